Source: an optimization exercise on an open RTL-to-GDS flow (aim: small area). Production flows keep margins and buffers that such runs may drop. Function was checked by simulation only, so behaviour that the tests miss may differ from the original. Runs are listed by start time; runs that overlapped did not see each other's results, and the first one shown may already differ from the original design. Not every run is shown, and edits may drop behaviour that the tests do not exercise. Power and IR drop assume default switching activity.

**flow/design.v**
```verilog
`timescale 1ns/1ps
module coef_capture (
    input  logic             clk,
    input  logic             rst,
    input  logic             enable,
    input  logic [64*11-1:0] coef_in,
    output logic [64*23-1:0] ext_block,
    output logic             ext_valid
);
    always_ff @(posedge clk) begin
        if (rst) begin
            ext_valid <= 1'b0;
        end else begin
            ext_valid <= enable;
        end
    end
    always_ff @(posedge clk) begin
        if (rst) begin
            ext_block <= '0;
        end else if (enable) begin
            for (int lane = 0; lane < 64; lane++) begin
                ext_block[lane*23 +: 23] <= {{12{coef_in[lane*11 + 10]}}, coef_in[lane*11 +: 11]};
            end
        end
    end
endmodule
`timescale 1ns/1ps
module recip_multiply #(
    parameter logic [64*8-1:0] QUANT_TABLE = {64{8'd99}}
) (
    input  logic             clk,
    input  logic             rst,
    input  logic             ext_valid,
    input  logic [64*23-1:0] ext_block,
    output logic [64*23-1:0] prod_block,
    output logic             prod_valid
);
    logic [64*13-1:0] recip;
    logic [64*23-1:0] mult_block;
    logic             mult_valid;
    for (genvar lane = 0; lane < 64; lane++) begin : g_recip
        localparam logic [7:0] DIVISOR = QUANT_TABLE[lane*8 +: 8];
        localparam integer RECIP_INT = 4096 / DIVISOR;
        assign recip[lane*13 +: 13] = RECIP_INT[12:0];
    end
    always_ff @(posedge clk) begin
        if (rst) begin
            mult_valid <= 1'b0;
            prod_valid <= 1'b0;
        end else begin
            mult_valid <= ext_valid;
            prod_valid <= mult_valid;
        end
    end
    always_ff @(posedge clk) begin
        if (rst) begin
            mult_block <= '0;
        end else if (ext_valid) begin
            for (int lane = 0; lane < 64; lane++) begin
                mult_block[lane*23 +: 23] <= ext_block[lane*23 +: 23] * {10'd0, recip[lane*13 +: 13]};
            end
        end
    end
    always_ff @(posedge clk) begin
        if (rst) begin
            prod_block <= '0;
        end else if (mult_valid) begin
            prod_block <= mult_block;
        end
    end
endmodule
`timescale 1ns/1ps
module round_output (
    input  logic             clk,
    input  logic             rst,
    input  logic             prod_valid,
    input  logic [64*23-1:0] prod_block,
    output logic [64*11-1:0] q_out,
    output logic             out_enable
);
    always_ff @(posedge clk) begin
        if (rst) begin
            out_enable <= 1'b0;
        end else begin
            out_enable <= prod_valid;
        end
    end
    always_ff @(posedge clk) begin
        if (rst) begin
            q_out <= '0;
        end else if (prod_valid) begin
            for (int lane = 0; lane < 64; lane++) begin
                q_out[lane*11 +: 11] <= prod_block[lane*23 + 12 +: 11] + {10'd0, prod_block[lane*23 + 11]};
            end
        end
    end
endmodule
`timescale 1ns/1ps
module cb_quant_top #(
    parameter logic [64*8-1:0] QUANT_TABLE = {
        8'd99, 8'd99, 8'd99, 8'd99, 8'd99, 8'd99, 8'd99, 8'd99,
        8'd99, 8'd99, 8'd99, 8'd99, 8'd99, 8'd99, 8'd99, 8'd99,
        8'd99, 8'd99, 8'd99, 8'd99, 8'd99, 8'd99, 8'd99, 8'd99,
        8'd99, 8'd99, 8'd99, 8'd99, 8'd99, 8'd99, 8'd99, 8'd99,
        8'd99, 8'd99, 8'd99, 8'd99, 8'd99, 8'd99, 8'd66, 8'd47,
        8'd99, 8'd99, 8'd99, 8'd99, 8'd99, 8'd56, 8'd26, 8'd24,
        8'd99, 8'd99, 8'd99, 8'd99, 8'd66, 8'd26, 8'd21, 8'd18,
        8'd99, 8'd99, 8'd99, 8'd99, 8'd47, 8'd24, 8'd18, 8'd17
    }
) (
    input  logic           clk,
    input  logic           rst,
    input  logic           enable,
    input  logic [64*11-1:0] coef_in,
    output logic [64*11-1:0] q_out,
    output logic           out_enable
);
    logic [64*23-1:0] ext_block;
    logic             ext_valid;
    logic [64*23-1:0] prod_block;
    logic             prod_valid;
    coef_capture i_coef_capture (
        .clk       (clk),
        .rst       (rst),
        .enable    (enable),
        .coef_in   (coef_in),
        .ext_block (ext_block),
        .ext_valid (ext_valid)
    );
    recip_multiply #(
        .QUANT_TABLE (QUANT_TABLE)
    ) i_recip_multiply (
        .clk        (clk),
        .rst        (rst),
        .ext_valid  (ext_valid),
        .ext_block  (ext_block),
        .prod_block (prod_block),
        .prod_valid (prod_valid)
    );
    round_output i_round_output (
        .clk        (clk),
        .rst        (rst),
        .prod_valid (prod_valid),
        .prod_block (prod_block),
        .q_out      (q_out),
        .out_enable (out_enable)
    );
endmodule
```
**flow/run.sh**
```bash
#!/bin/bash
# synth_recipe.tcl (not shown) runs the flow's synth.tcl, then flattens the netlist and writes it again
# the make line also repeats each setting of config.mk as NAME=value (left out here)
make -C /OpenROAD-flow-scripts/flow DESIGN_CONFIG=/design/flow/config.mk WORK_HOME=/design/flow/orfs CLKGATE_MAP_FILE= SYNTH_SCRIPT=/design/flow/synth_recipe.tcl finish
```
**flow/config.mk**
```make
export PLATFORM = sky130hd
export DESIGN_NAME = cb_quant_top
export DESIGN_NICKNAME = cb_quant_top
export VERILOG_FILES = /design/flow/design.v
export SDC_FILE = /design/flow/constraint.sdc
export NUM_CORES = 4
export LEC_CHECK = 0
export CAP_MARGIN = 20
export CORE_MARGIN = 2
export CORE_UTILIZATION = 40
export SLEW_MARGIN = 20
```
**flow/constraint.sdc**
```tcl
create_clock -name core_clock -period 5.0 [get_ports {clk}]
set_input_delay 1.0000 -clock core_clock [delete_from_list [all_inputs] [get_ports {clk}]]
set_output_delay 1.0000 -clock core_clock [all_outputs]
set_load 0.01 [all_outputs]
```
==> results of run 1 <==
[cell usage in the layout (no fill, tap or decap), types with 127 or more instances in the layout]
cell,n
dfxtp_1,2918
nor2_1,2688
ha_1,2426
inv_1,2400
mux2i_1,1749
clkdlybuf4s50_1,1409
xnor2_1,771
nand2_1,666
fa_1,660
a211oi_1,617
o21ai_0,452
xor2_1,419
nand3_1,383
clkbuf_16,345
a21o_1,289
a21oi_1,286
and3_1,219
nor3_1,127
[through the flow]
| stage | area (um2) | std cells |
|---|---|---|
| 6_report | 210000 | 26200 |
| 5_1_grt | 210000 | 26185 |
| 4_1_cts | 209000 | 26126 |
| 3_5_place_dp | 197000 | 25501 |
| 3_3_place_gp | 197000 | 25501 |
| 2_1_floorplan | 177000 | 18789 |
[report_power, final]
part           switching, mW  internal (mW)
logic                   6.05           5.02
registers              0.961           24.2
clock network           10.9           16.0
total                   17.9           45.2
[worst max-delay path by stage]
stage	start	endpoint	slack [ns]	cells after the start
final	i_coef_capture.ext_block[397]	i_recip_multiply.mult_block[407]	0.41	15
after detailed placement	i_coef_capture.ext_block[396]	i_recip_multiply.mult_block[407]	0.35	15
after floorplan	i_coef_capture.ext_block[398]	i_recip_multiply.mult_block[407]	0.77	15
after global placement	i_coef_capture.ext_block[186]	i_recip_multiply.mult_block[202]	0.36	17
after CTS	i_coef_capture.ext_block[396]	i_recip_multiply.mult_block[407]	0.33	15
after global routing	i_coef_capture.ext_block[397]	i_recip_multiply.mult_block[407]	0.01	15
[synthesized netlist by cell type (all sizes together), types with 291 or more instances]
| cell type | count | area (um2) |
|---|---|---|
| nor2 | 2689 | 10100 |
| o21ai | 475 | 2430 |
| ha | 2426 | 30400 |
| fa | 660 | 13200 |
| a21o | 291 | 2190 |
| mux2i | 1749 | 17500 |
| inv | 2401 | 9010 |
| nand2 | 666 | 2500 |
| xor2 | 419 | 3670 |
| a211oi | 623 | 4700 |
| clkbuf | 571 | 2140 |
| dfxtp | 2922 | 58500 |
| a21oi | 300 | 1550 |
| nand3 | 383 | 1920 |
| xnor2 | 771 | 6750 |
[critical path, cell delays in order (launching register included)]
cell and delay (ns):
dfxtp_1 0.50, fa_1 0.47, ha_1 0.31, fa_1 0.53, inv_1 0.05, fa_1 0.54
inv_1 0.05, ha_1 0.30, a2111oi_0 0.35, o21ai_0 0.19, nor3_1 0.23, a211oi_1 0.12
or3_1 0.36, a21oi_1 0.19, xor2_1 0.16, o21ai_0 0.08
[metal layers]
layer | vias to the layer above | global-route usage (%) | wire length (um)
li1 | 65257 | - | -
met5 | - | 0.163 | 279
met4 | 42 | 9.34 | 22000
met1 | 61977 | 27.6 | 221000
met2 | 2172 | 36.7 | 234000
met3 | 777 | 3.27 | 21100
[cell type report]
cell class / count / area share [%]
diodes: 74 / 0.0884
multi-input cells: 12713 / 50.8
inverters: 2403 / 4.31
well taps: 5904 / 3.53
flip-flops and latches: 2922 / 27.9
clock buffers: 475 / 4.71
repair buffers: 1559 / 7.59
clock inverters: 150 / 1.08
[cells by family after synthesis]
logic type | Yosys count | synth area share, %
fa+ha+maj | 3086 | 24.7
simple gates | 4428 | 10.8
flops | 2922 | 33.1
xor+xnor | 1190 | 5.90
mux | 1749 | 9.91
buf+inv | 3154 | 6.71
compound gates | 2260 | 8.95
==> reports/qor.log, run 1 <==
qor: timing.slew_headroom 22.0%
qor: floorplanning.initial_core_util 40.1%
qor: drt.route.final.wire_length 498000 um
qor: synthesis.synth_enable_flop_cells 0
qor: floorplanning.design.die.area 0.447 mm2
qor: power_and_ir_drop.power_density 301 mW/mm2
qor: worst_setup_path.largest_driver_fanout_on_the_critical_path 6
qor: worst_setup_path.worst-setup-path-type flop to flop
qor: worst_setup_path.crit_arrival 5.36 ns
qor: placement.place_ws 0.347 ns
qor: synthesis.syn-instance-count 18789
qor: timing.min_period_over_period 91.9%
qor: grt.antenna_violations_before_repair 134
qor: drt.route.detailed.drc 0
qor: floorplanning.io_pins 1412
qor: grt.globalRoute.totalOverflow 0
qor: placement.routability_congestion_estimate 0.887
qor: placement.numPortBuffers 1411
qor: timing.min_period 4.59 ns
qor: grt.grt_pass1_wl 760000 um
qor: final_layout.final-seq-area 0.0585 mm2
qor: hold_path.hp-class flop to flop
qor: final_layout.share_of_layout_cells_above_drive_strength_1 4.36%
qor: drt.wire_per_inst 19.0 um
qor: cts.cts_tree built
qor: hold_path.worst_hold_startpoint i_recip_multiply.mult_block[252]
qor: final_layout.fillers 42036
qor: timing.clock-skew-final 0.0483 ns
qor: cts.cts_hold_buf 0
qor: worst_setup_path.r2r-end i_recip_multiply.mult_block[407]
qor: drt.detail_route.first_pass.iterations 5
qor: cts.clockRootBuffer clkbuf_16
qor: drt.drtAntennaViolNets 0
qor: cts.post-cts-setup-buffers 0
qor: final_layout.area_occupied_by_multi_input_gates 0.106 mm2
qor: worst_setup_path.type_of_element_capturing_the_critical_path flop
qor: floorplanning.die_x 669 um
qor: timing.layout_setup_ws 0.406 ns
qor: timing.report.final.slew_viol_count 0
qor: cts.cts_max_path_buffers 4
qor: timing.hold_viol_final 0
qor: worst_setup_path.worstRegToRegCells 15
qor: synthesis.ys_seq_area_share 33.1%
qor: grt.grt_usage 21.8%
qor: power_and_ir_drop.totalPowerFinal 63.1 mW
qor: synthesis.synth_nets 22582
qor: placement.hpwlAfterDp 384000 um
qor: job.max_cap_viol_count 0
qor: synthesis.synth-async-reset-ratio 0%
qor: cts.cts_max_level 5
qor: cts.clock-sinks 2922
qor: timing.final-setup-viol-count 0
qor: worst_setup_path.reg2reg_from i_coef_capture.ext_block[397]
qor: hold_path.worstHoldEndpoint i_recip_multiply.mult_block[252]
qor: final_layout.finalNetCount 23736
qor: timing.max_freq 218 MHz
qor: synthesis.synth-main-ff-cell dfxtp_1
qor: drt.routed-via-count 130225
qor: power_and_ir_drop.ir_drop 289 uV
qor: grt.grt_pass1_vias 126563
qor: power_and_ir_drop.leakagePower 95.9 nW
qor: drt.first_iter_violations 6088
qor: timing.hold-worst-slack 0.441 ns
qor: cts.cts_repair_resize_count 0
qor: timing.worstMarginPinSlew 1.17 ns
qor: worst_setup_path.critPathRequiredTime 5.76 ns
qor: worst_setup_path.timing.reg2reg.setup_slack 0.41 ns
qor: synthesis.mappedNetlistArea 0.177 mm2
qor: cts.tritoncts_buffers 344
qor: timing.fin_tns_setup 0 ns
qor: synthesis.yosys_warnings 3
qor: hold_path.holdPathStages 2
qor: worst_setup_path.crit_path_start_kind flop
qor: floorplanning.num_rows 244
qor: drt.viasPerCell 4.97
qor: final_layout.post-route-util 47.5%
qor: cts.insertion_delay 0.94 ns
qor: final_layout.flow.area_growth_from_synthesis 18.6%
qor: grt.grt_start_max_net_pins 195
qor: synthesis.synth.avg_cell_area 9.41 um2
qor: synthesis.netlist-cell-type-count 91
qor: floorplanning.dieHeight 669 um
qor: run_status.outcome no timing/DRC/antenna violations
qor: cts.clk_transition_reported_paths 0.06 ns
qor: synthesis.ys_seq_elements 2922
qor: timing.unrepaired_setup_endpoints_after_global_routing false
qor: floorplanning.core-area 0.441 mm2
==> run 2: changes to the inputs <==
==> flow/design.v (replaced) <==
`timescale 1ns/1ps
module coef_capture (
    input  logic [64*11-1:0] coef_in,
    output logic [338:0] q_narrow
);
    cbq_lane_d17 u_lane0 (.z(coef_in[0 +: 11]), .y(q_narrow[0 +: 7]));
    cbq_lane_d18 u_lane1 (.z(coef_in[11 +: 11]), .y(q_narrow[7 +: 7]));
    cbq_lane_d24 u_lane2 (.z(coef_in[22 +: 11]), .y(q_narrow[14 +: 7]));
    cbq_lane_d47 u_lane3 (.z(coef_in[33 +: 11]), .y(q_narrow[21 +: 6]));
    cbq_lane_d99 u_lane4 (.z(coef_in[44 +: 11]), .y(q_narrow[27 +: 5]));
    cbq_lane_d99 u_lane5 (.z(coef_in[55 +: 11]), .y(q_narrow[32 +: 5]));
    cbq_lane_d99 u_lane6 (.z(coef_in[66 +: 11]), .y(q_narrow[37 +: 5]));
    cbq_lane_d99 u_lane7 (.z(coef_in[77 +: 11]), .y(q_narrow[42 +: 5]));
    cbq_lane_d18 u_lane8 (.z(coef_in[88 +: 11]), .y(q_narrow[47 +: 7]));
    cbq_lane_d21 u_lane9 (.z(coef_in[99 +: 11]), .y(q_narrow[54 +: 7]));
    cbq_lane_d26 u_lane10 (.z(coef_in[110 +: 11]), .y(q_narrow[61 +: 7]));
    cbq_lane_d66 u_lane11 (.z(coef_in[121 +: 11]), .y(q_narrow[68 +: 5]));
    cbq_lane_d99 u_lane12 (.z(coef_in[132 +: 11]), .y(q_narrow[73 +: 5]));
    cbq_lane_d99 u_lane13 (.z(coef_in[143 +: 11]), .y(q_narrow[78 +: 5]));
    cbq_lane_d99 u_lane14 (.z(coef_in[154 +: 11]), .y(q_narrow[83 +: 5]));
    cbq_lane_d99 u_lane15 (.z(coef_in[165 +: 11]), .y(q_narrow[88 +: 5]));
    cbq_lane_d24 u_lane16 (.z(coef_in[176 +: 11]), .y(q_narrow[93 +: 7]));
    cbq_lane_d26 u_lane17 (.z(coef_in[187 +: 11]), .y(q_narrow[100 +: 7]));
    cbq_lane_d56 u_lane18 (.z(coef_in[198 +: 11]), .y(q_narrow[107 +: 6]));
    cbq_lane_d99 u_lane19 (.z(coef_in[209 +: 11]), .y(q_narrow[113 +: 5]));
    cbq_lane_d99 u_lane20 (.z(coef_in[220 +: 11]), .y(q_narrow[118 +: 5]));
    cbq_lane_d99 u_lane21 (.z(coef_in[231 +: 11]), .y(q_narrow[123 +: 5]));
    cbq_lane_d99 u_lane22 (.z(coef_in[242 +: 11]), .y(q_narrow[128 +: 5]));
    cbq_lane_d99 u_lane23 (.z(coef_in[253 +: 11]), .y(q_narrow[133 +: 5]));
    cbq_lane_d47 u_lane24 (.z(coef_in[264 +: 11]), .y(q_narrow[138 +: 6]));
    cbq_lane_d66 u_lane25 (.z(coef_in[275 +: 11]), .y(q_narrow[144 +: 5]));
    cbq_lane_d99 u_lane26 (.z(coef_in[286 +: 11]), .y(q_narrow[149 +: 5]));
    cbq_lane_d99 u_lane27 (.z(coef_in[297 +: 11]), .y(q_narrow[154 +: 5]));
    cbq_lane_d99 u_lane28 (.z(coef_in[308 +: 11]), .y(q_narrow[159 +: 5]));
    cbq_lane_d99 u_lane29 (.z(coef_in[319 +: 11]), .y(q_narrow[164 +: 5]));
    cbq_lane_d99 u_lane30 (.z(coef_in[330 +: 11]), .y(q_narrow[169 +: 5]));
    cbq_lane_d99 u_lane31 (.z(coef_in[341 +: 11]), .y(q_narrow[174 +: 5]));
    cbq_lane_d99 u_lane32 (.z(coef_in[352 +: 11]), .y(q_narrow[179 +: 5]));
    cbq_lane_d99 u_lane33 (.z(coef_in[363 +: 11]), .y(q_narrow[184 +: 5]));
    cbq_lane_d99 u_lane34 (.z(coef_in[374 +: 11]), .y(q_narrow[189 +: 5]));
    cbq_lane_d99 u_lane35 (.z(coef_in[385 +: 11]), .y(q_narrow[194 +: 5]));
    cbq_lane_d99 u_lane36 (.z(coef_in[396 +: 11]), .y(q_narrow[199 +: 5]));
    cbq_lane_d99 u_lane37 (.z(coef_in[407 +: 11]), .y(q_narrow[204 +: 5]));
    cbq_lane_d99 u_lane38 (.z(coef_in[418 +: 11]), .y(q_narrow[209 +: 5]));
    cbq_lane_d99 u_lane39 (.z(coef_in[429 +: 11]), .y(q_narrow[214 +: 5]));
    cbq_lane_d99 u_lane40 (.z(coef_in[440 +: 11]), .y(q_narrow[219 +: 5]));
    cbq_lane_d99 u_lane41 (.z(coef_in[451 +: 11]), .y(q_narrow[224 +: 5]));
    cbq_lane_d99 u_lane42 (.z(coef_in[462 +: 11]), .y(q_narrow[229 +: 5]));
    cbq_lane_d99 u_lane43 (.z(coef_in[473 +: 11]), .y(q_narrow[234 +: 5]));
    cbq_lane_d99 u_lane44 (.z(coef_in[484 +: 11]), .y(q_narrow[239 +: 5]));
    cbq_lane_d99 u_lane45 (.z(coef_in[495 +: 11]), .y(q_narrow[244 +: 5]));
    cbq_lane_d99 u_lane46 (.z(coef_in[506 +: 11]), .y(q_narrow[249 +: 5]));
    cbq_lane_d99 u_lane47 (.z(coef_in[517 +: 11]), .y(q_narrow[254 +: 5]));
    cbq_lane_d99 u_lane48 (.z(coef_in[528 +: 11]), .y(q_narrow[259 +: 5]));
    cbq_lane_d99 u_lane49 (.z(coef_in[539 +: 11]), .y(q_narrow[264 +: 5]));
    cbq_lane_d99 u_lane50 (.z(coef_in[550 +: 11]), .y(q_narrow[269 +: 5]));
    cbq_lane_d99 u_lane51 (.z(coef_in[561 +: 11]), .y(q_narrow[274 +: 5]));
    cbq_lane_d99 u_lane52 (.z(coef_in[572 +: 11]), .y(q_narrow[279 +: 5]));
    cbq_lane_d99 u_lane53 (.z(coef_in[583 +: 11]), .y(q_narrow[284 +: 5]));
    cbq_lane_d99 u_lane54 (.z(coef_in[594 +: 11]), .y(q_narrow[289 +: 5]));
    cbq_lane_d99 u_lane55 (.z(coef_in[605 +: 11]), .y(q_narrow[294 +: 5]));
    cbq_lane_d99 u_lane56 (.z(coef_in[616 +: 11]), .y(q_narrow[299 +: 5]));
    cbq_lane_d99 u_lane57 (.z(coef_in[627 +: 11]), .y(q_narrow[304 +: 5]));
    cbq_lane_d99 u_lane58 (.z(coef_in[638 +: 11]), .y(q_narrow[309 +: 5]));
    cbq_lane_d99 u_lane59 (.z(coef_in[649 +: 11]), .y(q_narrow[314 +: 5]));
    cbq_lane_d99 u_lane60 (.z(coef_in[660 +: 11]), .y(q_narrow[319 +: 5]));
    cbq_lane_d99 u_lane61 (.z(coef_in[671 +: 11]), .y(q_narrow[324 +: 5]));
    cbq_lane_d99 u_lane62 (.z(coef_in[682 +: 11]), .y(q_narrow[329 +: 5]));
    cbq_lane_d99 u_lane63 (.z(coef_in[693 +: 11]), .y(q_narrow[334 +: 5]));
endmodule
`timescale 1ns/1ps
module cbq_lane_d17 (
    input  logic [10:0] z,
    output logic [6:0] y
);
  wire n19, n20, n21, n22, n23, n24, n25,
    n26, n27, n28, n29, n30, n31, n32, n33,
    n34, n35, n36, n37, n38, n39, n40, n42,
    n43, n44, n45, n46, n47, n48, n49, n50,
    n52, n53, n54, n55, n56, n57, n58, n59,
    n60, n62, n63, n64, n65, n66, n68, n69,
    n70, n72, n73, n74, n75, n76;
  assign n19 = z[1] & ~z[5];
  assign n20 = z[0] & ~z[4];
  assign n21 = ~n19 & ~n20;
  assign n22 = ~z[1] & z[5];
  assign n23 = ~n21 & ~n22;
  assign n24 = ~z[4] & ~z[5];
  assign n25 = z[7] & n24;
  assign n26 = ~z[2] & ~n25;
  assign n27 = ~n23 & n26;
  assign n28 = ~z[6] & ~n27;
  assign n29 = z[2] & n23;
  assign n30 = ~n28 & ~n29;
  assign n31 = ~z[3] & z[7];
  assign n32 = n30 & n31;
  assign n33 = z[3] & ~z[7];
  assign n34 = ~n30 & n33;
  assign n35 = ~n32 & ~n34;
  assign n36 = z[4] & ~z[8];
  assign n37 = ~z[4] & z[8];
  assign n38 = ~n36 & ~n37;
  assign n39 = n35 & n38;
  assign n40 = ~n35 & ~n38;
  assign y[0] = ~n39 & ~n40;
  assign n42 = z[5] & ~z[9];
  assign n43 = ~z[5] & z[9];
  assign n44 = ~n42 & ~n43;
  assign n45 = n34 & n36;
  assign n46 = ~n34 & ~n36;
  assign n47 = ~n45 & ~n46;
  assign n48 = ~n39 & ~n47;
  assign n49 = n44 & n48;
  assign n50 = ~n44 & ~n48;
  assign y[1] = n49 | n50;
  assign n52 = ~n43 & ~n49;
  assign n53 = ~z[6] & ~n52;
  assign n54 = ~z[10] & n53;
  assign n55 = z[10] & ~n53;
  assign n56 = ~n54 & ~n55;
  assign n57 = z[6] & n52;
  assign n58 = ~n45 & ~n57;
  assign n59 = ~n56 & ~n58;
  assign n60 = n56 & n58;
  assign y[2] = ~n59 & ~n60;
  assign n62 = ~z[7] & ~n59;
  assign n63 = n54 & n62;
  assign n64 = z[7] & n59;
  assign n65 = ~n54 & ~n62;
  assign n66 = ~n64 & n65;
  assign y[3] = n63 | n66;
  assign n68 = ~n63 & ~n64;
  assign n69 = z[8] & ~n68;
  assign n70 = ~z[8] & n68;
  assign y[4] = ~n69 & ~n70;
  assign n72 = ~z[8] & ~n63;
  assign n73 = z[8] & ~n64;
  assign n74 = ~n72 & ~n73;
  assign n75 = z[9] & n74;
  assign n76 = ~z[9] & ~n74;
  assign y[5] = ~n75 & ~n76;
  assign y[6] = z[10] & ~n75;
endmodule
module cbq_lane_d18 (
    input  logic [10:0] z,
    output logic [6:0] y
);
  wire n19, n20, n21, n22, n23, n24, n25,
    n26, n27, n28, n29, n30, n31, n32, n33,
    n34, n35, n36, n37, n38, n39, n40, n41,
    n42, n43, n44, n45, n46, n47, n48, n49,
    n50, n51, n52, n53, n54, n55, n56, n57,
    n58, n59, n60, n61, n62, n63, n64, n65,
    n66, n67, n68, n69, n70, n71, n72, n73,
    n74, n75, n76, n77, n78, n79, n80, n81,
    n82, n83, n84, n85, n86, n87, n88, n89,
    n90, n91, n92, n93, n94, n95, n96, n97,
    n98, n99, n100, n101, n102, n103, n104,
    n105, n106, n107, n108, n109, n110, n111,
    n112, n113, n114, n115, n116, n117, n118,
    n119, n120, n121, n122, n123, n124, n125,
    n126, n127, n128, n129, n130, n131, n132,
    n133, n134, n135, n137, n138, n139, n140,
    n141, n142, n144, n145, n146, n147, n148,
    n149, n150, n151, n152, n153, n154, n155,
    n156, n157, n158, n160, n161, n162, n163,
    n164, n165, n166, n168, n169, n170, n171,
    n172, n174, n175, n176, n177, n178;
  assign n19 = z[3] & ~z[6];
  assign n20 = z[4] & ~z[7];
  assign n21 = ~z[5] & ~n20;
  assign n22 = z[8] & n21;
  assign n23 = ~n19 & ~n22;
  assign n24 = z[5] & ~z[8];
  assign n25 = n20 & n24;
  assign n26 = ~z[3] & z[6];
  assign n27 = ~z[4] & z[7];
  assign n28 = n26 & n27;
  assign n29 = ~n25 & ~n28;
  assign n30 = ~n23 & n29;
  assign n31 = ~n20 & ~n27;
  assign n32 = n30 & ~n31;
  assign n33 = ~n23 & ~n26;
  assign n34 = n31 & ~n33;
  assign n35 = ~n32 & ~n34;
  assign n36 = ~n19 & ~n26;
  assign n37 = z[8] & ~n20;
  assign n38 = z[5] & ~n37;
  assign n39 = n36 & ~n38;
  assign n40 = ~z[5] & z[8];
  assign n41 = ~n24 & ~n40;
  assign n42 = n27 & ~n30;
  assign n43 = ~n41 & ~n42;
  assign n44 = ~n24 & n27;
  assign n45 = ~n40 & n44;
  assign n46 = ~n43 & ~n45;
  assign n47 = n35 & ~n46;
  assign n48 = ~z[3] & ~z[6];
  assign n49 = n27 & n48;
  assign n50 = ~n47 & ~n49;
  assign n51 = ~z[3] & ~n20;
  assign n52 = ~n49 & n51;
  assign n53 = ~z[8] & ~n52;
  assign n54 = ~n50 & ~n53;
  assign n55 = ~n36 & ~n40;
  assign n56 = ~n54 & n55;
  assign n57 = ~n39 & ~n56;
  assign n58 = ~z[9] & ~n57;
  assign n59 = ~n25 & ~n26;
  assign n60 = n23 & ~n59;
  assign n61 = ~n30 & ~n60;
  assign n62 = ~z[10] & n61;
  assign n63 = n58 & ~n62;
  assign n64 = z[10] & ~n61;
  assign n65 = z[10] & n57;
  assign n66 = ~n64 & ~n65;
  assign n67 = ~n63 & n66;
  assign n68 = n35 & n67;
  assign n69 = n19 & n20;
  assign n70 = n43 & ~n69;
  assign n71 = n41 & n69;
  assign n72 = ~n70 & ~n71;
  assign n73 = ~n54 & n72;
  assign n74 = n64 & ~n73;
  assign n75 = n58 & n74;
  assign n76 = ~n35 & ~n67;
  assign n77 = ~n75 & ~n76;
  assign n78 = ~n68 & n77;
  assign n79 = z[8] & ~z[10];
  assign n80 = ~z[3] & ~z[7];
  assign n81 = ~n38 & n80;
  assign n82 = n79 & ~n81;
  assign n83 = z[9] & ~n82;
  assign n84 = z[10] & ~n21;
  assign n85 = ~n83 & ~n84;
  assign n86 = ~n35 & ~n85;
  assign n87 = z[9] & ~n86;
  assign n88 = n73 & ~n87;
  assign n89 = ~n85 & ~n88;
  assign n90 = n35 & ~n89;
  assign n91 = ~n86 & ~n90;
  assign n92 = z[1] & n91;
  assign n93 = ~z[8] & z[10];
  assign n94 = ~z[5] & ~z[6];
  assign n95 = z[7] & n79;
  assign n96 = ~n94 & n95;
  assign n97 = ~n93 & ~n96;
  assign n98 = ~n83 & n97;
  assign n99 = ~n79 & ~n80;
  assign n100 = z[9] & ~n99;
  assign n101 = ~n97 & n100;
  assign n102 = ~z[0] & ~n101;
  assign n103 = ~n98 & n102;
  assign n104 = ~n92 & n103;
  assign n105 = ~z[1] & ~n91;
  assign n106 = ~n104 & ~n105;
  assign n107 = z[2] & n106;
  assign n108 = n47 & ~n78;
  assign n109 = z[10] & ~n47;
  assign n110 = n88 & ~n109;
  assign n111 = ~n88 & n109;
  assign n112 = ~n110 & ~n111;
  assign n113 = ~n108 & n112;
  assign n114 = ~n107 & n113;
  assign n115 = ~z[2] & ~n106;
  assign n116 = ~z[1] & z[4];
  assign n117 = z[6] & n116;
  assign n118 = n73 & ~n117;
  assign n119 = n64 & n118;
  assign n120 = ~n62 & ~n119;
  assign n121 = ~n49 & n57;
  assign n122 = z[10] & ~n35;
  assign n123 = ~n118 & n122;
  assign n124 = ~n121 & ~n123;
  assign n125 = n120 & n124;
  assign n126 = ~z[9] & ~n125;
  assign n127 = ~n115 & ~n126;
  assign n128 = ~n114 & n127;
  assign n129 = n73 & n76;
  assign n130 = z[9] & ~n62;
  assign n131 = ~n65 & n130;
  assign n132 = ~n129 & n131;
  assign n133 = n128 & ~n132;
  assign n134 = ~n78 & n133;
  assign n135 = n78 & ~n133;
  assign y[0] = ~n134 & ~n135;
  assign n137 = n47 & ~n64;
  assign n138 = ~n129 & ~n137;
  assign n139 = n134 & ~n138;
  assign n140 = ~n73 & n78;
  assign n141 = n138 & ~n140;
  assign n142 = ~n134 & n141;
  assign y[1] = ~n139 & ~n142;
  assign n144 = z[9] & ~n139;
  assign n145 = ~z[9] & n128;
  assign n146 = n129 & ~n145;
  assign n147 = ~n40 & ~n44;
  assign n148 = z[6] & ~n147;
  assign n149 = n44 & ~n56;
  assign n150 = n35 & n40;
  assign n151 = ~z[6] & ~n150;
  assign n152 = ~n149 & n151;
  assign n153 = ~n148 & ~n152;
  assign n154 = n146 & ~n153;
  assign n155 = ~n146 & n153;
  assign n156 = ~n154 & ~n155;
  assign n157 = ~n144 & ~n156;
  assign n158 = n144 & n156;
  assign y[2] = n157 | n158;
  assign n160 = ~z[6] & ~n156;
  assign n161 = ~n158 & ~n160;
  assign n162 = ~z[7] & ~z[10];
  assign n163 = z[7] & z[10];
  assign n164 = ~n162 & ~n163;
  assign n165 = ~n161 & n164;
  assign n166 = n161 & ~n164;
  assign y[3] = ~n165 & ~n166;
  assign n168 = n161 & n163;
  assign n169 = ~n161 & n162;
  assign n170 = ~n168 & ~n169;
  assign n171 = z[8] & ~n170;
  assign n172 = ~z[8] & n170;
  assign y[4] = ~n171 & ~n172;
  assign n174 = z[8] & n168;
  assign n175 = ~z[9] & ~n174;
  assign n176 = ~z[8] & n169;
  assign n177 = z[9] & n174;
  assign n178 = ~n176 & ~n177;
  assign y[5] = ~n175 & n178;
  assign y[6] = z[10] & ~n177;
endmodule
module cbq_lane_d21 (
    input  logic [10:0] z,
    output logic [6:0] y
);
  wire n19, n20, n21, n22, n23, n24, n25,
    n26, n27, n28, n29, n30, n31, n32, n33,
    n34, n35, n36, n37, n38, n39, n40, n41,
    n42, n43, n44, n45, n46, n47, n48, n49,
    n50, n51, n52, n53, n54, n55, n56, n57,
    n58, n59, n60, n61, n62, n63, n64, n65,
    n66, n67, n68, n69, n70, n71, n72, n73,
    n74, n75, n76, n77, n78, n79, n80, n81,
    n82, n83, n84, n85, n86, n87, n88, n89,
    n90, n91, n92, n93, n94, n95, n96, n98,
    n99, n101, n102, n104, n105, n106, n107,
    n108, n109, n110, n112, n113, n114, n115,
    n116, n118, n119, n120, n122, n123, n124;
  assign n19 = ~z[4] & z[10];
  assign n20 = z[7] & z[8];
  assign n21 = ~z[9] & ~n20;
  assign n22 = ~z[5] & ~n19;
  assign n23 = z[4] & ~z[10];
  assign n24 = z[5] & ~n23;
  assign n25 = ~n22 & ~n24;
  assign n26 = ~n21 & n25;
  assign n27 = n19 & ~n26;
  assign n28 = z[8] & z[9];
  assign n29 = ~n23 & ~n28;
  assign n30 = n22 & ~n29;
  assign n31 = ~n21 & n23;
  assign n32 = ~n30 & ~n31;
  assign n33 = ~n27 & n32;
  assign n34 = z[6] & n33;
  assign n35 = ~z[6] & ~n33;
  assign n36 = ~n34 & ~n35;
  assign n37 = ~n27 & ~n34;
  assign n38 = ~z[5] & z[7];
  assign n39 = z[5] & ~z[7];
  assign n40 = ~n38 & ~n39;
  assign n41 = n37 & ~n40;
  assign n42 = ~n37 & n40;
  assign n43 = ~n41 & ~n42;
  assign n44 = n36 & n43;
  assign n45 = ~z[8] & ~z[10];
  assign n46 = n44 & n45;
  assign n47 = n26 & ~n28;
  assign n48 = ~z[5] & ~n23;
  assign n49 = z[8] & n48;
  assign n50 = n30 & n49;
  assign n51 = ~n47 & ~n50;
  assign n52 = ~n46 & ~n51;
  assign n53 = ~z[0] & ~z[1];
  assign n54 = n36 & ~n43;
  assign n55 = ~n53 & n54;
  assign n56 = z[6] & ~z[8];
  assign n57 = ~z[6] & z[8];
  assign n58 = ~n56 & ~n57;
  assign n59 = ~n38 & ~n42;
  assign n60 = ~n58 & n59;
  assign n61 = n58 & ~n59;
  assign n62 = ~n60 & ~n61;
  assign n63 = ~z[2] & ~n62;
  assign n64 = ~n55 & n63;
  assign n65 = z[0] & z[1];
  assign n66 = n44 & ~n65;
  assign n67 = n36 & ~n62;
  assign n68 = z[1] & ~n36;
  assign n69 = ~n43 & ~n68;
  assign n70 = ~n67 & n69;
  assign n71 = ~n66 & ~n70;
  assign n72 = ~n64 & n71;
  assign n73 = n53 & n54;
  assign n74 = z[2] & n62;
  assign n75 = ~n73 & n74;
  assign n76 = ~n72 & ~n75;
  assign n77 = ~z[3] & n76;
  assign n78 = ~z[6] & ~z[7];
  assign n79 = ~z[8] & n78;
  assign n80 = ~n48 & n79;
  assign n81 = z[5] & ~n19;
  assign n82 = ~n20 & n81;
  assign n83 = ~n25 & ~n82;
  assign n84 = ~n80 & n83;
  assign n85 = z[9] & ~n84;
  assign n86 = ~z[9] & ~n25;
  assign n87 = ~n49 & n86;
  assign n88 = ~n85 & ~n87;
  assign n89 = ~n77 & n88;
  assign n90 = ~n84 & n87;
  assign n91 = z[3] & ~n90;
  assign n92 = ~n76 & n91;
  assign n93 = ~n89 & ~n92;
  assign n94 = ~n52 & ~n93;
  assign n95 = n36 & ~n94;
  assign n96 = ~n36 & n94;
  assign y[0] = ~n95 & ~n96;
  assign n98 = ~n43 & n96;
  assign n99 = n43 & ~n96;
  assign y[1] = ~n98 & ~n99;
  assign n101 = n62 & ~n98;
  assign n102 = ~n62 & n98;
  assign y[2] = ~n101 & ~n102;
  assign n104 = ~n57 & ~n61;
  assign n105 = ~n102 & ~n104;
  assign n106 = z[7] & ~n105;
  assign n107 = ~z[7] & n105;
  assign n108 = ~n106 & ~n107;
  assign n109 = z[9] & ~n108;
  assign n110 = ~z[9] & n108;
  assign y[3] = ~n109 & ~n110;
  assign n112 = z[8] & z[10];
  assign n113 = ~n45 & ~n112;
  assign n114 = ~n106 & ~n110;
  assign n115 = ~n113 & n114;
  assign n116 = n113 & ~n114;
  assign y[4] = n115 | n116;
  assign n118 = ~n107 & n112;
  assign n119 = ~z[9] & ~n118;
  assign n120 = n28 & n106;
  assign y[6] = z[10] & ~n120;
  assign n122 = ~z[8] & n108;
  assign n123 = ~z[10] & ~n122;
  assign n124 = ~y[6] & ~n123;
  assign y[5] = ~n119 & ~n124;
endmodule
module cbq_lane_d24 (
    input  logic [10:0] z,
    output logic [6:0] y
);
  wire n19, n20, n21, n22, n23, n24, n25,
    n26, n27, n28, n29, n30, n31, n32, n33,
    n34, n35, n36, n37, n38, n39, n40, n41,
    n42, n43, n44, n45, n46, n47, n48, n49,
    n50, n51, n52, n53, n54, n55, n56, n57,
    n58, n59, n60, n61, n62, n63, n64, n65,
    n66, n67, n69, n71, n72, n74, n75, n76,
    n77, n79, n80, n81, n82, n83, n85, n86,
    n87, n88;
  assign n19 = ~z[2] & ~z[10];
  assign n20 = z[2] & z[10];
  assign n21 = z[1] & ~z[9];
  assign n22 = z[0] & ~z[8];
  assign n23 = ~n21 & ~n22;
  assign n24 = ~z[1] & z[9];
  assign n25 = ~n23 & ~n24;
  assign n26 = ~n20 & ~n25;
  assign n27 = ~n19 & ~n26;
  assign n28 = z[3] & n27;
  assign n29 = ~z[9] & ~z[10];
  assign n30 = ~z[8] & n29;
  assign n31 = z[9] & z[10];
  assign n32 = z[8] & ~n29;
  assign n33 = ~n31 & n32;
  assign n34 = ~n30 & ~n33;
  assign n35 = ~z[8] & ~n31;
  assign n36 = ~n32 & ~n35;
  assign n37 = ~n29 & ~n36;
  assign n38 = ~z[7] & n37;
  assign n39 = n34 & ~n38;
  assign n40 = ~z[6] & n39;
  assign n41 = z[7] & ~n36;
  assign n42 = ~z[7] & n34;
  assign n43 = ~n41 & ~n42;
  assign n44 = ~n40 & ~n43;
  assign n45 = ~z[6] & n43;
  assign n46 = ~n44 & ~n45;
  assign n47 = z[6] & ~n39;
  assign n48 = n44 & ~n47;
  assign n49 = z[5] & ~n48;
  assign n50 = ~z[5] & n48;
  assign n51 = ~n49 & ~n50;
  assign n52 = ~n46 & ~n51;
  assign n53 = z[4] & ~n52;
  assign n54 = ~n28 & ~n53;
  assign n55 = ~z[5] & ~n46;
  assign n56 = ~n49 & ~n55;
  assign n57 = ~z[4] & n52;
  assign n58 = ~n56 & ~n57;
  assign n59 = ~n54 & n58;
  assign n60 = ~z[3] & ~n27;
  assign n61 = z[4] & ~n60;
  assign n62 = n56 & ~n61;
  assign n63 = ~z[6] & z[10];
  assign n64 = n35 & n63;
  assign n65 = n60 & ~n64;
  assign n66 = n57 & n65;
  assign n67 = ~n62 & ~n66;
  assign y[0] = n59 | ~n67;
  assign n69 = ~n52 & ~n62;
  assign y[1] = ~n66 & ~n69;
  assign n71 = n48 & ~n69;
  assign n72 = n46 & ~n62;
  assign y[2] = n71 | n72;
  assign n74 = z[6] & ~y[2];
  assign n75 = n39 & n74;
  assign n76 = ~n39 & y[2];
  assign n77 = ~n43 & ~n76;
  assign y[3] = ~n75 & n77;
  assign n79 = z[7] & n74;
  assign n80 = n37 & n79;
  assign n81 = ~z[7] & ~n37;
  assign n82 = ~n74 & n81;
  assign n83 = n34 & ~n82;
  assign y[4] = ~n80 & n83;
  assign n85 = n35 & ~n79;
  assign n86 = z[8] & n31;
  assign n87 = n79 & n86;
  assign n88 = ~n29 & ~n87;
  assign y[5] = ~n85 & n88;
  assign y[6] = z[10] & ~n87;
endmodule
module cbq_lane_d26 (
    input  logic [10:0] z,
    output logic [6:0] y
);
  wire n19, n20, n21, n22, n23, n24, n25,
    n26, n27, n28, n29, n30, n31, n32, n33,
    n34, n35, n36, n37, n38, n39, n40, n41,
    n42, n43, n44, n45, n46, n47, n48, n49,
    n50, n51, n52, n53, n54, n55, n56, n57,
    n58, n59, n60, n61, n62, n63, n64, n65,
    n66, n67, n68, n69, n70, n71, n72, n73,
    n74, n75, n76, n77, n78, n79, n80, n81,
    n82, n83, n84, n85, n86, n87, n88, n89,
    n90, n91, n92, n93, n94, n95, n96, n97,
    n98, n99, n100, n101, n102, n103, n104,
    n105, n106, n107, n108, n109, n110, n111,
    n112, n113, n114, n115, n116, n117, n118,
    n119, n120, n121, n122, n123, n124, n125,
    n126, n127, n128, n129, n130, n131, n132,
    n133, n134, n135, n136, n137, n138, n139,
    n140, n141, n142, n143, n144, n145, n146,
    n147, n148, n149, n150, n151, n152, n153,
    n154, n155, n156, n157, n158, n159, n160,
    n161, n162, n163, n164, n165, n166, n167,
    n168, n170, n171, n172, n173, n174, n175,
    n176, n177, n178, n179, n180, n181, n182,
    n183, n184, n185, n186, n187, n188, n189,
    n191, n192, n193, n194, n195, n196, n197,
    n198, n199, n200, n201, n202, n203, n204,
    n205, n206, n207, n208, n209, n210, n211,
    n212, n213, n214, n216, n217, n218, n219,
    n220, n221, n222, n223, n224, n225, n226,
    n228, n229, n230, n231, n232, n233, n234,
    n236, n237, n238, n239, n240, n241, n242,
    n244, n245;
  assign n19 = z[6] & ~z[9];
  assign n20 = z[8] & n19;
  assign n21 = ~z[7] & ~z[9];
  assign n22 = ~z[6] & ~n21;
  assign n23 = ~z[8] & ~n19;
  assign n24 = ~n22 & n23;
  assign n25 = ~n20 & ~n24;
  assign n26 = ~z[4] & ~n25;
  assign n27 = z[4] & ~n19;
  assign n28 = ~z[6] & z[9];
  assign n29 = ~z[5] & z[8];
  assign n30 = z[6] & ~z[7];
  assign n31 = n29 & ~n30;
  assign n32 = ~n28 & ~n31;
  assign n33 = n27 & ~n32;
  assign n34 = ~z[5] & n28;
  assign n35 = z[5] & n19;
  assign n36 = ~n34 & ~n35;
  assign n37 = z[8] & ~n36;
  assign n38 = ~n19 & ~n28;
  assign n39 = ~z[4] & z[5];
  assign n40 = n38 & n39;
  assign n41 = ~z[8] & n19;
  assign n42 = ~n39 & n41;
  assign n43 = ~n40 & ~n42;
  assign n44 = ~n37 & n43;
  assign n45 = ~n33 & n44;
  assign n46 = ~n26 & n45;
  assign n47 = z[10] & ~n46;
  assign n48 = z[5] & z[8];
  assign n49 = ~z[9] & n48;
  assign n50 = z[8] & ~n49;
  assign n51 = n22 & n50;
  assign n52 = z[7] & z[8];
  assign n53 = n19 & ~n52;
  assign n54 = n36 & ~n53;
  assign n55 = ~n51 & n54;
  assign n56 = ~z[4] & ~n55;
  assign n57 = z[10] & ~n56;
  assign n58 = ~z[7] & ~z[8];
  assign n59 = n34 & ~n58;
  assign n60 = n27 & ~n59;
  assign n61 = z[5] & ~z[8];
  assign n62 = ~n22 & n61;
  assign n63 = ~n60 & ~n62;
  assign n64 = n60 & n62;
  assign n65 = ~n63 & ~n64;
  assign n66 = n57 & ~n65;
  assign n67 = ~n47 & ~n66;
  assign n68 = ~z[4] & ~z[5];
  assign n69 = n36 & ~n68;
  assign n70 = ~z[8] & ~n69;
  assign n71 = z[5] & z[6];
  assign n72 = z[9] & ~n71;
  assign n73 = z[4] & ~z[5];
  assign n74 = ~n39 & ~n73;
  assign n75 = ~n72 & n74;
  assign n76 = n29 & n38;
  assign n77 = ~n75 & ~n76;
  assign n78 = ~n70 & n77;
  assign n79 = ~z[7] & ~n73;
  assign n80 = n78 & n79;
  assign n81 = z[7] & ~n78;
  assign n82 = ~z[9] & n58;
  assign n83 = z[9] & n52;
  assign n84 = ~n30 & ~n83;
  assign n85 = ~n82 & n84;
  assign n86 = n73 & ~n85;
  assign n87 = ~n81 & ~n86;
  assign n88 = ~n80 & n87;
  assign n89 = n67 & ~n88;
  assign n90 = ~n67 & n88;
  assign n91 = ~n89 & ~n90;
  assign n92 = z[4] & z[5];
  assign n93 = z[6] & ~n92;
  assign n94 = ~z[8] & n93;
  assign n95 = z[8] & ~n93;
  assign n96 = ~n94 & ~n95;
  assign n97 = ~z[4] & z[8];
  assign n98 = z[7] & ~n97;
  assign n99 = ~n96 & n98;
  assign n100 = z[6] & ~n68;
  assign n101 = ~z[5] & ~z[6];
  assign n102 = ~n100 & ~n101;
  assign n103 = n58 & ~n102;
  assign n104 = z[8] & ~n31;
  assign n105 = n102 & n104;
  assign n106 = ~n103 & ~n105;
  assign n107 = ~n99 & n106;
  assign n108 = ~z[10] & n28;
  assign n109 = n58 & n108;
  assign n110 = z[9] & ~n109;
  assign n111 = z[7] & z[10];
  assign n112 = n20 & n111;
  assign n113 = n88 & ~n112;
  assign n114 = ~n110 & ~n113;
  assign n115 = n88 & n110;
  assign n116 = ~n114 & ~n115;
  assign n117 = ~n46 & n91;
  assign n118 = ~n116 & n117;
  assign n119 = n46 & n116;
  assign n120 = ~n118 & ~n119;
  assign n121 = n107 & ~n120;
  assign n122 = ~n107 & n120;
  assign n123 = ~n121 & ~n122;
  assign n124 = ~z[2] & ~n123;
  assign n125 = ~n67 & n116;
  assign n126 = n67 & ~n116;
  assign n127 = ~n125 & ~n126;
  assign n128 = z[1] & ~n127;
  assign n129 = z[8] & z[10];
  assign n130 = ~n52 & ~n129;
  assign n131 = ~n20 & n130;
  assign n132 = ~n49 & n131;
  assign n133 = ~n72 & n111;
  assign n134 = ~n109 & ~n133;
  assign n135 = n132 & n134;
  assign n136 = ~z[0] & ~n112;
  assign n137 = ~n135 & n136;
  assign n138 = ~n128 & n137;
  assign n139 = ~z[1] & n127;
  assign n140 = ~n138 & ~n139;
  assign n141 = ~n124 & n140;
  assign n142 = z[2] & n123;
  assign n143 = ~z[4] & ~z[9];
  assign n144 = ~n52 & n143;
  assign n145 = z[10] & ~n144;
  assign n146 = ~n28 & ~n53;
  assign n147 = ~z[4] & ~z[10];
  assign n148 = ~n146 & n147;
  assign n149 = ~n145 & ~n148;
  assign n150 = ~n67 & ~n149;
  assign n151 = n28 & ~n52;
  assign n152 = ~n59 & n151;
  assign n153 = ~n58 & ~n143;
  assign n154 = n71 & ~n153;
  assign n155 = ~n76 & ~n154;
  assign n156 = ~n152 & n155;
  assign n157 = n149 & n156;
  assign n158 = ~n150 & ~n157;
  assign n159 = z[3] & n158;
  assign n160 = ~n142 & ~n159;
  assign n161 = ~n141 & n160;
  assign n162 = ~z[3] & ~n158;
  assign n163 = ~z[10] & n46;
  assign n164 = ~n66 & ~n163;
  assign n165 = ~n162 & n164;
  assign n166 = ~n161 & n165;
  assign n167 = ~n91 & n166;
  assign n168 = n91 & ~n166;
  assign y[0] = ~n167 & ~n168;
  assign n170 = z[7] & ~n72;
  assign n171 = n100 & n170;
  assign n172 = ~n101 & ~n171;
  assign n173 = z[8] & ~n172;
  assign n174 = ~z[7] & ~n96;
  assign n175 = ~z[9] & n23;
  assign n176 = z[4] & n175;
  assign n177 = z[7] & ~z[8];
  assign n178 = ~n100 & n177;
  assign n179 = ~n176 & ~n178;
  assign n180 = ~n174 & n179;
  assign n181 = ~n173 & n180;
  assign n182 = ~n91 & ~n181;
  assign n183 = ~n52 & n101;
  assign n184 = ~n88 & n183;
  assign n185 = n182 & ~n184;
  assign n186 = n166 & n185;
  assign n187 = n91 & n107;
  assign n188 = ~n185 & ~n187;
  assign n189 = ~n167 & n188;
  assign y[1] = ~n186 & ~n189;
  assign n191 = ~n158 & ~n182;
  assign n192 = z[7] & z[9];
  assign n193 = ~n21 & ~n192;
  assign n194 = n84 & ~n193;
  assign n195 = ~n158 & n194;
  assign n196 = z[7] & ~n36;
  assign n197 = ~z[5] & n82;
  assign n198 = ~n196 & ~n197;
  assign n199 = ~n195 & n198;
  assign n200 = ~n191 & ~n199;
  assign n201 = ~n57 & n182;
  assign n202 = ~n49 & ~n72;
  assign n203 = ~z[7] & ~n50;
  assign n204 = ~n202 & n203;
  assign n205 = n22 & n175;
  assign n206 = z[6] & ~n193;
  assign n207 = ~n83 & ~n206;
  assign n208 = ~n37 & n207;
  assign n209 = ~n205 & n208;
  assign n210 = ~n204 & n209;
  assign n211 = ~n201 & n210;
  assign n212 = ~n200 & ~n211;
  assign n213 = n186 & n212;
  assign n214 = ~n186 & ~n212;
  assign y[2] = ~n213 & ~n214;
  assign n216 = ~n21 & ~n212;
  assign n217 = ~n192 & ~n216;
  assign n218 = z[10] & n217;
  assign n219 = ~z[10] & ~n217;
  assign n220 = ~n218 & ~n219;
  assign n221 = ~n213 & n220;
  assign n222 = n213 & n218;
  assign n223 = ~n221 & ~n222;
  assign n224 = ~z[8] & n223;
  assign n225 = z[8] & ~n223;
  assign n226 = ~n112 & ~n225;
  assign y[3] = n224 | ~n226;
  assign n228 = ~z[8] & ~z[10];
  assign n229 = ~n129 & ~n228;
  assign n230 = n223 & n229;
  assign n231 = ~z[9] & ~n230;
  assign n232 = n92 & n213;
  assign n233 = z[9] & n230;
  assign n234 = ~n232 & ~n233;
  assign y[4] = ~n231 & n234;
  assign n236 = z[8] & ~n84;
  assign n237 = ~z[10] & ~n236;
  assign n238 = n21 & ~n129;
  assign n239 = ~n175 & ~n238;
  assign n240 = ~n237 & n239;
  assign n241 = ~n232 & n240;
  assign n242 = n232 & ~n240;
  assign y[5] = n241 | n242;
  assign n244 = z[10] & ~n232;
  assign n245 = ~z[9] & n232;
  assign y[6] = n244 | n245;
endmodule
module cbq_lane_d47 (
    input  logic [10:0] z,
    output logic [5:0] y
);
  wire n18, n19, n20, n21, n22, n23, n24,
    n25, n26, n27, n28, n29, n30, n31, n32,
    n33, n34, n35, n36, n37, n38, n39, n40,
    n41, n42, n43, n44, n45, n46, n47, n48,
    n49, n50, n51, n52, n53, n54, n55, n56,
    n57, n58, n59, n60, n61, n62, n63, n64,
    n65, n66, n67, n68, n69, n70, n71, n72,
    n73, n74, n75, n76, n77, n78, n79, n80,
    n81, n82, n83, n84, n85, n86, n87, n88,
    n89, n90, n91, n92, n93, n94, n95, n96,
    n97, n98, n99, n100, n101, n102, n103,
    n104, n105, n106, n107, n108, n109, n110,
    n111, n112, n113, n114, n115, n116, n117,
    n118, n120, n121, n122, n123, n124, n125,
    n126, n127, n128, n129, n130, n131, n132,
    n133, n134, n135, n136, n137, n138, n139,
    n141, n142, n143, n144, n145, n146, n147,
    n148, n149, n150, n151, n152, n153, n154,
    n155, n156, n157, n159, n160, n161, n162,
    n163, n165, n166, n167, n168, n169;
  assign n18 = z[6] & z[8];
  assign n19 = z[10] & n18;
  assign n20 = ~z[6] & ~z[8];
  assign n21 = ~z[10] & n20;
  assign n22 = ~n19 & ~n21;
  assign n23 = z[7] & ~n22;
  assign n24 = z[7] & z[9];
  assign n25 = ~z[10] & n18;
  assign n26 = ~n24 & n25;
  assign n27 = ~n23 & ~n26;
  assign n28 = ~z[7] & ~z[8];
  assign n29 = z[9] & n28;
  assign n30 = z[10] & ~n29;
  assign n31 = ~n18 & ~n20;
  assign n32 = ~z[7] & n31;
  assign n33 = n30 & n32;
  assign n34 = n27 & ~n33;
  assign n35 = z[5] & n34;
  assign n36 = ~z[7] & ~z[9];
  assign n37 = ~n24 & ~n36;
  assign n38 = n35 & ~n37;
  assign n39 = ~n35 & n37;
  assign n40 = ~n38 & ~n39;
  assign n41 = ~z[7] & z[8];
  assign n42 = ~n31 & ~n41;
  assign n43 = n34 & ~n42;
  assign n44 = n18 & ~n34;
  assign n45 = ~n43 & ~n44;
  assign n46 = n40 & ~n45;
  assign n47 = ~n40 & n45;
  assign n48 = ~n46 & ~n47;
  assign n49 = n20 & n40;
  assign n50 = ~z[8] & n24;
  assign n51 = ~z[6] & z[8];
  assign n52 = ~n24 & n51;
  assign n53 = ~n50 & ~n52;
  assign n54 = z[10] & ~n41;
  assign n55 = n53 & n54;
  assign n56 = ~n49 & n55;
  assign n57 = z[6] & ~z[8];
  assign n58 = n36 & ~n57;
  assign n59 = n53 & ~n58;
  assign n60 = ~z[10] & ~n59;
  assign n61 = n18 & ~n37;
  assign n62 = ~n18 & n37;
  assign n63 = ~n61 & ~n62;
  assign n64 = ~z[5] & ~n31;
  assign n65 = ~n36 & ~n64;
  assign n66 = ~n63 & n65;
  assign n67 = ~z[1] & ~n66;
  assign n68 = z[9] & ~z[10];
  assign n69 = ~z[7] & ~n68;
  assign n70 = n51 & ~n69;
  assign n71 = ~n57 & ~n70;
  assign n72 = z[7] & ~z[10];
  assign n73 = ~n24 & ~n72;
  assign n74 = z[6] & ~n73;
  assign n75 = ~z[5] & ~n74;
  assign n76 = ~n71 & ~n75;
  assign n77 = ~z[0] & ~n76;
  assign n78 = ~n67 & ~n77;
  assign n79 = z[1] & ~n63;
  assign n80 = ~n24 & n64;
  assign n81 = n63 & n80;
  assign n82 = ~n79 & ~n81;
  assign n83 = ~n78 & n82;
  assign n84 = z[2] & ~n83;
  assign n85 = ~n60 & ~n84;
  assign n86 = ~n56 & n85;
  assign n87 = ~n21 & ~n70;
  assign n88 = ~z[7] & ~n87;
  assign n89 = z[7] & n26;
  assign n90 = z[8] & ~z[9];
  assign n91 = n30 & ~n90;
  assign n92 = ~z[8] & n68;
  assign n93 = ~n91 & ~n92;
  assign n94 = ~n89 & n93;
  assign n95 = ~n88 & n94;
  assign n96 = ~z[3] & ~n95;
  assign n97 = ~z[2] & n83;
  assign n98 = ~n96 & ~n97;
  assign n99 = ~n86 & n98;
  assign n100 = ~z[7] & ~n22;
  assign n101 = z[10] & ~n36;
  assign n102 = n20 & n101;
  assign n103 = n31 & n72;
  assign n104 = ~n102 & ~n103;
  assign n105 = ~n100 & n104;
  assign n106 = ~n35 & n105;
  assign n107 = z[4] & n106;
  assign n108 = z[3] & n95;
  assign n109 = ~n107 & ~n108;
  assign n110 = ~n99 & n109;
  assign n111 = ~z[4] & ~n106;
  assign n112 = ~z[5] & ~n34;
  assign n113 = n35 & ~n105;
  assign n114 = ~n112 & ~n113;
  assign n115 = ~n111 & n114;
  assign n116 = ~n110 & n115;
  assign n117 = ~n48 & n116;
  assign n118 = n48 & ~n116;
  assign y[0] = ~n117 & ~n118;
  assign n120 = z[5] & n36;
  assign n121 = n18 & n120;
  assign n122 = ~n66 & ~n74;
  assign n123 = ~n76 & n122;
  assign n124 = ~n20 & n120;
  assign n125 = ~z[5] & z[9];
  assign n126 = n63 & n125;
  assign n127 = ~n124 & ~n126;
  assign n128 = z[10] & n127;
  assign n129 = ~n123 & n128;
  assign n130 = ~z[10] & ~n125;
  assign n131 = ~n101 & ~n130;
  assign n132 = n20 & n131;
  assign n133 = n27 & n127;
  assign n134 = ~z[10] & ~n133;
  assign n135 = ~n132 & ~n134;
  assign n136 = ~n129 & n135;
  assign n137 = ~n121 & n136;
  assign n138 = n117 & ~n137;
  assign n139 = ~n117 & n137;
  assign y[1] = ~n138 & ~n139;
  assign n141 = ~z[6] & n131;
  assign n142 = ~n50 & ~n141;
  assign n143 = z[7] & n136;
  assign n144 = n92 & ~n143;
  assign n145 = n24 & n144;
  assign n146 = ~n142 & ~n145;
  assign n147 = ~z[9] & ~n91;
  assign n148 = ~n41 & ~n147;
  assign n149 = z[6] & n101;
  assign n150 = ~z[10] & n36;
  assign n151 = ~n57 & ~n150;
  assign n152 = ~n28 & ~n151;
  assign n153 = ~n149 & ~n152;
  assign n154 = ~n148 & n153;
  assign n155 = ~n146 & ~n154;
  assign n156 = n138 & n155;
  assign n157 = ~n138 & ~n155;
  assign y[2] = ~n156 & ~n157;
  assign n159 = ~n91 & ~n144;
  assign n160 = ~n156 & ~n159;
  assign n161 = n72 & n90;
  assign n162 = n156 & n159;
  assign n163 = ~n161 & ~n162;
  assign y[3] = n160 | ~n163;
  assign n165 = z[8] & n156;
  assign n166 = z[8] & z[10];
  assign n167 = z[9] & ~n144;
  assign n168 = ~n166 & ~n167;
  assign n169 = ~n156 & n168;
  assign y[4] = ~n165 & ~n169;
  assign y[5] = z[10] & ~n165;
endmodule
module cbq_lane_d56 (
    input  logic [10:0] z,
    output logic [5:0] y
);
  wire n18, n19, n20, n21, n22, n23, n24,
    n25, n26, n27, n28, n29, n30, n31, n32,
    n33, n34, n35, n36, n37, n38, n39, n40,
    n41, n42, n43, n44, n45, n46, n47, n48,
    n49, n50, n51, n52, n53, n54, n55, n56,
    n57, n58, n59, n60, n61, n62, n63, n64,
    n65, n66, n67, n68, n69, n70, n72, n73,
    n75, n76, n78, n79, n80, n82, n83, n84,
    n85, n87;
  assign n18 = ~z[6] & ~z[9];
  assign n19 = z[6] & z[9];
  assign n20 = ~z[8] & z[10];
  assign n21 = z[8] & ~z[10];
  assign n22 = ~z[5] & ~n21;
  assign n23 = ~n20 & ~n22;
  assign n24 = ~n19 & ~n23;
  assign n25 = ~n18 & ~n24;
  assign n26 = z[7] & n25;
  assign n27 = ~z[10] & n26;
  assign n28 = ~z[7] & ~n25;
  assign n29 = z[10] & n28;
  assign n30 = ~n27 & ~n29;
  assign n31 = z[8] & n30;
  assign n32 = ~z[8] & ~n30;
  assign n33 = ~n31 & ~n32;
  assign n34 = ~z[5] & n33;
  assign n35 = z[5] & ~n33;
  assign n36 = ~n34 & ~n35;
  assign n37 = ~z[7] & n20;
  assign n38 = ~n19 & ~n37;
  assign n39 = z[7] & n21;
  assign n40 = ~n18 & ~n39;
  assign n41 = n38 & ~n40;
  assign n42 = ~n38 & n40;
  assign n43 = ~n41 & ~n42;
  assign n44 = n36 & n43;
  assign n45 = z[10] & ~n26;
  assign n46 = ~n27 & ~n28;
  assign n47 = ~n45 & n46;
  assign n48 = ~n29 & ~n47;
  assign n49 = ~n44 & n48;
  assign n50 = z[4] & ~n49;
  assign n51 = ~z[1] & ~z[10];
  assign n52 = z[2] & ~n51;
  assign n53 = z[1] & z[10];
  assign n54 = ~z[2] & ~n53;
  assign n55 = z[0] & ~z[9];
  assign n56 = ~n54 & n55;
  assign n57 = ~n52 & ~n56;
  assign n58 = ~z[3] & n57;
  assign n59 = ~n50 & n58;
  assign n60 = ~z[4] & n48;
  assign n61 = ~n36 & ~n60;
  assign n62 = n34 & ~n43;
  assign n63 = ~n34 & n43;
  assign n64 = ~n62 & ~n63;
  assign n65 = n61 & n64;
  assign n66 = ~n59 & n65;
  assign n67 = z[3] & ~n57;
  assign n68 = ~n50 & ~n67;
  assign n69 = n61 & ~n68;
  assign n70 = ~n64 & ~n69;
  assign y[0] = ~n66 & ~n70;
  assign n72 = ~n49 & n66;
  assign n73 = n49 & ~n66;
  assign y[1] = ~n72 & ~n73;
  assign n75 = n33 & ~n72;
  assign n76 = ~n33 & n72;
  assign y[2] = ~n75 & ~n76;
  assign n78 = ~n43 & ~n72;
  assign n79 = z[6] & ~n78;
  assign n80 = ~z[6] & n78;
  assign y[3] = ~n79 & ~n80;
  assign n82 = z[9] & ~y[3];
  assign n83 = ~z[10] & n82;
  assign n84 = ~z[9] & y[3];
  assign n85 = z[8] & n82;
  assign y[5] = z[10] & ~n85;
  assign n87 = ~n84 & y[5];
  assign y[4] = n83 | n87;
endmodule
module cbq_lane_d66 (
    input  logic [10:0] z,
    output logic [4:0] y
);
  wire n17, n18, n19, n20, n21, n22, n23,
    n24, n25, n26, n27, n28, n29, n30, n31,
    n32, n33, n34, n35, n36, n37, n38, n39,
    n40, n41, n42, n43, n45, n46, n48, n49,
    n51, n52;
  assign n17 = z[5] & z[10];
  assign n18 = ~z[5] & ~z[10];
  assign n19 = z[4] & ~z[9];
  assign n20 = z[1] & ~z[6];
  assign n21 = z[0] & z[10];
  assign n22 = ~n20 & ~n21;
  assign n23 = ~z[1] & z[6];
  assign n24 = ~z[2] & z[7];
  assign n25 = ~n23 & ~n24;
  assign n26 = ~n22 & n25;
  assign n27 = z[3] & ~z[8];
  assign n28 = z[2] & ~z[7];
  assign n29 = ~n27 & ~n28;
  assign n30 = ~n26 & n29;
  assign n31 = ~z[4] & z[9];
  assign n32 = ~z[3] & z[8];
  assign n33 = ~n31 & ~n32;
  assign n34 = ~n30 & n33;
  assign n35 = ~n19 & ~n34;
  assign n36 = ~n18 & ~n35;
  assign n37 = ~n17 & ~n36;
  assign n38 = z[6] & ~n37;
  assign n39 = ~z[7] & ~z[8];
  assign n40 = ~z[9] & z[10];
  assign n41 = n39 & n40;
  assign n42 = ~z[6] & ~n41;
  assign n43 = n37 & n42;
  assign y[0] = ~n38 & ~n43;
  assign n45 = z[7] & n38;
  assign n46 = ~z[7] & ~n38;
  assign y[1] = ~n45 & ~n46;
  assign n48 = z[8] & n45;
  assign n49 = ~z[8] & ~n45;
  assign y[2] = ~n48 & ~n49;
  assign n51 = z[9] & n48;
  assign n52 = ~z[9] & ~n48;
  assign y[3] = ~n51 & ~n52;
  assign y[4] = z[10] & ~n51;
endmodule
module cbq_lane_d99 (
    input  logic [10:0] z,
    output logic [4:0] y
);
  wire n17, n18, n19, n20, n21, n22, n23,
    n24, n25, n26, n27, n28, n29, n30, n31,
    n32, n33, n34, n35, n36, n37, n38, n39,
    n40, n41, n42, n43, n44, n45, n46, n47,
    n48, n49, n50, n51, n52, n53, n54, n55,
    n56, n57, n58, n59, n60, n61, n62, n63,
    n64, n65, n66, n67, n68, n69, n70, n71,
    n72, n73, n74, n75, n76, n77, n78, n79,
    n80, n81, n82, n83, n84, n86, n87, n89,
    n90, n92, n93, n95, n96, n97;
  assign n17 = ~z[5] & ~z[10];
  assign n18 = z[5] & z[10];
  assign n19 = ~n17 & ~n18;
  assign n20 = z[8] & ~z[10];
  assign n21 = ~z[8] & z[10];
  assign n22 = ~n20 & ~n21;
  assign n23 = n19 & n22;
  assign n24 = ~z[7] & z[8];
  assign n25 = z[7] & ~z[8];
  assign n26 = ~n24 & ~n25;
  assign n27 = ~n23 & ~n26;
  assign n28 = ~z[9] & ~n27;
  assign n29 = ~n22 & ~n24;
  assign n30 = z[5] & n29;
  assign n31 = ~n28 & n30;
  assign n32 = ~z[7] & n23;
  assign n33 = n17 & n25;
  assign n34 = ~z[6] & ~n33;
  assign n35 = ~n32 & n34;
  assign n36 = ~n31 & n35;
  assign n37 = z[9] & ~z[10];
  assign n38 = ~n23 & ~n37;
  assign n39 = n25 & ~n38;
  assign n40 = ~z[10] & ~n24;
  assign n41 = z[10] & ~n25;
  assign n42 = z[9] & ~n41;
  assign n43 = ~n40 & ~n42;
  assign n44 = ~n39 & ~n43;
  assign n45 = z[9] & n27;
  assign n46 = z[10] & n24;
  assign n47 = ~n45 & n46;
  assign n48 = ~n44 & ~n47;
  assign n49 = z[3] & ~n48;
  assign n50 = ~z[0] & z[10];
  assign n51 = z[1] & ~n50;
  assign n52 = ~z[2] & ~n51;
  assign n53 = z[2] & n51;
  assign n54 = z[6] & n24;
  assign n55 = ~z[6] & n25;
  assign n56 = ~n54 & ~n55;
  assign n57 = z[9] & n56;
  assign n58 = ~z[9] & ~n56;
  assign n59 = ~n57 & ~n58;
  assign n60 = ~n53 & ~n59;
  assign n61 = ~n52 & ~n60;
  assign n62 = ~n49 & ~n61;
  assign n63 = ~z[3] & n48;
  assign n64 = ~n22 & ~n25;
  assign n65 = z[9] & ~n64;
  assign n66 = ~z[9] & n29;
  assign n67 = ~n65 & ~n66;
  assign n68 = ~z[4] & n67;
  assign n69 = ~n63 & ~n68;
  assign n70 = ~n62 & n69;
  assign n71 = z[4] & ~n67;
  assign n72 = z[7] & n23;
  assign n73 = ~z[5] & ~z[9];
  assign n74 = n64 & n73;
  assign n75 = ~n19 & n24;
  assign n76 = z[6] & ~n75;
  assign n77 = ~n74 & n76;
  assign n78 = ~n72 & n77;
  assign n79 = ~n71 & ~n78;
  assign n80 = ~n70 & n79;
  assign n81 = ~n36 & ~n80;
  assign n82 = ~n28 & ~n45;
  assign n83 = n81 & n82;
  assign n84 = ~n81 & ~n82;
  assign y[0] = ~n83 & ~n84;
  assign n86 = n48 & n83;
  assign n87 = ~n48 & ~n83;
  assign y[1] = ~n86 & ~n87;
  assign n89 = ~n67 & n86;
  assign n90 = n67 & ~n86;
  assign y[2] = ~n89 & ~n90;
  assign n92 = z[7] & z[8];
  assign n93 = ~y[1] & n92;
  assign y[4] = z[10] & ~n93;
  assign n95 = ~n37 & ~y[4];
  assign n96 = ~y[2] & ~n95;
  assign n97 = z[9] & y[4];
  assign y[3] = n96 | n97;
endmodule
`timescale 1ns/1ps
module round_output (
    input  logic clk,
    input  logic rst,
    input  logic enable,
    input  logic [338:0] q_narrow,
    output logic [64*11-1:0] q_out,
    output logic out_enable
);
    logic [338:0] q_reg;
    always_ff @(posedge clk) begin
        if (rst) begin
            out_enable <= 1'b0;
            q_reg      <= '0;
        end else begin
            out_enable <= enable;
            if (enable) q_reg <= q_narrow;
        end
    end
    assign q_out[0 +: 11] = {{4{q_reg[6]}}, q_reg[0 +: 7]};
    assign q_out[11 +: 11] = {{4{q_reg[13]}}, q_reg[7 +: 7]};
    assign q_out[22 +: 11] = {{4{q_reg[20]}}, q_reg[14 +: 7]};
    assign q_out[33 +: 11] = {{5{q_reg[26]}}, q_reg[21 +: 6]};
    assign q_out[44 +: 11] = {{6{q_reg[31]}}, q_reg[27 +: 5]};
    assign q_out[55 +: 11] = {{6{q_reg[36]}}, q_reg[32 +: 5]};
    assign q_out[66 +: 11] = {{6{q_reg[41]}}, q_reg[37 +: 5]};
    assign q_out[77 +: 11] = {{6{q_reg[46]}}, q_reg[42 +: 5]};
    assign q_out[88 +: 11] = {{4{q_reg[53]}}, q_reg[47 +: 7]};
    assign q_out[99 +: 11] = {{4{q_reg[60]}}, q_reg[54 +: 7]};
    assign q_out[110 +: 11] = {{4{q_reg[67]}}, q_reg[61 +: 7]};
    assign q_out[121 +: 11] = {{6{q_reg[72]}}, q_reg[68 +: 5]};
    assign q_out[132 +: 11] = {{6{q_reg[77]}}, q_reg[73 +: 5]};
    assign q_out[143 +: 11] = {{6{q_reg[82]}}, q_reg[78 +: 5]};
    assign q_out[154 +: 11] = {{6{q_reg[87]}}, q_reg[83 +: 5]};
    assign q_out[165 +: 11] = {{6{q_reg[92]}}, q_reg[88 +: 5]};
    assign q_out[176 +: 11] = {{4{q_reg[99]}}, q_reg[93 +: 7]};
    assign q_out[187 +: 11] = {{4{q_reg[106]}}, q_reg[100 +: 7]};
    assign q_out[198 +: 11] = {{5{q_reg[112]}}, q_reg[107 +: 6]};
    assign q_out[209 +: 11] = {{6{q_reg[117]}}, q_reg[113 +: 5]};
    assign q_out[220 +: 11] = {{6{q_reg[122]}}, q_reg[118 +: 5]};
    assign q_out[231 +: 11] = {{6{q_reg[127]}}, q_reg[123 +: 5]};
    assign q_out[242 +: 11] = {{6{q_reg[132]}}, q_reg[128 +: 5]};
    assign q_out[253 +: 11] = {{6{q_reg[137]}}, q_reg[133 +: 5]};
    assign q_out[264 +: 11] = {{5{q_reg[143]}}, q_reg[138 +: 6]};
    assign q_out[275 +: 11] = {{6{q_reg[148]}}, q_reg[144 +: 5]};
    assign q_out[286 +: 11] = {{6{q_reg[153]}}, q_reg[149 +: 5]};
    assign q_out[297 +: 11] = {{6{q_reg[158]}}, q_reg[154 +: 5]};
    assign q_out[308 +: 11] = {{6{q_reg[163]}}, q_reg[159 +: 5]};
    assign q_out[319 +: 11] = {{6{q_reg[168]}}, q_reg[164 +: 5]};
    assign q_out[330 +: 11] = {{6{q_reg[173]}}, q_reg[169 +: 5]};
    assign q_out[341 +: 11] = {{6{q_reg[178]}}, q_reg[174 +: 5]};
    assign q_out[352 +: 11] = {{6{q_reg[183]}}, q_reg[179 +: 5]};
    assign q_out[363 +: 11] = {{6{q_reg[188]}}, q_reg[184 +: 5]};
    assign q_out[374 +: 11] = {{6{q_reg[193]}}, q_reg[189 +: 5]};
    assign q_out[385 +: 11] = {{6{q_reg[198]}}, q_reg[194 +: 5]};
    assign q_out[396 +: 11] = {{6{q_reg[203]}}, q_reg[199 +: 5]};
    assign q_out[407 +: 11] = {{6{q_reg[208]}}, q_reg[204 +: 5]};
    assign q_out[418 +: 11] = {{6{q_reg[213]}}, q_reg[209 +: 5]};
    assign q_out[429 +: 11] = {{6{q_reg[218]}}, q_reg[214 +: 5]};
    assign q_out[440 +: 11] = {{6{q_reg[223]}}, q_reg[219 +: 5]};
    assign q_out[451 +: 11] = {{6{q_reg[228]}}, q_reg[224 +: 5]};
    assign q_out[462 +: 11] = {{6{q_reg[233]}}, q_reg[229 +: 5]};
    assign q_out[473 +: 11] = {{6{q_reg[238]}}, q_reg[234 +: 5]};
    assign q_out[484 +: 11] = {{6{q_reg[243]}}, q_reg[239 +: 5]};
    assign q_out[495 +: 11] = {{6{q_reg[248]}}, q_reg[244 +: 5]};
    assign q_out[506 +: 11] = {{6{q_reg[253]}}, q_reg[249 +: 5]};
    assign q_out[517 +: 11] = {{6{q_reg[258]}}, q_reg[254 +: 5]};
    assign q_out[528 +: 11] = {{6{q_reg[263]}}, q_reg[259 +: 5]};
    assign q_out[539 +: 11] = {{6{q_reg[268]}}, q_reg[264 +: 5]};
    assign q_out[550 +: 11] = {{6{q_reg[273]}}, q_reg[269 +: 5]};
    assign q_out[561 +: 11] = {{6{q_reg[278]}}, q_reg[274 +: 5]};
    assign q_out[572 +: 11] = {{6{q_reg[283]}}, q_reg[279 +: 5]};
    assign q_out[583 +: 11] = {{6{q_reg[288]}}, q_reg[284 +: 5]};
    assign q_out[594 +: 11] = {{6{q_reg[293]}}, q_reg[289 +: 5]};
    assign q_out[605 +: 11] = {{6{q_reg[298]}}, q_reg[294 +: 5]};
    assign q_out[616 +: 11] = {{6{q_reg[303]}}, q_reg[299 +: 5]};
    assign q_out[627 +: 11] = {{6{q_reg[308]}}, q_reg[304 +: 5]};
    assign q_out[638 +: 11] = {{6{q_reg[313]}}, q_reg[309 +: 5]};
    assign q_out[649 +: 11] = {{6{q_reg[318]}}, q_reg[314 +: 5]};
    assign q_out[660 +: 11] = {{6{q_reg[323]}}, q_reg[319 +: 5]};
    assign q_out[671 +: 11] = {{6{q_reg[328]}}, q_reg[324 +: 5]};
    assign q_out[682 +: 11] = {{6{q_reg[333]}}, q_reg[329 +: 5]};
    assign q_out[693 +: 11] = {{6{q_reg[338]}}, q_reg[334 +: 5]};
endmodule
`timescale 1ns/1ps
module cb_quant_top (
    input  logic             clk,
    input  logic             rst,
    input  logic             enable,
    input  logic [64*11-1:0] coef_in,
    output logic [64*11-1:0] q_out,
    output logic             out_enable
);
    logic [338:0] q_narrow;
    coef_capture i_coef_capture (
        .coef_in  (coef_in),
        .q_narrow (q_narrow)
    );
    round_output i_round_output (
        .clk        (clk),
        .rst        (rst),
        .enable     (enable),
        .q_narrow   (q_narrow),
        .q_out      (q_out),
        .out_enable (out_enable)
    );
endmodule
==> run 2 against run 1 <==
Against the previous run: the flow now stops in I/O pin placement; synthesized area is 78% lower; synthesized cell count is 72% lower.
==> reports/qor.log, run 2 <==
qor: floorplanning.dieHeight 317 um [-53%]
qor: run_status.stop_error [ERROR PPL-0024] Number of IO pins (1412) exceeds maximum number of available positions (1144). Increase the die perimeter from 1267.68um to 1920.32um.
qor: synthesis.synth-main-ff-cell dfxtp_1
qor: synthesis.synth-async-reset-ratio 0% [unchanged]
qor: floorplanning.die_x 317 um [-53%]
qor: synthesis.ys_seq_area_share 17.4% [-16 points]
qor: floorplanning.num_rows 114 [-53%]
qor: synthesis.synthDominantCellAreaShare 17.4% [-16 points]
qor: floorplanning.initial_core_util 40.4% [+0.35 points]
qor: synthesis.yosys.area.top_type dfxtp_1
qor: synthesis.yosys-top-cells-area dfxtp_1 (17%), ha_1 (16%), buf_4 (7.0%)
qor: synthesis.yosys.cell_count.top_type nor2_1
qor: synthesis.mappedNetlistArea 0.0392 mm2 [-78%]
qor: synthesis.post_synth_most_frequent_cells nor2_1 (606), inv_1 (561), ha_1 (492)
qor: synthesis.synth.avg_cell_area 7.44 um2 [-21%]
qor: run_status.haltStage I/O pin placement
qor: synthesis.synth_enable_flop_cells 0 [unchanged]
qor: synthesis.netlist-cell-type-count 92 [+1.1%]
qor: synthesis.yosys_warnings 1 [-2]
qor: synthesis.syn-instance-count 5264 [-72%]
qor: synthesis.synth_nets 6467 [-71%]
qor: synthesis.ys_seq_elements 340 [-88%]
qor: run_status.outcome did not finish
## run 2: cells by family after synthesis
| logic type | Yosys count | share of synthesized area (%) |
|---|---|---|
| buffers and inverters | 1115 | 14.2 |
| and+or+nand+nor | 1498 | 17.6 |
| adders and majority gates | 615 | 19.0 |
| xor gates and xnor gates | 187 | 4.18 |
| muxes | 264 | 6.76 |
| DFF | 340 | 17.4 |
| AOI/OAI and AO/OA | 1245 | 20.9 |
==> run 3: changes to the inputs <==
--- a/flow/config.mk
+++ b/flow/config.mk
@@ -6,6 +6,6 @@
 export NUM_CORES = 4
 export LEC_CHECK = 0
 export CAP_MARGIN = 20
-export CORE_MARGIN = 2
-export CORE_UTILIZATION = 40
+export CORE_AREA = 5 5 485 485
+export DIE_AREA = 0 0 490 490
 export SLEW_MARGIN = 20
==> run 3 against run 2 <==
Against the previous run: the run now finishes clean; synthesized area stayed put; synthesized cell count unchanged.
==> reports/qor.log, run 3 <==
qor: timing.layout_setup_ws 0.224 ns
qor: worst_setup_path.worstRegToRegCells 2
qor: job.max_cap_viol_count 0
qor: floorplanning.core-area 0.230 mm2
qor: cts.insertion_delay 0.66 ns
qor: drt.routed-via-count 43149
qor: timing.worstMarginPinSlew 0.943 ns
qor: worst_setup_path.crit_arrival 5.29 ns
qor: synthesis.synth-main-ff-cell dfxtp_1
qor: final_layout.layout.cells.most_common clkdlybuf4s50_1
qor: drt.drt-met1-wl 86700 um
qor: final_layout.final_cell_mix clkdlybuf4s50_1 (1403), nor2_1 (606), inv_1 (559)
qor: synthesis.yosys_warnings 1 [unchanged]
qor: worst_setup_path.critPathRequiredTime 5.52 ns
qor: synthesis.ys_seq_area_share 17.4% [unchanged]
qor: synthesis.syn-instance-count 5264 [unchanged]
qor: final_layout.share_of_layout_cells_above_drive_strength_1 9.11%
qor: timing.final-setup-viol-count 0
qor: final_layout.flow.area_growth_from_synthesis 49.9%
qor: drt.detail_route.first_pass.iterations 8
qor: grt.grt_pass1_wl 300000 um
qor: cts.cts_hold_buf 0
qor: grt.grt_usage 16.7%
qor: drt.drtAntennaViolNets 0
qor: floorplanning.initial_core_util 17.1% [-23 points]
qor: hold_path.holdPathStages 2
qor: power_and_ir_drop.power_density 235 mW/mm2
qor: floorplanning.io_pins 1412
qor: synthesis.synth.avg_cell_area 7.44 um2 [unchanged]
qor: power_and_ir_drop.totalPowerFinal 13.8 mW
qor: grt.globalRoute.totalOverflow 0
qor: timing.unrepaired_setup_endpoints_after_global_routing false
qor: final_layout.final-seq-area 0.00681 mm2
qor: floorplanning.num_rows 176 [+54%]
qor: cts.cts_max_path_buffers 3
qor: timing.min_period_over_period 95.5%
qor: timing.slew_headroom 37.1%
qor: synthesis.yosys.cell_count.top_type nor2_1
qor: power_and_ir_drop.switching_share 38.2%
qor: drt.viasPerCell 4.46
qor: floorplanning.dieHeight 490 um [+55%]
qor: placement.place_ws -0.671 ns
qor: final_layout.fillers 24855
qor: grt.grt_start_max_net_pins 138
qor: power_and_ir_drop.portion_of_total_power_attributed_to_sequential_cells 24.0%
qor: final_layout.largest_register_ffs 339
qor: timing.hold_viol_final 0
qor: worst_setup_path.type_of_element_capturing_the_critical_path flop
qor: synthesis.yosys.area.top_type dfxtp_1
qor: cts.post-cts-setup-buffers 0
qor: timing.max_freq 209 MHz
qor: power_and_ir_drop.clock_power_share 29.3%
qor: synthesis.synth-async-reset-ratio 0% [unchanged]
qor: cts.clock-sinks 340
qor: drt.met3WireLength 20300 um
qor: synthesis.ys_seq_elements 340 [unchanged]
qor: cts.cts_tree built
qor: synthesis.post_synth_most_frequent_cells nor2_1 (606), inv_1 (561), ha_1 (492)
qor: placement.hpwlAfterDp 183000 um
qor: cts.tritoncts_buffers 52
qor: synthesis.netlist-cell-type-count 92 [unchanged]
qor: cts.clockRootBuffer clkbuf_16
qor: timing.min_period 4.78 ns
qor: floorplanning.design.die.area 0.240 mm2
qor: worst_setup_path.crit_path_start_kind primary input
qor: synthesis.mappedNetlistArea 0.0392 mm2 [unchanged]
qor: floorplanning.die_x 490 um [+55%]
qor: run_status.outcome no timing/DRC/antenna violations
qor: drt.route.final.wire_length 213000 um
qor: drt.route.detailed.drc 0
qor: power_and_ir_drop.ir_drop 262 uV
qor: timing.clock-skew-final 0 ns
qor: power_and_ir_drop.netSwitchingPower 5.27 mW
qor: final_layout.area_occupied_by_multi_input_gates 0.0268 mm2
qor: power_and_ir_drop.power.internal 8.54 mW
qor: grt.antenna_violations_before_repair 74
qor: power_and_ir_drop.power_frac_comb 46.7%
qor: synthesis.yosys-top-cells-area dfxtp_1 (17%), ha_1 (16%), buf_4 (7.0%)
qor: synthesis.synth_enable_flop_cells 0 [unchanged]
qor: cts.cts_repair_resize_count 0
qor: timing.report.final.slew_viol_count 0
qor: cts.clk_transition_reported_paths 0.06 ns
qor: timing.fin_tns_setup 0 ns
qor: final_layout.finalNetCount 7782
qor: drt.wire_per_inst 22.0 um
qor: synthesis.synthDominantCellAreaShare 17.4% [unchanged]
qor: grt.grt_pass1_vias 42170
qor: placement.numPortBuffers 1411
qor: timing.hold-worst-slack 0.462 ns
qor: worst_setup_path.worst-setup-path-type primary input to flop
qor: drt.first_iter_violations 2938
qor: cts.cts_max_level 2
qor: drt.met2_length 97000 um
qor: power_and_ir_drop.leakagePower 25.2 nW
qor: placement.routability_congestion_estimate 0.979
qor: worst_setup_path.largest_driver_fanout_on_the_critical_path 4
qor: hold_path.hp-class flop to flop
qor: drt.route.top_layer_used met5
qor: synthesis.synth_nets 6467 [unchanged]
-- run 3: cell counts after synthesis --
Identical to the previous run, type by type.
-- run 3: power by group through the flow --
stage               combinational (mW)  sequential, mW  clock (mW)
finish                            6.44            3.32        4.05
global route                      7.06            3.37        4.35
CTS                               6.51            3.33        4.26
detailed placement                6.47            3.38           0
global placement                  6.41            3.37           0
floorplan                         3.11            3.41           0
-- run 3: area by class of cell --
| cell class | count | area share (%) |
|---|---|---|
| clock buffer | 64 | 2.48 |
| tap | 3026 | 6.45 |
| clock inverter | 32 | 0.669 |
| antenna | 34 | 0.145 |
| inverter | 563 | 3.60 |
| sequential | 340 | 11.6 |
| multi-input combinational | 3809 | 45.7 |
| timing repair buffer | 1813 | 29.3 |
-- run 3: final timing paths --
path	endpoint	start	slack, ns
min	i_round_output.q_reg[17]	i_round_output.q_reg[17]	0.46
max reg2reg	i_round_output.q_reg[26]	i_round_output.q_reg[26]	3.81
max	i_round_output.q_reg[58]	coef_in[107]	0.22
min reg2reg	i_round_output.q_reg[17]	i_round_output.q_reg[17]	0.46
-- run 3: routing by layer --
| layer | vias up | GRT usage [%] |
|---|---|---|
| met2 | 1685 | 27.7 |
| met4 | 40 | 6.44 |
| li1 | 20742 | - |
| met5 | - | 0 |
| met3 | 311 | 6.17 |
| met1 | 20371 | 19.5 |
-- run 3: metrics by stage --
| step | area [um2] | util [%] | cells |
|---|---|---|---|
| final | 58700 | 25.6 | 9681 |
| after CTS | 58600 | 25.5 | 9647 |
| after global placement | 56700 | 24.7 | 9551 |
| after global routing | 58700 | 25.5 | 9665 |
| after detailed placement | 56700 | 24.7 | 9551 |
| after floorplan | 39200 | - | 5264 |
-- run 3: critical path: stages --
cell	delay [ns]
dlymetal6s2s_1	0.17
a21oi_2	0.18
o22ai_1	0.11
a221oi_2	0.30
ha_2	0.21
nor2_1	0.06
fa_2	0.40
fa_2	0.63
buf_4	0.14
a21oi_1	0.06
a21oi_1	0.14
a311oi_2	0.07
o22ai_1	0.14
a211oi_1	0.07
ha_1	0.19
ha_1	0.18
ha_1	0.17
or2_2	0.31
fa_1	0.38
xor2_1	0.14
nor2_1	0.06
a21oi_1	0.15
nor2_1	0.05
-- run 3: cell families (layout without fill, tap and decap cells) --
kind of cell    after synthesis  after routing  synth area share (%)
compound gates             1245           1245                  20.9
simple gates               1498           1498                  17.6
mux                         264            264                  6.76
xor+xnor                    187            187                  4.18
fa+ha+maj                   615            615                  19.0
other cells                   0             34                     0
buf+inv                    1115           2472                  14.2
flops                       340            340                  17.4
==> run 4: changes to the inputs <==
==> flow/design.v (replaced) <==
`timescale 1ns/1ps
module coef_capture (
    input  logic [64*11-1:0] coef_in,
    output logic [338:0] q_narrow
);
    cbq_lane_d17 u_lane0 (.z(coef_in[0 +: 11]), .y(q_narrow[0 +: 7]));
    cbq_lane_d18 u_lane1 (.z(coef_in[11 +: 11]), .y(q_narrow[7 +: 7]));
    cbq_lane_d24 u_lane2 (.z(coef_in[22 +: 11]), .y(q_narrow[14 +: 7]));
    cbq_lane_d47 u_lane3 (.z(coef_in[33 +: 11]), .y(q_narrow[21 +: 6]));
    cbq_lane_d99 u_lane4 (.z(coef_in[44 +: 11]), .y(q_narrow[27 +: 5]));
    cbq_lane_d99 u_lane5 (.z(coef_in[55 +: 11]), .y(q_narrow[32 +: 5]));
    cbq_lane_d99 u_lane6 (.z(coef_in[66 +: 11]), .y(q_narrow[37 +: 5]));
    cbq_lane_d99 u_lane7 (.z(coef_in[77 +: 11]), .y(q_narrow[42 +: 5]));
    cbq_lane_d18 u_lane8 (.z(coef_in[88 +: 11]), .y(q_narrow[47 +: 7]));
    cbq_lane_d21 u_lane9 (.z(coef_in[99 +: 11]), .y(q_narrow[54 +: 7]));
    cbq_lane_d26 u_lane10 (.z(coef_in[110 +: 11]), .y(q_narrow[61 +: 7]));
    cbq_lane_d66 u_lane11 (.z(coef_in[121 +: 11]), .y(q_narrow[68 +: 5]));
    cbq_lane_d99 u_lane12 (.z(coef_in[132 +: 11]), .y(q_narrow[73 +: 5]));
    cbq_lane_d99 u_lane13 (.z(coef_in[143 +: 11]), .y(q_narrow[78 +: 5]));
    cbq_lane_d99 u_lane14 (.z(coef_in[154 +: 11]), .y(q_narrow[83 +: 5]));
    cbq_lane_d99 u_lane15 (.z(coef_in[165 +: 11]), .y(q_narrow[88 +: 5]));
    cbq_lane_d24 u_lane16 (.z(coef_in[176 +: 11]), .y(q_narrow[93 +: 7]));
    cbq_lane_d26 u_lane17 (.z(coef_in[187 +: 11]), .y(q_narrow[100 +: 7]));
    cbq_lane_d56 u_lane18 (.z(coef_in[198 +: 11]), .y(q_narrow[107 +: 6]));
    cbq_lane_d99 u_lane19 (.z(coef_in[209 +: 11]), .y(q_narrow[113 +: 5]));
    cbq_lane_d99 u_lane20 (.z(coef_in[220 +: 11]), .y(q_narrow[118 +: 5]));
    cbq_lane_d99 u_lane21 (.z(coef_in[231 +: 11]), .y(q_narrow[123 +: 5]));
    cbq_lane_d99 u_lane22 (.z(coef_in[242 +: 11]), .y(q_narrow[128 +: 5]));
    cbq_lane_d99 u_lane23 (.z(coef_in[253 +: 11]), .y(q_narrow[133 +: 5]));
    cbq_lane_d47 u_lane24 (.z(coef_in[264 +: 11]), .y(q_narrow[138 +: 6]));
    cbq_lane_d66 u_lane25 (.z(coef_in[275 +: 11]), .y(q_narrow[144 +: 5]));
    cbq_lane_d99 u_lane26 (.z(coef_in[286 +: 11]), .y(q_narrow[149 +: 5]));
    cbq_lane_d99 u_lane27 (.z(coef_in[297 +: 11]), .y(q_narrow[154 +: 5]));
    cbq_lane_d99 u_lane28 (.z(coef_in[308 +: 11]), .y(q_narrow[159 +: 5]));
    cbq_lane_d99 u_lane29 (.z(coef_in[319 +: 11]), .y(q_narrow[164 +: 5]));
    cbq_lane_d99 u_lane30 (.z(coef_in[330 +: 11]), .y(q_narrow[169 +: 5]));
    cbq_lane_d99 u_lane31 (.z(coef_in[341 +: 11]), .y(q_narrow[174 +: 5]));
    cbq_lane_d99 u_lane32 (.z(coef_in[352 +: 11]), .y(q_narrow[179 +: 5]));
    cbq_lane_d99 u_lane33 (.z(coef_in[363 +: 11]), .y(q_narrow[184 +: 5]));
    cbq_lane_d99 u_lane34 (.z(coef_in[374 +: 11]), .y(q_narrow[189 +: 5]));
    cbq_lane_d99 u_lane35 (.z(coef_in[385 +: 11]), .y(q_narrow[194 +: 5]));
    cbq_lane_d99 u_lane36 (.z(coef_in[396 +: 11]), .y(q_narrow[199 +: 5]));
    cbq_lane_d99 u_lane37 (.z(coef_in[407 +: 11]), .y(q_narrow[204 +: 5]));
    cbq_lane_d99 u_lane38 (.z(coef_in[418 +: 11]), .y(q_narrow[209 +: 5]));
    cbq_lane_d99 u_lane39 (.z(coef_in[429 +: 11]), .y(q_narrow[214 +: 5]));
    cbq_lane_d99 u_lane40 (.z(coef_in[440 +: 11]), .y(q_narrow[219 +: 5]));
    cbq_lane_d99 u_lane41 (.z(coef_in[451 +: 11]), .y(q_narrow[224 +: 5]));
    cbq_lane_d99 u_lane42 (.z(coef_in[462 +: 11]), .y(q_narrow[229 +: 5]));
    cbq_lane_d99 u_lane43 (.z(coef_in[473 +: 11]), .y(q_narrow[234 +: 5]));
    cbq_lane_d99 u_lane44 (.z(coef_in[484 +: 11]), .y(q_narrow[239 +: 5]));
    cbq_lane_d99 u_lane45 (.z(coef_in[495 +: 11]), .y(q_narrow[244 +: 5]));
    cbq_lane_d99 u_lane46 (.z(coef_in[506 +: 11]), .y(q_narrow[249 +: 5]));
    cbq_lane_d99 u_lane47 (.z(coef_in[517 +: 11]), .y(q_narrow[254 +: 5]));
    cbq_lane_d99 u_lane48 (.z(coef_in[528 +: 11]), .y(q_narrow[259 +: 5]));
    cbq_lane_d99 u_lane49 (.z(coef_in[539 +: 11]), .y(q_narrow[264 +: 5]));
    cbq_lane_d99 u_lane50 (.z(coef_in[550 +: 11]), .y(q_narrow[269 +: 5]));
    cbq_lane_d99 u_lane51 (.z(coef_in[561 +: 11]), .y(q_narrow[274 +: 5]));
    cbq_lane_d99 u_lane52 (.z(coef_in[572 +: 11]), .y(q_narrow[279 +: 5]));
    cbq_lane_d99 u_lane53 (.z(coef_in[583 +: 11]), .y(q_narrow[284 +: 5]));
    cbq_lane_d99 u_lane54 (.z(coef_in[594 +: 11]), .y(q_narrow[289 +: 5]));
    cbq_lane_d99 u_lane55 (.z(coef_in[605 +: 11]), .y(q_narrow[294 +: 5]));
    cbq_lane_d99 u_lane56 (.z(coef_in[616 +: 11]), .y(q_narrow[299 +: 5]));
    cbq_lane_d99 u_lane57 (.z(coef_in[627 +: 11]), .y(q_narrow[304 +: 5]));
    cbq_lane_d99 u_lane58 (.z(coef_in[638 +: 11]), .y(q_narrow[309 +: 5]));
    cbq_lane_d99 u_lane59 (.z(coef_in[649 +: 11]), .y(q_narrow[314 +: 5]));
    cbq_lane_d99 u_lane60 (.z(coef_in[660 +: 11]), .y(q_narrow[319 +: 5]));
    cbq_lane_d99 u_lane61 (.z(coef_in[671 +: 11]), .y(q_narrow[324 +: 5]));
    cbq_lane_d99 u_lane62 (.z(coef_in[682 +: 11]), .y(q_narrow[329 +: 5]));
    cbq_lane_d99 u_lane63 (.z(coef_in[693 +: 11]), .y(q_narrow[334 +: 5]));
endmodule
`timescale 1ns/1ps
module cbq_lane_d17 (
    input  logic [10:0] z,
    output logic [6:0] y
);
  wire n19, n20, n21, n22, n23, n24, n25,
    n26, n27, n28, n29, n30, n31, n32, n33,
    n34, n35, n36, n37, n38, n39, n40, n42,
    n43, n44, n45, n46, n47, n48, n49, n50,
    n52, n53, n54, n55, n56, n57, n58, n59,
    n60, n62, n63, n64, n65, n66, n68, n69,
    n70, n72, n73, n74, n75, n76;
  assign n19 = z[1] & ~z[5];
  assign n20 = z[0] & ~z[4];
  assign n21 = ~n19 & ~n20;
  assign n22 = ~z[1] & z[5];
  assign n23 = ~n21 & ~n22;
  assign n24 = ~z[4] & ~z[5];
  assign n25 = z[7] & n24;
  assign n26 = ~z[2] & ~n25;
  assign n27 = ~n23 & n26;
  assign n28 = ~z[6] & ~n27;
  assign n29 = z[2] & n23;
  assign n30 = ~n28 & ~n29;
  assign n31 = ~z[3] & z[7];
  assign n32 = n30 & n31;
  assign n33 = z[3] & ~z[7];
  assign n34 = ~n30 & n33;
  assign n35 = ~n32 & ~n34;
  assign n36 = z[4] & ~z[8];
  assign n37 = ~z[4] & z[8];
  assign n38 = ~n36 & ~n37;
  assign n39 = n35 & n38;
  assign n40 = ~n35 & ~n38;
  assign y[0] = ~n39 & ~n40;
  assign n42 = z[5] & ~z[9];
  assign n43 = ~z[5] & z[9];
  assign n44 = ~n42 & ~n43;
  assign n45 = n34 & n36;
  assign n46 = ~n34 & ~n36;
  assign n47 = ~n45 & ~n46;
  assign n48 = ~n39 & ~n47;
  assign n49 = n44 & n48;
  assign n50 = ~n44 & ~n48;
  assign y[1] = n49 | n50;
  assign n52 = ~n43 & ~n49;
  assign n53 = ~z[6] & ~n52;
  assign n54 = ~z[10] & n53;
  assign n55 = z[10] & ~n53;
  assign n56 = ~n54 & ~n55;
  assign n57 = z[6] & n52;
  assign n58 = ~n45 & ~n57;
  assign n59 = ~n56 & ~n58;
  assign n60 = n56 & n58;
  assign y[2] = ~n59 & ~n60;
  assign n62 = ~z[7] & ~n59;
  assign n63 = n54 & n62;
  assign n64 = z[7] & n59;
  assign n65 = ~n54 & ~n62;
  assign n66 = ~n64 & n65;
  assign y[3] = n63 | n66;
  assign n68 = ~n63 & ~n64;
  assign n69 = z[8] & ~n68;
  assign n70 = ~z[8] & n68;
  assign y[4] = ~n69 & ~n70;
  assign n72 = ~z[8] & ~n63;
  assign n73 = z[8] & ~n64;
  assign n74 = ~n72 & ~n73;
  assign n75 = z[9] & n74;
  assign n76 = ~z[9] & ~n74;
  assign y[5] = ~n75 & ~n76;
  assign y[6] = z[10] & ~n75;
endmodule
module cbq_lane_d18 (
    input  logic [10:0] z,
    output logic [6:0] y
);
  wire n19, n20, n21, n22, n23, n24, n25,
    n26, n27, n28, n29, n30, n31, n32, n33,
    n34, n35, n36, n37, n38, n39, n40, n41,
    n42, n43, n44, n45, n46, n47, n48, n49,
    n50, n51, n52, n53, n54, n55, n56, n57,
    n58, n59, n60, n61, n62, n63, n64, n65,
    n66, n67, n68, n69, n70, n71, n72, n73,
    n74, n75, n76, n77, n78, n79, n80, n81,
    n82, n83, n84, n85, n86, n87, n88, n89,
    n90, n91, n92, n93, n94, n95, n96, n97,
    n98, n99, n100, n101, n102, n103, n104,
    n105, n106, n107, n108, n109, n110, n111,
    n112, n113, n114, n115, n116, n117, n118,
    n119, n121, n122, n124, n125, n127, n128,
    n129, n130, n131, n132, n134, n135, n136,
    n137, n138, n140, n141, n142, n143, n144;
  assign n19 = z[5] & ~z[8];
  assign n20 = ~z[6] & z[9];
  assign n21 = ~n19 & n20;
  assign n22 = ~z[5] & z[8];
  assign n23 = ~z[10] & n22;
  assign n24 = ~z[4] & ~n23;
  assign n25 = n21 & ~n24;
  assign n26 = z[4] & ~z[10];
  assign n27 = z[6] & ~z[9];
  assign n28 = ~n21 & ~n27;
  assign n29 = ~n22 & ~n28;
  assign n30 = n26 & ~n29;
  assign n31 = ~n25 & ~n30;
  assign n32 = z[7] & n31;
  assign n33 = ~z[4] & z[10];
  assign n34 = ~n21 & n33;
  assign n35 = ~n26 & ~n28;
  assign n36 = n19 & n35;
  assign n37 = ~n34 & ~n36;
  assign n38 = ~n32 & n37;
  assign n39 = ~z[4] & z[7];
  assign n40 = ~n37 & n39;
  assign n41 = ~n38 & ~n40;
  assign n42 = ~n19 & ~n22;
  assign n43 = n38 & n42;
  assign n44 = ~n38 & ~n42;
  assign n45 = ~n43 & ~n44;
  assign n46 = z[10] & ~n45;
  assign n47 = ~z[7] & ~n31;
  assign n48 = ~n46 & n47;
  assign n49 = ~n41 & ~n48;
  assign n50 = ~z[10] & ~n22;
  assign n51 = z[4] & ~z[7];
  assign n52 = ~n50 & ~n51;
  assign n53 = n35 & n52;
  assign n54 = z[4] & n53;
  assign n55 = ~z[9] & ~z[10];
  assign n56 = z[8] & ~n55;
  assign n57 = z[9] & z[10];
  assign n58 = ~n56 & ~n57;
  assign n59 = ~n54 & n58;
  assign n60 = ~z[5] & ~z[6];
  assign n61 = n26 & ~n60;
  assign n62 = ~z[7] & ~z[10];
  assign n63 = ~z[6] & n62;
  assign n64 = ~n61 & n63;
  assign n65 = ~n59 & ~n64;
  assign n66 = n49 & ~n65;
  assign n67 = ~z[10] & n45;
  assign n68 = ~n46 & ~n67;
  assign n69 = ~n66 & n68;
  assign n70 = n66 & ~n68;
  assign n71 = ~n69 & ~n70;
  assign n72 = ~n49 & n65;
  assign n73 = ~n66 & ~n72;
  assign n74 = ~z[1] & ~n73;
  assign n75 = z[1] & ~n49;
  assign n76 = z[7] & z[8];
  assign n77 = ~n60 & n76;
  assign n78 = n55 & ~n77;
  assign n79 = ~n65 & ~n78;
  assign n80 = ~n75 & n79;
  assign n81 = z[1] & n49;
  assign n82 = z[5] & z[6];
  assign n83 = ~z[7] & ~z[8];
  assign n84 = ~n82 & n83;
  assign n85 = n57 & ~n84;
  assign n86 = ~n81 & n85;
  assign n87 = ~n80 & ~n86;
  assign n88 = ~z[0] & ~n87;
  assign n89 = ~n74 & ~n88;
  assign n90 = z[2] & n89;
  assign n91 = ~n71 & ~n90;
  assign n92 = ~z[2] & ~n89;
  assign n93 = ~n91 & ~n92;
  assign n94 = ~z[3] & ~n93;
  assign n95 = ~n46 & n66;
  assign n96 = ~n66 & ~n67;
  assign n97 = ~n95 & ~n96;
  assign n98 = ~n20 & ~n27;
  assign n99 = ~n19 & ~n43;
  assign n100 = n98 & ~n99;
  assign n101 = ~n98 & n99;
  assign n102 = ~n100 & ~n101;
  assign n103 = ~n33 & n102;
  assign n104 = n97 & ~n103;
  assign n105 = ~n97 & n102;
  assign n106 = ~n104 & ~n105;
  assign n107 = ~n42 & ~n61;
  assign n108 = z[6] & ~n26;
  assign n109 = n42 & ~n108;
  assign n110 = ~n107 & ~n109;
  assign n111 = n71 & n110;
  assign n112 = ~n53 & ~n111;
  assign n113 = ~n106 & n112;
  assign n114 = ~n94 & n113;
  assign n115 = z[3] & n106;
  assign n116 = n93 & n115;
  assign n117 = ~n114 & ~n116;
  assign n118 = ~n49 & ~n117;
  assign n119 = n49 & n117;
  assign y[0] = ~n118 & ~n119;
  assign n121 = n45 & n118;
  assign n122 = ~n45 & ~n118;
  assign y[1] = ~n121 & ~n122;
  assign n124 = n102 & n121;
  assign n125 = ~n102 & ~n121;
  assign y[2] = ~n124 & ~n125;
  assign n127 = ~n27 & y[2];
  assign n128 = ~n21 & ~n127;
  assign n129 = z[7] & z[10];
  assign n130 = ~n62 & ~n129;
  assign n131 = n128 & ~n130;
  assign n132 = ~n128 & n130;
  assign y[3] = ~n131 & ~n132;
  assign n134 = n62 & ~n128;
  assign n135 = n128 & n129;
  assign n136 = ~n134 & ~n135;
  assign n137 = z[8] & ~n136;
  assign n138 = ~z[8] & n136;
  assign y[4] = ~n137 & ~n138;
  assign n140 = z[8] & n135;
  assign n141 = ~z[8] & n134;
  assign n142 = ~n140 & ~n141;
  assign n143 = z[9] & ~n142;
  assign n144 = ~z[9] & ~n140;
  assign y[5] = ~n143 & ~n144;
  assign y[6] = z[10] & ~n143;
endmodule
module cbq_lane_d21 (
    input  logic [10:0] z,
    output logic [6:0] y
);
  wire n19, n20, n21, n22, n23, n24, n25,
    n26, n27, n28, n29, n30, n31, n32, n33,
    n34, n35, n36, n37, n38, n39, n40, n41,
    n42, n43, n44, n45, n46, n47, n48, n49,
    n50, n51, n52, n53, n54, n55, n56, n57,
    n58, n59, n60, n61, n62, n63, n64, n65,
    n66, n67, n68, n69, n70, n71, n72, n73,
    n74, n75, n76, n77, n78, n79, n80, n81,
    n82, n83, n84, n85, n86, n87, n88, n89,
    n90, n91, n92, n93, n94, n95, n96, n98,
    n99, n101, n102, n104, n105, n106, n107,
    n108, n109, n110, n112, n113, n114, n115,
    n116, n118, n119, n120, n122, n123, n124;
  assign n19 = ~z[4] & z[10];
  assign n20 = z[7] & z[8];
  assign n21 = ~z[9] & ~n20;
  assign n22 = ~z[5] & ~n19;
  assign n23 = z[4] & ~z[10];
  assign n24 = z[5] & ~n23;
  assign n25 = ~n22 & ~n24;
  assign n26 = ~n21 & n25;
  assign n27 = n19 & ~n26;
  assign n28 = z[8] & z[9];
  assign n29 = ~n23 & ~n28;
  assign n30 = n22 & ~n29;
  assign n31 = ~n21 & n23;
  assign n32 = ~n30 & ~n31;
  assign n33 = ~n27 & n32;
  assign n34 = z[6] & n33;
  assign n35 = ~z[6] & ~n33;
  assign n36 = ~n34 & ~n35;
  assign n37 = ~n27 & ~n34;
  assign n38 = ~z[5] & z[7];
  assign n39 = z[5] & ~z[7];
  assign n40 = ~n38 & ~n39;
  assign n41 = n37 & ~n40;
  assign n42 = ~n37 & n40;
  assign n43 = ~n41 & ~n42;
  assign n44 = n36 & n43;
  assign n45 = ~z[8] & ~z[10];
  assign n46 = n44 & n45;
  assign n47 = n26 & ~n28;
  assign n48 = ~z[5] & ~n23;
  assign n49 = z[8] & n48;
  assign n50 = n30 & n49;
  assign n51 = ~n47 & ~n50;
  assign n52 = ~n46 & ~n51;
  assign n53 = ~z[0] & ~z[1];
  assign n54 = n36 & ~n43;
  assign n55 = ~n53 & n54;
  assign n56 = z[6] & ~z[8];
  assign n57 = ~z[6] & z[8];
  assign n58 = ~n56 & ~n57;
  assign n59 = ~n38 & ~n42;
  assign n60 = ~n58 & n59;
  assign n61 = n58 & ~n59;
  assign n62 = ~n60 & ~n61;
  assign n63 = ~z[2] & ~n62;
  assign n64 = ~n55 & n63;
  assign n65 = z[0] & z[1];
  assign n66 = n44 & ~n65;
  assign n67 = n36 & ~n62;
  assign n68 = z[1] & ~n36;
  assign n69 = ~n43 & ~n68;
  assign n70 = ~n67 & n69;
  assign n71 = ~n66 & ~n70;
  assign n72 = ~n64 & n71;
  assign n73 = n53 & n54;
  assign n74 = z[2] & n62;
  assign n75 = ~n73 & n74;
  assign n76 = ~n72 & ~n75;
  assign n77 = ~z[3] & n76;
  assign n78 = ~z[6] & ~z[7];
  assign n79 = ~z[8] & n78;
  assign n80 = ~n48 & n79;
  assign n81 = z[5] & ~n19;
  assign n82 = ~n20 & n81;
  assign n83 = ~n25 & ~n82;
  assign n84 = ~n80 & n83;
  assign n85 = z[9] & ~n84;
  assign n86 = ~z[9] & ~n25;
  assign n87 = ~n49 & n86;
  assign n88 = ~n85 & ~n87;
  assign n89 = ~n77 & n88;
  assign n90 = ~n84 & n87;
  assign n91 = z[3] & ~n90;
  assign n92 = ~n76 & n91;
  assign n93 = ~n89 & ~n92;
  assign n94 = ~n52 & ~n93;
  assign n95 = n36 & ~n94;
  assign n96 = ~n36 & n94;
  assign y[0] = ~n95 & ~n96;
  assign n98 = ~n43 & n96;
  assign n99 = n43 & ~n96;
  assign y[1] = ~n98 & ~n99;
  assign n101 = n62 & ~n98;
  assign n102 = ~n62 & n98;
  assign y[2] = ~n101 & ~n102;
  assign n104 = ~n57 & ~n61;
  assign n105 = ~n102 & ~n104;
  assign n106 = z[7] & ~n105;
  assign n107 = ~z[7] & n105;
  assign n108 = ~n106 & ~n107;
  assign n109 = z[9] & ~n108;
  assign n110 = ~z[9] & n108;
  assign y[3] = ~n109 & ~n110;
  assign n112 = z[8] & z[10];
  assign n113 = ~n45 & ~n112;
  assign n114 = ~n106 & ~n110;
  assign n115 = ~n113 & n114;
  assign n116 = n113 & ~n114;
  assign y[4] = n115 | n116;
  assign n118 = ~n107 & n112;
  assign n119 = ~z[9] & ~n118;
  assign n120 = n28 & n106;
  assign y[6] = z[10] & ~n120;
  assign n122 = ~z[8] & n108;
  assign n123 = ~z[10] & ~n122;
  assign n124 = ~y[6] & ~n123;
  assign y[5] = ~n119 & ~n124;
endmodule
module cbq_lane_d24 (
    input  logic [10:0] z,
    output logic [6:0] y
);
  wire n19, n20, n21, n22, n23, n24, n25,
    n26, n27, n28, n29, n30, n31, n32, n33,
    n34, n35, n36, n37, n38, n39, n40, n41,
    n42, n43, n44, n45, n46, n47, n48, n49,
    n50, n51, n52, n53, n54, n55, n56, n57,
    n58, n59, n60, n61, n62, n63, n64, n65,
    n66, n67, n68, n69, n70, n72, n73, n75,
    n76, n78, n79, n80, n82, n83, n85, n86,
    n87;
  assign n19 = ~z[5] & z[6];
  assign n20 = z[9] & z[10];
  assign n21 = ~z[8] & ~n20;
  assign n22 = ~z[9] & ~z[10];
  assign n23 = n21 & ~n22;
  assign n24 = z[8] & n20;
  assign n25 = ~n23 & ~n24;
  assign n26 = z[7] & ~n25;
  assign n27 = z[8] & ~n22;
  assign n28 = ~n21 & ~n27;
  assign n29 = ~z[7] & n28;
  assign n30 = ~n26 & ~n29;
  assign n31 = n19 & ~n30;
  assign n32 = z[5] & ~z[6];
  assign n33 = z[7] & ~n28;
  assign n34 = n25 & ~n33;
  assign n35 = ~n32 & ~n34;
  assign n36 = n32 & n34;
  assign n37 = ~n35 & ~n36;
  assign n38 = n30 & ~n37;
  assign n39 = ~n31 & ~n38;
  assign n40 = z[2] & z[10];
  assign n41 = ~z[2] & ~z[10];
  assign n42 = ~z[1] & z[9];
  assign n43 = z[0] & ~z[8];
  assign n44 = ~n42 & n43;
  assign n45 = z[1] & ~z[9];
  assign n46 = ~n44 & ~n45;
  assign n47 = ~n41 & ~n46;
  assign n48 = ~n40 & ~n47;
  assign n49 = ~z[3] & n48;
  assign n50 = z[4] & ~n49;
  assign n51 = n39 & ~n50;
  assign n52 = ~n19 & n30;
  assign n53 = ~n32 & ~n38;
  assign n54 = ~n52 & n53;
  assign n55 = n52 & ~n53;
  assign n56 = ~n54 & ~n55;
  assign n57 = ~n51 & ~n56;
  assign n58 = ~z[5] & ~z[6];
  assign n59 = ~z[8] & z[10];
  assign n60 = n58 & n59;
  assign n61 = ~z[4] & ~n60;
  assign n62 = n49 & n61;
  assign n63 = ~n39 & n62;
  assign n64 = n57 & ~n63;
  assign n65 = ~z[4] & n56;
  assign n66 = ~n64 & ~n65;
  assign n67 = z[4] & ~n39;
  assign n68 = ~n56 & ~n67;
  assign n69 = z[3] & ~n48;
  assign n70 = ~n68 & n69;
  assign y[0] = n66 | n70;
  assign n72 = n39 & n50;
  assign n73 = ~n63 & ~n72;
  assign y[1] = ~n56 & n73;
  assign n75 = z[5] & ~n57;
  assign n76 = ~z[5] & n57;
  assign y[2] = n75 | n76;
  assign n78 = z[6] & n72;
  assign n79 = ~n34 & ~y[2];
  assign n80 = n30 & ~n79;
  assign y[3] = ~n78 & ~n80;
  assign n82 = ~n25 & ~n78;
  assign n83 = n28 & ~y[3];
  assign y[4] = n82 | n83;
  assign n85 = n21 & ~n78;
  assign n86 = n24 & n78;
  assign n87 = ~n22 & ~n86;
  assign y[5] = ~n85 & n87;
  assign y[6] = z[10] & ~n86;
endmodule
module cbq_lane_d26 (
    input  logic [10:0] z,
    output logic [6:0] y
);
  wire n19, n20, n21, n22, n23, n24, n25,
    n26, n27, n28, n29, n30, n31, n32, n33,
    n34, n35, n36, n37, n38, n39, n40, n41,
    n42, n43, n44, n45, n46, n47, n48, n49,
    n50, n51, n52, n53, n54, n55, n56, n57,
    n58, n59, n60, n61, n62, n63, n64, n65,
    n66, n67, n68, n69, n70, n71, n72, n73,
    n74, n75, n76, n77, n78, n79, n80, n81,
    n82, n83, n84, n85, n86, n87, n88, n89,
    n90, n91, n92, n93, n94, n95, n96, n97,
    n98, n99, n100, n101, n102, n103, n104,
    n105, n106, n107, n108, n109, n110, n111,
    n112, n113, n114, n115, n116, n117, n118,
    n119, n120, n121, n122, n123, n124, n125,
    n126, n127, n128, n129, n130, n131, n132,
    n133, n134, n135, n136, n137, n138, n139,
    n140, n141, n142, n143, n144, n145, n146,
    n147, n148, n149, n150, n151, n152, n153,
    n154, n155, n156, n157, n158, n159, n160,
    n161, n162, n163, n164, n165, n166, n167,
    n168, n169, n170, n171, n173, n174, n175,
    n177, n178, n179, n181, n182, n183, n184,
    n185, n186, n187, n188, n189, n190, n192,
    n193, n194, n195, n196, n197, n198, n199,
    n200, n201, n202, n203, n204, n206, n207,
    n209;
  assign n19 = z[7] & z[9];
  assign n20 = ~z[5] & ~z[6];
  assign n21 = z[4] & z[6];
  assign n22 = z[5] & z[6];
  assign n23 = ~n21 & ~n22;
  assign n24 = z[7] & ~n23;
  assign n25 = ~n20 & ~n24;
  assign n26 = ~z[8] & ~n25;
  assign n27 = ~z[7] & ~z[8];
  assign n28 = ~z[4] & ~z[7];
  assign n29 = z[5] & ~n28;
  assign n30 = z[6] & ~n29;
  assign n31 = n27 & ~n30;
  assign n32 = ~z[5] & z[8];
  assign n33 = n28 & n32;
  assign n34 = z[5] & z[8];
  assign n35 = ~z[6] & z[7];
  assign n36 = n34 & n35;
  assign n37 = ~n33 & ~n36;
  assign n38 = ~n31 & n37;
  assign n39 = ~n26 & n38;
  assign n40 = z[6] & z[8];
  assign n41 = ~n29 & n40;
  assign n42 = n39 & ~n41;
  assign n43 = ~n19 & ~n42;
  assign n44 = z[4] & n32;
  assign n45 = ~n43 & n44;
  assign n46 = ~z[8] & ~z[9];
  assign n47 = n22 & n46;
  assign n48 = ~z[4] & ~n47;
  assign n49 = z[9] & n32;
  assign n50 = n48 & ~n49;
  assign n51 = ~z[6] & z[9];
  assign n52 = n20 & ~n27;
  assign n53 = ~n51 & ~n52;
  assign n54 = n50 & n53;
  assign n55 = ~z[9] & n21;
  assign n56 = ~n32 & n55;
  assign n57 = ~n50 & n51;
  assign n58 = ~n56 & ~n57;
  assign n59 = ~n54 & n58;
  assign n60 = ~n45 & n59;
  assign n61 = z[10] & ~n60;
  assign n62 = z[5] & ~z[8];
  assign n63 = z[9] & ~n62;
  assign n64 = ~z[4] & ~n63;
  assign n65 = z[7] & n32;
  assign n66 = ~z[7] & ~z[9];
  assign n67 = n62 & n66;
  assign n68 = ~n65 & ~n67;
  assign n69 = n64 & n68;
  assign n70 = z[4] & n67;
  assign n71 = z[4] & n51;
  assign n72 = n52 & n71;
  assign n73 = ~z[6] & ~n72;
  assign n74 = ~n70 & n73;
  assign n75 = ~n69 & n74;
  assign n76 = z[6] & n64;
  assign n77 = n21 & n63;
  assign n78 = z[10] & ~n47;
  assign n79 = ~n77 & n78;
  assign n80 = ~n76 & n79;
  assign n81 = ~n75 & n80;
  assign n82 = ~n61 & ~n81;
  assign n83 = ~z[5] & ~n57;
  assign n84 = n48 & ~n83;
  assign n85 = n20 & ~n46;
  assign n86 = z[4] & ~z[5];
  assign n87 = ~n71 & ~n86;
  assign n88 = ~n85 & ~n87;
  assign n89 = ~n49 & n88;
  assign n90 = ~n84 & ~n89;
  assign n91 = z[7] & ~n90;
  assign n92 = ~z[7] & ~n88;
  assign n93 = ~n84 & n92;
  assign n94 = ~n91 & ~n93;
  assign n95 = ~n82 & n94;
  assign n96 = n82 & ~n94;
  assign n97 = ~n95 & ~n96;
  assign n98 = ~n19 & ~n66;
  assign n99 = ~z[9] & n60;
  assign n100 = ~n94 & n99;
  assign n101 = ~n95 & ~n100;
  assign n102 = n42 & n101;
  assign n103 = ~z[6] & ~n39;
  assign n104 = ~n102 & ~n103;
  assign n105 = ~n36 & ~n40;
  assign n106 = ~n104 & n105;
  assign n107 = ~n98 & n106;
  assign n108 = ~z[9] & n81;
  assign n109 = n94 & n108;
  assign n110 = n98 & ~n109;
  assign n111 = ~n106 & n110;
  assign n112 = ~n107 & ~n111;
  assign n113 = ~n43 & ~n94;
  assign n114 = ~z[10] & n113;
  assign n115 = ~n112 & n114;
  assign n116 = z[10] & ~n34;
  assign n117 = ~n113 & ~n116;
  assign n118 = n112 & n117;
  assign n119 = ~n60 & ~n118;
  assign n120 = ~n115 & n119;
  assign n121 = z[3] & ~n120;
  assign n122 = ~z[7] & n86;
  assign n123 = z[9] & ~z[10];
  assign n124 = ~n94 & ~n123;
  assign n125 = ~z[9] & z[10];
  assign n126 = ~n60 & ~n125;
  assign n127 = ~n124 & n126;
  assign n128 = ~n122 & n127;
  assign n129 = ~n42 & ~n128;
  assign n130 = n42 & n127;
  assign n131 = ~n129 & ~n130;
  assign n132 = z[2] & n131;
  assign n133 = ~z[2] & ~n131;
  assign n134 = ~z[7] & ~z[10];
  assign n135 = z[5] & z[9];
  assign n136 = ~n20 & ~n135;
  assign n137 = n134 & ~n136;
  assign n138 = z[8] & ~n137;
  assign n139 = z[9] & z[10];
  assign n140 = ~n22 & n139;
  assign n141 = n27 & n51;
  assign n142 = z[10] & ~n27;
  assign n143 = ~z[8] & n142;
  assign n144 = ~n141 & ~n143;
  assign n145 = ~n140 & ~n144;
  assign n146 = ~n138 & ~n145;
  assign n147 = ~z[0] & ~n146;
  assign n148 = z[7] & n40;
  assign n149 = n125 & n148;
  assign n150 = ~n147 & ~n149;
  assign n151 = z[1] & n150;
  assign n152 = ~n46 & ~n134;
  assign n153 = ~z[6] & ~n152;
  assign n154 = ~z[8] & n153;
  assign n155 = z[9] & ~n154;
  assign n156 = ~n97 & ~n155;
  assign n157 = ~z[1] & ~n150;
  assign n158 = n97 & n155;
  assign n159 = ~n157 & ~n158;
  assign n160 = ~n156 & n159;
  assign n161 = ~n151 & ~n160;
  assign n162 = ~n133 & ~n161;
  assign n163 = ~n132 & ~n162;
  assign n164 = ~n121 & n163;
  assign n165 = ~z[3] & n120;
  assign n166 = ~z[10] & n60;
  assign n167 = ~n81 & ~n166;
  assign n168 = ~n165 & n167;
  assign n169 = ~n164 & n168;
  assign n170 = n97 & n169;
  assign n171 = ~n97 & ~n169;
  assign y[0] = ~n170 & ~n171;
  assign n173 = n101 & ~n170;
  assign n174 = n42 & ~n173;
  assign n175 = ~n42 & n173;
  assign y[1] = ~n174 & ~n175;
  assign n177 = n42 & n170;
  assign n178 = n112 & n177;
  assign n179 = ~n112 & ~n177;
  assign y[2] = ~n178 & ~n179;
  assign n181 = ~n66 & ~n106;
  assign n182 = ~n19 & ~n181;
  assign n183 = ~z[8] & ~z[10];
  assign n184 = z[8] & z[10];
  assign n185 = ~n183 & ~n184;
  assign n186 = ~n178 & n185;
  assign n187 = n178 & ~n185;
  assign n188 = ~n186 & ~n187;
  assign n189 = n182 & n188;
  assign n190 = ~n182 & ~n188;
  assign y[3] = ~n189 & ~n190;
  assign n192 = ~n22 & n27;
  assign n193 = n139 & ~n192;
  assign n194 = z[9] & ~n183;
  assign n195 = ~n142 & ~n194;
  assign n196 = ~n153 & ~n195;
  assign n197 = ~z[9] & ~z[10];
  assign n198 = ~n36 & n197;
  assign n199 = ~n148 & n198;
  assign n200 = ~n196 & ~n199;
  assign n201 = ~n193 & ~n200;
  assign n202 = z[4] & n178;
  assign n203 = ~n201 & n202;
  assign n204 = n201 & ~n202;
  assign y[4] = ~n203 & ~n204;
  assign n206 = n196 & ~n203;
  assign n207 = ~n196 & n203;
  assign y[5] = n206 | n207;
  assign n209 = z[9] & n203;
  assign y[6] = z[10] & ~n209;
endmodule
module cbq_lane_d47 (
    input  logic [10:0] z,
    output logic [5:0] y
);
  wire n18, n19, n20, n21, n22, n23, n24,
    n25, n26, n27, n28, n29, n30, n31, n32,
    n33, n34, n35, n36, n37, n38, n39, n40,
    n41, n42, n43, n44, n45, n46, n47, n48,
    n49, n50, n51, n52, n53, n54, n55, n56,
    n57, n58, n59, n60, n61, n62, n63, n64,
    n65, n66, n67, n68, n69, n70, n71, n72,
    n73, n74, n75, n76, n77, n78, n79, n80,
    n81, n82, n83, n84, n85, n86, n87, n88,
    n89, n90, n91, n92, n93, n94, n95, n96,
    n97, n98, n99, n100, n101, n102, n103,
    n104, n105, n106, n107, n108, n109, n110,
    n111, n112, n113, n114, n115, n116, n117,
    n118, n119, n120, n121, n122, n123, n124,
    n125, n126, n127, n128, n129, n130, n131,
    n132, n133, n134, n135, n136, n137, n138,
    n139, n140, n141, n142, n144, n145, n147,
    n148, n149, n150, n151, n152, n153, n154,
    n155, n157, n158, n160, n162, n163;
  assign n18 = ~z[7] & ~z[9];
  assign n19 = z[7] & z[9];
  assign n20 = ~n18 & ~n19;
  assign n21 = ~z[6] & n20;
  assign n22 = z[7] & ~n21;
  assign n23 = z[8] & ~n22;
  assign n24 = z[8] & ~z[9];
  assign n25 = z[5] & z[6];
  assign n26 = n24 & n25;
  assign n27 = ~z[6] & ~z[7];
  assign n28 = ~z[7] & z[8];
  assign n29 = ~z[6] & ~z[8];
  assign n30 = z[7] & n29;
  assign n31 = ~n28 & ~n30;
  assign n32 = ~n27 & ~n31;
  assign n33 = z[7] & ~z[8];
  assign n34 = ~n28 & ~n33;
  assign n35 = ~z[5] & ~z[6];
  assign n36 = ~n25 & ~n35;
  assign n37 = ~n34 & n36;
  assign n38 = ~n32 & n37;
  assign n39 = n34 & ~n36;
  assign n40 = ~n38 & ~n39;
  assign n41 = ~n26 & ~n40;
  assign n42 = z[7] & n24;
  assign n43 = ~z[8] & z[9];
  assign n44 = ~n24 & ~n43;
  assign n45 = ~z[7] & n44;
  assign n46 = ~n42 & ~n45;
  assign n47 = z[6] & ~n46;
  assign n48 = ~n34 & ~n44;
  assign n49 = ~n35 & ~n48;
  assign n50 = ~n25 & n46;
  assign n51 = ~n49 & n50;
  assign n52 = ~n47 & ~n51;
  assign n53 = n41 & n52;
  assign n54 = n18 & n53;
  assign n55 = ~n23 & ~n54;
  assign n56 = z[10] & ~n55;
  assign n57 = ~z[7] & ~z[8];
  assign n58 = ~z[9] & ~z[10];
  assign n59 = z[6] & ~n28;
  assign n60 = n58 & n59;
  assign n61 = z[8] & n60;
  assign n62 = ~z[10] & ~n27;
  assign n63 = ~n43 & n62;
  assign n64 = z[9] & z[10];
  assign n65 = n57 & n64;
  assign n66 = ~n24 & ~n65;
  assign n67 = ~n63 & n66;
  assign n68 = ~n61 & ~n67;
  assign n69 = ~n57 & ~n68;
  assign n70 = z[9] & ~z[10];
  assign n71 = ~n69 & n70;
  assign n72 = ~n58 & ~n64;
  assign n73 = n33 & ~n72;
  assign n74 = ~n60 & ~n73;
  assign n75 = ~n71 & n74;
  assign n76 = ~n56 & n75;
  assign n77 = ~z[5] & ~n32;
  assign n78 = z[5] & ~n31;
  assign n79 = ~n77 & ~n78;
  assign n80 = n40 & ~n42;
  assign n81 = ~n79 & n80;
  assign n82 = ~n26 & ~n81;
  assign n83 = ~z[4] & ~n82;
  assign n84 = z[10] & ~n65;
  assign n85 = ~n83 & ~n84;
  assign n86 = z[4] & ~n40;
  assign n87 = ~n26 & n86;
  assign n88 = n84 & ~n87;
  assign n89 = ~n85 & ~n88;
  assign n90 = n52 & ~n89;
  assign n91 = ~z[5] & n89;
  assign n92 = ~n90 & ~n91;
  assign n93 = z[10] & ~n92;
  assign n94 = ~z[10] & n92;
  assign n95 = ~n93 & ~n94;
  assign n96 = n76 & n95;
  assign n97 = ~z[4] & z[6];
  assign n98 = n96 & n97;
  assign n99 = ~n41 & n79;
  assign n100 = ~z[9] & ~n89;
  assign n101 = z[9] & n89;
  assign n102 = ~n100 & ~n101;
  assign n103 = n99 & n102;
  assign n104 = ~n99 & ~n102;
  assign n105 = ~n103 & ~n104;
  assign n106 = ~n98 & n105;
  assign n107 = ~z[2] & ~n76;
  assign n108 = ~n36 & ~n52;
  assign n109 = n20 & ~n108;
  assign n110 = ~n53 & ~n109;
  assign n111 = z[5] & ~z[6];
  assign n112 = z[8] & ~n111;
  assign n113 = ~z[1] & ~z[4];
  assign n114 = ~n18 & ~n29;
  assign n115 = ~n113 & n114;
  assign n116 = ~n112 & n115;
  assign n117 = n36 & n112;
  assign n118 = ~z[0] & ~n117;
  assign n119 = ~n116 & n118;
  assign n120 = ~n110 & ~n119;
  assign n121 = ~n20 & n25;
  assign n122 = ~n21 & ~n121;
  assign n123 = n119 & n122;
  assign n124 = z[1] & ~n123;
  assign n125 = ~n54 & ~n124;
  assign n126 = ~n120 & n125;
  assign n127 = ~n107 & ~n126;
  assign n128 = z[2] & n76;
  assign n129 = z[3] & n68;
  assign n130 = ~n128 & ~n129;
  assign n131 = ~n127 & n130;
  assign n132 = n85 & ~n87;
  assign n133 = ~z[3] & ~n68;
  assign n134 = z[4] & n79;
  assign n135 = n40 & ~n134;
  assign n136 = ~n86 & ~n135;
  assign n137 = n84 & ~n136;
  assign n138 = ~n133 & ~n137;
  assign n139 = ~n132 & n138;
  assign n140 = ~n131 & n139;
  assign n141 = n106 & n140;
  assign n142 = ~n106 & ~n140;
  assign y[0] = ~n141 & ~n142;
  assign n144 = ~n95 & n141;
  assign n145 = n95 & ~n141;
  assign y[1] = ~n144 & ~n145;
  assign n147 = ~n48 & n94;
  assign n148 = ~n46 & ~n92;
  assign n149 = z[10] & n48;
  assign n150 = ~n148 & ~n149;
  assign n151 = ~n147 & n150;
  assign n152 = n144 & n151;
  assign n153 = n52 & n96;
  assign n154 = ~n152 & ~n153;
  assign n155 = ~n144 & ~n151;
  assign y[2] = n154 & ~n155;
  assign n157 = n68 & ~n154;
  assign n158 = ~n68 & n154;
  assign y[3] = n157 | n158;
  assign n160 = n19 & ~n154;
  assign y[5] = z[10] & ~n160;
  assign n162 = ~n70 & ~y[5];
  assign n163 = ~n64 & y[3];
  assign y[4] = ~n162 & ~n163;
endmodule
module cbq_lane_d56 (
    input  logic [10:0] z,
    output logic [5:0] y
);
  wire n18, n19, n20, n21, n22, n23, n24,
    n25, n26, n27, n28, n29, n30, n31, n32,
    n33, n34, n35, n36, n37, n38, n39, n40,
    n41, n42, n43, n44, n45, n46, n47, n48,
    n49, n50, n51, n52, n53, n54, n55, n56,
    n57, n58, n59, n60, n61, n62, n63, n64,
    n65, n66, n67, n68, n69, n70, n72, n73,
    n75, n76, n78, n79, n80, n82, n83, n84,
    n85, n87;
  assign n18 = ~z[6] & ~z[9];
  assign n19 = z[6] & z[9];
  assign n20 = ~z[8] & z[10];
  assign n21 = z[8] & ~z[10];
  assign n22 = ~z[5] & ~n21;
  assign n23 = ~n20 & ~n22;
  assign n24 = ~n19 & ~n23;
  assign n25 = ~n18 & ~n24;
  assign n26 = z[7] & n25;
  assign n27 = ~z[10] & n26;
  assign n28 = ~z[7] & ~n25;
  assign n29 = z[10] & n28;
  assign n30 = ~n27 & ~n29;
  assign n31 = z[8] & n30;
  assign n32 = ~z[8] & ~n30;
  assign n33 = ~n31 & ~n32;
  assign n34 = ~z[5] & n33;
  assign n35 = z[5] & ~n33;
  assign n36 = ~n34 & ~n35;
  assign n37 = ~z[7] & n20;
  assign n38 = ~n19 & ~n37;
  assign n39 = z[7] & n21;
  assign n40 = ~n18 & ~n39;
  assign n41 = n38 & ~n40;
  assign n42 = ~n38 & n40;
  assign n43 = ~n41 & ~n42;
  assign n44 = n36 & n43;
  assign n45 = z[10] & ~n26;
  assign n46 = ~n27 & ~n28;
  assign n47 = ~n45 & n46;
  assign n48 = ~n29 & ~n47;
  assign n49 = ~n44 & n48;
  assign n50 = z[4] & ~n49;
  assign n51 = ~z[1] & ~z[10];
  assign n52 = z[2] & ~n51;
  assign n53 = z[1] & z[10];
  assign n54 = ~z[2] & ~n53;
  assign n55 = z[0] & ~z[9];
  assign n56 = ~n54 & n55;
  assign n57 = ~n52 & ~n56;
  assign n58 = ~z[3] & n57;
  assign n59 = ~n50 & n58;
  assign n60 = ~z[4] & n48;
  assign n61 = ~n36 & ~n60;
  assign n62 = n34 & ~n43;
  assign n63 = ~n34 & n43;
  assign n64 = ~n62 & ~n63;
  assign n65 = n61 & n64;
  assign n66 = ~n59 & n65;
  assign n67 = z[3] & ~n57;
  assign n68 = ~n50 & ~n67;
  assign n69 = n61 & ~n68;
  assign n70 = ~n64 & ~n69;
  assign y[0] = ~n66 & ~n70;
  assign n72 = ~n49 & n66;
  assign n73 = n49 & ~n66;
  assign y[1] = ~n72 & ~n73;
  assign n75 = n33 & ~n72;
  assign n76 = ~n33 & n72;
  assign y[2] = ~n75 & ~n76;
  assign n78 = ~n43 & ~n72;
  assign n79 = z[6] & ~n78;
  assign n80 = ~z[6] & n78;
  assign y[3] = ~n79 & ~n80;
  assign n82 = z[9] & ~y[3];
  assign n83 = ~z[10] & n82;
  assign n84 = ~z[9] & y[3];
  assign n85 = z[8] & n82;
  assign y[5] = z[10] & ~n85;
  assign n87 = ~n84 & y[5];
  assign y[4] = n83 | n87;
endmodule
module cbq_lane_d66 (
    input  logic [10:0] z,
    output logic [4:0] y
);
  wire n17, n18, n19, n20, n21, n22, n23,
    n24, n25, n26, n27, n28, n29, n30, n31,
    n32, n33, n34, n35, n36, n37, n38, n39,
    n40, n41, n42, n43, n45, n46, n48, n49,
    n51, n52;
  assign n17 = ~z[5] & ~z[10];
  assign n18 = z[5] & z[10];
  assign n19 = ~z[4] & z[9];
  assign n20 = z[4] & ~z[9];
  assign n21 = ~z[3] & z[8];
  assign n22 = z[3] & ~z[8];
  assign n23 = ~z[2] & z[7];
  assign n24 = z[2] & ~z[7];
  assign n25 = ~z[1] & z[6];
  assign n26 = z[1] & ~z[6];
  assign n27 = z[0] & z[10];
  assign n28 = ~n26 & ~n27;
  assign n29 = ~n25 & ~n28;
  assign n30 = ~n24 & ~n29;
  assign n31 = ~n23 & ~n30;
  assign n32 = ~n22 & ~n31;
  assign n33 = ~n21 & ~n32;
  assign n34 = ~n20 & ~n33;
  assign n35 = ~n19 & ~n34;
  assign n36 = ~n18 & ~n35;
  assign n37 = ~n17 & ~n36;
  assign n38 = z[6] & n37;
  assign n39 = ~z[7] & ~z[8];
  assign n40 = ~z[9] & z[10];
  assign n41 = n39 & n40;
  assign n42 = ~z[6] & ~n41;
  assign n43 = ~n37 & n42;
  assign y[0] = ~n38 & ~n43;
  assign n45 = z[7] & n38;
  assign n46 = ~z[7] & ~n38;
  assign y[1] = ~n45 & ~n46;
  assign n48 = z[8] & n45;
  assign n49 = ~z[8] & ~n45;
  assign y[2] = ~n48 & ~n49;
  assign n51 = z[9] & n48;
  assign n52 = ~z[9] & ~n48;
  assign y[3] = ~n51 & ~n52;
  assign y[4] = z[10] & ~n51;
endmodule
module cbq_lane_d99 (
    input  logic [10:0] z,
    output logic [4:0] y
);
  wire n17, n18, n19, n20, n21, n22, n23,
    n24, n25, n26, n27, n28, n29, n30, n31,
    n32, n33, n34, n35, n36, n37, n38, n39,
    n40, n41, n42, n43, n44, n45, n46, n47,
    n48, n49, n50, n51, n52, n53, n54, n55,
    n56, n57, n58, n59, n60, n61, n62, n63,
    n64, n65, n66, n67, n68, n69, n70, n71,
    n72, n73, n75, n76, n78, n79, n81, n82,
    n83;
  assign n17 = ~z[7] & ~z[9];
  assign n18 = z[7] & z[9];
  assign n19 = ~n17 & ~n18;
  assign n20 = ~z[7] & z[10];
  assign n21 = z[8] & ~n20;
  assign n22 = z[7] & ~z[10];
  assign n23 = ~z[8] & ~n22;
  assign n24 = ~n21 & ~n23;
  assign n25 = z[5] & n24;
  assign n26 = ~n21 & ~n25;
  assign n27 = n19 & ~n26;
  assign n28 = ~n19 & n26;
  assign n29 = ~n27 & ~n28;
  assign n30 = ~z[8] & ~n17;
  assign n31 = z[10] & ~n18;
  assign n32 = n23 & ~n31;
  assign n33 = z[8] & ~n17;
  assign n34 = ~z[10] & n33;
  assign n35 = ~n32 & ~n34;
  assign n36 = ~n19 & ~n35;
  assign n37 = ~n30 & ~n36;
  assign n38 = z[5] & ~n37;
  assign n39 = ~n24 & ~n38;
  assign n40 = ~n25 & ~n39;
  assign n41 = ~z[6] & ~n40;
  assign n42 = ~n18 & n24;
  assign n43 = ~n27 & n42;
  assign n44 = n35 & ~n43;
  assign n45 = z[3] & ~n44;
  assign n46 = ~z[2] & n29;
  assign n47 = ~z[0] & z[10];
  assign n48 = z[1] & ~n47;
  assign n49 = ~n46 & n48;
  assign n50 = z[2] & ~n29;
  assign n51 = ~n49 & ~n50;
  assign n52 = ~n45 & n51;
  assign n53 = ~z[3] & n44;
  assign n54 = z[9] & z[10];
  assign n55 = ~z[9] & ~z[10];
  assign n56 = ~n54 & ~n55;
  assign n57 = z[8] & n56;
  assign n58 = ~n18 & ~n33;
  assign n59 = ~n56 & n58;
  assign n60 = ~n57 & ~n59;
  assign n61 = ~z[4] & ~n60;
  assign n62 = ~n53 & ~n61;
  assign n63 = ~n52 & n62;
  assign n64 = ~z[5] & ~n24;
  assign n65 = n37 & n64;
  assign n66 = z[6] & ~n25;
  assign n67 = ~n65 & n66;
  assign n68 = z[4] & n60;
  assign n69 = ~n67 & ~n68;
  assign n70 = ~n63 & n69;
  assign n71 = ~n41 & ~n70;
  assign n72 = n29 & n71;
  assign n73 = ~n29 & ~n71;
  assign y[0] = ~n72 & ~n73;
  assign n75 = n44 & n72;
  assign n76 = ~n44 & ~n72;
  assign y[1] = ~n75 & ~n76;
  assign n78 = ~n60 & n75;
  assign n79 = n60 & ~n75;
  assign y[2] = n78 | n79;
  assign n81 = z[8] & n75;
  assign n82 = ~n54 & ~n57;
  assign n83 = ~n75 & n82;
  assign y[3] = ~n81 & ~n83;
  assign y[4] = z[10] & ~n81;
endmodule
`timescale 1ns/1ps
module round_output (
    input  logic clk,
    input  logic rst,
    input  logic enable,
    input  logic [338:0] q_narrow,
    output logic [64*11-1:0] q_out,
    output logic out_enable
);
    logic [338:0] q_reg;
    always_ff @(posedge clk) begin
        if (rst) begin
            out_enable <= 1'b0;
            q_reg      <= '0;
        end else begin
            out_enable <= enable;
            if (enable) q_reg <= q_narrow;
        end
    end
    assign q_out[0 +: 11] = {{4{q_reg[6]}}, q_reg[0 +: 7]};
    assign q_out[11 +: 11] = {{4{q_reg[13]}}, q_reg[7 +: 7]};
    assign q_out[22 +: 11] = {{4{q_reg[20]}}, q_reg[14 +: 7]};
    assign q_out[33 +: 11] = {{5{q_reg[26]}}, q_reg[21 +: 6]};
    assign q_out[44 +: 11] = {{6{q_reg[31]}}, q_reg[27 +: 5]};
    assign q_out[55 +: 11] = {{6{q_reg[36]}}, q_reg[32 +: 5]};
    assign q_out[66 +: 11] = {{6{q_reg[41]}}, q_reg[37 +: 5]};
    assign q_out[77 +: 11] = {{6{q_reg[46]}}, q_reg[42 +: 5]};
    assign q_out[88 +: 11] = {{4{q_reg[53]}}, q_reg[47 +: 7]};
    assign q_out[99 +: 11] = {{4{q_reg[60]}}, q_reg[54 +: 7]};
    assign q_out[110 +: 11] = {{4{q_reg[67]}}, q_reg[61 +: 7]};
    assign q_out[121 +: 11] = {{6{q_reg[72]}}, q_reg[68 +: 5]};
    assign q_out[132 +: 11] = {{6{q_reg[77]}}, q_reg[73 +: 5]};
    assign q_out[143 +: 11] = {{6{q_reg[82]}}, q_reg[78 +: 5]};
    assign q_out[154 +: 11] = {{6{q_reg[87]}}, q_reg[83 +: 5]};
    assign q_out[165 +: 11] = {{6{q_reg[92]}}, q_reg[88 +: 5]};
    assign q_out[176 +: 11] = {{4{q_reg[99]}}, q_reg[93 +: 7]};
    assign q_out[187 +: 11] = {{4{q_reg[106]}}, q_reg[100 +: 7]};
    assign q_out[198 +: 11] = {{5{q_reg[112]}}, q_reg[107 +: 6]};
    assign q_out[209 +: 11] = {{6{q_reg[117]}}, q_reg[113 +: 5]};
    assign q_out[220 +: 11] = {{6{q_reg[122]}}, q_reg[118 +: 5]};
    assign q_out[231 +: 11] = {{6{q_reg[127]}}, q_reg[123 +: 5]};
    assign q_out[242 +: 11] = {{6{q_reg[132]}}, q_reg[128 +: 5]};
    assign q_out[253 +: 11] = {{6{q_reg[137]}}, q_reg[133 +: 5]};
    assign q_out[264 +: 11] = {{5{q_reg[143]}}, q_reg[138 +: 6]};
    assign q_out[275 +: 11] = {{6{q_reg[148]}}, q_reg[144 +: 5]};
    assign q_out[286 +: 11] = {{6{q_reg[153]}}, q_reg[149 +: 5]};
    assign q_out[297 +: 11] = {{6{q_reg[158]}}, q_reg[154 +: 5]};
    assign q_out[308 +: 11] = {{6{q_reg[163]}}, q_reg[159 +: 5]};
    assign q_out[319 +: 11] = {{6{q_reg[168]}}, q_reg[164 +: 5]};
    assign q_out[330 +: 11] = {{6{q_reg[173]}}, q_reg[169 +: 5]};
    assign q_out[341 +: 11] = {{6{q_reg[178]}}, q_reg[174 +: 5]};
    assign q_out[352 +: 11] = {{6{q_reg[183]}}, q_reg[179 +: 5]};
    assign q_out[363 +: 11] = {{6{q_reg[188]}}, q_reg[184 +: 5]};
    assign q_out[374 +: 11] = {{6{q_reg[193]}}, q_reg[189 +: 5]};
    assign q_out[385 +: 11] = {{6{q_reg[198]}}, q_reg[194 +: 5]};
    assign q_out[396 +: 11] = {{6{q_reg[203]}}, q_reg[199 +: 5]};
    assign q_out[407 +: 11] = {{6{q_reg[208]}}, q_reg[204 +: 5]};
    assign q_out[418 +: 11] = {{6{q_reg[213]}}, q_reg[209 +: 5]};
    assign q_out[429 +: 11] = {{6{q_reg[218]}}, q_reg[214 +: 5]};
    assign q_out[440 +: 11] = {{6{q_reg[223]}}, q_reg[219 +: 5]};
    assign q_out[451 +: 11] = {{6{q_reg[228]}}, q_reg[224 +: 5]};
    assign q_out[462 +: 11] = {{6{q_reg[233]}}, q_reg[229 +: 5]};
    assign q_out[473 +: 11] = {{6{q_reg[238]}}, q_reg[234 +: 5]};
    assign q_out[484 +: 11] = {{6{q_reg[243]}}, q_reg[239 +: 5]};
    assign q_out[495 +: 11] = {{6{q_reg[248]}}, q_reg[244 +: 5]};
    assign q_out[506 +: 11] = {{6{q_reg[253]}}, q_reg[249 +: 5]};
    assign q_out[517 +: 11] = {{6{q_reg[258]}}, q_reg[254 +: 5]};
    assign q_out[528 +: 11] = {{6{q_reg[263]}}, q_reg[259 +: 5]};
    assign q_out[539 +: 11] = {{6{q_reg[268]}}, q_reg[264 +: 5]};
    assign q_out[550 +: 11] = {{6{q_reg[273]}}, q_reg[269 +: 5]};
    assign q_out[561 +: 11] = {{6{q_reg[278]}}, q_reg[274 +: 5]};
    assign q_out[572 +: 11] = {{6{q_reg[283]}}, q_reg[279 +: 5]};
    assign q_out[583 +: 11] = {{6{q_reg[288]}}, q_reg[284 +: 5]};
    assign q_out[594 +: 11] = {{6{q_reg[293]}}, q_reg[289 +: 5]};
    assign q_out[605 +: 11] = {{6{q_reg[298]}}, q_reg[294 +: 5]};
    assign q_out[616 +: 11] = {{6{q_reg[303]}}, q_reg[299 +: 5]};
    assign q_out[627 +: 11] = {{6{q_reg[308]}}, q_reg[304 +: 5]};
    assign q_out[638 +: 11] = {{6{q_reg[313]}}, q_reg[309 +: 5]};
    assign q_out[649 +: 11] = {{6{q_reg[318]}}, q_reg[314 +: 5]};
    assign q_out[660 +: 11] = {{6{q_reg[323]}}, q_reg[319 +: 5]};
    assign q_out[671 +: 11] = {{6{q_reg[328]}}, q_reg[324 +: 5]};
    assign q_out[682 +: 11] = {{6{q_reg[333]}}, q_reg[329 +: 5]};
    assign q_out[693 +: 11] = {{6{q_reg[338]}}, q_reg[334 +: 5]};
endmodule
`timescale 1ns/1ps
module cb_quant_top (
    input  logic             clk,
    input  logic             rst,
    input  logic             enable,
    input  logic [64*11-1:0] coef_in,
    output logic [64*11-1:0] q_out,
    output logic             out_enable
);
    logic [338:0] q_narrow;
    coef_capture i_coef_capture (
        .coef_in  (coef_in),
        .q_narrow (q_narrow)
    );
    round_output i_round_output (
        .clk        (clk),
        .rst        (rst),
        .enable     (enable),
        .q_narrow   (q_narrow),
        .q_out      (q_out),
        .out_enable (out_enable)
    );
endmodule
==> flow/flow/run.sh (new file) <==
#!/bin/bash
# Layout flow: standard.sh (ORFS synthesis to finish) with these changes:
#  - synthesis maps the logic with ABC's area mapper (abc_amap.script) instead of the
#    timing-driven map + upsize script, and does not extract half/full adder cells;
#    registers, flattening and naming are those of the standard synthesis
#  - pass-through output wires get buf_1 instead of buf_4 in synthesis
#  - each port gets the smallest buffer (buf_1) instead of the default delay buffer
# Every tool's output goes to its own log here (ORFS keeps per-step logs in orfs/logs).
set -euo pipefail
HERE=$PWD
sed -e "s#log_cmd abc {\*}\$abc_args#log_cmd abc -script $HERE/flow/abc_amap.script {*}[lrange \$abc_args 2 end]#" \
    "$FLOW_HOME/scripts/synth.tcl" > synth_mod.tcl
grep -q "abc_amap.script" synth_mod.tcl
sed -e "s#source \$::env(SCRIPTS_DIR)/synth.tcl#source $HERE/synth_mod.tcl#" synth_recipe.tcl > my_synth.tcl
grep -q "synth_mod.tcl" my_synth.tcl
sed -e "s#SYNTH_SCRIPT=[^ ]*#SYNTH_SCRIPT=$HERE/my_synth.tcl ADDER_MAP_FILE= 'MIN_BUF_CELL_AND_PORTS=sky130_fd_sc_hd__buf_1 A X'#" standard.sh > my_standard.sh
grep -q "my_synth.tcl" my_standard.sh
export BUFFER_PORTS_ARGS="-buffer_cell sky130_fd_sc_hd__buf_1"
bash my_standard.sh > flow_make.log 2>&1
==> flow/flow/abc_amap.script (new file) <==
strash
dch
amap
topo
==> flow/standard.sh (new file) <==
#!/bin/bash
# synth_recipe.tcl (not shown) runs the flow's synth.tcl, then flattens the netlist and writes it again
# the make line also repeats each setting of config.mk as NAME=value (left out here)
make -C /OpenROAD-flow-scripts/flow DESIGN_CONFIG=/design/flow/config.mk WORK_HOME=/design/flow/orfs CLKGATE_MAP_FILE= SYNTH_SCRIPT=/design/flow/synth_recipe.tcl "${@:-finish}"
removed: flow/run.sh
==> run 4 against run 3 <==
Against the previous run: design area is 32% lower; largest cell class unchanged; sequential power fell by 2%; largest power group is now the clock network; setup slack better by 0.19 ns; clock power is essentially flat; hold slack got worse by 0.0054 ns; sequential share of layout area up 5.4 points; critical endpoint is now i_round_output.q_reg[53]; clock skew did not move; via count down 11%; die area is the same.
==> reports/qor.log, run 4 <==
qor: grt.grt_util_met1 16.5% [-3.0 points]
qor: final_layout.final_cell_mix buf_1 (1409), clkinv_1 (865), nor2_1 (671)
qor: cts.cts_max_level 2 [unchanged]
qor: synthesis.syn-instance-count 4530 [-14%]
qor: placement.place_inst 8847 [-7.4%]
qor: power_and_ir_drop.portion_of_total_power_attributed_to_sequential_cells 28.9% [+4.9 points]
qor: cts.cts_tree built
qor: cts.cts_max_path_buffers 3 [unchanged]
qor: power_and_ir_drop.leakagePower 12.7 nW [-50%]
qor: synthesis.synthDominantCellAreaShare 24.0% [+6.7 points]
qor: cts.clockRootBuffer clkbuf_16
qor: grt.antenna_violations_before_repair 73 [-1.4%]
qor: run_status.outcome no timing/DRC/antenna violations
qor: timing.hold-worst-slack 0.457 ns [-0.00542 ns]
qor: drt.route.detailed.drc 0 [unchanged]
qor: synthesis.mappedNetlistArea 0.0283 mm2 [-28%]
qor: grt.groute.layer.met3.usage 5.39% [-0.78 points]
qor: placement.place_ws -0.464 ns [+0.206 ns]
qor: power_and_ir_drop.power.internal 6.77 mW [-21%]
qor: cts.tritoncts_buffers 52 [unchanged]
qor: grt.grt_pass1_vias 35282 [-16%]
qor: synthesis.yosys_warnings 1 [unchanged]
qor: drt.wire_per_inst 20.7 um [-6.0%]
qor: grt.grt_pass1_wl 255000 um [-15%]
qor: floorplanning.num_rows 176 [unchanged]
qor: floorplanning.initial_core_util 12.3% [-4.7 points]
qor: worst_setup_path.critPathRequiredTime 5.51 ns [about the same]
qor: drt.first_iter_violations 2635 [-10%]
qor: grt.grt_start_max_net_pins 98 [-29%]
qor: power_and_ir_drop.power_density 282 mW/mm2 [+20%]
qor: placement.hpwlAfterDp 157000 um [-14%]
qor: placement.placed_area 0.0380 mm2 [-33%]
qor: hold_path.hp-class flop to flop
qor: floorplanning.core-area 0.230 mm2 [unchanged]
qor: worst_setup_path.crit_path_start_kind primary input
qor: worst_setup_path.crit_path_max_incr_delay 0.41 ns [-0.22 ns]
qor: timing.worstMarginPinSlew 0.972 ns [+0.0289 ns]
qor: synthesis.yosys.cell_count.top_type clkinv_1
qor: final_layout.final-seq-area 0.00681 mm2 [unchanged]
qor: timing.final-setup-viol-count 0 [unchanged]
qor: worst_setup_path.crit_arrival 5.10 ns [-0.19 ns]
qor: synthesis.ys_seq_area_share 24.0% [+6.7 points]
qor: synthesis.synth_enable_flop_cells 0 [unchanged]
qor: job.max_cap_viol_count 0 [unchanged]
qor: power_and_ir_drop.clock_power_share 35.6% [+6.3 points]
qor: placement.routability_congestion_estimate 1.01 [+3.4%]
qor: final_layout.share_of_layout_cells_above_drive_strength_1 6.07% [-3.0 points]
qor: worst_setup_path.type_of_element_capturing_the_critical_path flop
qor: worst_setup_path.worst-setup-path-type primary input to flop
qor: cts.clock-sinks 340 [unchanged]
qor: grt.gr_util_met2 23.8% [-3.9 points]
qor: worst_setup_path.largest_driver_fanout_on_the_critical_path 4 [unchanged]
qor: floorplanning.die_x 490 um [unchanged]
qor: power_and_ir_drop.ir_drop 232 uV [-11%]
qor: final_layout.largest_register_ffs 339 [unchanged]
qor: timing.clock-skew-final 0 ns [unchanged]
qor: final_layout.layoutNonFillerInstCount 8985 [-7.2%]
qor: floorplanning.dieHeight 490 um [unchanged]
qor: timing.max_freq 218 MHz [+4.1%]
qor: final_layout.area_occupied_by_multi_input_gates 0.0170 mm2 [-37%]
qor: synthesis.synth-main-ff-cell dfxtp_1
qor: drt.viasPerCell 4.29 [-3.7%]
qor: cts.insertion_delay 0.65 ns [about the same]
qor: floorplanning.design.die.area 0.240 mm2 [unchanged]
qor: final_layout.flow.area_growth_from_synthesis 41.1%
qor: worst_setup_path.cpLargestDelayFamily compound AO/OA/AOI/OAI gates
qor: final_layout.fillers 26609 [+7.1%]
qor: floorplanning.io_pins 1412 [unchanged]
qor: grt.grt_usage 14.5% [-2.2 points]
qor: synthesis.ys_seq_elements 340 [unchanged]
qor: timing.report.final.slew_viol_count 0 [unchanged]
qor: worst_setup_path.cell_with_the_most_instances_on_the_worst_path o21ai_0
qor: worst_setup_path.critical_path.slowest_cell a2111oi_1
qor: final_layout.layout.cells.most_common buf_1
qor: synthesis.netlist-cell-type-count 47 [-49%]
qor: drt.drtAntennaViolNets 0 [unchanged]
qor: grt.top_usage_layer met2
qor: synthesis.synth.avg_cell_area 6.25 um2 [-16%]
qor: placement.numPortBuffers 1411 [unchanged]
qor: drt.route.final.wire_length 186000 um [-13%]
qor: power_and_ir_drop.power_frac_comb 35.5% [-11 points]
qor: synthesis.yosys.area.top_type dfxtp_1
qor: timing.fin_tns_setup 0 ns [unchanged]
qor: timing.slew_headroom 35.2% [-1.9 points]
qor: worst_setup_path.timing.critical_path.buf_inv 5 [+3]
qor: synthesis.yosys-top-cells-area dfxtp_1 (24%), clkinv_1 (12%), nor2_1 (8.9%)
qor: power_and_ir_drop.switching_share 39.9% [+1.7 points]
qor: power_and_ir_drop.netSwitchingPower 4.50 mW [-15%]
qor: grt.globalRoute.totalOverflow 0 [unchanged]
qor: synthesis.synth-async-reset-ratio 0% [unchanged]
qor: final_layout.postLayoutCellArea 0.0400 mm2 [-32%]
qor: synthesis.synth_nets 5237 [-19%]
qor: synthesis.post_synth_most_frequent_cells clkinv_1 (869), nor2_1 (675), o21ai_0 (411)
qor: drt.routed-via-count 38583 [-11%]
qor: drt.detail_route.first_pass.iterations 8 [unchanged]
qor: timing.min_period_over_period 91.7% [-3.8 points]
qor: timing.layout_setup_ws 0.413 ns [+0.190 ns]
qor: timing.hold_viol_final 0 [unchanged]
qor: final_layout.finalNetCount 6583 [-15%]
qor: timing.min_period 4.59 ns [-0.190 ns]
qor: cts.clk_transition_reported_paths 0.07 ns [about the same]
## run 4: cell type report
class,count,area share [%]
Clock buffer,69,3.62
Inverter,869,8.21
Tap cell,3026,9.48
Timing Repair Buffer,1657,18.0
Antenna cell,40,0.251
Multi-Input combinational cell,2956,42.5
Clock inverter,28,0.899
Sequential cell,340,17.0
## run 4: worst reg2reg max path, stage by stage (launching register included)
cell	delay, ns
dfxtp_1	0.83
clkinv_1	0.16
o32ai_1	0.14
## run 4: power groups by stage
| stage | clock network, mW | logic, mW | registers [mW] |
|---|---|---|---|
| global placement | 0 | 4.01 | 3.31 |
| finish | 4.02 | 4.00 | 3.26 |
| CTS | 4.19 | 4.01 | 3.26 |
| global route | 4.27 | 4.45 | 3.29 |
| detailed placement | 0 | 3.99 | 3.32 |
| floorplan | 0 | 2.17 | 3.32 |
## run 4: timing repair
| item | CTS | global route |
|---|---|---|
| gates resized for setup | 0 | 22 |
| setup endpoints to repair | 0 | 12 |
| hold buffers | 0 | 0 |
| setup buffers | 0 | 1 |
## run 4: layer usage
| layer | wire length, um | vias up |
|---|---|---|
| met5 | 112 | - |
| met1 | 71800 | 17594 |
| li1 | - | 18926 |
| met2 | 84200 | 1741 |
| met4 | 10100 | 16 |
| met3 | 19400 | 306 |
## run 4: metrics by stage
| stage | total power, mW | util [%] |
|---|---|---|
| after global placement | 7.32 | 16.5 |
| after detailed placement | 7.31 | 16.5 |
| final | 11.3 | 17.4 |
| after global routing | 12.0 | 17.4 |
| after floorplan | 5.49 | - |
| after CTS | 11.5 | 17.3 |
## run 4: cell families (layout without fill, tap and decap cells)
| logic type | Yosys count | count (layout) | share of synthesized area, % |
|---|---|---|---|
| DFF | 340 | 340 | 24.0 |
| and+or+nand+nor | 1189 | 1189 | 17.5 |
| other | 0 | 40 | 0 |
| buffers and inverters | 1234 | 2623 | 16.4 |
| AOI/OAI and AO/OA | 1767 | 1767 | 42.1 |
## run 4: final timing paths
check	start	to	slack [ns]	depth (start not counted)
min	i_round_output.q_reg[152]	i_round_output.q_reg[152]	0.46	2
min reg2reg	i_round_output.q_reg[152]	i_round_output.q_reg[152]	0.46	2
max reg2reg	i_round_output.q_reg[173]	i_round_output.q_reg[173]	3.78	2
max	coef_in[97]	i_round_output.q_reg[53]	0.41	29
==> run 5: changes to the inputs <==
--- a/flow/flow/run.sh
+++ b/flow/flow/run.sh
@@ -5,6 +5,8 @@
 #    registers, flattening and naming are those of the standard synthesis
 #  - pass-through output wires get buf_1 instead of buf_4 in synthesis
 #  - each port gets the smallest buffer (buf_1) instead of the default delay buffer
+#  - placement is not timing driven (its trial buffering kept ~250 buffers); the
+#    synthesis pass-through buffers are removed before port buffering instead
 # Every tool's output goes to its own log here (ORFS keeps per-step logs in orfs/logs).
 set -euo pipefail
 HERE=$PWD
@@ -16,4 +18,5 @@
 sed -e "s#SYNTH_SCRIPT=[^ ]*#SYNTH_SCRIPT=$HERE/my_synth.tcl ADDER_MAP_FILE= 'MIN_BUF_CELL_AND_PORTS=sky130_fd_sc_hd__buf_1 A X'#" standard.sh > my_standard.sh
 grep -q "my_synth.tcl" my_standard.sh
 export BUFFER_PORTS_ARGS="-buffer_cell sky130_fd_sc_hd__buf_1"
+export PRE_GLOBAL_PLACE_TCL=$HERE/flow/pre_gpl.tcl
 bash my_standard.sh > flow_make.log 2>&1
==> flow/flow/abc_amap.script (replaced) <==
strash
dc2
dch -f
amap
topo
==> flow/flow/pre_gpl.tcl (new file) <==
# Drop the buffers synthesis put on pass-through output wires before the ports are
# buffered (the standard flow does this only in timing-driven placement)
remove_buffers
--- a/flow/config.mk
+++ b/flow/config.mk
@@ -7,5 +7,8 @@
 export LEC_CHECK = 0
 export CAP_MARGIN = 20
 export CORE_AREA = 5 5 485 485
+export CTS_CLUSTER_DIAMETER = 80
+export CTS_CLUSTER_SIZE = 20
 export DIE_AREA = 0 0 490 490
+export GPL_TIMING_DRIVEN = 0
 export SLEW_MARGIN = 20
==> run 5 against run 4 <==
Against the previous run: hold slack got worse by 0.016 ns; via count decreased by 3.2%; register-to-register slack got worse by 0.02 ns; global-route usage decreased by 0.075 points; die area unchanged; routed wire length decreased by 0.54%; first-iteration DRC count decreased by 8.6%; critical path depth decreased by 2; clock skew unchanged; largest power group unchanged.
==> reports/qor.log, run 5 <==
qor: synthesis.synthDominantCellAreaShare 24.9% [+0.83 points]
qor: hold_path.hp-class flop to flop
qor: final_layout.largest_register_ffs 339 [unchanged]
qor: hold_path.worst_hold_startpoint i_round_output.q_reg[105]
qor: placement.routability_congestion_estimate 0.991 [-2.1%]
qor: worst_setup_path.timing.reg2reg.setup_slack 3.76 ns [-0.02 ns]
qor: worst_setup_path.worst-setup-path-type primary input to flop
qor: run_status.outcome no timing/DRC/antenna violations
qor: drt.viasPerCell 4.18 [-2.7%]
qor: hold_path.holdPathStages 2 [unchanged]
qor: timing.fin_tns_setup 0 ns [unchanged]
qor: cts.insertion_delay 0.65 ns [about the same]
qor: synthesis.syn-instance-count 4698 [+3.7%]
qor: grt.antenna_violations_before_repair 86 [+18%]
qor: synthesis.synth-main-ff-cell dfxtp_1
qor: floorplanning.core-area 0.230 mm2 [unchanged]
qor: synthesis.yosys_warnings 1 [unchanged]
qor: worst_setup_path.critPathRequiredTime 5.52 ns [about the same]
qor: grt.grt_usage 14.4% [-0.075 points]
qor: worst_setup_path.cell_with_the_most_instances_on_the_worst_path nor2_1
qor: drt.first_iter_violations 2408 [-8.6%]
qor: cts.clockRootBuffer clkbuf_16
qor: cts.cts_tree built
qor: worst_setup_path.critical_path.slowest_cell o2111a_1
qor: worst_setup_path.crit_arrival 5.24 ns [+0.14 ns]
qor: synthesis.synth_enable_flop_cells 0 [unchanged]
qor: placement.hpwlAfterDp 161000 um [+2.4%]
qor: power_and_ir_drop.ir_drop 264 uV [+14%]
qor: timing.min_period_over_period 94.5% [+2.8 points]
qor: drt.route.top_layer_used met5
qor: timing.clock-skew-final 0 ns [unchanged]
qor: worst_setup_path.timing.critical_path.buf_inv 5 [unchanged]
qor: cts.clk_transition_reported_paths 0.05 ns [-0.02 ns]
qor: synthesis.yosys.cell_count.top_type nor2_1
qor: timing.slew_headroom 32.4% [-2.7 points]
qor: cts.cts_max_path_buffers 3 [unchanged]
qor: floorplanning.num_rows 176 [unchanged]
qor: floorplanning.io_pins 1412 [unchanged]
qor: cts.clock-sinks 340 [unchanged]
qor: worst_setup_path.largest_driver_fanout_on_the_critical_path 9 [+5]
qor: synthesis.netlist-cell-type-count 47 [unchanged]
qor: final_layout.layout.cells.most_common buf_1
qor: worst_setup_path.type_of_element_capturing_the_critical_path flop
qor: floorplanning.design.die.area 0.240 mm2 [unchanged]
qor: grt.globalRoute.totalOverflow 0 [unchanged]
qor: power_and_ir_drop.leakagePower 12.3 nW [-2.9%]
qor: worst_setup_path.worstRegToRegCells 2 [unchanged]
qor: drt.route.detailed.drc 0 [unchanged]
qor: grt.grt_pass1_vias 33092 [-6.2%]
qor: drt.met3WireLength 21300 um [+9.5%]
qor: floorplanning.die_x 490 um [unchanged]
qor: worst_setup_path.crit_path_start_kind primary input
qor: synthesis.mappedNetlistArea 0.0274 mm2 [-3.3%]
qor: final_layout.share_of_layout_cells_above_drive_strength_1 3.67% [-2.4 points]
qor: drt.drtAntennaViolNets 0 [unchanged]
qor: drt.wire_per_inst 20.7 um [about the same]
qor: placement.numPortBuffers 1411 [unchanged]
qor: synthesis.ys_seq_elements 340 [unchanged]
qor: synthesis.yosys-top-cells-area dfxtp_1 (25%), o21ai_0 (15%), nor2_1 (11%)
qor: synthesis.ys_seq_area_share 24.9% [+0.83 points]
qor: timing.hold_viol_final 0 [unchanged]
qor: worst_setup_path.cpLargestDelayFamily simple AND/OR/NAND/NOR gates
qor: final_layout.fillers 26812 [+0.76%]
qor: floorplanning.initial_core_util 11.9% [-0.41 points]
qor: worst_setup_path.crit_path_max_incr_delay 0.28 ns [-0.13 ns]
qor: drt.routed-via-count 37337 [-3.2%]
qor: drt.met2_length 82700 um [-1.8%]
qor: final_layout.final_cell_mix buf_1 (1393), nor2_1 (788), o21ai_0 (784)
qor: grt.grt_pass1_wl 250000 um [-2.0%]
qor: synthesis.yosys.area.top_type dfxtp_1
qor: timing.final-setup-viol-count 0 [unchanged]
qor: job.max_cap_viol_count 0 [unchanged]
qor: synthesis.synth.avg_cell_area 5.83 um2 [-6.8%]
qor: worst_setup_path.crit_cells 27 [-6.9%]
qor: cts.tritoncts_buffers 47 [-9.6%]
qor: timing.max_freq 212 MHz [-2.9%]
qor: timing.hold-worst-slack 0.440 ns [-0.0165 ns]
qor: hold_path.worstHoldEndpoint i_round_output.q_reg[105]
qor: cts.cts_hold_buf 0 [unchanged]
qor: worst_setup_path.r2r-end i_round_output.q_reg[92]
qor: grt.grt_start_max_net_pins 71 [-28%]
qor: drt.route.final.wire_length 185000 um [-0.54%]
qor: drt.drt-met1-wl 71300 um [-0.76%]
qor: drt.detail_route.first_pass.iterations 5 [-3]
qor: final_layout.flow.area_growth_from_synthesis 38.1%
qor: synthesis.synth-async-reset-ratio 0% [unchanged]
qor: timing.report.final.slew_viol_count 0 [unchanged]
qor: worst_setup_path.reg2reg_from i_round_output.q_reg[92]
qor: final_layout.finalNetCount 6532 [-0.77%]
qor: synthesis.synth_nets 5405 [+3.2%]
qor: timing.min_period 4.73 ns [+0.139 ns]
qor: synthesis.post_synth_most_frequent_cells nor2_1 (809), o21ai_0 (800), nand2_1 (705)
qor: floorplanning.dieHeight 490 um [unchanged]
qor: cts.cts_max_level 2 [unchanged]
qor: power_and_ir_drop.power_density 283 mW/mm2 [+0.46%]
qor: timing.worstMarginPinSlew 1.01 ns [+0.0395 ns]
## run 5: cell types whose count changed after synthesis, moves of 33 or more
cell,previous run,this run
nand2_1,273,705
a21oi_1,381,315
o21ai_0,411,800
nor2_1,675,809
a22o_1,1,58
o32ai_1,236,40
a211oi_1,65,12
o22ai_1,229,140
clkinv_1,869,548
o31ai_1,10,43
o221a_1,155,30
## run 5: report_power, final
part           internal [mW]  leakage (nW)  switching, mW
Sequential              2.98          2.81          0.259
Combinational           1.17          8.71           2.56
Clock                   2.03         0.802           1.72
## run 5: per-layer routing
layer	global-route usage, %	vias up
met5	0	-
met4	6.42	38
met3	6.36	314
met2	23.5	1653
met1	16.3	16768
li1	-	18564
## run 5: layout make-up
class / instances / area, um2 / share of cell area, %
Clock inverter: 34 / 415 / 1.10
Timing Repair Buffer: 1443 / 5880 / 15.6
Clock buffer: 52 / 1250 / 3.30
Inverter: 548 / 2090 / 5.52
Antenna cell: 46 / 115 / 0.304
Sequential cell: 340 / 6810 / 18.0
Multi-Input combinational cell: 3445 / 17500 / 46.2
Tap cell: 3026 / 3790 / 10.0
## run 5: per-stage QoR
stage | power (mW) | utilization (%) | cells | instance area [um2] | setup WS (ns)
2_1_floorplan | 5.35 | - | 4698 | 27400 | -1.55
3_3_place_gp | 6.95 | 15.3 | 8770 | 35100 | -9.51
3_5_place_dp | 6.99 | 15.5 | 8792 | 35600 | -1.72
4_1_cts | 10.9 | 16.3 | 8881 | 37400 | 0.00775
5_1_grt | 11.5 | 16.5 | 8924 | 37800 | -0.0389
6_report | 10.7 | 16.5 | 8934 | 37800 | 0.275
## run 5: tightest hold or removal path: stages, from the launching register on
cell	delay (ns)
dfxtp_1	0.30
clkinv_1	0.04
o21ai_1	0.05
## run 5: repair_timing
| action | in CTS | in global routing |
|---|---|---|
| pin swaps | 3 | 16 |
| resized for setup | 34 | 77 |
| endpoints found under the setup margin | 17 | 24 |
| setup buffers | 3 | 7 |
## run 5: kinds of logic (layout without fill, tap and decap cells)
kind of cell / after synthesis / in the layout / share of synthesized area, %
AOI/OAI and AO/OA: 1761 / 1761 / 38.3
and+or+nand+nor: 1683 / 1683 / 24.3
buffers and inverters: 913 / 2077 / 12.5
xor gates and xnor gates: 1 / 1 / 0.0320
other: 0 / 46 / 0
DFF: 340 / 340 / 24.9
## run 5: worst max-delay path by stage
stage                 start                   endpoint
3_3_place_gp         enable   i_round_output.q_reg[20]
5_1_grt        coef_in[195]  i_round_output.q_reg[105]
2_1_floorplan           rst  i_round_output.q_reg[106]
4_1_cts         coef_in[16]   i_round_output.q_reg[13]
3_5_place_dp   coef_in[195]  i_round_output.q_reg[105]
6_report       coef_in[195]  i_round_output.q_reg[105]
==> run 6: changes to the inputs <==
--- a/flow/config.mk
+++ b/flow/config.mk
@@ -7,8 +7,8 @@
 export LEC_CHECK = 0
 export CAP_MARGIN = 20
 export CORE_AREA = 5 5 485 485
-export CTS_CLUSTER_DIAMETER = 80
-export CTS_CLUSTER_SIZE = 20
+export CTS_CLUSTER_DIAMETER = 120
+export CTS_CLUSTER_SIZE = 30
 export DIE_AREA = 0 0 490 490
 export GPL_TIMING_DRIVEN = 0
 export SLEW_MARGIN = 20
==> run 6 against run 5 <==
Against the previous run: non-clock buffer count decreased by 1; die area unchanged; total power shrank 9.4%; still clean; maximum frequency shrank 0.91%; combinational power is essentially flat; sequential cell count did not move; highest routed layer unchanged.
==> reports/qor.log, run 6 <==
qor: synthesis.ys_seq_area_share 24.9% [unchanged]
qor: timing.max_freq 210 MHz [-0.91%]
qor: synthesis.yosys.cell_count.top_type nor2_1
qor: timing.hold_viol_final 0 [unchanged]
qor: timing.min_period_over_period 95.4% [+0.87 points]
qor: hold_path.hp-class flop to flop
qor: power_and_ir_drop.power.internal 5.34 mW [-14%]
qor: synthesis.netlist-cell-type-count 47 [unchanged]
qor: cts.cts_max_path_buffers 3 [unchanged]
qor: synthesis.mappedNetlistArea 0.0274 mm2 [unchanged]
qor: synthesis.synth-main-ff-cell dfxtp_1
qor: power_and_ir_drop.clock_power_share 28.3% [-6.7 points]
qor: synthesis.synth_nets 5405 [unchanged]
qor: drt.first_iter_violations 2297 [-4.6%]
qor: power_and_ir_drop.netSwitchingPower 4.37 mW [-3.6%]
qor: timing.clock-skew-final 0 ns [unchanged]
qor: timing.min_period 4.77 ns [+0.0435 ns]
qor: synthesis.synth_enable_flop_cells 0 [unchanged]
qor: floorplanning.initial_core_util 11.9% [unchanged]
qor: drt.detail_route.first_pass.iterations 6 [+1]
qor: worst_setup_path.crit_path_start_kind primary input
qor: drt.viasPerCell 4.19 [+0.20%]
qor: placement.placed_area 0.0356 mm2 [unchanged]
qor: grt.globalRoute.totalOverflow 0 [unchanged]
qor: cts.tritoncts_buffers 29 [-38%]
qor: timing.slew_headroom 32.3% [-0.19 points]
qor: timing.layout_setup_ws 0.231 ns [-0.0435 ns]
qor: final_layout.share_of_layout_cells_above_drive_strength_1 3.09% [-0.58 points]
qor: worst_setup_path.crit_arrival 5.32 ns [+0.08 ns]
qor: final_layout.final_cell_mix buf_1 (1394), nor2_1 (788), o21ai_0 (783)
qor: worst_setup_path.cell_with_the_most_instances_on_the_worst_path nor2_1
qor: placement.numPortBuffers 1411 [unchanged]
qor: timing.report.final.slew_viol_count 0 [unchanged]
qor: final_layout.layout.cells.most_common buf_1
qor: cts.cts_max_level 1 [-1]
qor: power_and_ir_drop.power_density 261 mW/mm2 [-8.0%]
qor: placement.place_ws -1.72 ns [unchanged]
qor: worst_setup_path.worst-setup-path-type primary input to flop
qor: synthesis.ys_seq_elements 340 [unchanged]
qor: placement.hpwlAfterDp 161000 um [unchanged]
qor: grt.grt_pass1_vias 32887 [-0.62%]
qor: cts.clockRootBuffer clkbuf_16
qor: grt.grt_start_max_net_pins 71 [unchanged]
qor: cts.insertion_delay 0.68 ns [+0.03 ns]
qor: worst_setup_path.crit_path_max_incr_delay 0.28 ns [about the same]
qor: final_layout.largest_register_ffs 339 [unchanged]
qor: power_and_ir_drop.power_frac_comb 38.4% [+3.6 points]
qor: power_and_ir_drop.leakagePower 12.0 nW [-2.3%]
qor: cts.cts_tree built
qor: synthesis.yosys-top-cells-area dfxtp_1 (25%), o21ai_0 (15%), nor2_1 (11%)
qor: cts.clock-sinks 340 [unchanged]
qor: grt.grt_usage 14.3% [-0.13 points]
qor: worst_setup_path.critical_path.slowest_cell o31ai_2
qor: drt.routed-via-count 37291 [-0.12%]
qor: worst_setup_path.largest_driver_fanout_on_the_critical_path 5 [-4]
qor: worst_setup_path.type_of_element_capturing_the_critical_path flop
qor: drt.drtAntennaViolNets 0 [unchanged]
qor: power_and_ir_drop.switching_share 45.0% [+2.7 points]
qor: drt.route.detailed.drc 0 [unchanged]
qor: final_layout.finalNetCount 6513 [-0.29%]
qor: timing.hold-worst-slack 0.444 ns [+0.00373 ns]
qor: floorplanning.core-area 0.230 mm2 [unchanged]
qor: synthesis.synth.avg_cell_area 5.83 um2 [unchanged]
qor: synthesis.synth-async-reset-ratio 0% [unchanged]
qor: floorplanning.num_rows 176 [unchanged]
qor: floorplanning.die_x 490 um [unchanged]
qor: power_and_ir_drop.portion_of_total_power_attributed_to_sequential_cells 33.3% [+3.1 points]
qor: synthesis.syn-instance-count 4698 [unchanged]
qor: floorplanning.dieHeight 490 um [unchanged]
qor: timing.fin_tns_setup 0 ns [unchanged]
qor: floorplanning.design.die.area 0.240 mm2 [unchanged]
qor: drt.route.final.wire_length 184000 um [-0.35%]
qor: placement.routability_congestion_estimate 0.991 [unchanged]
qor: run_status.outcome no timing/DRC/antenna violations
qor: synthesis.yosys.area.top_type dfxtp_1
qor: timing.worstMarginPinSlew 1.01 ns [+0.00278 ns]
qor: cts.clk_transition_reported_paths 0.09 ns [+0.04 ns]
qor: synthesis.synthDominantCellAreaShare 24.9% [unchanged]
qor: power_and_ir_drop.totalPowerFinal 9.71 mW [-9.4%]
qor: floorplanning.io_pins 1412 [unchanged]
qor: final_layout.postLayoutCellArea 0.0373 mm2 [-1.5%]
qor: power_and_ir_drop.ir_drop 254 uV [-3.8%]
qor: final_layout.flow.area_growth_from_synthesis 36.1%
qor: synthesis.post_synth_most_frequent_cells nor2_1 (809), o21ai_0 (800), nand2_1 (705)
qor: grt.grt_pass1_wl 249000 um [-0.50%]
qor: grt.antenna_violations_before_repair 91 [+5.8%]
qor: worst_setup_path.critPathRequiredTime 5.55 ns [+0.03 ns]
qor: synthesis.yosys_warnings 1 [unchanged]
qor: job.max_cap_viol_count 0 [unchanged]
qor: drt.wire_per_inst 20.7 um [about the same]
qor: timing.final-setup-viol-count 0 [unchanged]
==> run 6: logic make-up (layout without fill, tap and decap cells) <==
group / count (synthesis) / count (layout) / synth area share [%]
compound gates: 1761 / 1761 / 38.3
simple gates: 1683 / 1683 / 24.3
buf+inv: 913 / 2043 / 12.5
flops: 340 / 340 / 24.9
other cells: 0 / 51 / 0
xor+xnor: 1 / 1 / 0.0320
==> run 6: routing by layer <==
metal  vias to the layer above  wire [um]  GRT usage (%)
met5                         -        260              0
met4                        36       8560           6.27
li1                      18503          -              -
met2                      1618      82800           23.4
met3                       286      20900           6.03
met1                     16848      71500           16.3
==> run 6: worst paths after layout <==
check	start	cells after the start	slack, ns	endpoint
max reg2reg	i_round_output.q_reg[92]	2	3.75	i_round_output.q_reg[92]
min	i_round_output.q_reg[105]	2	0.44	i_round_output.q_reg[105]
min reg2reg	i_round_output.q_reg[105]	2	0.44	i_round_output.q_reg[105]
max	coef_in[16]	33	0.23	i_round_output.q_reg[11]
==> run 6: critical path: cells and delay by family <==
kind | cells | cell delay [ns]
AND/OR/NAND/NOR | 17 | 1.85
AO/OA/AOI/OAI | 13 | 2.14
buffers and inverters | 3 | 0.30
==> run 6: timing repair <==
action                     in CTS  in global routing
hold buffers                    0                  0
setup endpoints to repair      16                 23
resized for setup              33                 80
setup buffers                   3                  6
pin swaps                       3                 16
==> run 6: stage by stage <==
stage,cells,util [%]
after floorplan,4698,-
after global routing,8896,16.2
after detailed placement,8792,15.5
final,8905,16.2
after CTS,8848,16.0
after global placement,8770,15.3
==> run 6: power groups by stage <==
stage	registers (mW)	logic, mW	clock network [mW]
finish	3.24	3.73	2.75
global route	3.28	4.20	2.97
CTS	3.24	3.73	2.90
detailed placement	3.30	3.69	0
global placement	3.29	3.66	0
floorplan	3.32	2.02	0
==> run 6: cell type report <==
cell class,count,area (um2)
Sequential cell,340,6810
Clock inverter,22,339
Multi-Input combinational cell,3445,17500
Clock buffer,31,743
Fill cell,26880,192000
Inverter,548,2090
Tap cell,3026,3790
Antenna cell,51,128
Timing Repair Buffer,1442,5870
==> run 7: changes to the inputs <==
--- a/flow/config.mk
+++ b/flow/config.mk
@@ -7,8 +7,9 @@
 export LEC_CHECK = 0
 export CAP_MARGIN = 20
 export CORE_AREA = 5 5 485 485
-export CTS_CLUSTER_DIAMETER = 120
-export CTS_CLUSTER_SIZE = 30
+export CTS_BUF_LIST = sky130_fd_sc_hd__clkbuf_4 sky130_fd_sc_hd__clkbuf_8
+export CTS_CLUSTER_DIAMETER = 80
+export CTS_CLUSTER_SIZE = 20
 export DIE_AREA = 0 0 490 490
 export GPL_TIMING_DRIVEN = 0
 export SLEW_MARGIN = 20
==> run 7 against run 6 <==
Against the previous run: core utilization about the same; clock power increased by 1%; via count about the same; count of clock-buffer cells in the layout increased by 21; critical endpoint is now i_round_output.q_reg[106]; total power increased by 0.26%; non-clock buffer count decreased by 3; global-route usage increased by 0.10 points; clock skew unchanged; design area decreased by 0.14%; synthesized area unchanged; synthesized cell count unchanged.
==> reports/qor.log, run 7 <==
qor: floorplanning.io_pins 1412 [unchanged]
qor: worst_setup_path.reg2reg_from i_round_output.q_reg[106]
qor: job.max_cap_viol_count 0 [unchanged]
qor: final_layout.area_occupied_by_multi_input_gates 0.0175 mm2 [-0.21%]
qor: synthesis.ys_seq_area_share 24.9% [unchanged]
qor: synthesis.synth-main-ff-cell dfxtp_1
qor: floorplanning.die_x 490 um [unchanged]
qor: hold_path.hp-class flop to flop
qor: cts.cts_hold_buf 0 [unchanged]
qor: drt.viasPerCell 4.18 [-0.20%]
qor: synthesis.synth_enable_flop_cells 0 [unchanged]
qor: placement.hpwlAfterDp 161000 um [unchanged]
qor: timing.slew_headroom 33.7% [+1.4 points]
qor: drt.routed-via-count 37321 [+0.080%]
qor: final_layout.finalNetCount 6528 [+0.23%]
qor: cts.cts_tree built
qor: floorplanning.design.die.area 0.240 mm2 [unchanged]
qor: timing.hold_viol_final 0 [unchanged]
qor: synthesis.synth_comb_area_leader compound AO/OA/AOI/OAI gates
qor: drt.detail_route.first_pass.iterations 6 [unchanged]
qor: final_layout.flow.area_growth_from_synthesis 35.9%
qor: synthesis.post_synth_most_frequent_cells nor2_1 (809), o21ai_0 (800), nand2_1 (705)
qor: power_and_ir_drop.switching_share 45.1% [+0.14 points]
qor: final_layout.fillers 26876 [-0.015%]
qor: grt.grt_start_max_net_pins 71 [unchanged]
qor: synthesis.synthDominantCellAreaShare 24.9% [unchanged]
qor: worst_setup_path.critPathCapture i_round_output.q_reg[106]
qor: cts.clock-sinks 340 [unchanged]
qor: placement.numPortBuffers 1411 [unchanged]
qor: cts.cts_max_level 2 [+1]
qor: worst_setup_path.worstRegToRegCells 2 [unchanged]
qor: worst_setup_path.launch_point_of_the_critical_path coef_in[192]
qor: timing.final-setup-viol-count 0 [unchanged]
qor: worst_setup_path.crit_path_start_kind primary input
qor: power_and_ir_drop.power_frac_comb 38.1% [-0.3 points]
qor: power_and_ir_drop.clock_power_share 28.6% [+0.3 points]
qor: synthesis.synth.avg_cell_area 5.83 um2 [unchanged]
qor: placement.routability_congestion_estimate 0.991 [unchanged]
qor: run_status.outcome no timing/DRC/antenna violations
qor: drt.route.detailed.drc 0 [unchanged]
qor: cts.tritoncts_buffers 47 [+62%]
qor: grt.grt_pass1_wl 250000 um [+0.27%]
qor: power_and_ir_drop.power_density 262 mW/mm2 [+0.40%]
qor: floorplanning.initial_core_util 11.9% [unchanged]
qor: cts.insertion_delay 0.77 ns [+0.09 ns]
qor: synthesis.mappedNetlistArea 0.0274 mm2 [unchanged]
qor: synthesis.synth-compound-area-share 38.3% [unchanged]
qor: final_layout.largest_register_ffs 339 [unchanged]
qor: final_layout.share_of_layout_cells_above_drive_strength_1 3.36% [+0.27 points]
qor: worst_setup_path.r2r-end i_round_output.q_reg[106]
qor: final_layout.final-seq-area 0.00681 mm2 [unchanged]
qor: worst_setup_path.timing.reg2reg.setup_slack 3.74 ns [about the same]
qor: power_and_ir_drop.leakagePower 12.0 nW [about the same]
qor: drt.first_iter_violations 2280 [-0.74%]
qor: worst_setup_path.worst-setup-path-type primary input to flop
qor: synthesis.yosys.area.top_type dfxtp_1
qor: timing.min_period_over_period 95.6% [+0.27 points]
qor: timing.report.final.slew_viol_count 0 [unchanged]
qor: drt.wire_per_inst 20.6 um [about the same]
qor: synthesis.synthXorXnorAreaFrac 0.0320% [unchanged]
qor: final_layout.layout.cells.most_common buf_1
qor: timing.max_freq 209 MHz [-0.28%]
qor: timing.clock-skew-final 0 ns [unchanged]
qor: final_layout.final_cell_mix buf_1 (1396), nor2_1 (791), o21ai_0 (787)
qor: synthesis.post_synthesis_adder_cell_area_fraction 0% [unchanged]
qor: synthesis.syn-instance-count 4698 [unchanged]
qor: worst_setup_path.type_of_element_capturing_the_critical_path flop
qor: worst_setup_path.crit_arrival 5.39 ns [+0.07 ns]
qor: worst_setup_path.largest_driver_fanout_on_the_critical_path 8 [+3]
qor: grt.globalRoute.totalOverflow 0 [unchanged]
qor: timing.min_period 4.78 ns [+0.0133 ns]
qor: grt.antenna_violations_before_repair 87 [-4.4%]
qor: synthesis.yosys.cell_count.top_type nor2_1
qor: synthesis.netlist-cell-type-count 47 [unchanged]
qor: worst_setup_path.critPathRequiredTime 5.61 ns [+0.06 ns]
qor: timing.worstMarginPinSlew 0.993 ns [-0.0214 ns]
qor: drt.drtAntennaViolNets 0 [unchanged]
qor: power_and_ir_drop.portion_of_total_power_attributed_to_sequential_cells 33.2% [about the same]
qor: power_and_ir_drop.totalPowerFinal 9.74 mW [+0.26%]
qor: synthesis.synth_nets 5405 [unchanged]
qor: floorplanning.core-area 0.230 mm2 [unchanged]
qor: drt.route.final.wire_length 184000 um [+0.19%]
qor: floorplanning.dieHeight 490 um [unchanged]
qor: power_and_ir_drop.ir_drop 184 uV [-28%]
qor: cts.clockRootBuffer clkbuf_8
qor: synthesis.synth-async-reset-ratio 0% [unchanged]
qor: power_and_ir_drop.power.internal 5.34 mW [about the same]
qor: synthesis.synth_simple_gate_area_share 24.3% [unchanged]
qor: synthesis.synthMuxAreaShare 0% [unchanged]
qor: grt.grt_pass1_vias 32982 [+0.29%]
qor: cts.cts_max_path_buffers 3 [unchanged]
qor: placement.place_inst 8792 [unchanged]
qor: synthesis.ys_seq_elements 340 [unchanged]
qor: cts.clk_transition_reported_paths 0.10 ns [about the same]
qor: synthesis.yosys_warnings 1 [unchanged]
qor: synthesis.yosys-top-cells-area dfxtp_1 (25%), o21ai_0 (15%), nor2_1 (11%)
qor: final_layout.layoutNonFillerInstCount 8930 [+0.28%]
qor: power_and_ir_drop.netSwitchingPower 4.40 mW [+0.58%]
qor: grt.grt_usage 14.4% [+0.10 points]
qor: floorplanning.num_rows 176 [unchanged]
[run 7: cell counts after synthesis]
Identical to the previous run, type by type.
[run 7: routing by layer]
| layer | GRT usage (%) | wire (um) | up-vias |
|---|---|---|---|
| met3 | 6.60 | 21600 | 318 |
| met2 | 23.4 | 82300 | 1599 |
| met5 | 0 | 259 | - |
| met1 | 16.1 | 70900 | 16819 |
| li1 | - | - | 18549 |
| met4 | 6.46 | 9160 | 36 |
[run 7: worst min path at each step]
stage / cells past startpoint / to / from / slack [ns]
floorplan: 2 / i_round_output.q_reg[105] / i_round_output.q_reg[105] / 0.46
CTS: 3 / i_round_output.q_reg[148] / coef_in[285] / 0.36
detailed placement: 2 / i_round_output.q_reg[105] / i_round_output.q_reg[105] / 0.43
global placement: 2 / i_round_output.q_reg[105] / i_round_output.q_reg[105] / 0.43
finish: 2 / i_round_output.q_reg[105] / i_round_output.q_reg[105] / 0.44
global route: 3 / i_round_output.q_reg[148] / coef_in[285] / 0.45
[run 7: timing repair]
action                     4_1_cts  5_1_grt
gates resized for setup         20       71
hold endpoints to repair         0        0
setup endpoints to repair       15       20
pin swaps                        2        6
setup buffers                    2        4
[run 7: area by class of cell]
| cell class | count | area share [%] |
|---|---|---|
| Multi-Input combinational cell | 3445 | 46.9 |
| Sequential cell | 340 | 18.3 |
| Timing Repair Buffer | 1439 | 15.7 |
| Tap cell | 3026 | 10.2 |
| Inverter | 548 | 5.58 |
| Clock buffer | 52 | 1.91 |
| Clock inverter | 34 | 1.09 |
| Antenna cell | 46 | 0.309 |
[run 7: cells by family after synthesis]
kind of cell,Yosys count
simple gates,1683
xor+xnor,1
flops,340
buf+inv,913
compound gates,1761
[run 7: through the flow]
stage / TNS [ns] / worst slack [ns] / cell area [um2] / hold slack [ns] / util (%)
finish: 0 / 0.218 / 37200 / 0.442 / 16.2
CTS: 0 / 0.00965 / 36800 / 0.364 / 16.0
detailed placement: -25.78 / -1.72 / 35600 / 0.432 / 15.5
global route: -0.114 / -0.0373 / 37200 / 0.449 / 16.2
floorplan: -93.30 / -1.55 / 27400 / 0.460 / -
global placement: -1914.93 / -9.51 / 35100 / 0.428 / 15.3
[run 7: critical path, cell delays in order]
cell and delay (ns):
clkbuf_2 0.18, clkinv_1 0.23, nor3_4 0.26, nand2_1 0.10, o2111a_1 0.17, o21ai_2 0.13
clkinv_1 0.15, nor2_1 0.16, nor3_1 0.07, nor4_2 0.29, o21ai_0 0.18, o22ai_1 0.23
nor2b_2 0.22, nor2_1 0.08, nor3_2 0.22, clkinv_1 0.12, o22ai_2 0.19, a31oi_1 0.11
o311a_1 0.14, nor2_1 0.17, nand2_1 0.12, nor2_2 0.18, nand2_1 0.10, nor2_1 0.14
nand2_1 0.14, nor2_1 0.18, o32ai_1 0.10
[run 7: power by group through the flow]
stage	combinational [mW]	sequential [mW]	clock [mW]
after floorplan	2.02	3.32	0
after global placement	3.66	3.29	0
after detailed placement	3.69	3.30	0
after CTS	3.72	3.24	2.98
after global routing	4.18	3.28	3.06
final	3.71	3.24	2.79
==> run 8: changes to the inputs <==
--- a/flow/flow/run.sh
+++ b/flow/flow/run.sh
@@ -7,6 +7,8 @@
 #  - each port gets the smallest buffer (buf_1) instead of the default delay buffer
 #  - placement is not timing driven (its trial buffering kept ~250 buffers); the
 #    synthesis pass-through buffers are removed before port buffering instead
+#  - pins may sit one routing track apart (the clock pin is fixed apart from the
+#    rest, pre_io.tcl), so the die is sized by area rather than by pin count
 # Every tool's output goes to its own log here (ORFS keeps per-step logs in orfs/logs).
 set -euo pipefail
 HERE=$PWD
@@ -19,4 +21,6 @@
 grep -q "my_synth.tcl" my_standard.sh
 export BUFFER_PORTS_ARGS="-buffer_cell sky130_fd_sc_hd__buf_1"
 export PRE_GLOBAL_PLACE_TCL=$HERE/flow/pre_gpl.tcl
+export PRE_IO_PLACEMENT_TCL=$HERE/flow/pre_io.tcl
+export PLACE_PINS_ARGS="-min_distance 1 -min_distance_in_tracks"
 bash my_standard.sh > flow_make.log 2>&1
==> flow/flow/pre_io.tcl (new file) <==
# Fix the clock pin in the middle of the left edge and keep the other pins 5 um
# away from it: the other pins may sit one routing track apart, but the clock
# net needs more room beside its pin
set die [ord::get_die_area]
set ymid [expr {([lindex $die 1] + [lindex $die 3]) / 2.0}]
place_pin -pin_name clk -layer met3 -location [list 0 $ymid] -pin_size {1.0 0.3} -force_to_die_boundary
exclude_io_pin_region -region left:[expr {$ymid - 5}]-[expr {$ymid + 5}]
==> flow/config.mk (replaced) <==
export PLATFORM = sky130hd
export DESIGN_NAME = cb_quant_top
export DESIGN_NICKNAME = cb_quant_top
export VERILOG_FILES = /design/flow/design.v
export SDC_FILE = /design/flow/constraint.sdc
export NUM_CORES = 4
export LEC_CHECK = 0
export CAP_MARGIN = 20
export CORE_AREA = 5 5 295 295
export CTS_CLUSTER_DIAMETER = 120
export CTS_CLUSTER_SIZE = 30
export DIE_AREA = 0 0 300 300
export GPL_TIMING_DRIVEN = 0
export SLEW_MARGIN = 20
==> run 8 against run 7 <==
Against the previous run: critical endpoint is now i_round_output.q_reg[12]; largest cell class unchanged; sequential power decreased by 2%; combinational power decreased by 7.8%; non-clock buffer count increased by 9; routed wire length decreased by 34%.
==> reports/qor.log, run 8 <==
qor: power_and_ir_drop.portion_of_total_power_attributed_to_sequential_cells 36.3% [+3.1 points]
qor: grt.grt_pass1_wl 180000 um [-28%]
qor: power_and_ir_drop.totalPowerFinal 8.76 mW [-10%]
qor: timing.slew_headroom 35.0% [+1.3 points]
qor: hold_path.worstHoldEndpoint i_round_output.q_reg[105]
qor: cts.insertion_delay 0.59 ns [-0.18 ns]
qor: final_layout.share_of_layout_cells_above_drive_strength_1 2.89% [-0.47 points]
qor: synthesis.synth_nets 5405 [unchanged]
qor: run_status.outcome no timing/DRC/antenna violations
qor: hold_path.worst_hold_startpoint i_round_output.q_reg[105]
qor: synthesis.synth-main-ff-cell dfxtp_1
qor: floorplanning.initial_core_util 32.8% [+21 points]
qor: timing.hold_viol_final 0 [unchanged]
qor: drt.first_iter_violations 2231 [-2.1%]
qor: timing.max_freq 215 MHz [+2.9%]
qor: worst_setup_path.largest_driver_fanout_on_the_critical_path 13 [+5]
qor: worst_setup_path.crit_path_start_kind primary input
qor: floorplanning.design.die.area 0.0900 mm2 [-63%]
qor: worst_setup_path.worstRegToRegCells 2 [unchanged]
qor: timing.clock-skew-final 0 ns [unchanged]
qor: floorplanning.dieHeight 300 um [-39%]
qor: timing.min_period 4.65 ns [-0.134 ns]
qor: cts.clockRootBuffer clkbuf_16
qor: floorplanning.io_pins 1412 [unchanged]
qor: worst_setup_path.reg2reg_from i_round_output.q_reg[20]
qor: power_and_ir_drop.leakagePower 11.9 nW [-1.1%]
qor: power_and_ir_drop.clock_power_share 24.6% [-4.0 points]
qor: drt.drtAntennaViolNets 0 [unchanged]
qor: final_layout.flow.area_growth_from_synthesis 26.5%
qor: cts.cts_max_level 1 [-1]
qor: floorplanning.num_rows 106 [-40%]
qor: synthesis.netlist-cell-type-count 47 [unchanged]
qor: synthesis.ys_seq_area_share 24.9% [unchanged]
qor: synthesis.yosys.area.top_type dfxtp_1
qor: worst_setup_path.type_of_element_capturing_the_critical_path flop
qor: worst_setup_path.critical_path.slowest_cell buf_1
qor: drt.viasPerCell 5.29 [+27%]
qor: grt.antenna_violations_before_repair 85 [-2.3%]
qor: worst_setup_path.worst-setup-path-type primary input to flop
qor: synthesis.post_synth_most_frequent_cells nor2_1 (809), o21ai_0 (800), nand2_1 (705)
qor: worst_setup_path.critPathRequiredTime 5.49 ns [-0.12 ns]
qor: drt.detail_route.first_pass.iterations 6 [unchanged]
qor: final_layout.finalNetCount 6510 [-0.28%]
qor: power_and_ir_drop.netSwitchingPower 3.68 mW [-16%]
qor: worst_setup_path.r2r-end i_round_output.q_reg[20]
qor: drt.routed-via-count 36881 [-1.2%]
qor: synthesis.yosys_warnings 1 [unchanged]
qor: floorplanning.die_x 300 um [-39%]
qor: synthesis.synth-async-reset-ratio 0% [unchanged]
qor: timing.final-setup-viol-count 0 [unchanged]
qor: cts.cts_tree built
qor: grt.grt_usage 24.6% [+10 points]
qor: synthesis.synthDominantCellAreaShare 24.9% [unchanged]
qor: synthesis.ys_seq_elements 340 [unchanged]
qor: hold_path.holdPathStages 2 [unchanged]
qor: cts.cts_hold_buf 0 [unchanged]
qor: worst_setup_path.cell_with_the_most_instances_on_the_worst_path nor2_1
qor: floorplanning.core-area 0.0836 mm2 [-64%]
qor: placement.hpwlAfterDp 102000 um [-37%]
qor: final_layout.largest_register_ffs 339 [unchanged]
qor: timing.min_period_over_period 93.0% [-2.7 points]
qor: cts.clock-sinks 340 [unchanged]
qor: power_and_ir_drop.power.internal 5.08 mW [-4.9%]
qor: drt.route.final.wire_length 122000 um [-34%]
qor: synthesis.mappedNetlistArea 0.0274 mm2 [unchanged]
qor: cts.tritoncts_buffers 20 [-57%]
qor: timing.worstMarginPinSlew 0.975 ns [-0.0183 ns]
qor: final_layout.layout.cells.most_common buf_1
qor: synthesis.synth_enable_flop_cells 0 [unchanged]
qor: timing.report.final.slew_viol_count 0 [unchanged]
qor: cts.cts_max_path_buffers 3 [unchanged]
qor: grt.globalRoute.totalOverflow 0 [unchanged]
qor: cts.clk_transition_reported_paths 0.12 ns [+0.02 ns]
qor: worst_setup_path.timing.reg2reg.setup_slack 4.05 ns [+0.31 ns]
qor: power_and_ir_drop.switching_share 42.0% [-3.1 points]
qor: power_and_ir_drop.ir_drop 201 uV [+9.3%]
qor: synthesis.syn-instance-count 4698 [unchanged]
qor: grt.grt_pass1_vias 32326 [-2.0%]
qor: worst_setup_path.crit_path_max_incr_delay 0.45 ns [+0.16 ns]
qor: synthesis.yosys-top-cells-area dfxtp_1 (25%), o21ai_0 (15%), nor2_1 (11%)
qor: job.max_cap_viol_count 0 [unchanged]
qor: placement.routability_congestion_estimate 0.998 [+0.78%]
qor: drt.route.detailed.drc 0 [unchanged]
qor: synthesis.synth.avg_cell_area 5.83 um2 [unchanged]
qor: grt.grt_start_max_net_pins 71 [unchanged]
qor: power_and_ir_drop.power_density 253 mW/mm2 [-3.3%]
qor: final_layout.final_cell_mix buf_1 (1396), nor2_1 (788), o21ai_0 (784)
qor: synthesis.yosys.cell_count.top_type nor2_1
qor: timing.fin_tns_setup 0 ns [unchanged]
qor: power_and_ir_drop.power_frac_comb 39.1% [+1.0 points]
qor: worst_setup_path.crit_arrival 5.13 ns [-0.26 ns]
qor: hold_path.hp-class flop to flop
qor: placement.numPortBuffers 1411 [unchanged]
qor: drt.wire_per_inst 17.5 um [-15%]
## run 8: cell counts after synthesis
No cell type changed its count.
## run 8: final cells by class
| type | instances | area, um2 |
|---|---|---|
| fill | 9236 | 48900 |
| multi-input combinational | 3445 | 17500 |
| sequential | 340 | 6810 |
| timing repair buffer | 1448 | 5910 |
| inverter | 548 | 2090 |
| tap | 1080 | 1350 |
| clock buffer | 21 | 504 |
| clock inverter | 14 | 262 |
| antenna | 78 | 195 |
## run 8: kinds of logic (layout without fill, tap and decap cells)
group	after synthesis	after routing	synth area share [%]
AO/OA/AOI/OAI	1761	1761	38.3
AND/OR/NAND/NOR	1683	1683	24.3
buffers and inverters	913	2031	12.5
flip-flops	340	340	24.9
XOR/XNOR	1	1	0.0320
other	0	78	0
## run 8: critical path: cells and delay by family
family | cells | cell delay [ns]
buffers and inverters | 3 | 0.60
and+or+nand+nor | 13 | 1.65
AOI/OAI and AO/OA | 13 | 1.87
## run 8: per-stage QoR
stage                     instance area [um2]  worst slack [ns]  cells  util (%)  hold WS, ns
after floorplan                         27400             -1.55   4698         -        0.460
after global placement                  32700             -8.48   6824      39.1        0.425
after detailed placement                33200             -1.45   6844      39.7        0.431
after CTS                               34100           0.00415   6883      40.8        0.449
after global routing                    34600           -0.0369   6964      41.4        0.470
final                                   34600             0.352   6974      41.4        0.444
## run 8: power groups by stage
| stage | sequential, mW | combinational, mW | clock, mW |
|---|---|---|---|
| after floorplan | 3.32 | 2.02 | 0 |
| after global placement | 3.23 | 3.25 | 0 |
| after detailed placement | 3.24 | 3.29 | 0 |
| after CTS | 3.18 | 3.33 | 2.25 |
| after global routing | 3.22 | 3.84 | 2.34 |
| final | 3.18 | 3.42 | 2.15 |
## run 8: how the worst max path moves through the flow
stage | from | endpoint
floorplan | rst | i_round_output.q_reg[106]
global placement | enable | i_round_output.q_reg[99]
detailed placement | coef_in[195] | i_round_output.q_reg[105]
CTS | coef_in[196] | i_round_output.q_reg[105]
global route | coef_in[93] | i_round_output.q_reg[52]
finish | coef_in[21] | i_round_output.q_reg[12]
## run 8: per-layer routing
layer | vias up | part of all wire, % | track usage, %
met3 | 332 | 11 | 8.53
li1 | 18527 | - | -
met5 | - | 0.11 | 1.14
met1 | 16396 | 39 | 28.1
met2 | 1604 | 44 | 39.2
met4 | 22 | 6.8 | 15.6
## run 8: what timing repair did
item / 4_1_cts / 5_1_grt
resized for setup: 44 / 72
setup buffers: 4 / 13
pin swaps: 3 / 15
endpoints found under the setup margin: 21 / 25
==> run 9: changes to the inputs <==
==> flow/config.mk (replaced) <==
export PLATFORM = sky130hd
export DESIGN_NAME = cb_quant_top
export DESIGN_NICKNAME = cb_quant_top
export VERILOG_FILES = /design/flow/design.v
export SDC_FILE = /design/flow/constraint.sdc
export NUM_CORES = 4
export LEC_CHECK = 0
export CAP_MARGIN = 20
export CORE_AREA = 5 5 275 275
export CTS_CLUSTER_DIAMETER = 80
export CTS_CLUSTER_SIZE = 20
export DIE_AREA = 0 0 280 280
export GPL_TIMING_DRIVEN = 0
export SLEW_MARGIN = 20
==> run 9 against run 8 <==
Against the previous run: count of clock-buffer cells in the layout rose by 18; first-iteration DRC count fell by 6.7%; die area fell by 13%; hold slack got worse by 0.0093 ns; register-to-register slack got worse by 0.11 ns; non-clock buffer count did not move; core utilization rose by 6.8 points; largest cell class unchanged; critical path type unchanged; setup slack got worse by 0.15 ns; sequential power barely moved; highest routed layer unchanged; via count fell by 0.32%.
==> reports/qor.log, run 9 <==
qor: run_status.outcome no timing/DRC/antenna violations
qor: hold_path.hp-class flop to flop
qor: cts.insertion_delay 0.56 ns [-0.03 ns]
qor: floorplanning.design.die.area 0.0784 mm2 [-13%]
qor: power_and_ir_drop.power_density 277 mW/mm2 [+9.3%]
qor: synthesis.yosys.cell_count.top_type nor2_1
qor: cts.clock-sinks 340 [unchanged]
qor: drt.met3WireLength 13200 um [+3.0%]
qor: synthesis.netlist-cell-type-count 47 [unchanged]
qor: final_layout.finalNetCount 6525 [+0.23%]
qor: final_layout.final-seq-area 0.00681 mm2 [unchanged]
qor: cts.cts_max_path_buffers 3 [unchanged]
qor: worst_setup_path.reg2reg_from i_round_output.q_reg[106]
qor: timing.clock-skew-final 0 ns [unchanged]
qor: grt.grt_pass1_vias 31908 [-1.3%]
qor: cts.clk_transition_reported_paths 0.07 ns [-0.05 ns]
qor: final_layout.fillers 7918 [-14%]
qor: worst_setup_path.worst-setup-path-type primary input to flop
qor: synthesis.syn-instance-count 4698 [unchanged]
qor: placement.hpwlAfterDp 102000 um [about the same]
qor: cts.cts_max_level 2 [+1]
qor: drt.route.final.wire_length 122000 um [-0.12%]
qor: drt.viasPerCell 5.35 [+1.2%]
qor: grt.globalRoute.totalOverflow 0 [unchanged]
qor: floorplanning.num_rows 99 [-6.6%]
qor: final_layout.largest_register_ffs 339 [unchanged]
qor: synthesis.ys_seq_area_share 24.9% [unchanged]
qor: final_layout.area_occupied_by_multi_input_gates 0.0175 mm2 [about the same]
qor: worst_setup_path.r2r-end i_round_output.q_reg[106]
qor: worst_setup_path.critPathRequiredTime 5.44 ns [-0.05 ns]
qor: power_and_ir_drop.totalPowerFinal 9.69 mW [+11%]
qor: final_layout.share_of_layout_cells_above_drive_strength_1 3.30% [+0.42 points]
qor: synthesis.synth.avg_cell_area 5.83 um2 [unchanged]
qor: timing.worstMarginPinSlew 1.00 ns [+0.0285 ns]
qor: synthesis.post_synth_most_frequent_cells nor2_1 (809), o21ai_0 (800), nand2_1 (705)
qor: placement.numPortBuffers 1411 [unchanged]
qor: timing.min_period_over_period 96.0% [+3.0 points]
qor: cts.tritoncts_buffers 35 [+75%]
qor: drt.first_iter_violations 2081 [-6.7%]
qor: worst_setup_path.timing.reg2reg.setup_slack 3.94 ns [-0.11 ns]
qor: final_layout.layout.cells.most_common buf_1
qor: drt.routed-via-count 36763 [-0.32%]
qor: final_layout.final_cell_mix buf_1 (1393), nor2_1 (788), o21ai_0 (785)
qor: floorplanning.dieHeight 280 um [-6.7%]
qor: floorplanning.die_x 280 um [-6.7%]
qor: drt.detail_route.first_pass.iterations 6 [unchanged]
qor: synthesis.yosys.area.top_type dfxtp_1
qor: timing.hold_viol_final 0 [unchanged]
qor: drt.wire_per_inst 17.8 um [+1.4%]
qor: worst_setup_path.cell_with_the_most_instances_on_the_worst_path nor2_1
qor: job.max_cap_viol_count 0 [unchanged]
qor: timing.max_freq 208 MHz [-3.1%]
qor: grt.antenna_violations_before_repair 86 [+1.2%]
qor: floorplanning.initial_core_util 37.7% [+5.0 points]
qor: synthesis.synthDominantCellAreaShare 24.9% [unchanged]
qor: power_and_ir_drop.ir_drop 232 uV [+16%]
qor: synthesis.mappedNetlistArea 0.0274 mm2 [unchanged]
qor: worst_setup_path.worstRegToRegCells 2 [unchanged]
qor: timing.slew_headroom 33.1% [-1.9 points]
qor: timing.layout_setup_ws 0.202 ns [-0.151 ns]
qor: grt.grt_pass1_wl 178000 um [-1.3%]
qor: worst_setup_path.critPathCapture i_round_output.q_reg[11]
qor: synthesis.synth-main-ff-cell dfxtp_1
qor: timing.report.final.slew_viol_count 0 [unchanged]
qor: power_and_ir_drop.leakagePower 12.2 nW [+2.4%]
qor: drt.met2_length 53100 um [-0.60%]
qor: grt.grt_usage 28.0% [+3.4 points]
qor: timing.final-setup-viol-count 0 [unchanged]
qor: synthesis.yosys_warnings 1 [unchanged]
qor: cts.cts_hold_buf 0 [unchanged]
qor: worst_setup_path.crit_path_max_incr_delay 0.24 ns [-0.21 ns]
qor: grt.grt_start_max_net_pins 79 [+11%]
qor: placement.place_ws -1.37 ns [+0.0780 ns]
qor: worst_setup_path.crit_arrival 5.23 ns [+0.10 ns]
qor: synthesis.ys_seq_elements 340 [unchanged]
qor: drt.route.top_layer_used met5
qor: worst_setup_path.type_of_element_capturing_the_critical_path flop
qor: cts.clockRootBuffer clkbuf_16
qor: floorplanning.core-area 0.0726 mm2 [-13%]
qor: synthesis.yosys-top-cells-area dfxtp_1 (25%), o21ai_0 (15%), nor2_1 (11%)
qor: worst_setup_path.critical_path.slowest_cell nor3_4
qor: final_layout.flow.area_growth_from_synthesis 27.9%
qor: placement.routability_congestion_estimate 0.965 [-3.3%]
qor: worst_setup_path.largest_driver_fanout_on_the_critical_path 6 [-7]
qor: timing.min_period 4.80 ns [+0.151 ns]
qor: synthesis.synth_enable_flop_cells 0 [unchanged]
qor: drt.drtAntennaViolNets 0 [unchanged]
qor: worst_setup_path.crit_path_start_kind primary input
qor: synthesis.synth-async-reset-ratio 0% [unchanged]
qor: drt.route.detailed.drc 0 [unchanged]
qor: floorplanning.io_pins 1412 [unchanged]
qor: synthesis.synth_nets 5405 [unchanged]
qor: drt.drt-met1-wl 46800 um [-1.4%]
qor: worst_setup_path.launch_point_of_the_critical_path coef_in[20]
qor: cts.cts_tree built
[run 9: layout make-up]
cell class | count | area share, %
antenna | 71 | 0.507
clock buffer | 39 | 2.72
clock inverter | 22 | 1.01
inverter | 548 | 5.96
multi-input combinational | 3445 | 49.9
sequential | 340 | 19.4
tap | 959 | 3.43
timing repair buffer | 1448 | 17.0
[run 9: cells by family (layout without fill, tap and decap cells)]
kind of cell	after synthesis	after routing	share of synthesized area (%)
buffers and inverters	913	2057	12.5
other	0	71	0
xor gates and xnor gates	1	1	0.0320
and+or+nand+nor	1683	1683	24.3
DFF	340	340	24.9
AOI/OAI and AO/OA	1761	1761	38.3
[run 9: worst min-delay path by stage]
stage,start,endpoint,depth (start not counted)
final,i_round_output.q_reg[109],i_round_output.q_reg[109],2
after global routing,i_round_output.q_reg[109],i_round_output.q_reg[109],2
after CTS,i_round_output.q_reg[109],i_round_output.q_reg[109],2
after detailed placement,i_round_output.q_reg[109],i_round_output.q_reg[109],2
after global placement,i_round_output.q_reg[109],i_round_output.q_reg[109],2
after floorplan,i_round_output.q_reg[105],i_round_output.q_reg[105],2
[run 9: repair_timing]
| action | CTS | global route |
|---|---|---|
| setup endpoints to repair | 21 | 24 |
| gates cloned | 0 | 0 |
| pin swaps | 4 | 20 |
| gates resized for setup | 43 | 74 |
| setup buffers | 4 | 13 |
[run 9: layer usage]
metal	vias to the layer above	global-route usage, %
li1	18579	-
met1	16180	32.0
met2	1613	44.2
met3	361	10.1
met4	30	18.3
met5	-	0.183
[run 9: metrics by stage]
step	hold WS, ns	instances	utilization (%)	area, um2	setup TNS (ns)
global placement	0.426	6703	44.8	32500	-1605.72
CTS	0.438	6788	47.5	34500	0
floorplan	0.460	4698	-	27400	-93.30
global route	0.454	6863	48.2	35000	-0.317
detailed placement	0.427	6723	45.5	33000	-22.06
finish	0.435	6872	48.2	35000	0
[run 9: report_power, final]
part / switching, mW / total [mW] / internal [mW]
registers: 0.201 / 3.18 / 2.98
logic: 2.23 / 3.41 / 1.18
clock network: 1.35 / 3.10 / 1.74
[run 9: worst max-delay path: cells and delay by family]
kind	cells	cell delay [ns]
AND/OR/NAND/NOR	14	1.72
buffers and inverters	4	0.56
AO/OA/AOI/OAI	14	1.93
==> run 10: changes to the inputs <==
==> flow/config.mk (replaced) <==
export PLATFORM = sky130hd
export DESIGN_NAME = cb_quant_top
export DESIGN_NICKNAME = cb_quant_top
export VERILOG_FILES = /design/flow/design.v
export SDC_FILE = /design/flow/constraint.sdc
export NUM_CORES = 4
export LEC_CHECK = 0
export CAP_MARGIN = 20
export CORE_AREA = 5 5 295 295
export CTS_CLUSTER_DIAMETER = 100
export CTS_CLUSTER_SIZE = 25
export DIE_AREA = 0 0 300 300
export GPL_TIMING_DRIVEN = 0
export SLEW_MARGIN = 20
==> run 10 against run 9 <==
Against the previous run: highest routed layer unchanged; global-route usage down 3.4 points; synthesized area unchanged; register-to-register slack better by 0.11 ns.
==> reports/qor.log, run 10 <==
qor: drt.detail_route.first_pass.iterations 8 [+2]
qor: synthesis.synth-async-reset-ratio 0% [unchanged]
qor: power_and_ir_drop.power_density 257 mW/mm2 [-7.1%]
qor: drt.drtAntennaViolNets 0 [unchanged]
qor: drt.route.final.wire_length 122000 um [-0.14%]
qor: final_layout.largest_register_ffs 339 [unchanged]
qor: synthesis.syn-instance-count 4698 [unchanged]
qor: final_layout.share_of_layout_cells_above_drive_strength_1 3.11% [-0.20 points]
qor: synthesis.ys_seq_area_share 24.9% [unchanged]
qor: grt.grt_start_max_net_pins 71 [-10%]
qor: final_layout.final_cell_mix buf_1 (1396), nor2_1 (787), o21ai_0 (783)
qor: floorplanning.design.die.area 0.0900 mm2 [+15%]
qor: final_layout.flow.area_growth_from_synthesis 26.9%
qor: final_layout.layout.cells.most_common buf_1
qor: final_layout.postLayoutCellArea 0.0348 mm2 [-0.76%]
qor: timing.slew_headroom 34.6% [+1.5 points]
qor: power_and_ir_drop.leakagePower 12.0 nW [-1.8%]
qor: cts.cts_hold_buf 0 [unchanged]
qor: synthesis.netlist-cell-type-count 47 [unchanged]
qor: cts.cts_tree built
qor: timing.max_freq 213 MHz [+2.4%]
qor: power_and_ir_drop.totalPowerFinal 8.93 mW [-7.8%]
qor: timing.min_period_over_period 93.7% [-2.2 points]
qor: hold_path.hp-class flop to flop
qor: drt.viasPerCell 5.27 [-1.5%]
qor: worst_setup_path.largest_driver_fanout_on_the_critical_path 13 [+7]
qor: synthesis.synth-main-ff-cell dfxtp_1
qor: floorplanning.num_rows 106 [+7.1%]
qor: synthesis.ys_seq_elements 340 [unchanged]
qor: synthesis.synth_enable_flop_cells 0 [unchanged]
qor: synthesis.yosys-top-cells-area dfxtp_1 (25%), o21ai_0 (15%), nor2_1 (11%)
qor: drt.route.detailed.drc 0 [unchanged]
qor: synthesis.post_synth_most_frequent_cells nor2_1 (809), o21ai_0 (800), nand2_1 (705)
qor: grt.antenna_violations_before_repair 87 [+1.2%]
qor: cts.tritoncts_buffers 25 [-29%]
qor: timing.clock-skew-final 0 ns [unchanged]
qor: synthesis.synth.avg_cell_area 5.83 um2 [unchanged]
qor: cts.clk_transition_reported_paths 0.10 ns [+0.03 ns]
qor: worst_setup_path.critical_path.slowest_cell buf_1
qor: synthesis.yosys_warnings 1 [unchanged]
qor: timing.layout_setup_ws 0.313 ns [+0.111 ns]
qor: worst_setup_path.crit_path_start_kind primary input
qor: floorplanning.initial_core_util 32.8% [-5.0 points]
qor: placement.numPortBuffers 1411 [unchanged]
qor: worst_setup_path.crit_path_max_incr_delay 0.47 ns [+0.23 ns]
qor: timing.report.final.slew_viol_count 0 [unchanged]
qor: synthesis.yosys.area.top_type dfxtp_1
qor: synthesis.synth_nets 5405 [unchanged]
qor: timing.worstMarginPinSlew 0.981 ns [-0.0222 ns]
qor: job.max_cap_viol_count 0 [unchanged]
qor: grt.globalRoute.totalOverflow 0 [unchanged]
qor: worst_setup_path.critPathRequiredTime 5.49 ns [+0.05 ns]
qor: power_and_ir_drop.ir_drop 223 uV [-4.2%]
qor: grt.grt_pass1_vias 32380 [+1.5%]
qor: timing.hold-worst-slack 0.442 ns [+0.00740 ns]
qor: cts.clock-sinks 340 [unchanged]
qor: grt.grt_usage 24.5% [-3.4 points]
qor: drt.first_iter_violations 2351 [+13%]
qor: placement.hpwlAfterDp 102000 um [about the same]
qor: worst_setup_path.cell_with_the_most_instances_on_the_worst_path nor2_1
qor: placement.routability_congestion_estimate 0.998 [+3.4%]
qor: timing.final-setup-viol-count 0 [unchanged]
qor: synthesis.mappedNetlistArea 0.0274 mm2 [unchanged]
qor: final_layout.finalNetCount 6516 [-0.14%]
qor: timing.hold_viol_final 0 [unchanged]
qor: worst_setup_path.worst-setup-path-type primary input to flop
qor: cts.clockRootBuffer clkbuf_16
qor: run_status.outcome no timing/DRC/antenna violations
qor: timing.min_period 4.69 ns [-0.111 ns]
qor: placement.place_ws -1.45 ns [-0.0780 ns]
qor: drt.wire_per_inst 17.4 um [-1.7%]
qor: cts.insertion_delay 0.59 ns [+0.03 ns]
qor: floorplanning.die_x 300 um [+7.1%]
qor: synthesis.synthDominantCellAreaShare 24.9% [unchanged]
qor: cts.cts_max_level 1 [-1]
qor: floorplanning.core-area 0.0836 mm2 [+15%]
qor: floorplanning.dieHeight 300 um [+7.1%]
qor: worst_setup_path.type_of_element_capturing_the_critical_path flop
qor: worst_setup_path.crit_arrival 5.18 ns [-0.05 ns]
qor: floorplanning.io_pins 1412 [unchanged]
qor: synthesis.yosys.cell_count.top_type nor2_1
qor: drt.routed-via-count 36798 [+0.095%]
qor: placement.placed_area 0.0332 mm2 [+0.34%]
qor: cts.cts_max_path_buffers 3 [unchanged]
qor: grt.grt_pass1_wl 180000 um [+1.2%]
==> run 10: cell counts after synthesis <==
No cell type changed its count.
==> run 10: path summary, 6_finish.rpt <==
check | start | end | slack (ns) | cells past startpoint
setup / recovery | coef_in[21] | i_round_output.q_reg[12] | 0.31 | 29
setup reg to reg | i_round_output.q_reg[20] | i_round_output.q_reg[20] | 4.05 | 2
hold reg to reg | i_round_output.q_reg[105] | i_round_output.q_reg[105] | 0.44 | 2
hold / removal | i_round_output.q_reg[105] | i_round_output.q_reg[105] | 0.44 | 2
==> run 10: repair_timing <==
action	4_1_cts	5_1_grt
endpoints found under the setup margin	21	25
setup buffers	4	14
pin swaps	3	15
resized for setup	45	73
hold endpoints to repair	0	0
==> run 10: per-stage QoR <==
step / util [%] / TNS (ns) / cells
finish: 41.6 / 0 / 6982
global route: 41.6 / -0.170 / 6974
global placement: 39.1 / -1657.44 / 6824
floorplan: - / -93.30 / 4698
CTS: 40.9 / 0 / 6893
detailed placement: 39.7 / -23.53 / 6844
==> run 10: worst max-delay path, delay by kind of cell <==
| kind | cells | cell delay (ns) |
|---|---|---|
| compound gates | 13 | 1.89 |
| simple gates | 13 | 1.66 |
| buf+inv | 3 | 0.62 |
==> run 10: layout make-up <==
class | count | area, um2
Timing Repair Buffer | 1449 | 5910
Fill cell | 9217 | 48800
Tap cell | 1080 | 1350
Multi-Input combinational cell | 3445 | 17500
Clock inverter | 19 | 256
Antenna cell | 75 | 188
Inverter | 548 | 2090
Clock buffer | 26 | 639
Sequential cell | 340 | 6810
==> run 10: routing by layer <==
metal	part of all wire [%]	GRT usage (%)	vias to the layer above
li1	-	-	18540
met1	39	27.9	16281
met2	43	38.7	1579
met3	10	8.59	368
met4	7.3	16.5	30
met5	0.17	0.758	-
==> run 10: cells by family after synthesis <==
logic type | after synthesis | share of synthesized area, %
flops | 340 | 24.9
compound gates | 1761 | 38.3
buf+inv | 913 | 12.5
xor+xnor | 1 | 0.0320
simple gates | 1683 | 24.3
==> run 10: where the power goes <==
part,switching [mW],internal [mW],leakage [nW]
Sequential,0.208,2.98,2.81
Combinational,2.25,1.18,8.73
Clock,1.30,1.03,0.439
==> run 11: changes to the inputs <==
--- a/flow/config.mk
+++ b/flow/config.mk
@@ -8,7 +8,7 @@
 export CAP_MARGIN = 20
 export CORE_AREA = 5 5 295 295
 export CTS_CLUSTER_DIAMETER = 100
-export CTS_CLUSTER_SIZE = 25
+export CTS_CLUSTER_SIZE = 30
 export DIE_AREA = 0 0 300 300
 export GPL_TIMING_DRIVEN = 0
 export SLEW_MARGIN = 20
==> run 11 against run 10 <==
Against the previous run: still clean; clock skew is the same; first-iteration DRC count shrank 2.3%; core utilization grew 0.067 points; sequential share of layout area is essentially flat; via count is essentially flat; sequential cell count is the same; routed wire length is essentially flat; non-clock buffer count is the same; global-route usage is essentially flat; critical path type unchanged; critical endpoint unchanged; highest routed layer unchanged.
==> reports/qor.log, run 11 <==
qor: run_status.outcome no timing/DRC/antenna violations
qor: synthesis.synth_nets 5405 [unchanged]
qor: timing.clock-skew-final 0 ns [unchanged]
qor: drt.first_iter_violations 2297 [-2.3%]
qor: cts.clockRootBuffer clkbuf_16
qor: synthesis.yosys.area.top_type dfxtp_1
qor: floorplanning.die_x 300 um [unchanged]
qor: floorplanning.dieHeight 300 um [unchanged]
qor: floorplanning.core-area 0.0836 mm2 [unchanged]
qor: worst_setup_path.cell_with_the_most_instances_on_the_worst_path nor2_1
qor: cts.tritoncts_buffers 25 [unchanged]
qor: placement.place_ws -1.45 ns [unchanged]
qor: synthesis.yosys_warnings 1 [unchanged]
qor: grt.grt_pass1_vias 32370 [-0.031%]
qor: worst_setup_path.crit_arrival 5.17 ns [about the same]
qor: drt.viasPerCell 5.27 [about the same]
qor: floorplanning.num_rows 106 [unchanged]
qor: cts.cts_hold_buf 0 [unchanged]
qor: final_layout.flow.area_growth_from_synthesis 27.1%
qor: hold_path.holdPathStages 2 [unchanged]
qor: synthesis.syn-instance-count 4698 [unchanged]
qor: placement.numPortBuffers 1411 [unchanged]
qor: worst_setup_path.timing.reg2reg.setup_slack 4.05 ns [about the same]
qor: placement.place_inst 6844 [unchanged]
qor: worst_setup_path.crit_path_start_kind primary input
qor: power_and_ir_drop.leakagePower 12.0 nW [+0.18%]
qor: timing.min_period_over_period 93.8% [about the same]
qor: synthesis.synth-main-ff-cell dfxtp_1
qor: synthesis.synth.avg_cell_area 5.83 um2 [unchanged]
qor: final_layout.largest_register_ffs 339 [unchanged]
qor: synthesis.mappedNetlistArea 0.0274 mm2 [unchanged]
qor: placement.placed_area 0.0332 mm2 [unchanged]
qor: drt.route.final.wire_length 122000 um [about the same]
qor: drt.wire_per_inst 17.5 um [about the same]
qor: final_layout.layoutNonFillerInstCount 6983 [+0.014%]
qor: synthesis.synth-async-reset-ratio 0% [unchanged]
qor: synthesis.ys_seq_area_share 24.9% [unchanged]
qor: timing.min_period 4.69 ns [+0.00139 ns]
qor: power_and_ir_drop.power_density 259 mW/mm2 [+0.80%]
qor: timing.layout_setup_ws 0.311 ns [-0.00139 ns]
qor: final_layout.final-seq-area 0.00681 mm2 [unchanged]
qor: synthesis.synthDominantCellAreaShare 24.9% [unchanged]
qor: worst_setup_path.critical_path.slowest_cell buf_1
qor: synthesis.yosys-top-cells-area dfxtp_1 (25%), o21ai_0 (15%), nor2_1 (11%)
qor: worst_setup_path.launch_point_of_the_critical_path coef_in[21]
qor: cts.clk_transition_reported_paths 0.10 ns [about the same]
qor: worst_setup_path.reg2reg_from i_round_output.q_reg[20]
qor: hold_path.worst_hold_startpoint i_round_output.q_reg[105]
qor: placement.hpwlAfterDp 102000 um [unchanged]
qor: final_layout.layout.cells.most_common buf_1
qor: final_layout.share_of_layout_cells_above_drive_strength_1 3.12% [+0.017 points]
qor: floorplanning.io_pins 1412 [unchanged]
qor: worst_setup_path.worstRegToRegCells 2 [unchanged]
qor: final_layout.post-route-util 41.7% [+0.067 points]
qor: hold_path.hp-class flop to flop
qor: synthesis.yosys.cell_count.top_type nor2_1
qor: grt.grt_pass1_wl 180000 um [about the same]
qor: job.max_cap_viol_count 0 [unchanged]
qor: drt.route.detailed.drc 0 [unchanged]
qor: timing.max_freq 213 MHz [about the same]
qor: synthesis.synth_enable_flop_cells 0 [unchanged]
qor: cts.cts_max_level 1 [unchanged]
qor: worst_setup_path.crit_path_max_incr_delay 0.47 ns [about the same]
qor: cts.insertion_delay 0.59 ns [about the same]
qor: drt.drtAntennaViolNets 0 [unchanged]
qor: floorplanning.initial_core_util 32.8% [unchanged]
qor: worst_setup_path.worst-setup-path-type primary input to flop
qor: timing.worstMarginPinSlew 0.982 ns [+0.000308 ns]
qor: placement.routability_congestion_estimate 0.998 [unchanged]
qor: worst_setup_path.largest_driver_fanout_on_the_critical_path 13 [unchanged]
qor: power_and_ir_drop.ir_drop 222 uV [-0.14%]
qor: grt.grt_usage 24.5% [about the same]
qor: floorplanning.design.die.area 0.0900 mm2 [unchanged]
qor: cts.cts_max_path_buffers 3 [unchanged]
qor: cts.clock-sinks 340 [unchanged]
qor: timing.final-setup-viol-count 0 [unchanged]
qor: timing.slew_headroom 34.6% [about the same]
qor: synthesis.post_synth_most_frequent_cells nor2_1 (809), o21ai_0 (800), nand2_1 (705)
qor: grt.globalRoute.totalOverflow 0 [unchanged]
qor: timing.hold_viol_final 0 [unchanged]
qor: worst_setup_path.critPathRequiredTime 5.49 ns [about the same]
qor: timing.report.final.slew_viol_count 0 [unchanged]
qor: final_layout.final_cell_mix buf_1 (1396), nor2_1 (787), o21ai_0 (783)
qor: drt.detail_route.first_pass.iterations 5 [-3]
qor: grt.grt_start_max_net_pins 71 [unchanged]
qor: final_layout.finalNetCount 6516 [unchanged]
qor: final_layout.postLayoutCellArea 0.0348 mm2 [+0.16%]
qor: grt.antenna_violations_before_repair 86 [-1.1%]
qor: cts.cts_tree built
qor: worst_setup_path.type_of_element_capturing_the_critical_path flop
qor: synthesis.ys_seq_elements 340 [unchanged]
qor: drt.routed-via-count 36811 [+0.035%]
qor: synthesis.netlist-cell-type-count 47 [unchanged]
qor: power_and_ir_drop.totalPowerFinal 9.02 mW [+0.97%]
qor: final_layout.area_occupied_by_multi_input_gates 0.0175 mm2 [unchanged]
qor: final_layout.fillers 9208 [-0.098%]
[run 11: final cells by class]
| class | count | share of cell area, % |
|---|---|---|
| multi-input cells | 3445 | 50.3 |
| flip-flops and latches | 340 | 19.6 |
| repair buffers | 1449 | 17.0 |
| inverters | 548 | 6.01 |
| well taps | 1080 | 3.88 |
| clock buffers | 27 | 1.88 |
| clock inverters | 19 | 0.859 |
| diodes | 75 | 0.539 |
[run 11: metrics by stage]
stage / hold slack [ns] / setup TNS (ns)
after floorplan: 0.460 / -93.30
after global placement: 0.425 / -1657.44
after detailed placement: 0.431 / -23.53
after CTS: 0.447 / 0
after global routing: 0.468 / -0.167
final: 0.442 / 0
[run 11: per-layer routing]
layer	GRT usage, %	vias up	part of all wire (%)
li1	-	18545	-
met1	28.0	16272	39
met2	38.7	1601	43
met3	8.56	365	10
met4	16.4	28	7.3
met5	0.758	-	0.16
[run 11: power by group]
part,switching [mW],internal [mW],total [mW]
combinational,2.25,1.18,3.42
clock,1.31,1.10,2.41
sequential,0.208,2.98,3.18
total,3.76,5.26,9.02
[run 11: critical path: cells and delay by family]
| family | cells | cell delay [ns] |
|---|---|---|
| buffers and inverters | 3 | 0.62 |
| AO/OA/AOI/OAI | 13 | 1.88 |
| AND/OR/NAND/NOR | 13 | 1.65 |
[run 11: path summary, 6_finish.rpt]
check | end
worst max-delay path | i_round_output.q_reg[12]
worst min-delay path | i_round_output.q_reg[105]
worst max register to register | i_round_output.q_reg[20]
worst min register to register | i_round_output.q_reg[105]
[run 11: kinds of logic (layout without fill, tap and decap cells)]
group / Yosys count / after routing / share of synthesized area, %
AND/OR/NAND/NOR: 1683 / 1683 / 24.3
XOR/XNOR: 1 / 1 / 0.0320
buffers and inverters: 913 / 2043 / 12.5
AO/OA/AOI/OAI: 1761 / 1761 / 38.3
other: 0 / 75 / 0
flip-flops: 340 / 340 / 24.9
[run 11: repair_timing]
action	4_1_cts	5_1_grt
pin swaps	3	15
gates resized for setup	45	73
cloned	0	0
setup endpoints to repair	21	25
setup buffers	4	14
==> run 12: changes to the inputs <==
==> flow/flow/pre_io.tcl (replaced) <==
# Fix the clock pin in the middle of the left edge and keep the other pins 5 um
# away from it: the other pins may sit one routing track apart, but the clock
# net needs more room beside its pin
set die [ord::get_die_area]
set ymid [expr {([lindex $die 1] + [lindex $die 3]) / 2.0}]
place_pin -pin_name clk -layer met3 -location [list 0 $ymid] -pin_size {0.8 0.3} -force_to_die_boundary
exclude_io_pin_region -region left:[expr {$ymid - 5}]-[expr {$ymid + 5}]
--- a/flow/config.mk
+++ b/flow/config.mk
@@ -8,7 +8,7 @@
 export CAP_MARGIN = 20
 export CORE_AREA = 5 5 295 295
 export CTS_CLUSTER_DIAMETER = 100
-export CTS_CLUSTER_SIZE = 30
+export CTS_CLUSTER_SIZE = 25
 export DIE_AREA = 0 0 300 300
 export GPL_TIMING_DRIVEN = 0
 export SLEW_MARGIN = 20
==> run 12 against run 11 <==
Against the previous run: hold slack better by 0.0047 ns; maximum frequency grew 0.22%; non-clock buffer count down 3; clock power decreased by 5%; global-route usage fell by 0.060 points; die area did not move; largest cell class unchanged.
==> reports/qor.log, run 12 <==
qor: timing.unrepaired_setup_endpoints_after_global_routing true
qor: timing.max_freq 214 MHz [+0.22%]
qor: timing.slew_headroom 36.1% [+1.5 points]
qor: timing.clock-skew-final 0 ns [unchanged]
qor: floorplanning.core-area 0.0836 mm2 [unchanged]
qor: cts.tritoncts_buffers 25 [unchanged]
qor: synthesis.netlist-cell-type-count 47 [unchanged]
qor: timing.layout_setup_ws 0.322 ns [+0.0105 ns]
qor: floorplanning.num_rows 106 [unchanged]
qor: timing.report.final.slew_viol_count 0 [unchanged]
qor: grt.gr_util_met2 39.2% [+0.47 points]
qor: floorplanning.io_pins 1412 [unchanged]
qor: synthesis.post_synth_most_frequent_cells nor2_1 (809), o21ai_0 (800), nand2_1 (705)
qor: hold_path.holdPathStages 2 [unchanged]
qor: worst_setup_path.cell_with_the_most_instances_on_the_worst_path nor2_1
qor: timing.final-setup-viol-count 0 [unchanged]
qor: synthesis.yosys-top-cells-area dfxtp_1 (25%), o21ai_0 (15%), nor2_1 (11%)
qor: synthesis.syn-instance-count 4698 [unchanged]
qor: hold_path.worst_hold_startpoint i_round_output.q_reg[58]
qor: hold_path.hp-class flop to flop
qor: synthesis.yosys.cell_count.top_type nor2_1
qor: floorplanning.die_x 300 um [unchanged]
qor: worst_setup_path.timing.reg2reg.setup_slack 4.07 ns [+0.02 ns]
qor: grt.top_usage_layer met2
qor: floorplanning.design.die.area 0.0900 mm2 [unchanged]
qor: drt.detail_route.first_pass.iterations 10 [+5]
qor: power_and_ir_drop.ir_drop 218 uV [-2.0%]
qor: worst_setup_path.crit_path_start_kind primary input
qor: placement.numPortBuffers 1411 [unchanged]
qor: worst_setup_path.timing.critical_path.buf_inv 4 [+1]
qor: grt.grt_start_max_net_pins 80 [+13%]
qor: synthesis.synth.avg_cell_area 5.83 um2 [unchanged]
qor: drt.drtAntennaViolNets 0 [unchanged]
qor: drt.first_iter_violations 2228 [-3.0%]
qor: final_layout.final_cell_mix buf_1 (1396), nor2_1 (785), o21ai_0 (782)
qor: grt.antenna_violations_before_repair 82 [-4.7%]
qor: synthesis.ys_seq_elements 340 [unchanged]
qor: worst_setup_path.r2r-end i_round_output.q_reg[20]
qor: cts.clockRootBuffer clkbuf_16
qor: placement.routability_congestion_estimate 0.986 [-1.2%]
qor: timing.worstMarginPinSlew 0.959 ns [-0.0224 ns]
qor: cts.cts_max_level 1 [unchanged]
qor: cts.clock-sinks 340 [unchanged]
qor: worst_setup_path.reg2reg_from i_round_output.q_reg[20]
qor: grt.grt_pass1_wl 179000 um [-0.34%]
qor: synthesis.yosys.area.top_type dfxtp_1
qor: grt.grt_pass1_vias 32268 [-0.32%]
qor: placement.hpwlAfterDp 102000 um [about the same]
qor: worst_setup_path.largest_driver_fanout_on_the_critical_path 5 [-8]
qor: synthesis.synth_nets 5405 [unchanged]
qor: drt.routed-via-count 36832 [+0.057%]
qor: synthesis.synth_enable_flop_cells 0 [unchanged]
qor: power_and_ir_drop.totalPowerFinal 8.90 mW [-1.3%]
qor: grt.grt_util_met1 28.2% [+0.27 points]
qor: synthesis.synthDominantCellAreaShare 24.9% [unchanged]
qor: worst_setup_path.type_of_element_capturing_the_critical_path flop
qor: worst_setup_path.critPathRequiredTime 5.47 ns [-0.02 ns]
qor: synthesis.synth-main-ff-cell dfxtp_1
qor: placement.placed_area 0.0331 mm2 [about the same]
qor: worst_setup_path.critical_path.slowest_cell o31ai_2
qor: drt.viasPerCell 5.28 [+0.14%]
qor: synthesis.synth-async-reset-ratio 0% [unchanged]
qor: final_layout.share_of_layout_cells_above_drive_strength_1 2.97% [-0.15 points]
qor: job.max_cap_viol_count 0 [unchanged]
qor: final_layout.post-route-util 41.5% [-0.15 points]
qor: final_layout.postLayoutCellArea 0.0347 mm2 [-0.36%]
qor: power_and_ir_drop.leakagePower 11.9 nW [-0.53%]
qor: cts.cts_hold_buf 0 [unchanged]
qor: timing.hold_viol_final 0 [unchanged]
qor: floorplanning.initial_core_util 32.8% [unchanged]
qor: final_layout.largest_register_ffs 339 [unchanged]
qor: timing.min_period_over_period 93.6% [-0.21 points]
qor: synthesis.yosys_warnings 1 [unchanged]
qor: synthesis.ys_seq_area_share 24.9% [unchanged]
qor: worst_setup_path.launch_point_of_the_critical_path coef_in[16]
qor: hold_path.worstHoldEndpoint i_round_output.q_reg[58]
qor: run_status.outcome no timing/DRC/antenna violations
qor: final_layout.layout.cells.most_common buf_1
qor: worst_setup_path.worstRegToRegCells 2 [unchanged]
qor: floorplanning.dieHeight 300 um [unchanged]
qor: grt.globalRoute.totalOverflow 0 [unchanged]
qor: power_and_ir_drop.power_density 257 mW/mm2 [-0.98%]
qor: worst_setup_path.crit_arrival 5.15 ns [-0.02 ns]
qor: grt.grt_usage 24.5% [-0.060 points]
qor: cts.insertion_delay 0.58 ns [about the same]
qor: cts.clk_transition_reported_paths 0.10 ns [about the same]
qor: worst_setup_path.crit_path_max_incr_delay 0.23 ns [-0.24 ns]
qor: drt.route.detailed.drc 0 [unchanged]
qor: cts.cts_max_path_buffers 3 [unchanged]
qor: worst_setup_path.worst-setup-path-type primary input to flop
qor: synthesis.mappedNetlistArea 0.0274 mm2 [unchanged]
qor: drt.wire_per_inst 17.5 um [about the same]
qor: drt.route.final.wire_length 122000 um [about the same]
qor: worst_setup_path.cpLargestDelayFamily compound AO/OA/AOI/OAI gates
qor: timing.min_period 4.68 ns [-0.0105 ns]
qor: timing.hold-worst-slack 0.447 ns [+0.00468 ns]
qor: final_layout.flow.area_growth_from_synthesis 26.7%
qor: grt.groute.layer.met3.usage 8.00% [-0.56 points]
qor: cts.cts_tree built
qor: placement.place_ws -1.42 ns [+0.0240 ns]
qor: final_layout.finalNetCount 6513 [-0.046%]
-- run 12: layout make-up --
class	count	area, um2
fill	9275	48900
multi-input combinational	3445	17500
sequential	340	6810
timing repair buffer	1446	5880
inverter	548	2090
tap	1080	1350
clock buffer	28	647
clock inverter	17	225
antenna	73	183
-- run 12: report_power, final --
group          total, mW  switching [mW]  internal (mW)
Sequential          3.18           0.207           2.98
Combinational       3.42            2.25           1.17
Clock               2.30            1.20           1.09
Total               8.90            3.66           5.24
-- run 12: logic make-up (layout without fill, tap and decap cells) --
logic type	after synthesis	count (layout)	share of synthesized area [%]
AOI/OAI and AO/OA	1761	1761	38.3
and+or+nand+nor	1683	1683	24.3
buffers and inverters	913	2039	12.5
DFF	340	340	24.9
xor gates and xnor gates	1	1	0.0320
other	0	73	0
-- run 12: repair_timing --
action                                  in CTS  in global routing
resized for setup                           41                 78
endpoints found under the setup margin      20                 25
pin swaps                                    5                 17
setup buffers                                3                 13
-- run 12: worst max path at each step --
stage | endpoint | slack (ns) | cells past startpoint
after global placement | i_round_output.q_reg[106] | -8.45 | 5
after global routing | i_round_output.q_reg[11] | -0.09 | 34
after floorplan | i_round_output.q_reg[106] | -1.55 | 3
after CTS | i_round_output.q_reg[12] | 0.009 | 29
final | i_round_output.q_reg[11] | 0.32 | 34
after detailed placement | i_round_output.q_reg[105] | -1.42 | 27
-- run 12: worst reg2reg max path: stages, from the launching register on --
cell	delay, ns
dfxtp_1	0.60
clkinv_1	0.12
o32ai_1	0.12
-- run 12: metrics by stage --
stage | setup TNS, ns | std cells
floorplan | -93.30 | 4698
global route | -0.322 | 6969
detailed placement | -22.91 | 6843
finish | 0 | 6977
CTS | 0 | 6891
global placement | -1654.37 | 6824
-- run 12: metal layers --
metal / routed length [um] / up-vias
met1: 47900 / 16307
met2: 53200 / 1641
met3: 12300 / 337
met4: 8330 / 22
li1: - / 18525
met5: 151 / -

-- afterwards: timing with drivers on the ports --
How much do the figures lean on ideal ports? The routed layouts below were timed once more, with nothing changed but the port constraints. Step 1 sets driving cells, clkbuf_16 on the clock port and buf_2 on the other inputs (assumed; they add their load-dependent delay and slew). Step 2 also shifts input and output timing later by t, the mid clock arrival at the registers, as if the neighbouring blocks saw the same clock. Slacks: no drivers / after step 1 / after step 2; pairs: no drivers / after step 1.
| run | t, ns | slack for setup (ns) | clock arrival spread, ns | worst slew at a driven data input, ns |
|---|---|---|---|---|
| run 1 | 1.030 | 0.406 / 0.406 / 0.406 | 0.053 / 0.053 | 0.41 |
| run 3 | 0.736 | 0.224 / 0.268 / -0.468 | 0.047 / 0.048 | 0.33 |
| run 4 | 0.742 | 0.413 / 0.450 / -0.292 | 0.035 / 0.036 | 0.26 |
| run 5 | 0.728 | 0.275 / 0.289 / -0.439 | 0.055 / 0.055 | 0.39 |
| run 6 | 0.751 | 0.231 / 0.162 / -0.589 | 0.042 / 0.042 | 0.36 |
| run 7 | 0.833 | 0.218 / 0.233 / -0.600 | 0.060 / 0.060 | 0.40 |
| run 8 | 0.625 | 0.352 / 0.326 / -0.299 | 0.046 / 0.046 | 0.15 |
| run 9 | 0.608 | 0.202 / 0.213 / -0.395 | 0.029 / 0.030 | 0.17 |
| run 10 | 0.629 | 0.313 / 0.285 / -0.344 | 0.045 / 0.045 | 0.15 |
| run 11 | 0.631 | 0.311 / 0.284 / -0.347 | 0.048 / 0.048 | 0.15 |
| run 12 | 0.627 | 0.322 / 0.285 / -0.342 | 0.038 / 0.038 | 0.15 |
Met with ideal ports but missed after step 2: setup timing in 10 of these runs. The setup slack of run 6, which loses most, moves by -0.069 ns with the drivers and by -0.820 ns with both steps.
